Source: an optimization exercise on an open RTL-to-GDS flow (aim: small area, a short achievable clock period and few clock cycles per item). Production flows keep margins and buffers that such runs may drop. At most, simulation tests tie the RTL to the original design; equivalence was not proved. Runs are listed by start time; runs that overlapped did not see each other's results, and the first one shown may already differ from the original design. The series may have gaps, and a smaller design here may also do less where the tests do not look. No functional check of the RTL was part of runs 1 to 6. Power and IR drop assume default switching activity.

--- config.mk ---
export PLATFORM = sky130hd
export DESIGN_NAME = time_ordered_event_queue
export DESIGN_NICKNAME = time_ordered_event_queue
export VERILOG_FILES = /design/flow/design.v
export SDC_FILE = /design/flow/constraint.sdc
export NUM_CORES = 4
export LEC_CHECK = 0
export CAP_MARGIN = 20
export CORE_MARGIN = 2
export CORE_UTILIZATION = 40
export SLEW_MARGIN = 20
--- constraint.sdc ---
create_clock -name core_clock -period 4.5 [get_ports {clock}]
set_input_delay 0.9000 -clock core_clock [delete_from_list [all_inputs] [get_ports {clock}]]
set_output_delay 0.9000 -clock core_clock [all_outputs]
set_load 0.01 [all_outputs]
--- design.v ---
`default_nettype none
package toeq_pkg;
   localparam int TimeWidth  = 32;
   localparam int IdentWidth = 16;
   localparam int FillWidth  = 5;
   localparam int EntryWidth = TimeWidth + 1 + IdentWidth;
   typedef enum logic {
      OP_INSERT = 1'b0,
      OP_REMOVE = 1'b1
   } op_type;
   typedef enum logic [1:0] {
      ST_OK    = 2'd0,
      ST_FULL  = 2'd1,
      ST_EMPTY = 2'd2
   } status_type;
   typedef struct packed {
      logic [TimeWidth-1:0]  key_time;
      logic                  kind;
      logic [IdentWidth-1:0] ident;
   } sched_event_type;
   typedef struct packed {
      logic            update;
      op_type          op;
      sched_event_type insert_event;
   } cell_ctl_type;
endpackage
`default_nettype wire
`default_nettype none
module toeq_cell
(
   input  wire logic            clock,
   input  toeq_pkg::cell_ctl_type         ctl,
   input  wire logic            occupied,
   input  wire logic            prev_keep,
   input  toeq_pkg::sched_event_type      prev_entry,
   input  toeq_pkg::sched_event_type      next_entry,
   output toeq_pkg::sched_event_type      entry,
   output toeq_pkg::sched_event_type      entry_in,
   output logic                 keep
);
   toeq_pkg::sched_event_type entry_ff;
   assign keep = occupied && !(ctl.insert_event.key_time < entry_ff.key_time);
   always_comb begin
      entry_in = entry_ff;
      if (ctl.update) begin
         case (ctl.op)
            toeq_pkg::OP_INSERT: begin
               if (keep) begin
                  entry_in = entry_ff;
               end else if (prev_keep) begin
                  entry_in = ctl.insert_event;
               end else begin
                  entry_in = prev_entry;
               end
            end
            toeq_pkg::OP_REMOVE: begin
               entry_in = next_entry;
            end
            default: begin
               entry_in = entry_ff;
            end
         endcase
      end
   end
   always_ff @(posedge clock) begin
      entry_ff <= entry_in;
   end
   assign entry = entry_ff;
endmodule
`default_nettype wire
`default_nettype none
module time_ordered_event_queue
#(
   parameter int DEPTH = 16
) (
   input  wire logic                  clock,
   input  wire logic                  reset,
   input  wire logic                  req_valid,
   output logic                       req_stall,
   input  wire logic                  req_operation,
   input  wire logic [toeq_pkg::TimeWidth-1:0]  req_event_key_time,
   input  wire logic                  req_event_kind,
   input  wire logic [toeq_pkg::IdentWidth-1:0] req_event_ident,
   output logic                       rsp_valid,
   input  wire logic                  rsp_stall,
   output logic                       rsp_head_valid,
   output logic [toeq_pkg::TimeWidth-1:0]       rsp_head_time,
   output logic                       rsp_head_kind,
   output logic [toeq_pkg::IdentWidth-1:0]      rsp_head_ident,
   output logic [toeq_pkg::FillWidth-1:0]       rsp_fill_count,
   output logic [1:0]                 rsp_status
);
   localparam int CountWidth = $clog2(DEPTH + 1);
   logic [CountWidth-1:0] count_ff, count_in;
   logic                  accept;
   logic                  is_full, is_empty;
   toeq_pkg::status_type            status;
   toeq_pkg::cell_ctl_type          ctl;
   logic [DEPTH-1:0][toeq_pkg::EntryWidth-1:0] entry;
   logic [DEPTH-1:0][toeq_pkg::EntryWidth-1:0] entry_in;
   logic [DEPTH-1:0]      keep;
   logic                  rsp_valid_ff, rsp_valid_in;
   logic                  head_valid_ff, head_valid_in;
   toeq_pkg::sched_event_type       head_ff, head_in;
   logic [CountWidth-1:0] fill_ff;
   toeq_pkg::status_type            status_ff;
   logic [CountWidth+toeq_pkg::FillWidth-1:0] fill_wide;
   assign req_stall = rsp_valid_ff && rsp_stall;
   assign accept    = req_valid && !req_stall;
   assign is_full  = (count_ff == CountWidth'(DEPTH));
   assign is_empty = (count_ff == '0);
   always_comb begin
      status   = toeq_pkg::ST_OK;
      count_in = count_ff;
      if (accept) begin
         if (toeq_pkg::op_type'(req_operation) == toeq_pkg::OP_INSERT) begin
            if (is_full) begin
               status = toeq_pkg::ST_FULL;
            end else begin
               count_in = count_ff + 1'b1;
            end
         end else begin
            if (is_empty) begin
               status = toeq_pkg::ST_EMPTY;
            end else begin
               count_in = count_ff - 1'b1;
            end
         end
      end
   end
   assign ctl = {accept && (status == toeq_pkg::ST_OK), req_operation,
                 req_event_key_time, req_event_kind, req_event_ident};
   for (genvar i = 0; i < DEPTH; i++) begin : g_cell
      logic            occupied;
      logic            prev_keep;
      toeq_pkg::sched_event_type prev_entry;
      toeq_pkg::sched_event_type next_entry;
      assign occupied = (count_ff > CountWidth'(i));
      if (i == 0) begin : g_first
         assign prev_keep  = 1'b1;
         assign prev_entry = ctl.insert_event;
      end else begin : g_rest
         assign prev_keep  = keep[i-1];
         assign prev_entry = entry[i-1];
      end
      if (i == DEPTH - 1) begin : g_last
         assign next_entry = entry[i];
      end else begin : g_inner
         assign next_entry = entry[i+1];
      end
      toeq_cell u_cell (
         .clock      (clock),
         .ctl        (ctl),
         .occupied   (occupied),
         .prev_keep  (prev_keep),
         .prev_entry (prev_entry),
         .next_entry (next_entry),
         .entry      (entry[i]),
         .entry_in   (entry_in[i]),
         .keep       (keep[i])
      );
   end
   always_comb begin
      rsp_valid_in  = rsp_valid_ff && rsp_stall;
      head_valid_in = (count_in != '0);
      head_in       = '0;
      if (accept) begin
         rsp_valid_in = 1'b1;
      end
      if (head_valid_in) begin
         head_in = entry_in[0];
      end
   end
   always_ff @(posedge clock) begin
      if (reset) begin
         count_ff     <= '0;
         rsp_valid_ff <= 1'b0;
      end else begin
         count_ff     <= count_in;
         rsp_valid_ff <= rsp_valid_in;
      end
   end
   always_ff @(posedge clock) begin
      if (accept) begin
         head_valid_ff <= head_valid_in;
         head_ff       <= head_in;
         fill_ff       <= count_in;
         status_ff     <= status;
      end
   end
   assign fill_wide = {{toeq_pkg::FillWidth{1'b0}}, fill_ff};
   assign rsp_valid      = rsp_valid_ff;
   assign rsp_head_valid = head_valid_ff;
   assign rsp_head_time  = head_ff.key_time;
   assign rsp_head_kind  = head_ff.kind;
   assign rsp_head_ident = head_ff.ident;
   assign rsp_fill_count = fill_wide[toeq_pkg::FillWidth-1:0];
   assign rsp_status     = status_ff;
endmodule
`default_nettype wire
--- run.sh ---
#!/bin/bash
# synth_recipe.tcl (not shown) runs the flow's synth.tcl, then flattens the netlist and writes it again
# the make line also repeats each setting of config.mk as NAME=value (left out here)
make -C /OpenROAD-flow-scripts/flow DESIGN_CONFIG=/design/flow/config.mk WORK_HOME=/design/flow/orfs CLKGATE_MAP_FILE= SYNTH_SCRIPT=/design/flow/synth_recipe.tcl finish
==> summary.md, run 1 <==
| Metric | Value |
|---|---|
| Outcome | complete, no violations |
| Pin count of the biggest net entering global routing | 210 |
| Clock buffer depth | 3 |
| Setup Buffers After CTS | 0 |
| Number of nets with antenna violations after routing | 0 |
| I/O pin count | 113 |
| Mean Syn Cell Area | 9.73 um^2 |
| Vias in the first global route | 47000 |
| Leakage | 27.2 nW |
| Reg clk slew, reported paths | 60 ps |
| DR iter-0 viols | 6342 |
| Clock period minus worst slack | 4240 ps |
| Mapped cell area | 0.0573 mm^2 |
| Latest clock arrival within the worst-skew pair | 720 ps |
| Internal power | 18.3 mW |
| Fmax | 0.236 GHz |
| #FFs+latches synth | 847 |
| Final Util | 0.468 |
| Yosys top cell area share | 0.415 |
| Detailed Place HPWL | 145 mm |
| Drt pass-1 iters | 9 |
| Worst r2r path cells | 12 |
| Final Cycle Share | 0.943 |
| Synthesized Nets | 6442 |
| Net Sw Frac | 0.335 |
| Die area | 0.146 mm^2 |
| Fraction of layout cells with a size suffix above 1 | 0.124 |
| Crit Path Max Fanout | 19 |
| Gr usage total | 0.275 |
| CP Capture Point | g_cell[12].u_cell.entry_ff[0]$_DFFE_PP_ |
| Worst-Margin Slew | 1260 ps |
| Slew HR | 0.157 |
| Top post-synthesis cells by area | edfxtp_1 42%, ha_1 11%, inv_1 4.0%, mux2i_1 3.1%, o221a_2 2.9% |
| RSZ-0062 raised after global routing | no |
| # DRC | 0 |
| # rows | 138 |
| Initial Utilization | 0.404 |
| Drt via density | 6.22 |
| Core Region | 0.142 mm^2 |
| Most frequent cells in the layout | 792 x edfxtp_1, 614 x inv_1, 501 x ha_1 |
| Slowest cell on crit path | a2111oi_2 |
| WP data arrival | 4700 ps |
| TritonCTS Buffers | 102 |
| Clock tree root driver cell | clkbuf_16 |
| PwrDens | 414 mW/mm^2 |
| Drt total wl | 206 mm |
| Worst hold slack | 555 ps |
| Gr ovfl total | 0 |
| Cts hold-fix bufs | 0 |
| Initial antenna violation count | 6 |
| Area Overhead vs Synth | 16.0% |
| Fillers | 13300 |
| WS Path Type | input pin to flop |
| Critical path's largest stage delay | 710 ps |
| N_diodes | 0 |
| CP Cell Sequence | clkdlybuf4s50_1 > ha_1 > o21ai_0 > o21ai_0 > a21oi_1 > a2111oi_2 > o21ai_1 > a32oi_4 > buf_12 > buf_12 > nor3b_1 > a221o_1 |
| Post-DR wirelength/cell | 25.9 um |
| Post-synth ARST share | 0 |
| H-tree levels | 3 |
| DR vias | 49500 |
| Layout net count | 6535 |
| Fin. Hold Viols | 0 |
| Worst EP required | 4960 ps |
| Die Wd | 383 um |
| Simple-gate share of the synthesized area | 0.132 |
| R2R setup slack | 590 ps |
| YS warnings | 2 |
| Die Y | 383 um |
| Synth Flop Type | edfxtp_1 |
| Post_cts resized | 0 |
| Compound-Gate Fraction of Synth Area | 0.211 |
| Post-synthesis adder-cell area fraction | 0.109 |
| Worst Setup SP | req_event_key_time[18] |
| Reg2Reg Launch Point | g_cell[14].u_cell.entry_ff[18]$_DFFE_PP_ |
| Reg power frac | 0.404 |
| Netlist cell types | 80 |
| MaxCap Viol Count | 0 |
| Most common cell after layout, fill and taps aside | edfxtp_1 |
| Placer Congestion | 0.933 |
| Mapped Cells | 5887 |
| Cell taking the most area after synthesis | edfxtp_1 |
| Port buffer count | 112 |
| Largest family of logic cells by synthesized area | compound AO/OA/AOI/OAI gates |
| CTS tree | built |
| NetSw | 9.21 mW |
| Hold WC Path Type | flop to flop |
| Crit start category | input pin |
| Register area share after synthesis | 0.434 |
| Peak VDD IR | 0.333 mV |
| Fin. max-slew vios | 0 |
| Post-synthesis mux area share | 0.0352 |
| Crit. End Element | flop |
| EDFF count, synth | 792 |
| Clock Power Share | 0.308 |
| Xor/xnor share of the synthesized area | 0.000459 |
| First-pass GRT wire length | 306 mm |
| Clock Skew | 33.5 ps |
| Sinks on Clock Net | 847 |
| Comb power frac | 0.287 |
| Final setup viols | 0 |
| RR Endpoint | g_cell[14].u_cell.entry_ff[26]$_DFFE_PP_ |
==> how the worst min path moves through the flow <==
stage	start	end	slack, ps	cells past startpoint
floorplan	g_cell[11].u_cell.entry_ff[0]$_DFFE_PP_	g_cell[10].u_cell.entry_ff[0]$_DFFE_PP_	520	2
global placement	g_cell[4].u_cell.entry_ff[10]$_DFFE_PP_	g_cell[3].u_cell.entry_ff[10]$_DFFE_PP_	530	2
detailed placement	g_cell[8].u_cell.entry_ff[7]$_DFFE_PP_	g_cell[7].u_cell.entry_ff[7]$_DFFE_PP_	540	2
CTS	g_cell[8].u_cell.entry_ff[6]$_DFFE_PP_	g_cell[7].u_cell.entry_ff[6]$_DFFE_PP_	560	2
global route	g_cell[0].u_cell.entry_ff[16]$_DFF_P_	g_cell[0].u_cell.entry_ff[16]$_DFF_P_	580	1
finish	g_cell[8].u_cell.entry_ff[8]$_DFFE_PP_	g_cell[7].u_cell.entry_ff[8]$_DFFE_PP_	550	2
==> critical path, delay by kind of cell <==
family / cells / cell delay (ps)
buffers and inverters: 3 / 1010
adder cells (fa/ha/maj): 1 / 400
AND/OR/NAND/NOR: 1 / 80
AO/OA/AOI/OAI: 7 / 2290
==> power groups by stage <==
stage | clock network, mW | logic (mW) | registers (mW)
global placement | 0 | 7.60 | 11.2
finish | 8.48 | 7.89 | 11.1
floorplan | 0 | 4.72 | 10.9
CTS | 8.56 | 7.80 | 11.1
detailed placement | 0 | 7.76 | 11.2
global route | 8.85 | 8.54 | 11.2
==> cell type report <==
cell class | count | area [um^2] | share of cell area
multi-input combinational | 3950 | 28400 | 0.428
sequential | 847 | 24900 | 0.374
timing repair buffer | 462 | 5120 | 0.0770
clock buffer | 144 | 2850 | 0.0429
tap | 1890 | 2360 | 0.0356
inverter | 617 | 2330 | 0.0350
clock inverter | 45 | 459 | 0.00691
==> cells by family (layout without fill, tap and decap cells) <==
group | Yosys count | count (layout)
buf+inv | 1090 | 1268
compound gates | 1650 | 1650
mux | 199 | 199
xor+xnor | 3 | 3
simple gates | 1597 | 1597
fa+ha+maj | 501 | 501
flops | 847 | 847
==> routing by layer <==
metal	GRT usage	up-vias	wire length (um)
met2	0.419	2608	90000
met3	0.0450	327	20900
li1	-	22300	-
met5	0	-	0
met4	0.0833	0	6270
met1	0.399	24200	89200
==> registers in the layout (all words and copies together) (netlist names) <==
name                    count
count_ff                    5
fill_ff                     5
g_cell.u_cell.entry_ff    784
head_ff                    49
head_valid_ff               1
rsp_valid_ff                1
status_ff                   2
==> cell usage after synthesis (all sizes together) (33+ instances only) <==
cell type	count
a211oi	154
a21o	139
a21oi	186
a221o	138
a22oi	33
a31oi	162
and2	53
buf	90
clkbuf	383
dfxtp	55
edfxtp	792
ha	501
inv	617
mux2i	180
nand2	384
nand3	199
nand4	58
nor2	378
nor3	295
nor3b	72
o21ai	336
o221a	146
o22ai	55
o311a	49
o311ai	63
o31ai	56
or3	54
==> stage by stage <==
stage	instances	power [mW]	instance area, um^2	setup slack, ps	TNS [ps]
after global placement	7766	18.8	63100	-1420	-217170
after global routing	7955	28.6	66500	238	0
after detailed placement	7766	19.0	63100	-388	-105620
after floorplan	5887	15.6	57400	110	0
final	7955	27.5	66500	258	0
after CTS	7955	27.4	66500	350	0
==> run 2, diff against run 1 <==
==> design.v (replaced) <==
`default_nettype none
package toeq_pkg;
   localparam int TimeWidth  = 32;
   localparam int IdentWidth = 16;
   localparam int FillWidth  = 5;
   localparam int EntryWidth = TimeWidth + 1 + IdentWidth;
   typedef enum logic {
      OP_INSERT = 1'b0,
      OP_REMOVE = 1'b1
   } op_type;
   typedef enum logic [1:0] {
      ST_OK    = 2'd0,
      ST_FULL  = 2'd1,
      ST_EMPTY = 2'd2
   } status_type;
endpackage
`default_nettype wire
`default_nettype none
module toeq_cell
(
   input  wire logic                              clock,
   input  wire logic                              load,
   input  wire logic                              sel_new,
   input  wire logic                              sel_prev,
   input  wire logic                              sel_next,
   input  wire logic [toeq_pkg::EntryWidth-1:0]   new_entry,
   input  wire logic [toeq_pkg::EntryWidth-1:0]   prev_entry,
   input  wire logic [toeq_pkg::EntryWidth-1:0]   next_entry,
   output logic      [toeq_pkg::EntryWidth-1:0]   entry
);
   logic [toeq_pkg::EntryWidth-1:0] entry_ff;
   always_ff @(posedge clock) begin
      if (load) begin
         entry_ff <= ({toeq_pkg::EntryWidth{sel_new}}  & new_entry)
                   | ({toeq_pkg::EntryWidth{sel_prev}} & prev_entry)
                   | ({toeq_pkg::EntryWidth{sel_next}} & next_entry);
      end
   end
   assign entry = entry_ff;
endmodule
`default_nettype wire
`default_nettype none
module time_ordered_event_queue
#(
   parameter int DEPTH = 16
) (
   input  wire logic                  clock,
   input  wire logic                  reset,
   input  wire logic                  req_valid,
   output logic                       req_stall,
   input  wire logic                  req_operation,
   input  wire logic [toeq_pkg::TimeWidth-1:0]  req_event_key_time,
   input  wire logic                  req_event_kind,
   input  wire logic [toeq_pkg::IdentWidth-1:0] req_event_ident,
   output logic                       rsp_valid,
   input  wire logic                  rsp_stall,
   output logic                       rsp_head_valid,
   output logic [toeq_pkg::TimeWidth-1:0]       rsp_head_time,
   output logic                       rsp_head_kind,
   output logic [toeq_pkg::IdentWidth-1:0]      rsp_head_ident,
   output logic [toeq_pkg::FillWidth-1:0]       rsp_fill_count,
   output logic [1:0]                 rsp_status
);
   localparam int EW = toeq_pkg::EntryWidth;
   localparam int TW = toeq_pkg::TimeWidth;
   localparam int CountWidth = $clog2(DEPTH + 1);
   logic                  r0_valid;
   logic                  r0_op;
   logic [EW-1:0]         r0_event;
   logic [DEPTH-1:0]      r0_lt;       
   logic [CountWidth-1:0] count_ff, count_in;
   logic                  head_valid_ff;
   toeq_pkg::status_type  status_ff, status;
   logic                  rsp_valid_ff;
   logic [DEPTH-1:0][EW-1:0] entry;
   logic                  rsp_hold, exec, take;
   logic                  is_full, is_empty, ins_ok, rem_ok;
   logic [DEPTH-1:0]      occupied, keep;
   logic [DEPTH:0]        keep_ext;    
   logic [EW-1:0]         in_event;
   logic [DEPTH-1:0]      cmp;         
   logic                  cmp_new;     
   logic [DEPTH-1:0]      lt_in;
   assign in_event = {req_event_key_time, req_event_kind, req_event_ident};
   assign rsp_hold  = rsp_valid_ff && rsp_stall;
   assign exec      = r0_valid && !rsp_hold;
   assign req_stall = r0_valid && rsp_hold;
   assign take      = !req_stall;
   assign is_full  = count_ff[CountWidth-1];
   assign is_empty = (count_ff == '0);
   assign ins_ok   = exec && (r0_op == toeq_pkg::OP_INSERT) && !is_full;
   assign rem_ok   = exec && (r0_op == toeq_pkg::OP_REMOVE) && !is_empty;
   assign keep_ext[0] = 1'b1;
   for (genvar i = 0; i < DEPTH; i++) begin : g_keep
      assign occupied[i]   = (count_ff > CountWidth'(i));
      assign keep[i]       = occupied[i] && !r0_lt[i];
      assign keep_ext[i+1] = keep[i];
   end
   always_comb begin
      status   = toeq_pkg::ST_OK;
      count_in = count_ff;
      if (r0_op == toeq_pkg::OP_INSERT) begin
         if (is_full) status = toeq_pkg::ST_FULL;
      end else begin
         if (is_empty) status = toeq_pkg::ST_EMPTY;
      end
      if (ins_ok) count_in = count_ff + 1'b1;
      if (rem_ok) count_in = count_ff - 1'b1;
   end
   for (genvar i = 0; i < DEPTH; i++) begin : g_cell
      logic load, sel_new, sel_prev, sel_next;
      logic [EW-1:0] prev_entry, next_entry;
      if (i == 0) begin : g_first
         assign prev_entry = '0;
         assign load     = reset || (ins_ok && !keep[i]) || rem_ok;
         assign sel_new  = !reset && (r0_op == toeq_pkg::OP_INSERT);
         assign sel_prev = 1'b0;
         assign sel_next = !reset && (r0_op == toeq_pkg::OP_REMOVE) && occupied[1];
      end else begin : g_rest
         assign prev_entry = entry[i-1];
         assign load     = (ins_ok && !keep[i]) || (rem_ok && (i != DEPTH - 1));
         assign sel_new  = (r0_op == toeq_pkg::OP_INSERT) && keep_ext[i];
         assign sel_prev = (r0_op == toeq_pkg::OP_INSERT) && !keep_ext[i];
         assign sel_next = (r0_op == toeq_pkg::OP_REMOVE);
      end
      if (i == DEPTH - 1) begin : g_last
         assign next_entry = '0;
      end else begin : g_inner
         assign next_entry = entry[i+1];
      end
      toeq_cell u_cell (
         .clock      (clock),
         .load       (load),
         .sel_new    (sel_new),
         .sel_prev   (sel_prev),
         .sel_next   (sel_next),
         .new_entry  (r0_event),
         .prev_entry (prev_entry),
         .next_entry (next_entry),
         .entry      (entry[i])
      );
      assign cmp[i] = (req_event_key_time < entry[i][EW-1 -: TW]);
   end
   assign cmp_new = (req_event_key_time < r0_event[EW-1 -: TW]);
   for (genvar i = 0; i < DEPTH; i++) begin : g_lt
      logic cmp_prev, cmp_next;
      if (i == 0) begin : g_first
         assign cmp_prev = 1'b0;
      end else begin : g_rest
         assign cmp_prev = cmp[i-1];
      end
      if (i == DEPTH - 1) begin : g_last
         assign cmp_next = cmp[i];
      end else begin : g_inner
         assign cmp_next = cmp[i+1];
      end
      always_comb begin
         lt_in[i] = cmp[i];
         if (ins_ok && !keep[i]) lt_in[i] = keep_ext[i] ? cmp_new : cmp_prev;
         if (rem_ok)             lt_in[i] = cmp_next;
      end
   end
   always_ff @(posedge clock) begin
      if (reset) begin
         r0_valid      <= 1'b0;
         count_ff      <= '0;
         head_valid_ff <= 1'b0;
         rsp_valid_ff  <= 1'b0;
      end else begin
         r0_valid      <= take ? req_valid : r0_valid;
         count_ff      <= count_in;
         head_valid_ff <= (count_in != '0);
         rsp_valid_ff  <= exec || rsp_hold;
      end
   end
   always_ff @(posedge clock) begin
      if (take) begin
         r0_op    <= req_operation;
         r0_event <= in_event;
         r0_lt    <= lt_in;
      end
      if (exec) begin
         status_ff <= status;
      end
   end
   assign rsp_valid      = rsp_valid_ff;
   assign rsp_head_valid = head_valid_ff;
   assign rsp_head_time  = entry[0][EW-1 -: TW];
   assign rsp_head_kind  = entry[0][toeq_pkg::IdentWidth];
   assign rsp_head_ident = entry[0][toeq_pkg::IdentWidth-1:0];
   assign rsp_fill_count = count_ff;
   assign rsp_status     = status_ff;
endmodule
`default_nettype wire
==> run 2 against run 1 <==
Critical path depth decreased by 3. Die area decreased by 3.3%. Power decreased by 23%. Worst setup slack improved by 580 ps. Register-to-register slack improved by 270 ps. Global-route usage decreased by 4.6 points. Clock-buffer cell count decreased by 26. Worst hold slack got worse by 27 ps. Largest power group unchanged.
==> summary.md, run 2 <==
| Metric | Value |
|---|---|
| Drt total wl | 165 mm (-20%) |
| Synth Flop Type | edfxtp_1 |
| Placed inst area | 0.0588 mm^2 (-6.9%) |
| Core Region | 0.137 mm^2 (-3.1%) |
| Initial antenna violation count | 2 (-4) |
| Gr ovfl total | 0 (unchanged) |
| Synthesized Nets | 6213 (-3.6%) |
| Reg power frac | 0.464 (+0.060) |
| Outcome | complete, no violations |
| Worst-Margin Slew | 1190 ps (-69.5 ps) |
| Yosys top cell area share | 0.462 (+0.0471) |
| Drt pass-1 iters | 6 (-3) |
| Top delay family on crit path | compound AO/OA/AOI/OAI gates |
| Worst EP required | 5050 ps (+90 ps) |
| Clock period minus worst slack | 3660 ps (-578 ps) |
| Leakage | 23.9 nW (-12%) |
| Clock tree root driver cell | clkbuf_16 |
| Net Sw Frac | 0.279 (-0.0555) |
| Crit Path Max Fanout | 12 (-7) |
| Critical path's largest stage delay | 940 ps (+230 ps) |
| Most frequent cells in the layout | 852 x edfxtp_1, 709 x nand2_1, 597 x o21ai_0 |
| Fin. Hold Viols | 0 (unchanged) |
| I/O pin count | 113 (unchanged) |
| Port buffer count | 112 (unchanged) |
| # rows | 136 (-1.4%) |
| Number of nets with antenna violations after routing | 0 (unchanged) |
| MaxCap Viol Count | 0 (unchanged) |
| Fraction of layout cells with a size suffix above 1 | 0.0655 (-0.0586) |
| Reg clk slew, reported paths | 60 ps (about the same) |
| Netlist cell types | 68 (-15%) |
| Vias in the first global route | 40900 (-13%) |
| Clock buffer depth | 3 (unchanged) |
| Final instance area | 0.0620 mm^2 (-6.7%) |
| Clock Power Share | 0.390 (+0.082) |
| DR iter-0 viols | 3889 (-39%) |
| Mean Syn Cell Area | 9.84 um^2 (+1.1%) |
| Post-synth top cells | 852 x edfxtp_1, 712 x nand2_1, 605 x o21ai_0 |
| Hold path depth | 2 (unchanged) |
| Area Overhead vs Synth | 12.0% |
| Top-count cell post-synth | edfxtp_1 |
| Mapped cell area | 0.0554 mm^2 (-3.4%) |
| WP data arrival | 4220 ps (-480 ps) |
| Sinks on Clock Net | 860 (+1.5%) |
| Peak VDD IR | 0.284 mV (-15%) |
| DR vias | 42100 (-15%) |
| Setup Buffers After CTS | 0 (unchanged) |
| WP buf/inv | 2 (-1) |
| Slew HR | 0.202 (+0.0446) |
| #FFs+latches synth | 860 (+1.5%) |
| Layout net count | 6179 (-5.4%) |
| First-pass GRT wire length | 250 mm (-18%) |
| Largest reg by FF count | g_cell.u_cell.entry_ff |
| WS Path Type | input pin to flop |
| Worst r2r path cells | 10 (-2) |
| Tot Pwr | 21.1 mW (-23%) |
| TritonCTS Buffers | 101 (-0.98%) |
| Mapped Cells | 5627 (-4.4%) |
| Top post-synthesis cells by area | edfxtp_1 46%, ha_1 12%, mux2i_1 8.5%, o21ai_0 5.5%, nand2_1 4.8% |
| CTS tree | built |
| YS warnings | 2 (unchanged) |
| Post-synth ARST share | 0 (unchanged) |
| N_diodes | 0 (unchanged) |
| Pin count of the biggest net entering global routing | 234 (+11%) |
| Latest clock arrival within the worst-skew pair | 730 ps (about the same) |
| Cts hold-fix bufs | 0 (unchanged) |
| Most common cell after layout, fill and taps aside | edfxtp_1 |
| NetSw | 5.90 mW (-36%) |
| Clock Skew | 36.3 ps (+2.74 ps) |
| Post-DR wirelength/cell | 22.0 um (-15%) |
| Fmax | 0.273 GHz (+16%) |
| CP Cell Sequence | clkdlybuf4s50_1 > ha_1 > a2111oi_0 > nor4_1 > buf_4 > or3_1 > a31oi_1 > a22oi_1 > o211ai_1 |
| Detailed Place HPWL | 117 mm (-19%) |
| Final Cycle Share | 0.814 (-0.129) |
| Die Wd | 376 um (-1.7%) |
| Gr usage total | 0.229 (-0.0459) |
| H-tree levels | 3 (unchanged) |
| Comb power frac | 0.146 (-0.141) |
| # DRC | 0 (unchanged) |
| Register area share after synthesis | 0.465 (+0.0307) |
| Instance count on the critical path | 9 (-3) |
| Final setup viols | 0 (unchanged) |
| Placer Congestion | 0.896 (-4.0%) |
| Pre-CTS setup slack | 87.3 ps (+476 ps) |
| Initial Utilization | 0.403 (-0.00106) |
| Slowest cell on crit path | clkdlybuf4s50_1 |
| Fin. max-slew vios | 0 (unchanged) |
| Drt via density | 5.63 (-9.5%) |
| RSZ-0062 raised after global routing | no |
| PwrDens | 341 mW/mm^2 (-18%) |
| Cell taking the most area after synthesis | edfxtp_1 |
| Die area | 0.141 mm^2 (-3.3%) |
| Die Y | 376 um (-1.7%) |
| Fillers | 13000 (-2.5%) |
| Setup ws final | 837 ps (+578 ps) |
| Hold WC Path Type | flop to flop |
| Internal power | 15.2 mW (-17%) |
| Crit start category | input pin |
| Crit. End Element | flop |
| EDFF count, synth | 852 (+7.6%) |
| Largest register FFs | 784 (unchanged) |
| Post_cts resized | 0 (unchanged) |
| Worst hold slack | 528 ps (-26.8 ps) |
run 2: changes by cell type after synthesis, sizes merged, moves of 133 or more:
cell / change
a21oi: +241
a31oi: -150
mux2i: +292
a221o: -133
nor3: -259
o221a: -144
nand3: -151
nand2: +328
o21ai: +269
run 2: path summary, 6_finish.rpt:
check                                           from                                 endpoint  slack, ps
min          g_cell[15].u_cell.entry_ff[7]$_DFFE_PP_  g_cell[14].u_cell.entry_ff[7]$_DFFE_PP_        530
min reg2reg  g_cell[15].u_cell.entry_ff[7]$_DFFE_PP_  g_cell[14].u_cell.entry_ff[7]$_DFFE_PP_        530
max reg2reg                   r0_event[32]$_DFFE_PN_                      r0_lt[13]$_DFFE_PN_        860
max                            req_event_key_time[1]                      r0_lt[10]$_DFFE_PN_        840
run 2: area by class of cell:
class / instances / area (um^2) / area share
flip-flops and latches: 860 / 25700 / 0.415
inverters: 555 / 2080 / 0.0336
clock inverters: 68 / 601 / 0.00969
repair buffers: 289 / 2780 / 0.0448
well taps: 1794 / 2240 / 0.0362
clock buffers: 118 / 2610 / 0.0421
multi-input cells: 3786 / 25900 / 0.418
run 2: power groups by stage:
stage	Sequential (mW)	Combinational (mW)	Clock (mW)
2_1_floorplan	9.75	2.05	0
3_5_place_dp	9.95	3.07	0
3_3_place_gp	9.95	3.00	0
6_report	9.81	3.09	8.24
5_1_grt	9.86	3.45	8.67
4_1_cts	9.79	3.08	8.38
run 2: tightest hold or removal path: cells and delay by family (launching register included):
family	cells	cell delay, ps
AO/OA/AOI/OAI	1	60
AND/OR/NAND/NOR	1	50
flip-flops	1	320
run 2: routing by layer:
layer  GRT usage  share of wire  vias up
li1            -              -    20200
met1       0.322           0.46    20400
met2       0.360           0.45     1232
met3      0.0397          0.062      239
met4      0.0723          0.031        0
met5           0              0        -
run 2: logic make-up after synthesis:
| logic type | Yosys count | synth area share |
|---|---|---|
| AOI/OAI and AO/OA | 1492 | 0.159 |
| and+or+nand+nor | 1286 | 0.0983 |
| buffers and inverters | 981 | 0.0716 |
| DFF | 860 | 0.465 |
| adders and majority gates | 532 | 0.120 |
| muxes | 473 | 0.0856 |
| xor gates and xnor gates | 3 | 0.000475 |
run 2: metrics by stage:
step,util,std cells,setup TNS (ps)
global route,0.451,7470,0
global placement,0.428,7284,0
floorplan,-,5627,-154390
finish,0.451,7470,0
detailed placement,0.428,7284,0
CTS,0.451,7470,0
==> run 3, diff against run 2 <==
==> design.v (replaced) <==
`default_nettype none
package toeq_pkg;
   localparam int TimeWidth  = 32;
   localparam int IdentWidth = 16;
   localparam int FillWidth  = 5;
   localparam int EntryWidth = TimeWidth + 1 + IdentWidth;
   typedef enum logic {
      OP_INSERT = 1'b0,
      OP_REMOVE = 1'b1
   } op_type;
   typedef enum logic [1:0] {
      ST_OK    = 2'd0,
      ST_FULL  = 2'd1,
      ST_EMPTY = 2'd2
   } status_type;
endpackage
`default_nettype wire
`default_nettype none
module toeq_cell
(
   input  wire logic                              clock,
   input  wire logic                              write,
   input  wire logic [toeq_pkg::EntryWidth-1:0]   new_entry,
   output logic      [toeq_pkg::EntryWidth-1:0]   entry
);
   logic [toeq_pkg::EntryWidth-1:0] entry_ff;
   always_ff @(posedge clock) begin
      if (write) begin
         entry_ff <= new_entry;
      end
   end
   assign entry = entry_ff;
endmodule
`default_nettype wire
`default_nettype none
module time_ordered_event_queue
#(
   parameter int DEPTH = 16
) (
   input  wire logic                  clock,
   input  wire logic                  reset,
   input  wire logic                  req_valid,
   output logic                       req_stall,
   input  wire logic                  req_operation,
   input  wire logic [toeq_pkg::TimeWidth-1:0]  req_event_key_time,
   input  wire logic                  req_event_kind,
   input  wire logic [toeq_pkg::IdentWidth-1:0] req_event_ident,
   output logic                       rsp_valid,
   input  wire logic                  rsp_stall,
   output logic                       rsp_head_valid,
   output logic [toeq_pkg::TimeWidth-1:0]       rsp_head_time,
   output logic                       rsp_head_kind,
   output logic [toeq_pkg::IdentWidth-1:0]      rsp_head_ident,
   output logic [toeq_pkg::FillWidth-1:0]       rsp_fill_count,
   output logic [1:0]                 rsp_status
);
   localparam int EW = toeq_pkg::EntryWidth;
   localparam int TW = toeq_pkg::TimeWidth;
   localparam int CountWidth = $clog2(DEPTH + 1);
   localparam int RankWidth  = $clog2(DEPTH);
   logic                  r0_valid;
   logic                  r0_op;
   logic [DEPTH-1:0]      r0_slot;     
   logic [DEPTH-1:0]      r0_lt;       
   logic [DEPTH-1:0][EW-1:0]        slot;
   logic [DEPTH-1:0]                slot_valid;
   logic [DEPTH-1:0][RankWidth-1:0] rank;
   logic [DEPTH-1:0]                head_oh;
   logic [CountWidth-1:0]           count_ff;
   logic                  s2_valid;
   toeq_pkg::status_type  s2_status;
   logic                  rsp_valid_ff;
   logic                  rsp_head_valid_ff;
   logic [EW-1:0]         rsp_head_ff;
   logic [CountWidth-1:0] rsp_count_ff;
   toeq_pkg::status_type  rsp_status_ff;
   logic                  rsp_hold, s2_move, exec, take, accept_ins;
   logic                  is_full, is_empty, ins_ok, rem_ok;
   toeq_pkg::status_type  status;
   logic [DEPTH-1:0]      avail, free_oh, write_oh, behind, second_oh;
   logic                  new_is_head;
   logic [RankWidth:0]    new_rank;
   logic [CountWidth-1:0] count_in;
   logic [DEPTH-1:0]      cmp;
   logic [EW-1:0]         head_data;
   function automatic logic time_lt(input logic [TW-1:0] a, input logic [TW-1:0] b);
      logic [TW-1:0] g, p;
      g = ~a & b;
      p = ~a | b;
      for (int w = 1; w < TW; w = w * 2) begin
         for (int k = 0; k + w < TW; k = k + 2 * w) begin
            g[k] = g[k+w] | (p[k+w] & g[k]);
            p[k] = p[k+w] & p[k];
         end
      end
      time_lt = g[0];
   endfunction
   logic                  stall_arm_ff, r0_valid_in, s2_valid_in, rsp_valid_in;
   assign rsp_hold  = rsp_valid_ff && rsp_stall;
   assign s2_move   = s2_valid && !rsp_hold;
   assign exec      = r0_valid && !(s2_valid && rsp_hold);
   assign take      = !(stall_arm_ff && rsp_stall);
   assign req_stall = stall_arm_ff && rsp_stall;
   assign r0_valid_in  = take ? req_valid : r0_valid;
   assign s2_valid_in  = exec || (s2_valid && rsp_hold);
   assign rsp_valid_in = s2_move || rsp_hold;
   assign is_full  = count_ff[CountWidth-1];
   assign is_empty = (count_ff == '0);
   assign ins_ok   = exec && (r0_op == toeq_pkg::OP_INSERT) && !is_full;
   assign rem_ok   = exec && (r0_op == toeq_pkg::OP_REMOVE) && !is_empty;
   always_comb begin
      status = toeq_pkg::ST_OK;
      if (r0_op == toeq_pkg::OP_INSERT) begin
         if (is_full) status = toeq_pkg::ST_FULL;
      end else begin
         if (is_empty) status = toeq_pkg::ST_EMPTY;
      end
      count_in = count_ff;
      if (ins_ok) count_in = count_ff + 1'b1;
      if (rem_ok) count_in = count_ff - 1'b1;
   end
   assign avail = (~slot_valid & ~(r0_valid && r0_op == toeq_pkg::OP_INSERT ? r0_slot : '0))
                | ((r0_valid && r0_op == toeq_pkg::OP_REMOVE && !is_empty) ? head_oh : '0);
   always_comb begin
      logic seen;
      seen = 1'b0;
      for (int j = 0; j < DEPTH; j++) begin
         free_oh[j] = avail[j] && !seen;
         seen       = seen || avail[j];
      end
   end
   assign accept_ins = take && req_valid && (req_operation == toeq_pkg::OP_INSERT);
   assign write_oh   = accept_ins ? free_oh : '0;
   assign behind      = slot_valid & ~r0_lt;
   assign new_is_head = (behind == '0);
   always_comb begin
      new_rank = '0;
      for (int j = 0; j < DEPTH; j++) new_rank = new_rank + behind[j];
   end
   for (genvar j = 0; j < DEPTH; j++) begin : g_slot
      assign second_oh[j] = slot_valid[j] && (rank[j] == RankWidth'(1));
      toeq_cell u_cell (
         .clock     (clock),
         .write     (write_oh[j]),
         .new_entry ({req_event_key_time, req_event_kind, req_event_ident}),
         .entry     (slot[j])
      );
      always_ff @(posedge clock) begin
         if (reset) begin
            slot_valid[j] <= 1'b0;
         end else if (ins_ok && r0_slot[j]) begin
            slot_valid[j] <= 1'b1;
         end else if (rem_ok && head_oh[j]) begin
            slot_valid[j] <= 1'b0;
         end
      end
      always_ff @(posedge clock) begin
         if (ins_ok && r0_slot[j]) begin
            rank[j] <= new_rank[RankWidth-1:0];
         end else if (ins_ok && r0_lt[j]) begin
            rank[j] <= rank[j] + 1'b1;
         end else if (rem_ok) begin
            rank[j] <= rank[j] - 1'b1;
         end
      end
      assign cmp[j] = time_lt(req_event_key_time, slot[j][EW-1 -: TW]);
   end
   always_ff @(posedge clock) begin
      if (reset) begin
         head_oh <= '0;
      end else if (ins_ok && new_is_head) begin
         head_oh <= r0_slot;
      end else if (rem_ok) begin
         head_oh <= second_oh;
      end
   end
   always_comb begin
      head_data = '0;
      for (int j = 0; j < DEPTH; j++) head_data = head_data | ({EW{head_oh[j]}} & slot[j]);
   end
   always_ff @(posedge clock) begin
      if (reset) begin
         r0_valid     <= 1'b0;
         count_ff     <= '0;
         s2_valid     <= 1'b0;
         rsp_valid_ff <= 1'b0;
         stall_arm_ff <= 1'b0;
      end else begin
         r0_valid     <= r0_valid_in;
         count_ff     <= count_in;
         s2_valid     <= s2_valid_in;
         rsp_valid_ff <= rsp_valid_in;
         stall_arm_ff <= r0_valid_in && s2_valid_in && rsp_valid_in;
      end
   end
   always_ff @(posedge clock) begin
      if (take) begin
         r0_op   <= req_operation;
         r0_slot <= free_oh;
         r0_lt   <= cmp;
      end
      if (exec) begin
         s2_status <= status;
      end
      if (s2_move) begin
         rsp_head_valid_ff <= (count_ff != '0);
         rsp_head_ff       <= head_data;
         rsp_count_ff      <= count_ff;
         rsp_status_ff     <= s2_status;
      end
   end
   assign rsp_valid      = rsp_valid_ff;
   assign rsp_head_valid = rsp_head_valid_ff;
   assign rsp_head_time  = rsp_head_ff[EW-1 -: TW];
   assign rsp_head_kind  = rsp_head_ff[toeq_pkg::IdentWidth];
   assign rsp_head_ident = rsp_head_ff[toeq_pkg::IdentWidth-1:0];
   assign rsp_fill_count = rsp_count_ff;
   assign rsp_status     = rsp_status_ff;
endmodule
`default_nettype wire
==> run 3 against run 2 <==
Synthesized cell count decreased by 36%. Clock-buffer cell count increased by 17. Sequential power increased by 4%. Power decreased by 4.0%. Synthesized area decreased by 18%. Fmax decreased by 16%. Design area decreased by 14%. Non-clock buffer count increased by 7. Critical path depth increased by 6. Clock skew increased by 38 ps. Critical endpoint is now rank[17]$_DFFE_PP_. Largest cell class is now flip-flops and latches. Highest routed layer unchanged.
==> summary.md, run 3 <==
| Metric | Value |
|---|---|
| Placer Congestion | 0.948 (+5.8%) |
| Port buffer count | 112 (unchanged) |
| Tot Pwr | 20.3 mW (-4.0%) |
| Register area share after synthesis | 0.638 (+0.173) |
| Reg clk slew, reported paths | 70 ps (about the same) |
| Number of nets with antenna violations after routing | 0 (unchanged) |
| Finished Layout Cells | 5362 (-28%) |
| Mean Syn Cell Area | 12.7 um^2 (+29%) |
| Sinks on Clock Net | 981 (+14%) |
| Crit Path Max Fanout | 6 (-6) |
| WP buf/inv | 4 (+2) |
| Fmax | 0.231 GHz (-16%) |
| Yosys top cell area share | 0.620 (+0.158) |
| Crit. End Element | flop |
| Worst-Margin Slew | 1150 ps (-42.3 ps) |
| Initial Utilization | 0.404 (+0.00130) |
| Final setup viols | 0 (unchanged) |
| Clock buffer depth | 3 (unchanged) |
| Cts hold-fix bufs | 0 (unchanged) |
| Synthesized Nets | 3712 (-40%) |
| Number of cells after detailed placement | 5162 (-29%) |
| Die area | 0.116 mm^2 (-18%) |
| DR vias | 34500 (-18%) |
| EDFF count, synth | 940 (+10%) |
| Clock Skew | 73.8 ps (+37.6 ps) |
| Layout net count | 3891 (-37%) |
| Drt pass-1 iters | 9 (+3) |
| Detailed Place HPWL | 103 mm (-11%) |
| Setup Buffers After CTS | 0 (unchanged) |
| Fraction of layout cells with a size suffix above 1 | 0.105 (+0.0396) |
| Latest clock arrival within the worst-skew pair | 740 ps (about the same) |
| Final Util | 0.471 (+0.0198) |
| Placed inst area | 0.0495 mm^2 (-16%) |
| H-tree levels | 3 (unchanged) |
| Peak VDD IR | 0.364 mV (+28%) |
| Crit start category | flop |
| Initial antenna violation count | 4 (+2) |
| CTS tree | built |
| Critical path's most frequent cell | fa_1 |
| # rows | 123 (-9.6%) |
| Post-synth ARST share | 0 (unchanged) |
| Vias in the first global route | 33200 (-19%) |
| Drt via density | 6.44 (+14%) |
| Post-synth top cells | 940 x edfxtp_1, 283 x a21oi_1, 231 x a221oi_1 |
| Hold WC Path Type | flop to flop |
| Outcome | complete, no violations |
| Final Cycle Share | 0.963 (+0.149) |
| Cell taking the most area after synthesis | edfxtp_1 |
| Top post-synthesis cells by area | edfxtp_1 62%, a221oi_1 4.4%, a22o_1 4.2%, a21oi_1 3.1%, maj3_1 2.0% |
| Fin. Hold Viols | 0 (unchanged) |
| Worst EP required | 4920 ps (-130 ps) |
| TritonCTS Buffers | 105 (+4.0%) |
| Gr ovfl total | 0 (unchanged) |
| Mapped Cells | 3590 (-36%) |
| Clock period minus worst slack | 4340 ps (+672 ps) |
| TNS Setup | 0 ps (unchanged) |
| # DRC | 0 (unchanged) |
| Area Overhead vs Synth | 16.5% |
| WS Path Type | flop to flop |
| Largest register FFs | 784 (unchanged) |
| Leakage | 18.0 nW (-25%) |
| Critical path's largest stage delay | 570 ps (-370 ps) |
| Top delay family on crit path | adder cells |
| Clock tree root driver cell | clkbuf_16 |
| Slew HR | 0.232 (+0.0300) |
| First-pass GRT wire length | 234 mm (-6.4%) |
| I/O pin count | 113 (unchanged) |
| PwrDens | 382 mW/mm^2 (+12%) |
| Synth Flop Type | edfxtp_1 |
| Most common cell after layout, fill and taps aside | edfxtp_1 |
| Fillers | 10100 (-22%) |
| Slowest cell on crit path | fa_1 |
| Gr usage total | 0.273 (+0.0444) |
| CP Cell Sequence | nor2b_2 > fa_1 > fa_1 > inv_1 > fa_1 > fa_1 > inv_1 > ha_1 > inv_1 > fa_1 > nand2b_4 > buf_6 > nand2_1 > o21ai_0 > o21ai_0 |
| #FFs+latches synth | 981 (+14%) |
| Die Wd | 341 um (-9.2%) |
| DR iter-0 viols | 5252 (+35%) |
| Fin. max-slew vios | 0 (unchanged) |
| Drt total wl | 163 mm (-0.85%) |
| Netlist cell types | 82 (+21%) |
| WP data arrival | 4760 ps (+540 ps) |
| Die Y | 341 um (-9.2%) |
| Final instance area | 0.0530 mm^2 (-14%) |
| Most frequent cells in the layout | 940 x edfxtp_1, 283 x a21oi_1, 231 x a221oi_1 |
| Pin count of the biggest net entering global routing | 53 (-77%) |
| Largest reg by FF count | g_slot.u_cell.entry_ff |
| Post-DR wirelength/cell | 30.4 um (+38%) |
| Top-count cell post-synth | edfxtp_1 |
| MaxCap Viol Count | 0 (unchanged) |
| Core Region | 0.113 mm^2 (-18%) |
| Mapped cell area | 0.0455 mm^2 (-18%) |
| YS warnings | 2 (unchanged) |
==> run 3: per-layer routing <==
| layer | global-route usage | wire [um] | vias up |
|---|---|---|---|
| li1 | - | - | 14700 |
| met1 | 0.382 | 66200 | 17200 |
| met2 | 0.418 | 72800 | 2221 |
| met3 | 0.0523 | 16900 | 429 |
| met4 | 0.114 | 7450 | 0 |
| met5 | 0 | 0 | - |
==> run 3: logic make-up after synthesis <==
family | after synthesis | synth area share
compound gates | 1278 | 0.201
simple gates | 675 | 0.0723
xor+xnor | 37 | 0.00712
flops | 981 | 0.638
buf+inv | 439 | 0.0366
mux | 19 | 0.00418
fa+ha+maj | 161 | 0.0410
==> run 3: layout make-up <==
class / count / area (um^2) / share of cell area
antenna: 1 / 2.50 / 0.0000472
clock inverter: 64 / 746 / 0.0141
multi-input combinational: 2170 / 15000 / 0.282
clock buffer: 135 / 2780 / 0.0524
timing repair buffer: 296 / 2780 / 0.0524
sequential: 981 / 29100 / 0.548
tap: 1500 / 1880 / 0.0354
inverter: 215 / 807 / 0.0152
==> run 3: power breakdown <==
group / switching, mW / total, mW / internal, mW / leakage (nW)
Clock: 3.81 / 8.90 / 5.09 / 1.71
Combinational: 0.770 / 1.18 / 0.413 / 7.34
Sequential: 0.0869 / 10.2 / 10.1 / 8.94
Total: 4.67 / 20.3 / 15.6 / 18.0
==> run 3: worst paths after layout <==
| path | cells past startpoint | slack, ps | start | endpoint |
|---|---|---|---|---|
| setup / recovery | 15 | 160 | r0_lt[15]$_DFFE_PN_ | rank[17]$_DFFE_PP_ |
| hold / removal | 0 | 410 | s2_status[0]$_SDFFCE_PP0P_ | rsp_status_ff[0]$_DFFE_PP_ |
| setup reg to reg | 15 | 160 | r0_lt[15]$_DFFE_PN_ | rank[17]$_DFFE_PP_ |
| hold reg to reg | 0 | 410 | s2_status[0]$_SDFFCE_PP0P_ | rsp_status_ff[0]$_DFFE_PP_ |
==> run 3: repair_timing <==
| action | CTS | global route |
|---|---|---|
| resized for setup | 0 | 7 |
| setup endpoints to repair | 0 | 17 |
| hold endpoints to repair | 0 | 0 |
==> run 3: per-stage QoR <==
step | worst slack (ps) | hold WS [ps]
global route | -5.85 | 423
detailed placement | 58.2 | 405
finish | 164 | 408
floorplan | -388 | 400
CTS | 15.8 | 404
global placement | 136 | 410
==> run 4, diff against run 3 <==
--- a/config.mk
+++ b/config.mk
@@ -7,2 +7,3 @@
 export LEC_CHECK = 0
+export ABC_CLOCK_PERIOD_IN_PS = 2500
 export CAP_MARGIN = 20
@@ -10,2 +11,3 @@
 export CORE_UTILIZATION = 40
+export SETUP_SLACK_MARGIN = 2.0
 export SLEW_MARGIN = 20
==> run 4 against run 3 <==
Still clean on timing, DRC and antenna. Clock skew fell by 18 ps. Synthesized cell count did not move. Sequential share of layout area fell by 6.7 points. Critical path depth did not move. Sequential power barely moved. Critical path type unchanged. Highest routed layer is now met5.
==> summary.md, run 4 <==
| Metric | Value |
|---|---|
| Outcome | complete, no violations |
| Initial antenna violation count | 4 (unchanged) |
| TNS Setup | 0 ps (unchanged) |
| Gr ovfl total | 0 (unchanged) |
| #FFs+latches synth | 981 (unchanged) |
| Post-DR wirelength/cell | 34.0 um (+12%) |
| Drt via density | 6.68 (+3.8%) |
| H-tree levels | 3 (unchanged) |
| Core Region | 0.113 mm^2 (unchanged) |
| First-pass GRT wire length | 266 mm (+14%) |
| Hold WC Path Type | flop to flop |
| Die area | 0.116 mm^2 (unchanged) |
| Cell taking the most area after synthesis | edfxtp_1 |
| Placer Congestion | 0.970 (+2.3%) |
| Number of nets with antenna violations after routing | 0 (unchanged) |
| Top post-synthesis cells by area | edfxtp_1 62%, a221oi_1 4.4%, a22o_1 4.2%, a21oi_1 3.1%, maj3_1 2.0% |
| Worst EP required | 4920 ps (about the same) |
| Register area share after synthesis | 0.638 (unchanged) |
| Instance count on the critical path | 15 (unchanged) |
| Mapped Cells | 3590 (unchanged) |
| Top-count cell post-synth | edfxtp_1 |
| Latest clock arrival within the worst-skew pair | 720 ps (-20 ps) |
| Met3 usage | 0.103 (+0.0503) |
| Fillers | 9164 (-9.1%) |
| Synth Flop Type | edfxtp_1 |
| CP Cell Sequence | nor2b_2 > fa_1 > fa_1 > inv_2 > fa_1 > fa_1 > inv_2 > ha_4 > inv_2 > fa_1 > nand2b_4 > buf_12 > nand2_2 > o21ai_1 > o21ai_1 |
| Layout net count | 4212 (+8.2%) |
| Final Cycle Share | 0.968 (+0.00461) |
| Clock tree root driver cell | clkbuf_16 |
| # DRC | 0 (unchanged) |
| Sinks on Clock Net | 981 (unchanged) |
| Pin count of the biggest net entering global routing | 83 (+57%) |
| Met1 usage | 0.416 (+0.0347) |
| Initial Utilization | 0.404 (unchanged) |
| Largest reg by FF count | g_slot.u_cell.entry_ff |
| Reg2Reg Launch Point | r0_lt[15]$_DFFE_PN_ |
| WS Path Type | flop to flop |
| Most common cell after layout, fill and taps aside | edfxtp_1 |
| Slowest cell on crit path | fa_1 |
| Die Y | 341 um (unchanged) |
| Vias in the first global route | 35500 (+7.0%) |
| CTS tree | built |
| I/O pin count | 113 (unchanged) |
| CP Capture Point | rank[53]$_DFFE_PP_ |
| Worst Setup SP | r0_lt[15]$_DFFE_PN_ |
| Peak VDD IR | 0.383 mV (+5.2%) |
| Largest register FFs | 784 (unchanged) |
| Post-synth top cells | 940 x edfxtp_1, 283 x a21oi_1, 231 x a221oi_1 |
| RSZ-0062 raised after global routing | yes |
| DR vias | 37900 (+9.9%) |
| Detailed Place HPWL | 102 mm (-0.99%) |
| Reg clk slew, reported paths | 60 ps (about the same) |
| Fin. max-slew vios | 0 (unchanged) |
| R2R setup slack | 140 ps (-20 ps) |
| YS warnings | 2 (unchanged) |
| WP data arrival | 4780 ps (+20 ps) |
| Critical path's most frequent cell | fa_1 |
| Yosys top cell area share | 0.620 (unchanged) |
| WP buf/inv | 4 (unchanged) |
| Clock period minus worst slack | 4360 ps (+20.7 ps) |
| Post-synth ARST share | 0 (unchanged) |
| Fmax | 0.230 GHz (-0.48%) |
| # rows | 123 (unchanged) |
| Clock Skew | 55.8 ps (-18.0 ps) |
| Netlist cell types | 82 (unchanged) |
| Synthesized Nets | 3712 (unchanged) |
| Mean Syn Cell Area | 12.7 um^2 (unchanged) |
| Gr usage total | 0.319 (+0.0458) |
| Clock buffer depth | 3 (unchanged) |
| Number of cells after detailed placement | 5146 (-0.31%) |
| Die Wd | 341 um (unchanged) |
| Crit. End Element | flop |
| TritonCTS Buffers | 102 (-2.9%) |
| RR Endpoint | rank[53]$_DFFE_PP_ |
| PwrDens | 330 mW/mm^2 (-14%) |
| Final setup viols | 0 (unchanged) |
| GR peak layer | met2 |
| Crit Path Max Fanout | 5 (-1) |
| Top delay family on crit path | adder cells |
| Port buffer count | 112 (unchanged) |
| Most frequent cells in the layout | 940 x edfxtp_1, 243 x a21oi_1, 219 x buf_4 |
| Fin. Hold Viols | 0 (unchanged) |
| Worst-Margin Slew | 1290 ps (+137 ps) |
| MaxCap Viol Count | 0 (unchanged) |
| Fraction of layout cells with a size suffix above 1 | 0.255 (+0.150) |
| Drt pass-1 iters | 9 (unchanged) |
| Finished Layout Cells | 5676 (+5.9%) |
| Crit start category | flop |
| Slew HR | 0.140 (-0.0916) |
| Mapped cell area | 0.0455 mm^2 (unchanged) |
| Critical path's largest stage delay | 560 ps (about the same) |
| Worst r2r path cells | 15 (unchanged) |
| DR iter-0 viols | 6390 (+22%) |
| GR Util met2 | 0.465 (+0.0470) |
| Area Overhead vs Synth | 32.9% |
| EDFF count, synth | 940 (unchanged) |
| Leakage | 21.2 nW (+18%) |
| Drt total wl | 193 mm (+18%) |
[run 4: cell counts after synthesis]
Identical to the previous run, type by type.
[run 4: cell type report]
type	instances	area (um^2)	share of cell area
inverters	215	880	0.0145
well taps	1500	1880	0.0310
flip-flops and latches	981	29100	0.481
diodes	2	5.00	0.0000828
clock buffers	134	2770	0.0459
repair inverters	1	7.51	0.000124
repair buffers	619	8690	0.144
multi-input cells	2170	16700	0.276
clock inverters	54	450	0.00745
[run 4: cells by family (layout without fill, tap and decap cells)]
| kind of cell | Yosys count | in the layout | share of synthesized area |
|---|---|---|---|
| adder cells (fa/ha/maj) | 161 | 161 | 0.0410 |
| flip-flops | 981 | 981 | 0.638 |
| AND/OR/NAND/NOR | 675 | 675 | 0.0723 |
| other | 0 | 2 | 0 |
| XOR/XNOR | 37 | 37 | 0.00712 |
| multiplexers | 19 | 19 | 0.00418 |
| buffers and inverters | 439 | 1023 | 0.0366 |
| AO/OA/AOI/OAI | 1278 | 1278 | 0.201 |
[run 4: metal layers]
metal  part of all wire  up-vias
met1               0.36    18600
met2               0.42     3200
met5           0.000067        -
met3               0.14      823
met4              0.076        2
li1                   -    15300
[run 4: worst min-delay path by stage]
stage | startpoint | to | slack [ps] | cells past startpoint
floorplan | s2_status[0]$_SDFFCE_PP0P_ | rsp_status_ff[0]$_DFFE_PP_ | 400 | 0
global placement | s2_status[1]$_SDFFCE_PN0P_ | rsp_status_ff[1]$_DFFE_PP_ | 410 | 0
detailed placement | s2_status[1]$_SDFFCE_PN0P_ | rsp_status_ff[1]$_DFFE_PP_ | 410 | 0
CTS | s2_status[1]$_SDFFCE_PN0P_ | rsp_status_ff[1]$_DFFE_PP_ | 420 | 0
global route | s2_status[1]$_SDFFCE_PN0P_ | rsp_status_ff[1]$_DFFE_PP_ | 430 | 0
finish | s2_status[1]$_SDFFCE_PN0P_ | rsp_status_ff[1]$_DFFE_PP_ | 420 | 0
[run 4: repair_timing]
item,4_1_cts,5_1_grt
setup endpoints to repair,949,922
pin swaps,95,118
gates cloned,95,11
gates resized for setup,643,252
setup buffers,187,47
hold buffers,0,0
[run 4: power breakdown]
group | switching (mW) | internal (mW) | leakage [nW]
sequential | 0.0957 | 10.1 | 8.94
clock | 3.71 | 4.53 | 1.58
combinational | 0.907 | 0.586 | 10.7
total | 4.71 | 15.2 | 21.2
[run 4: metrics by stage]
step                      instance area, um^2  setup slack (ps)  power [mW]  hold slack [ps]   util
after CTS                               58900               281        19.9              423  0.523
after global routing                    60500              94.0        20.4              427  0.537
after floorplan                         45800               471        11.0              400      -
after global placement                  49500               214        11.5              408  0.440
final                                   60500               144        19.9              421  0.537
after detailed placement                49500               109        11.5              408  0.440
==> run 5, diff against run 4 <==
--- a/design.v
+++ b/design.v
@@ -59,3 +59,2 @@
    localparam int CountWidth = $clog2(DEPTH + 1);
-   localparam int RankWidth  = $clog2(DEPTH);
    logic                  r0_valid;
@@ -66,3 +65,4 @@
    logic [DEPTH-1:0]                slot_valid;
-   logic [DEPTH-1:0][RankWidth-1:0] rank;
+   logic [DEPTH-1:0][DEPTH-1:0]     ahead_ff;  
+   logic [DEPTH-1:0][DEPTH-1:0]     ahead;     
    logic [DEPTH-1:0]                head_oh;
@@ -76,8 +76,12 @@
    toeq_pkg::status_type  rsp_status_ff;
-   logic                  rsp_hold, s2_move, exec, take, accept_ins;
+   logic                  sk_valid;
+   logic                  sk_head_valid;
+   logic [EW-1:0]         sk_head;
+   logic [CountWidth-1:0] sk_count;
+   toeq_pkg::status_type  sk_status;
+   logic                  rsp_take, s2_move, s2_to_rsp, rsp_load, sk_load, exec, accept, accept_ins;
    logic                  is_full, is_empty, ins_ok, rem_ok;
    toeq_pkg::status_type  status;
-   logic [DEPTH-1:0]      avail, free_oh, write_oh, behind, second_oh;
+   logic [DEPTH-1:0]      avail, free_oh, write_oh, behind, second_oh, rest;
    logic                  new_is_head;
-   logic [RankWidth:0]    new_rank;
    logic [CountWidth-1:0] count_in;
@@ -97,11 +101,15 @@
    endfunction
-   logic                  stall_arm_ff, r0_valid_in, s2_valid_in, rsp_valid_in;
-   assign rsp_hold  = rsp_valid_ff && rsp_stall;
-   assign s2_move   = s2_valid && !rsp_hold;
-   assign exec      = r0_valid && !(s2_valid && rsp_hold);
-   assign take      = !(stall_arm_ff && rsp_stall);
-   assign req_stall = stall_arm_ff && rsp_stall;
-   assign r0_valid_in  = take ? req_valid : r0_valid;
-   assign s2_valid_in  = exec || (s2_valid && rsp_hold);
-   assign rsp_valid_in = s2_move || rsp_hold;
+   logic                  req_stall_ff, r0_valid_in, s2_valid_in, rsp_valid_in, sk_valid_in;
+   assign rsp_take  = rsp_valid_ff && !rsp_stall;
+   assign s2_move   = s2_valid && (!sk_valid || rsp_take);
+   assign s2_to_rsp = !sk_valid && (!rsp_valid_ff || rsp_take);
+   assign rsp_load  = (!rsp_valid_ff || rsp_take) && (sk_valid || s2_valid);
+   assign sk_load   = s2_move && !s2_to_rsp;
+   assign exec      = r0_valid && (!s2_valid || !sk_valid);
+   assign accept    = req_valid && !req_stall_ff;
+   assign req_stall = req_stall_ff;
+   assign r0_valid_in  = accept || (r0_valid && !exec);
+   assign s2_valid_in  = exec || (s2_valid && !s2_move);
+   assign rsp_valid_in = rsp_load || (rsp_valid_ff && !rsp_take);
+   assign sk_valid_in  = sk_load || (sk_valid && !rsp_take);
    assign is_full  = count_ff[CountWidth-1];
@@ -131,3 +139,3 @@
    end
-   assign accept_ins = take && req_valid && (req_operation == toeq_pkg::OP_INSERT);
+   assign accept_ins = accept && (req_operation == toeq_pkg::OP_INSERT);
    assign write_oh   = accept_ins ? free_oh : '0;
@@ -135,8 +143,28 @@
    assign new_is_head = (behind == '0);
-   always_comb begin
-      new_rank = '0;
-      for (int j = 0; j < DEPTH; j++) new_rank = new_rank + behind[j];
+   assign rest = slot_valid & ~head_oh;
+   for (genvar j = 0; j < DEPTH; j++) begin : g_order
+      for (genvar k = 0; k < DEPTH; k++) begin : g_pair
+         if (j < k) begin : g_upper
+            assign ahead[j][k] = ahead_ff[j][k];
+            always_ff @(posedge clock) begin
+               if (ins_ok && r0_slot[j]) begin
+                  ahead_ff[j][k] <= r0_lt[k];
+               end else if (ins_ok && r0_slot[k]) begin
+                  ahead_ff[j][k] <= !r0_lt[j];
+               end
+            end
+         end else if (j > k) begin : g_lower
+            assign ahead[j][k] = !ahead_ff[k][j];
+         end else begin : g_diag
+            assign ahead[j][k] = 1'b0;
+         end
+      end
+      always_comb begin
+         second_oh[j] = rest[j];
+         for (int k = 0; k < DEPTH; k++) begin
+            if (rest[k] && ahead[k][j]) second_oh[j] = 1'b0;
+         end
+      end
    end
    for (genvar j = 0; j < DEPTH; j++) begin : g_slot
-      assign second_oh[j] = slot_valid[j] && (rank[j] == RankWidth'(1));
       toeq_cell u_cell (
@@ -156,11 +184,2 @@
       end
-      always_ff @(posedge clock) begin
-         if (ins_ok && r0_slot[j]) begin
-            rank[j] <= new_rank[RankWidth-1:0];
-         end else if (ins_ok && r0_lt[j]) begin
-            rank[j] <= rank[j] + 1'b1;
-         end else if (rem_ok) begin
-            rank[j] <= rank[j] - 1'b1;
-         end
-      end
       assign cmp[j] = time_lt(req_event_key_time, slot[j][EW-1 -: TW]);
@@ -186,3 +205,4 @@
          rsp_valid_ff <= 1'b0;
-         stall_arm_ff <= 1'b0;
+         sk_valid     <= 1'b0;
+         req_stall_ff <= 1'b0;
       end else begin
@@ -192,7 +212,8 @@
          rsp_valid_ff <= rsp_valid_in;
-         stall_arm_ff <= r0_valid_in && s2_valid_in && rsp_valid_in;
-      end
-   end
-   always_ff @(posedge clock) begin
-      if (take) begin
+         sk_valid     <= sk_valid_in;
+         req_stall_ff <= r0_valid_in && s2_valid_in && rsp_valid_in && sk_valid_in;
+      end
+   end
+   always_ff @(posedge clock) begin
+      if (!r0_valid || exec) begin
          r0_op   <= req_operation;
@@ -204,7 +225,20 @@
       end
-      if (s2_move) begin
-         rsp_head_valid_ff <= (count_ff != '0);
-         rsp_head_ff       <= head_data;
-         rsp_count_ff      <= count_ff;
-         rsp_status_ff     <= s2_status;
+      if (sk_load) begin
+         sk_head_valid <= (count_ff != '0);
+         sk_head       <= head_data;
+         sk_count      <= count_ff;
+         sk_status     <= s2_status;
+      end
+      if (rsp_load) begin
+         if (sk_valid) begin
+            rsp_head_valid_ff <= sk_head_valid;
+            rsp_head_ff       <= sk_head;
+            rsp_count_ff      <= sk_count;
+            rsp_status_ff     <= sk_status;
+         end else begin
+            rsp_head_valid_ff <= (count_ff != '0);
+            rsp_head_ff       <= head_data;
+            rsp_count_ff      <= count_ff;
+            rsp_status_ff     <= s2_status;
+         end
       end
--- a/config.mk
+++ b/config.mk
@@ -7,3 +7,2 @@
 export LEC_CHECK = 0
-export ABC_CLOCK_PERIOD_IN_PS = 2500
 export CAP_MARGIN = 20
@@ -11,3 +10,2 @@
 export CORE_UTILIZATION = 40
-export SETUP_SLACK_MARGIN = 2.0
 export SLEW_MARGIN = 20
==> run 5 against run 4 <==
Still clean. Global-route usage is 2.9 points lower. Power rose by 14%. Worst setup slack gained 300 ps. Clock skew rose by 13 ps. Cell count up 0.97%. Critical endpoint is now g_slot[15].u_cell.entry_ff[36]$_DFFE_PP_. Largest power group unchanged.
==> summary.md, run 5 <==
| Metric | Value |
|---|---|
| WP data arrival | 4470 ps (-310 ps) |
| Register area share after synthesis | 0.654 (+0.0162) |
| Setup ws final | 446 ps (+302 ps) |
| Setup Buffers After CTS | 0 (-100%) |
| Number of cells after detailed placement | 5511 (+7.1%) |
| MaxCap Viol Count | 0 (unchanged) |
| Peak VDD IR | 0.337 mV (-12%) |
| YS warnings | 2 (unchanged) |
| Seq. cell area | 0.0325 mm^2 (+12%) |
| Slew HR | 0.288 (+0.147) |
| Mapped cell area | 0.0496 mm^2 (+9.0%) |
| Core Region | 0.123 mm^2 (+9.5%) |
| Die Wd | 356 um (+4.3%) |
| Critical path's largest stage delay | 690 ps (+130 ps) |
| Vias in the first global route | 36800 (+3.6%) |
| Fillers | 11000 (+20%) |
| Number of nets with antenna violations after routing | 0 (unchanged) |
| Cell taking the most area after synthesis | edfxtp_1 |
| Placer Congestion | 0.980 (+1.0%) |
| Most frequent cells in the layout | 1053 x edfxtp_1, 259 x nand2_1, 240 x a221oi_1 |
| Gr usage total | 0.290 (-0.0292) |
| Post-DR wirelength/cell | 32.8 um (-3.5%) |
| Cts hold-fix bufs | 0 (unchanged) |
| RSZ-0062 raised after global routing | no |
| Initial antenna violation count | 6 (+2) |
| I/O pin count | 113 (unchanged) |
| Crit start category | flop |
| Clock buffer depth | 3 (unchanged) |
| Worst hold slack | 456 ps (+34.9 ps) |
| Fin. max-slew vios | 0 (unchanged) |
| Drt pass-1 iters | 7 (-2) |
| Fraction of layout cells with a size suffix above 1 | 0.117 (-0.138) |
| Pre-CTS setup slack | 235 ps (+126 ps) |
| Leakage | 20.2 nW (-4.7%) |
| Most common cell after layout, fill and taps aside | edfxtp_1 |
| CP Cell Sequence | or4_1 > o211ai_2 > o211ai_1 > nor2_2 > nand4_4 > or3b_4 > nor4b_2 > and2_4 > buf_12 |
| Crit Path Max Fanout | 16 (+11) |
| Crit. End Element | flop |
| Fin. Hold Viols | 0 (unchanged) |
| TritonCTS Buffers | 116 (+14%) |
| Netlist cell types | 73 (-11%) |
| Fmax | 0.247 GHz (+7.5%) |
| Sinks on Clock Net | 1095 (+12%) |
| Mean Syn Cell Area | 12.8 um^2 (+1.2%) |
| Largest reg by FF count | g_slot.u_cell.entry_ff |
| EDFF count, synth | 1053 (+12%) |
| # rows | 129 (+4.9%) |
| Yosys top cell area share | 0.637 (+0.0173) |
| Detailed Place HPWL | 121 mm (+18%) |
| H-tree levels | 3 (unchanged) |
| # DRC | 0 (unchanged) |
| Post-synth top cells | 1053 x edfxtp_1, 259 x nand2_1, 248 x clkbuf_1 |
| Top delay family on crit path | simple AND/OR/NAND/NOR gates |
| PwrDens | 395 mW/mm^2 (+20%) |
| #FFs+latches synth | 1095 (+12%) |
| Mapped Cells | 3868 (+7.7%) |
| Clock tree root driver cell | clkbuf_16 |
| Drt via density | 6.66 (-0.40%) |
| WP buf/inv | 1 (-3) |
| Initial Utilization | 0.402 (-0.00175) |
| Final Cycle Share | 0.901 (-0.0672) |
| Die area | 0.127 mm^2 (+8.9%) |
| Port buffer count | 112 (unchanged) |
| Pin count of the biggest net entering global routing | 58 (-30%) |
| Worst-Margin Slew | 1070 ps (-224 ps) |
| DR vias | 38200 (+0.56%) |
| Worst EP required | 4920 ps (about the same) |
| Synthesized Nets | 3926 (+5.8%) |
| Top-count cell post-synth | edfxtp_1 |
| Die Y | 356 um (+4.3%) |
| Synth Flop Type | edfxtp_1 |
| Drt total wl | 188 mm (-2.6%) |
| Final setup viols | 0 (unchanged) |
| Multi-input logic area | 0.0155 mm^2 (-7.1%) |
| Post-synth ARST share | 0 (unchanged) |
| First-pass GRT wire length | 267 mm (+0.59%) |
| Area Overhead vs Synth | 15.9% |
| CTS tree | built |
| WS Path Type | flop to flop |
| Post_cts resized | 0 (-100%) |
| Largest register FFs | 784 (unchanged) |
| Finished Layout Cells | 5731 (+0.97%) |
| Top post-synthesis cells by area | edfxtp_1 64%, a221oi_1 4.2%, a22o_1 3.6%, a21oi_1 2.4%, a21o_1 2.1% |
| Hold WC Path Type | flop to flop |
| Layout net count | 4050 (-3.8%) |
| Clock Skew | 68.3 ps (+12.5 ps) |
| Outcome | complete, no violations |
| DR iter-0 viols | 6028 (-5.7%) |
| Latest clock arrival within the worst-skew pair | 780 ps (+60 ps) |
| Clock period minus worst slack | 4050 ps (-302 ps) |
| Gr ovfl total | 0 (unchanged) |
| Slowest cell on crit path | or4_1 |
| Reg clk slew, reported paths | 60 ps (about the same) |
-- run 5: changes by cell type in the layout (fill, tap and decap cells not counted), moves of 59 or more --
cell / previous run / this run
nand2_1: 175 / 259
buf_16: 103 / 0
buf_4: 219 / 154
buf_6: 71 / 0
edfxtp_1: 940 / 1053
buf_12: 81 / 22
clkdlybuf4s50_1: 33 / 112
a21o_1: 32 / 138
-- run 5: logic make-up after synthesis --
kind of cell | after synthesis | share of synthesized area
adders and majority gates | 80 | 0.0165
buffers and inverters | 474 | 0.0360
AOI/OAI and AO/OA | 1435 | 0.210
DFF | 1095 | 0.654
xor gates and xnor gates | 3 | 0.000530
and+or+nand+nor | 725 | 0.0696
muxes | 56 | 0.0127
-- run 5: path summary, 6_finish.rpt --
kind	start	to	slack, ps	depth (start not counted)
worst max register to register	count_ff[4]$_SDFFE_PP0P_	g_slot[15].u_cell.entry_ff[36]$_DFFE_PP_	450	9
worst min-delay path	s2_status[0]$_SDFFCE_PP0P_	sk_status[0]$_DFFE_PP_	460	0
worst min register to register	s2_status[0]$_SDFFCE_PP0P_	sk_status[0]$_DFFE_PP_	460	0
worst max-delay path	count_ff[4]$_SDFFE_PP0P_	g_slot[15].u_cell.entry_ff[36]$_DFFE_PP_	450	9
-- run 5: routing by layer --
metal	share of wire	vias to the layer above	global-route usage
met1	0.39	19200	0.393
met4	0.050	6	0.131
li1	-	15700	-
met2	0.45	2673	0.454
met5	0.00018	-	0
met3	0.10	567	0.0557
-- run 5: through the flow --
step	cell area (um^2)	total power [mW]	TNS [ps]	util
6_report	57500	22.7	0	0.466
5_1_grt	57500	23.2	0	0.466
4_1_cts	57500	22.7	0	0.466
3_5_place_dp	53500	12.7	0	0.434
3_3_place_gp	53500	12.7	-109	0.434
2_1_floorplan	49600	12.1	-232600	-
-- run 5: power by group --
part           switching, mW  internal [mW]  total, mW
clock                   4.32           5.84       10.2
sequential            0.0743           11.3       11.3
combinational          0.790          0.407       1.20
total                   5.19           17.5       22.7
-- run 5: layout make-up --
| cell class | instances | share of cell area |
|---|---|---|
| Sequential cell | 1095 | 0.565 |
| Multi-Input combinational cell | 2299 | 0.269 |
| Antenna cell | 3 | 0.000131 |
| Inverter | 192 | 0.0125 |
| Clock inverter | 83 | 0.0181 |
| Timing Repair Buffer | 288 | 0.0473 |
| Clock buffer | 134 | 0.0520 |
| Tap cell | 1637 | 0.0356 |
==> run 6, diff against run 5 <==
--- a/design.v
+++ b/design.v
@@ -60,3 +60,5 @@
    logic                  r0_valid;
-   logic                  r0_op;
+   logic                  r0_ins;      
+   logic                  r0_rem;      
+   toeq_pkg::status_type  r0_status;
    logic [DEPTH-1:0]      r0_slot;     
@@ -69,2 +71,4 @@
    logic [CountWidth-1:0]           count_ff;
+   logic                            empty_ff, one_ff, fifteen_ff;
+   logic [DEPTH-1:0]                next_slot;  
    logic                  s2_valid;
@@ -81,6 +85,9 @@
    toeq_pkg::status_type  sk_status;
-   logic                  rsp_take, s2_move, s2_to_rsp, rsp_load, sk_load, exec, accept, accept_ins;
-   logic                  is_full, is_empty, ins_ok, rem_ok;
-   toeq_pkg::status_type  status;
-   logic [DEPTH-1:0]      avail, free_oh, write_oh, behind, second_oh, rest;
+   logic                  req_stall_ff, blocked_ff;
+   logic                  rsp_take, s2_move, s2_to_rsp, rsp_load, sk_load, exec, r0_load, accept;
+   logic                  r0_valid_in, s2_valid_in, rsp_valid_in, sk_valid_in;
+   logic                  is_full, ins_ok, rem_ok, full_in, empty_in;
+   logic                  r0_ins_in, r0_rem_in;
+   logic [DEPTH-1:0]      r0_slot_in, slot_valid_in, head_oh_in;
+   logic [DEPTH-1:0]      avail, avail_low, behind, second_oh, rest;
    logic                  new_is_head;
@@ -101,3 +108,2 @@
    endfunction
-   logic                  req_stall_ff, r0_valid_in, s2_valid_in, rsp_valid_in, sk_valid_in;
    assign rsp_take  = rsp_valid_ff && !rsp_stall;
@@ -107,3 +113,4 @@
    assign sk_load   = s2_move && !s2_to_rsp;
-   assign exec      = r0_valid && (!s2_valid || !sk_valid);
+   assign exec      = r0_valid && !blocked_ff;
+   assign r0_load   = !r0_valid || exec;
    assign accept    = req_valid && !req_stall_ff;
@@ -114,13 +121,6 @@
    assign sk_valid_in  = sk_load || (sk_valid && !rsp_take);
-   assign is_full  = count_ff[CountWidth-1];
-   assign is_empty = (count_ff == '0);
-   assign ins_ok   = exec && (r0_op == toeq_pkg::OP_INSERT) && !is_full;
-   assign rem_ok   = exec && (r0_op == toeq_pkg::OP_REMOVE) && !is_empty;
+   assign is_full = count_ff[CountWidth-1];
+   assign ins_ok  = exec && r0_ins;
+   assign rem_ok  = exec && r0_rem;
    always_comb begin
-      status = toeq_pkg::ST_OK;
-      if (r0_op == toeq_pkg::OP_INSERT) begin
-         if (is_full) status = toeq_pkg::ST_FULL;
-      end else begin
-         if (is_empty) status = toeq_pkg::ST_EMPTY;
-      end
       count_in = count_ff;
@@ -129,14 +129,4 @@
    end
-   assign avail = (~slot_valid & ~(r0_valid && r0_op == toeq_pkg::OP_INSERT ? r0_slot : '0))
-                | ((r0_valid && r0_op == toeq_pkg::OP_REMOVE && !is_empty) ? head_oh : '0);
-   always_comb begin
-      logic seen;
-      seen = 1'b0;
-      for (int j = 0; j < DEPTH; j++) begin
-         free_oh[j] = avail[j] && !seen;
-         seen       = seen || avail[j];
-      end
-   end
-   assign accept_ins = accept && (req_operation == toeq_pkg::OP_INSERT);
-   assign write_oh   = accept_ins ? free_oh : '0;
+   assign full_in  = is_full ? !rem_ok : (fifteen_ff && ins_ok);
+   assign empty_in = empty_ff ? !ins_ok : (one_ff && rem_ok);
    assign behind      = slot_valid & ~r0_lt;
@@ -168,2 +158,29 @@
    end
+   always_comb begin
+      slot_valid_in = slot_valid;
+      head_oh_in    = head_oh;
+      if (ins_ok) begin
+         slot_valid_in = slot_valid | r0_slot;
+         if (new_is_head) head_oh_in = r0_slot;
+      end
+      if (rem_ok) begin
+         slot_valid_in = slot_valid & ~head_oh;
+         head_oh_in    = second_oh;
+      end
+      if (reset) begin
+         slot_valid_in = '0;
+         head_oh_in    = '0;
+      end
+   end
+   assign r0_slot_in = r0_load ? next_slot : r0_slot;
+   assign r0_ins_in  = r0_load ? (accept && req_operation == toeq_pkg::OP_INSERT && !full_in) : r0_ins;
+   assign r0_rem_in  = r0_load ? (accept && req_operation == toeq_pkg::OP_REMOVE && !empty_in) : r0_rem;
+   assign avail = ~slot_valid_in & ~(r0_ins_in ? r0_slot_in : '0);
+   for (genvar j = 0; j < DEPTH; j++) begin : g_free
+      if (j == 0) begin : g_first
+         assign avail_low[j] = avail[j];
+      end else begin : g_rest
+         assign avail_low[j] = avail[j] && !(|avail[j-1:0]);
+      end
+   end
    for (genvar j = 0; j < DEPTH; j++) begin : g_slot
@@ -171,3 +188,3 @@
          .clock     (clock),
-         .write     (write_oh[j]),
+         .write     (r0_load && next_slot[j]),
          .new_entry ({req_event_key_time, req_event_kind, req_event_ident}),
@@ -175,21 +192,3 @@
       );
-      always_ff @(posedge clock) begin
-         if (reset) begin
-            slot_valid[j] <= 1'b0;
-         end else if (ins_ok && r0_slot[j]) begin
-            slot_valid[j] <= 1'b1;
-         end else if (rem_ok && head_oh[j]) begin
-            slot_valid[j] <= 1'b0;
-         end
-      end
       assign cmp[j] = time_lt(req_event_key_time, slot[j][EW-1 -: TW]);
-   end
-   always_ff @(posedge clock) begin
-      if (reset) begin
-         head_oh <= '0;
-      end else if (ins_ok && new_is_head) begin
-         head_oh <= r0_slot;
-      end else if (rem_ok) begin
-         head_oh <= second_oh;
-      end
    end
@@ -200,2 +199,11 @@
    always_ff @(posedge clock) begin
+      slot_valid <= slot_valid_in;
+      head_oh    <= head_oh_in;
+      if (reset) begin
+         next_slot <= DEPTH'(1);
+      end else begin
+         next_slot <= (|avail) ? avail_low : (r0_rem_in ? head_oh_in : '0);
+      end
+   end
+   always_ff @(posedge clock) begin
       if (reset) begin
@@ -203,2 +211,5 @@
          count_ff     <= '0;
+         empty_ff     <= 1'b1;
+         one_ff       <= 1'b0;
+         fifteen_ff   <= 1'b0;
          s2_valid     <= 1'b0;
@@ -206,2 +217,3 @@
          sk_valid     <= 1'b0;
+         blocked_ff   <= 1'b0;
          req_stall_ff <= 1'b0;
@@ -210,2 +222,5 @@
          count_ff     <= count_in;
+         empty_ff     <= empty_in;
+         one_ff       <= (count_in == CountWidth'(1));
+         fifteen_ff   <= (count_in == CountWidth'(DEPTH - 1));
          s2_valid     <= s2_valid_in;
@@ -213,2 +228,3 @@
          sk_valid     <= sk_valid_in;
+         blocked_ff   <= s2_valid_in && sk_valid_in;
          req_stall_ff <= r0_valid_in && s2_valid_in && rsp_valid_in && sk_valid_in;
@@ -217,12 +233,18 @@
    always_ff @(posedge clock) begin
-      if (!r0_valid || exec) begin
-         r0_op   <= req_operation;
-         r0_slot <= free_oh;
+      if (r0_load) begin
+         r0_ins  <= r0_ins_in;
+         r0_rem  <= r0_rem_in;
+         r0_slot <= next_slot;
          r0_lt   <= cmp;
+         if (req_operation == toeq_pkg::OP_INSERT) begin
+            r0_status <= full_in ? toeq_pkg::ST_FULL : toeq_pkg::ST_OK;
+         end else begin
+            r0_status <= empty_in ? toeq_pkg::ST_EMPTY : toeq_pkg::ST_OK;
+         end
       end
       if (exec) begin
-         s2_status <= status;
+         s2_status <= r0_status;
       end
       if (sk_load) begin
-         sk_head_valid <= (count_ff != '0);
+         sk_head_valid <= !empty_ff;
          sk_head       <= head_data;
@@ -238,3 +260,3 @@
          end else begin
-            rsp_head_valid_ff <= (count_ff != '0);
+            rsp_head_valid_ff <= !empty_ff;
             rsp_head_ff       <= head_data;
==> flow/run.sh (new file) <==
#!/bin/bash
# Standard layout, except that the port buffers are sky130_fd_sc_hd__buf_4 cells
# (resizable like any buffer) instead of the flow's default pick.
set -euo pipefail
export BUFFER_PORTS_ARGS="-buffer_cell sky130_fd_sc_hd__buf_4"
bash standard.sh > standard.log 2>&1
==> standard.sh (new file) <==
#!/bin/bash
# synth_recipe.tcl (not shown) runs the flow's synth.tcl, then flattens the netlist and writes it again
# the make line also repeats each setting of config.mk as NAME=value (left out here)
make -C /OpenROAD-flow-scripts/flow DESIGN_CONFIG=/design/flow/config.mk WORK_HOME=/design/flow/orfs CLKGATE_MAP_FILE= SYNTH_SCRIPT=/design/flow/synth_recipe.tcl "${@:-finish}"
--- a/config.mk
+++ b/config.mk
@@ -7,2 +7,3 @@
 export LEC_CHECK = 0
+export ABC_AREA = 1
 export CAP_MARGIN = 20
@@ -10,2 +11,3 @@
 export CORE_UTILIZATION = 40
+export SETUP_SLACK_MARGIN = 1.8
 export SLEW_MARGIN = 20
removed: run.sh
==> run 6 against run 5 <==
Still clean. Flip-flop and latch count up 23. Sequential power about the same. Via count up 6.7%. Clock skew down 13 ps. Critical endpoint is now r0_lt[4]$_DFFE_PN_. Largest power group unchanged.
==> summary.md, run 6 <==
| Metric | Value |
|---|---|
| Compound-Gate Fraction of Synth Area | 0.153 (-0.0575) |
| Pin count of the biggest net entering global routing | 65 (+12%) |
| DR iter-0 viols | 5425 (-10%) |
| H-tree levels | 3 (unchanged) |
| Clock period minus worst slack | 2710 ps (-1350 ps) |
| Post-DR wirelength/cell | 27.7 um (-16%) |
| Mapped cell area | 0.0511 mm^2 (+3.0%) |
| Top post-synthesis cells by area | edfxtp_1 61%, nand2_1 9.1%, o21ai_0 4.2%, inv_1 3.5%, dfxtp_1 3.1% |
| WS Path Type | input pin to flop |
| Fraction of layout cells with a size suffix above 1 | 0.113 (-0.00354) |
| Number of nets with antenna violations after routing | 0 (unchanged) |
| Initial antenna violation count | 9 (+3) |
| Gr usage total | 0.280 (-0.0106) |
| Tot Pwr | 22.8 mW (+0.60%) |
| Post-synthesis adder-cell area fraction | 0.000490 (-0.0160) |
| #FFs+latches synth | 1118 (+2.1%) |
| CTS tree | built |
| Fmax | 0.369 GHz (+50%) |
| Drt total wl | 188 mm (about the same) |
| Post-synthesis mux area share | 0 (-0.0127) |
| Largest family of logic cells by synthesized area | compound AO/OA/AOI/OAI gates |
| Fin. max-slew vios | 0 (unchanged) |
| Leakage | 22.0 nW (+9.2%) |
| Setup ws final | 1790 ps (+1350 ps) |
| Simple-gate share of the synthesized area | 0.149 (+0.0790) |
| Largest register FFs | 784 (unchanged) |
| PwrDens | 391 mW/mm^2 (-0.88%) |
| Sinks on Clock Net | 1118 (+2.1%) |
| NetSw | 5.25 mW (+1.2%) |
| Final setup viols | 0 (unchanged) |
| Net Sw Frac | 0.230 (+0.00141) |
| Clock buffer depth | 3 (unchanged) |
| Drt pass-1 iters | 6 (-1) |
| Clock Skew | 55.5 ps (-12.9 ps) |
| Internal power | 17.6 mW (+0.41%) |
| # rows | 131 (+1.6%) |
| Detailed Place HPWL | 119 mm (-1.6%) |
| Synth Flop Type | edfxtp_1 |
| Cts hold-fix bufs | 0 (unchanged) |
| Crit. End Element | flop |
| Die Y | 361 um (+1.5%) |
| Peak VDD IR | 0.337 mV (-0.11%) |
| First-pass GRT wire length | 266 mm (-0.64%) |
| Hold WC Path Type | flop to flop |
| Clock tree root driver cell | clkbuf_16 |
| Mapped Cells | 4927 (+27%) |
| Layout net count | 5085 (+26%) |
| Crit Path Max Fanout | 27 (+11) |
| Fin. Hold Viols | 0 (unchanged) |
| Die Wd | 361 um (+1.5%) |
| Yosys top cell area share | 0.611 (-0.0261) |
| Initial Utilization | 0.402 (-0.000610) |
| Die area | 0.131 mm^2 (+3.0%) |
| Fillers | 11800 (+7.7%) |
| Xor/xnor share of the synthesized area | 0.000514 (-0.0000154) |
| Post-synth ARST share | 0 (unchanged) |
| Worst EP required | 4970 ps (+50 ps) |
| Latest clock arrival within the worst-skew pair | 770 ps (about the same) |
| DR vias | 40700 (+6.7%) |
| Clock Power Share | 0.440 (-0.008) |
| Most common cell after layout, fill and taps aside | nand2_1 |
| Crit start category | input pin |
| Reg power frac | 0.506 (+0.007) |
| TNS Setup | 0 ps (unchanged) |
| Mean Syn Cell Area | 10.4 um^2 (-19%) |
| Placer Congestion | 0.962 (-1.8%) |
| Worst hold slack | 422 ps (-33.6 ps) |
| Reg clk slew, reported paths | 60 ps (about the same) |
| Drt via density | 6.00 (-9.9%) |
| Gr ovfl total | 0 (unchanged) |
| Area Overhead vs Synth | 14.3% |
| Synthesized Nets | 4983 (+27%) |
| Pre-CTS setup slack | 838 ps (+603 ps) |
| Most frequent cells in the layout | 1227 x nand2_1, 1040 x edfxtp_1, 438 x inv_1 |
| WP data arrival | 3180 ps (-1290 ps) |
| Post-synth top cells | 1234 x nand2_1, 1040 x edfxtp_1, 470 x inv_1 |
| EDFF count, synth | 1040 (-1.2%) |
| Final Cycle Share | 0.602 (-0.299) |
| Slew HR | 0.219 (-0.0686) |
| YS warnings | 2 (unchanged) |
| Worst-Margin Slew | 1170 ps (+105 ps) |
| R2R setup slack | 1860 ps (+1410 ps) |
| # DRC | 0 (unchanged) |
| Port buffer count | 112 (unchanged) |
| Register area share after synthesis | 0.642 (-0.0125) |
| Cell taking the most area after synthesis | edfxtp_1 |
| TritonCTS Buffers | 120 (+3.4%) |
| Outcome | complete, no violations |
| Netlist cell types | 56 (-23%) |
| Core Region | 0.127 mm^2 (+3.1%) |
| MaxCap Viol Count | 0 (unchanged) |
| Comb power frac | 0.054 (about the same) |
| I/O pin count | 113 (unchanged) |
| Top-count cell post-synth | nand2_1 |
| Largest reg by FF count | g_slot.u_cell.entry_ff |
| Vias in the first global route | 38300 (+4.1%) |
| RSZ-0062 raised after global routing | yes |
run 6: layer usage:
metal	part of all wire	global-route usage	vias up
li1	-	-	17900
met5	0.00036	0	-
met2	0.46	0.447	2382
met4	0.061	0.152	10
met1	0.39	0.364	19800
met3	0.094	0.0468	544
run 6: cell type report:
type	instances	area, um^2	share of cell area
multi-input combinational	3058	15600	0.267
sequential	1118	32800	0.562
tap	1662	2080	0.0356
timing repair inverter	10	55.1	0.000943
inverter	495	1970	0.0337
antenna	1	2.50	0.0000429
timing repair buffer	226	1880	0.0322
clock inverter	72	813	0.0139
clock buffer	149	3140	0.0538
run 6: cell families after synthesis:
| family | count (synthesis) |
|---|---|
| flip-flops | 1118 |
| XOR/XNOR | 3 |
| adder cells (fa/ha/maj) | 2 |
| AND/OR/NAND/NOR | 1836 |
| AO/OA/AOI/OAI | 1217 |
| buffers and inverters | 751 |
run 6: repair_timing:
action	CTS	global route
gates resized for setup	28	58
cloned	2	9
pin swaps	2	7
setup buffers	6	11
endpoints found under the setup margin	125	59
run 6: final timing paths:
check                             startpoint                   endpoint  cells past startpoint
setup / recovery       req_event_key_time[2]         r0_lt[4]$_DFFE_PN_                     12
hold / removal    r0_status[1]$_SDFFCE_PN0N_     s2_status[1]$_DFFE_PP_                      0
setup reg to reg         head_oh[13]$_DFF_P_  rsp_head_ff[24]$_DFFE_PP_                      8
hold reg to reg   r0_status[1]$_SDFFCE_PN0N_     s2_status[1]$_DFFE_PP_                      0
run 6: critical path, cell delays in order:
cell        delay [ps]
buf_4              270
clkinvlp_2         340
nand2_1            120
o21ai_0             80
o21bai_1           160
nand2_1             80
a21oi_1            150
nor2_1              70
o21ai_0            220
nand2_1            120
a21oi_2            450
o21ai_0            200
run 6: stage by stage:
stage / util / std cells / cell area, um^2
6_report: 0.459 / 6791 / 58400
5_1_grt: 0.459 / 6790 / 58400
4_1_cts: 0.456 / 6770 / 58000
3_5_place_dp: 0.424 / 6541 / 53900
3_3_place_gp: 0.424 / 6541 / 53900
2_1_floorplan: - / 4927 / 51100
run 6: power by group through the flow:
stage | clock network, mW | logic (mW) | registers [mW]
floorplan | 0 | 0.622 | 11.8
global placement | 0 | 1.17 | 11.8
detailed placement | 0 | 1.18 | 11.8
CTS | 10.1 | 1.19 | 11.6
global route | 10.5 | 1.33 | 11.6
finish | 10.0 | 1.24 | 11.6
==> run 7, diff against run 6 <==
--- a/design.v
+++ b/design.v
@@ -60,5 +60,3 @@
    logic                  r0_valid;
-   logic                  r0_ins;      
-   logic                  r0_rem;      
-   toeq_pkg::status_type  r0_status;
+   logic                  r0_op;
    logic [DEPTH-1:0]      r0_slot;     
@@ -71,4 +69,2 @@
    logic [CountWidth-1:0]           count_ff;
-   logic                            empty_ff, one_ff, fifteen_ff;
-   logic [DEPTH-1:0]                next_slot;  
    logic                  s2_valid;
@@ -85,9 +81,6 @@
    toeq_pkg::status_type  sk_status;
-   logic                  req_stall_ff, blocked_ff;
-   logic                  rsp_take, s2_move, s2_to_rsp, rsp_load, sk_load, exec, r0_load, accept;
-   logic                  r0_valid_in, s2_valid_in, rsp_valid_in, sk_valid_in;
-   logic                  is_full, ins_ok, rem_ok, full_in, empty_in;
-   logic                  r0_ins_in, r0_rem_in;
-   logic [DEPTH-1:0]      r0_slot_in, slot_valid_in, head_oh_in;
-   logic [DEPTH-1:0]      avail, avail_low, behind, second_oh, rest;
+   logic                  rsp_take, s2_move, s2_to_rsp, rsp_load, sk_load, exec, accept;
+   logic                  is_full, is_empty, empty_ff, ins_ok, rem_ok;
+   toeq_pkg::status_type  status;
+   logic [DEPTH-1:0]      avail, avail_low, free_oh, write_oh, behind, second_oh, rest;
    logic                  new_is_head;
@@ -108,2 +101,3 @@
    endfunction
+   logic                  req_stall_ff, r0_valid_in, s2_valid_in, rsp_valid_in, sk_valid_in;
    assign rsp_take  = rsp_valid_ff && !rsp_stall;
@@ -113,4 +107,3 @@
    assign sk_load   = s2_move && !s2_to_rsp;
-   assign exec      = r0_valid && !blocked_ff;
-   assign r0_load   = !r0_valid || exec;
+   assign exec      = r0_valid && (!s2_valid || !sk_valid);
    assign accept    = req_valid && !req_stall_ff;
@@ -121,6 +114,13 @@
    assign sk_valid_in  = sk_load || (sk_valid && !rsp_take);
-   assign is_full = count_ff[CountWidth-1];
-   assign ins_ok  = exec && r0_ins;
-   assign rem_ok  = exec && r0_rem;
+   assign is_full  = count_ff[CountWidth-1];
+   assign is_empty = empty_ff;
+   assign ins_ok   = exec && (r0_op == toeq_pkg::OP_INSERT) && !is_full;
+   assign rem_ok   = exec && (r0_op == toeq_pkg::OP_REMOVE) && !is_empty;
    always_comb begin
+      status = toeq_pkg::ST_OK;
+      if (r0_op == toeq_pkg::OP_INSERT) begin
+         if (is_full) status = toeq_pkg::ST_FULL;
+      end else begin
+         if (is_empty) status = toeq_pkg::ST_EMPTY;
+      end
       count_in = count_ff;
@@ -129,4 +129,12 @@
    end
-   assign full_in  = is_full ? !rem_ok : (fifteen_ff && ins_ok);
-   assign empty_in = empty_ff ? !ins_ok : (one_ff && rem_ok);
+   assign avail = ~slot_valid & ~(r0_valid && r0_op == toeq_pkg::OP_INSERT ? r0_slot : '0);
+   for (genvar j = 0; j < DEPTH; j++) begin : g_free
+      if (j == 0) begin : g_first
+         assign avail_low[j] = avail[j];
+      end else begin : g_rest
+         assign avail_low[j] = avail[j] && !(|avail[j-1:0]);
+      end
+   end
+   assign free_oh  = (|avail) ? avail_low : (rem_ok ? head_oh : '0);
+   assign write_oh = free_oh;
    assign behind      = slot_valid & ~r0_lt;
@@ -158,29 +166,2 @@
    end
-   always_comb begin
-      slot_valid_in = slot_valid;
-      head_oh_in    = head_oh;
-      if (ins_ok) begin
-         slot_valid_in = slot_valid | r0_slot;
-         if (new_is_head) head_oh_in = r0_slot;
-      end
-      if (rem_ok) begin
-         slot_valid_in = slot_valid & ~head_oh;
-         head_oh_in    = second_oh;
-      end
-      if (reset) begin
-         slot_valid_in = '0;
-         head_oh_in    = '0;
-      end
-   end
-   assign r0_slot_in = r0_load ? next_slot : r0_slot;
-   assign r0_ins_in  = r0_load ? (accept && req_operation == toeq_pkg::OP_INSERT && !full_in) : r0_ins;
-   assign r0_rem_in  = r0_load ? (accept && req_operation == toeq_pkg::OP_REMOVE && !empty_in) : r0_rem;
-   assign avail = ~slot_valid_in & ~(r0_ins_in ? r0_slot_in : '0);
-   for (genvar j = 0; j < DEPTH; j++) begin : g_free
-      if (j == 0) begin : g_first
-         assign avail_low[j] = avail[j];
-      end else begin : g_rest
-         assign avail_low[j] = avail[j] && !(|avail[j-1:0]);
-      end
-   end
    for (genvar j = 0; j < DEPTH; j++) begin : g_slot
@@ -188,3 +169,3 @@
          .clock     (clock),
-         .write     (r0_load && next_slot[j]),
+         .write     (write_oh[j]),
          .new_entry ({req_event_key_time, req_event_kind, req_event_ident}),
@@ -192,3 +173,21 @@
       );
+      always_ff @(posedge clock) begin
+         if (reset) begin
+            slot_valid[j] <= 1'b0;
+         end else if (ins_ok && r0_slot[j]) begin
+            slot_valid[j] <= 1'b1;
+         end else if (rem_ok && head_oh[j]) begin
+            slot_valid[j] <= 1'b0;
+         end
+      end
       assign cmp[j] = time_lt(req_event_key_time, slot[j][EW-1 -: TW]);
+   end
+   always_ff @(posedge clock) begin
+      if (reset) begin
+         head_oh <= '0;
+      end else if (ins_ok && new_is_head) begin
+         head_oh <= r0_slot;
+      end else if (rem_ok) begin
+         head_oh <= second_oh;
+      end
    end
@@ -197,11 +196,2 @@
       for (int j = 0; j < DEPTH; j++) head_data = head_data | ({EW{head_oh[j]}} & slot[j]);
-   end
-   always_ff @(posedge clock) begin
-      slot_valid <= slot_valid_in;
-      head_oh    <= head_oh_in;
-      if (reset) begin
-         next_slot <= DEPTH'(1);
-      end else begin
-         next_slot <= (|avail) ? avail_low : (r0_rem_in ? head_oh_in : '0);
-      end
    end
@@ -212,4 +202,2 @@
          empty_ff     <= 1'b1;
-         one_ff       <= 1'b0;
-         fifteen_ff   <= 1'b0;
          s2_valid     <= 1'b0;
@@ -217,3 +205,2 @@
          sk_valid     <= 1'b0;
-         blocked_ff   <= 1'b0;
          req_stall_ff <= 1'b0;
@@ -222,5 +209,3 @@
          count_ff     <= count_in;
-         empty_ff     <= empty_in;
-         one_ff       <= (count_in == CountWidth'(1));
-         fifteen_ff   <= (count_in == CountWidth'(DEPTH - 1));
+         empty_ff     <= (count_in == '0);
          s2_valid     <= s2_valid_in;
@@ -228,3 +213,2 @@
          sk_valid     <= sk_valid_in;
-         blocked_ff   <= s2_valid_in && sk_valid_in;
          req_stall_ff <= r0_valid_in && s2_valid_in && rsp_valid_in && sk_valid_in;
@@ -233,15 +217,9 @@
    always_ff @(posedge clock) begin
-      if (r0_load) begin
-         r0_ins  <= r0_ins_in;
-         r0_rem  <= r0_rem_in;
-         r0_slot <= next_slot;
+      if (!r0_valid || exec) begin
+         r0_op   <= req_operation;
+         r0_slot <= free_oh;
          r0_lt   <= cmp;
-         if (req_operation == toeq_pkg::OP_INSERT) begin
-            r0_status <= full_in ? toeq_pkg::ST_FULL : toeq_pkg::ST_OK;
-         end else begin
-            r0_status <= empty_in ? toeq_pkg::ST_EMPTY : toeq_pkg::ST_OK;
-         end
       end
       if (exec) begin
-         s2_status <= r0_status;
+         s2_status <= status;
       end
--- a/config.mk
+++ b/config.mk
@@ -7,3 +7,2 @@
 export LEC_CHECK = 0
-export ABC_AREA = 1
 export CAP_MARGIN = 20
==> run 7 against run 6 <==
Still clean on timing, DRC and antenna. Global-route usage increased by 3.2 points. Cell count is 13% lower. Critical path depth down 1. Sequential share of layout area fell by 3.4 points. Clock-buffer cell count down 16. Critical path type is now flop to flop.
==> summary.md, run 7 <==
| Metric | Value |
|---|---|
| Outcome | complete, no violations |
| YS warnings | 2 (unchanged) |
| Most common cell after layout, fill and taps aside | edfxtp_1 |
| Port buffer count | 112 (unchanged) |
| Detailed Place HPWL | 125 mm (+5.5%) |
| Drt total wl | 213 mm (+13%) |
| Final setup viols | 0 (unchanged) |
| Initial antenna violation count | 4 (-5) |
| Sinks on Clock Net | 1096 (-2.0%) |
| Post-DR wirelength/cell | 36.0 um (+30%) |
| Fin. Hold Viols | 0 (unchanged) |
| Area Overhead vs Synth | 24.0% |
| Latest clock arrival within the worst-skew pair | 790 ps (+20 ps) |
| Reg clk slew, reported paths | 70 ps (about the same) |
| Fin. max-slew vios | 0 (unchanged) |
| Die Wd | 357 um (-1.3%) |
| Most frequent cells in the layout | 1053 x edfxtp_1, 266 x a21oi_1, 247 x nand2_1 |
| Critical path's most frequent cell | buf_12 |
| Vias in the first global route | 37000 (-3.4%) |
| Multi-input logic area | 0.0159 mm^2 (+2.1%) |
| Hold WC Path Type | input pin to flop |
| Die area | 0.127 mm^2 (-2.6%) |
| Worst Setup SP | r0_op$_DFFE_PN_ |
| Fraction of layout cells with a size suffix above 1 | 0.190 (+0.0766) |
| Clock Skew | 72.4 ps (+16.9 ps) |
| Layout net count | 4224 (-17%) |
| Xor/xnor share of the synthesized area | 0.000528 (+0.0000141) |
| CP Cell Sequence | nand3b_4 > a222oi_1 > nand4bb_1 > buf_4 > nor3_4 > nor4b_4 > and3_4 > buf_12 > a22o_4 > buf_12 > buf_16 |
| #FFs+latches synth | 1096 (-2.0%) |
| Top-count cell post-synth | edfxtp_1 |
| Clock tree root driver cell | clkbuf_16 |
| Cts hold-fix bufs | 0 (unchanged) |
| Netlist cell types | 75 (+34%) |
| Tot Pwr | 23.3 mW (+1.9%) |
| Largest reg by FF count | g_slot.u_cell.entry_ff |
| Register area share after synthesis | 0.653 (+0.0113) |
| Compound-Gate Fraction of Synth Area | 0.209 (+0.0561) |
| DR iter-0 viols | 7718 (+42%) |
| Crit Path Max Fanout | 15 (-44%) |
| Gr ovfl total | 0 (unchanged) |
| Peak VDD IR | 0.344 mV (+2.1%) |
| Post-synth top cells | 1053 x edfxtp_1, 269 x a21oi_1, 261 x clkbuf_1, 261 x nand2_1, 236 x a221oi_1 |
| RSZ-0062 raised after global routing | yes |
| TritonCTS Buffers | 116 (-3.3%) |
| Mapped cell area | 0.0497 mm^2 (-2.7%) |
| Fillers | 10500 (-11%) |
| Largest register FFs | 784 (unchanged) |
| WP buf/inv | 4 (+2) |
| TNS Setup | 0 ps (unchanged) |
| Final Cycle Share | 0.729 (+0.127) |
| Seq. cell area | 0.0325 mm^2 (-0.86%) |
| MaxCap Viol Count | 0 (unchanged) |
| Top post-synthesis cells by area | edfxtp_1 64%, a221oi_1 4.2%, a22o_1 3.9%, a21oi_1 2.7%, clkbuf_1 2.0% |
| H-tree levels | 3 (unchanged) |
| Mapped Cells | 3887 (-21%) |
| CTS tree | built |
| EDFF count, synth | 1053 (+1.3%) |
| # DRC | 0 (unchanged) |
| Largest family of logic cells by synthesized area | compound AO/OA/AOI/OAI gates |
| PwrDens | 377 mW/mm^2 (-3.5%) |
| Yosys top cell area share | 0.636 (+0.0246) |
| Drt pass-1 iters | 10 (+4) |
| Mean Syn Cell Area | 12.8 um^2 (+23%) |
| Cell taking the most area after synthesis | edfxtp_1 |
| DR vias | 40200 (-1.2%) |
| Simple-gate share of the synthesized area | 0.0746 (-0.0741) |
| Number of nets with antenna violations after routing | 0 (unchanged) |
| Worst EP required | 4950 ps (-20 ps) |
| Clock period minus worst slack | 3280 ps (+572 ps) |
| Drt via density | 6.81 (+14%) |
| Gr usage total | 0.311 (+0.0318) |
| First-pass GRT wire length | 283 mm (+6.5%) |
| Crit. End Element | flop |
| Slew HR | 0.238 (+0.0187) |
| Post-synthesis adder-cell area fraction | 0.0134 (+0.0129) |
| Synth Flop Type | edfxtp_1 |
| Die Y | 357 um (-1.3%) |
| # rows | 129 (-1.5%) |
| Leakage | 22.1 nW (+0.24%) |
| Core Region | 0.123 mm^2 (-2.9%) |
| WS Path Type | flop to flop |
| Fmax | 0.305 GHz (-17%) |
| Crit start category | flop |
| Pin count of the biggest net entering global routing | 52 (-20%) |
| HP Start | req_operation |
| Synthesized Nets | 3943 (-21%) |
| Clock buffer depth | 3 (unchanged) |
| Worst-Margin Slew | 1140 ps (-28.1 ps) |
| Critical path's largest stage delay | 530 ps (+80 ps) |
| Slowest cell on crit path | edfxtp_1 |
| Reg2Reg Launch Point | r0_op$_DFFE_PN_ |
| Post-synth ARST share | 0 (unchanged) |
| Initial Utilization | 0.403 (+0.00109) |
| I/O pin count | 113 (unchanged) |
| Top delay family on crit path | simple AND/OR/NAND/NOR gates |
| Post-synthesis mux area share | 0.0125 (+0.0125) |
| Placer Congestion | 0.985 (+2.4%) |
| WP data arrival | 3730 ps (+550 ps) |
run 7: cell count changes after synthesis, moves of 51 or more:
cell,change
a21o_1,+119
mux2_2,+55
nor2b_1,+60
nor2_1,-69
maj3_1,+64
a221oi_1,+104
nand3_1,-145
a21oi_1,+105
clkbuf_1,+51
inv_1,-299
nand2b_1,+57
nand2_1,-973
o21ai_0,-319
a22o_1,+175
run 7: path summary, 6_finish.rpt:
kind | slack, ps | end | cells past startpoint
max reg2reg | 1220 | g_slot[1].u_cell.entry_ff[17]$_DFFE_PP_ | 11
min reg2reg | 460 | sk_status[0]$_DFFE_PP_ | 0
max | 1220 | g_slot[1].u_cell.entry_ff[17]$_DFFE_PP_ | 11
min | 340 | r0_op$_DFFE_PN_ | 1
run 7: per-layer routing:
layer  vias up  track usage  wire [um]
met3       739       0.0772      28300
met1     19900        0.417      78200
met4         6        0.161      13900
met2      3428        0.469      92200
li1      16200            -          -
met5         -            0         42
run 7: through the flow:
stage | hold WS [ps] | util | cell area [um^2] | setup slack, ps | std cells
CTS | 309 | 0.485 | 59900 | 1430 | 5833
global placement | 447 | 0.429 | 52900 | 240 | 5471
detailed placement | 454 | 0.429 | 52900 | 606 | 5471
finish | 343 | 0.499 | 61600 | 1220 | 5909
global route | 310 | 0.499 | 61600 | 1090 | 5906
floorplan | 422 | - | 49900 | 1120 | 3887
run 7: logic make-up (layout without fill, tap and decap cells):
logic type      after synthesis  in the layout
other cells                   0              6
xor+xnor                      3              3
simple gates                762            762
buf+inv                     482            859
compound gates             1423           1425
mux                          55             55
flops                      1096           1096
fa+ha+maj                    66             66
run 7: worst reg2reg max path: cells and delay by family, from the launching register on:
kind,cells,cell delay [ps]
flip-flops,1,530
AO/OA/AOI/OAI,2,630
buffers and inverters,4,740
AND/OR/NAND/NOR,5,1060
run 7: final cells by class:
| class | count | share of cell area |
|---|---|---|
| Tap cell | 1637 | 0.0332 |
| Timing Repair inverter | 1 | 0.0000812 |
| Sequential cell | 1096 | 0.528 |
| Clock inverter | 83 | 0.0183 |
| Timing Repair Buffer | 448 | 0.101 |
| Antenna cell | 6 | 0.000244 |
| Multi-Input combinational cell | 2311 | 0.259 |
| Inverter | 194 | 0.0124 |
| Clock buffer | 133 | 0.0481 |
run 7: timing repair:
item | in CTS | in global routing
endpoints found under the setup margin | 1081 | 1020
setup buffers | 105 | 35
gates cloned | 41 | 35
resized for setup | 149 | 153
pin swaps | 11 | 21
run 7: power by group:
part	leakage (nW)	internal [mW]	total [mW]	switching [mW]
clock	1.96	5.99	10.4	4.38
combinational	10.1	0.497	1.44	0.939
sequential	10.0	11.3	11.5	0.132
Testbench counts for the RTL of run 7, summed over its fixed seeds: cycles 16,024, requests 16,000.
==> run 8, diff against run 7 <==
--- a/design.v
+++ b/design.v
@@ -60,3 +60,5 @@
    logic                  r0_valid;
-   logic                  r0_op;
+   logic                  r0_ins;      
+   logic                  r0_rem;      
+   toeq_pkg::status_type  r0_status;
    logic [DEPTH-1:0]      r0_slot;     
@@ -69,2 +71,6 @@
    logic [CountWidth-1:0]           count_ff;
+   logic                            empty_ff, one_ff, fifteen_ff;
+   logic [DEPTH-1:0]                next_slot;  
+   logic                            next_head;  
+   logic [DEPTH-1:0]                write_slot;
    logic                  s2_valid;
@@ -76,11 +82,9 @@
    toeq_pkg::status_type  rsp_status_ff;
-   logic                  sk_valid;
-   logic                  sk_head_valid;
-   logic [EW-1:0]         sk_head;
-   logic [CountWidth-1:0] sk_count;
-   toeq_pkg::status_type  sk_status;
-   logic                  rsp_take, s2_move, s2_to_rsp, rsp_load, sk_load, exec, accept;
-   logic                  is_full, is_empty, empty_ff, ins_ok, rem_ok;
-   toeq_pkg::status_type  status;
-   logic [DEPTH-1:0]      avail, avail_low, free_oh, write_oh, behind, second_oh, rest;
+   logic                  full_ff;     
+   logic                  rsp_take, s2_move, exec, r0_load, accept;
+   logic                  r0_valid_in, s2_valid_in, rsp_valid_in;
+   logic                  is_full, ins_ok, rem_ok, full_in, empty_in;
+   logic                  r0_ins_in, r0_rem_in;
+   logic [DEPTH-1:0]      slot_valid_in, head_oh_in, next_slot_in;
+   logic [DEPTH-1:0]      avail, avail_low, behind, second_oh, rest;
    logic                  new_is_head;
@@ -101,26 +105,15 @@
    endfunction
-   logic                  req_stall_ff, r0_valid_in, s2_valid_in, rsp_valid_in, sk_valid_in;
    assign rsp_take  = rsp_valid_ff && !rsp_stall;
-   assign s2_move   = s2_valid && (!sk_valid || rsp_take);
-   assign s2_to_rsp = !sk_valid && (!rsp_valid_ff || rsp_take);
-   assign rsp_load  = (!rsp_valid_ff || rsp_take) && (sk_valid || s2_valid);
-   assign sk_load   = s2_move && !s2_to_rsp;
-   assign exec      = r0_valid && (!s2_valid || !sk_valid);
-   assign accept    = req_valid && !req_stall_ff;
-   assign req_stall = req_stall_ff;
+   assign s2_move   = s2_valid && (!rsp_valid_ff || rsp_take);
+   assign req_stall = full_ff && rsp_stall;
+   assign r0_load   = !(r0_valid && s2_valid && rsp_valid_ff && rsp_stall);
+   assign exec      = r0_valid && r0_load;
+   assign accept    = req_valid && r0_load;
    assign r0_valid_in  = accept || (r0_valid && !exec);
    assign s2_valid_in  = exec || (s2_valid && !s2_move);
-   assign rsp_valid_in = rsp_load || (rsp_valid_ff && !rsp_take);
-   assign sk_valid_in  = sk_load || (sk_valid && !rsp_take);
-   assign is_full  = count_ff[CountWidth-1];
-   assign is_empty = empty_ff;
-   assign ins_ok   = exec && (r0_op == toeq_pkg::OP_INSERT) && !is_full;
-   assign rem_ok   = exec && (r0_op == toeq_pkg::OP_REMOVE) && !is_empty;
+   assign rsp_valid_in = s2_move || (rsp_valid_ff && !rsp_take);
+   assign is_full = count_ff[CountWidth-1];
+   assign ins_ok  = r0_valid && r0_ins;
+   assign rem_ok  = r0_valid && r0_rem;
    always_comb begin
-      status = toeq_pkg::ST_OK;
-      if (r0_op == toeq_pkg::OP_INSERT) begin
-         if (is_full) status = toeq_pkg::ST_FULL;
-      end else begin
-         if (is_empty) status = toeq_pkg::ST_EMPTY;
-      end
       count_in = count_ff;
@@ -129,12 +122,4 @@
    end
-   assign avail = ~slot_valid & ~(r0_valid && r0_op == toeq_pkg::OP_INSERT ? r0_slot : '0);
-   for (genvar j = 0; j < DEPTH; j++) begin : g_free
-      if (j == 0) begin : g_first
-         assign avail_low[j] = avail[j];
-      end else begin : g_rest
-         assign avail_low[j] = avail[j] && !(|avail[j-1:0]);
-      end
-   end
-   assign free_oh  = (|avail) ? avail_low : (rem_ok ? head_oh : '0);
-   assign write_oh = free_oh;
+   assign full_in  = is_full ? !rem_ok : (fifteen_ff && ins_ok);
+   assign empty_in = empty_ff ? !ins_ok : (one_ff && rem_ok);
    assign behind      = slot_valid & ~r0_lt;
@@ -147,5 +132,5 @@
             always_ff @(posedge clock) begin
-               if (ins_ok && r0_slot[j]) begin
+               if (r0_load && ins_ok && r0_slot[j]) begin
                   ahead_ff[j][k] <= r0_lt[k];
-               end else if (ins_ok && r0_slot[k]) begin
+               end else if (r0_load && ins_ok && r0_slot[k]) begin
                   ahead_ff[j][k] <= !r0_lt[j];
@@ -166,2 +151,25 @@
    end
+   always_comb begin
+      slot_valid_in = slot_valid;
+      head_oh_in    = head_oh;
+      if (ins_ok) begin
+         slot_valid_in = slot_valid | r0_slot;
+         if (new_is_head) head_oh_in = r0_slot;
+      end
+      if (rem_ok) begin
+         slot_valid_in = slot_valid & ~head_oh;
+         head_oh_in    = second_oh;
+      end
+   end
+   assign r0_ins_in = req_valid && req_operation == toeq_pkg::OP_INSERT && !full_in;
+   assign r0_rem_in = req_valid && req_operation == toeq_pkg::OP_REMOVE && !empty_in;
+   assign write_slot = next_slot | (next_head ? head_oh : '0);
+   assign avail = ~slot_valid_in & ~(r0_ins_in ? write_slot : '0);
+   for (genvar j = 0; j < DEPTH; j++) begin : g_free
+      if (j == 0) begin : g_first
+         assign avail_low[j] = avail[j];
+      end else begin : g_rest
+         assign avail_low[j] = avail[j] && !(|avail[j-1:0]);
+      end
+   end
    for (genvar j = 0; j < DEPTH; j++) begin : g_slot
@@ -169,3 +177,3 @@
          .clock     (clock),
-         .write     (write_oh[j]),
+         .write     (r0_load && write_slot[j]),
          .new_entry ({req_event_key_time, req_event_kind, req_event_ident}),
@@ -173,21 +181,3 @@
       );
-      always_ff @(posedge clock) begin
-         if (reset) begin
-            slot_valid[j] <= 1'b0;
-         end else if (ins_ok && r0_slot[j]) begin
-            slot_valid[j] <= 1'b1;
-         end else if (rem_ok && head_oh[j]) begin
-            slot_valid[j] <= 1'b0;
-         end
-      end
       assign cmp[j] = time_lt(req_event_key_time, slot[j][EW-1 -: TW]);
-   end
-   always_ff @(posedge clock) begin
-      if (reset) begin
-         head_oh <= '0;
-      end else if (ins_ok && new_is_head) begin
-         head_oh <= r0_slot;
-      end else if (rem_ok) begin
-         head_oh <= second_oh;
-      end
    end
@@ -196,2 +186,16 @@
       for (int j = 0; j < DEPTH; j++) head_data = head_data | ({EW{head_oh[j]}} & slot[j]);
+   end
+   assign next_slot_in = avail_low;
+   always_ff @(posedge clock) begin
+      if (reset) begin
+         slot_valid <= '0;
+         head_oh    <= '0;
+         next_slot  <= DEPTH'(1);
+         next_head  <= 1'b0;
+      end else if (r0_load) begin
+         slot_valid <= slot_valid_in;
+         head_oh    <= head_oh_in;
+         next_slot  <= next_slot_in;
+         next_head  <= !(|avail) && r0_rem_in;
+      end
    end
@@ -202,43 +206,40 @@
          empty_ff     <= 1'b1;
+         one_ff       <= 1'b0;
+         fifteen_ff   <= 1'b0;
          s2_valid     <= 1'b0;
          rsp_valid_ff <= 1'b0;
-         sk_valid     <= 1'b0;
-         req_stall_ff <= 1'b0;
+         full_ff      <= 1'b0;
       end else begin
          r0_valid     <= r0_valid_in;
-         count_ff     <= count_in;
-         empty_ff     <= (count_in == '0);
+         if (r0_load) begin
+            count_ff   <= count_in;
+            empty_ff   <= empty_in;
+            one_ff     <= (count_in == CountWidth'(1));
+            fifteen_ff <= (count_in == CountWidth'(DEPTH - 1));
+         end
          s2_valid     <= s2_valid_in;
          rsp_valid_ff <= rsp_valid_in;
-         sk_valid     <= sk_valid_in;
-         req_stall_ff <= r0_valid_in && s2_valid_in && rsp_valid_in && sk_valid_in;
-      end
-   end
-   always_ff @(posedge clock) begin
-      if (!r0_valid || exec) begin
-         r0_op   <= req_operation;
-         r0_slot <= free_oh;
+         full_ff      <= r0_valid_in && s2_valid_in && rsp_valid_in;
+      end
+   end
+   always_ff @(posedge clock) begin
+      if (r0_load) begin
+         r0_ins  <= r0_ins_in;
+         r0_rem  <= r0_rem_in;
+         r0_slot <= write_slot;
          r0_lt   <= cmp;
+         if (req_operation == toeq_pkg::OP_INSERT) begin
+            r0_status <= full_in ? toeq_pkg::ST_FULL : toeq_pkg::ST_OK;
+         end else begin
+            r0_status <= empty_in ? toeq_pkg::ST_EMPTY : toeq_pkg::ST_OK;
+         end
       end
       if (exec) begin
-         s2_status <= status;
-      end
-      if (sk_load) begin
-         sk_head_valid <= !empty_ff;
-         sk_head       <= head_data;
-         sk_count      <= count_ff;
-         sk_status     <= s2_status;
-      end
-      if (rsp_load) begin
-         if (sk_valid) begin
-            rsp_head_valid_ff <= sk_head_valid;
-            rsp_head_ff       <= sk_head;
-            rsp_count_ff      <= sk_count;
-            rsp_status_ff     <= sk_status;
-         end else begin
-            rsp_head_valid_ff <= !empty_ff;
-            rsp_head_ff       <= head_data;
-            rsp_count_ff      <= count_ff;
-            rsp_status_ff     <= s2_status;
-         end
+         s2_status <= r0_status;
+      end
+      if (s2_move) begin
+         rsp_head_valid_ff <= !empty_ff;
+         rsp_head_ff       <= head_data;
+         rsp_count_ff      <= count_ff;
+         rsp_status_ff     <= s2_status;
       end
--- a/config.mk
+++ b/config.mk
@@ -7,2 +7,3 @@
 export LEC_CHECK = 0
+export ABC_AREA = 1
 export CAP_MARGIN = 20
@@ -10,3 +11,5 @@
 export CORE_UTILIZATION = 40
-export SETUP_SLACK_MARGIN = 1.8
+export CTS_CLUSTER_DIAMETER = 80
+export CTS_CLUSTER_SIZE = 25
+export SETUP_SLACK_MARGIN = 2.1
 export SLEW_MARGIN = 20
==> run 8 against run 7 <==
Still clean. Design area fell by 10%. First-iteration DRC count decreased by 20%. Cell count is 14% higher. Sequential share of layout area is 3.8 points higher.
==> summary.md, run 8 <==
| Metric | Value |
|---|---|
| YS warnings | 2 (unchanged) |
| Clock period minus worst slack | 2480 ps (-801 ps) |
| I/O pin count | 113 (unchanged) |
| WS Path Type | input pin to flop |
| Multi-input logic area | 0.0160 mm^2 (+0.55%) |
| Cts hold-fix bufs | 0 (unchanged) |
| Worst hold slack | 429 ps (+86.4 ps) |
| WP data arrival | 2940 ps (-790 ps) |
| Port buffer count | 112 (unchanged) |
| Crit. End Element | flop |
| Initial antenna violation count | 8 (+4) |
| Hold WC Path Type | flop to flop |
| Pre-CTS setup slack | 919 ps (+313 ps) |
| Die Wd | 357 um (about the same) |
| MaxCap Viol Count | 0 (unchanged) |
| Setup ws final | 2020 ps (+801 ps) |
| Crit Path Max Fanout | 29 (+14) |
| Seq. cell area | 0.0313 mm^2 (-3.9%) |
| Mean Syn Cell Area | 9.94 um^2 (-22%) |
| Initial Utilization | 0.403 (about the same) |
| Gr ovfl total | 0 (unchanged) |
| CTS tree | built |
| Leakage | 20.9 nW (-5.5%) |
| Placer Congestion | 0.988 (+0.31%) |
| PwrDens | 358 mW/mm^2 (-5.0%) |
| Mapped cell area | 0.0497 mm^2 (about the same) |
| Slew HR | 0.322 (+0.0846) |
| # rows | 129 (unchanged) |
| Crit start category | input pin |
| Register area share after synthesis | 0.628 (-0.0251) |
| DR iter-0 viols | 6138 (-20%) |
| Number of nets with antenna violations after routing | 0 (unchanged) |
| Number of cells after detailed placement | 6572 (+20%) |
| Final Cycle Share | 0.551 (-0.178) |
| Clock tree root driver cell | clkbuf_16 |
| R2R setup slack | 2100 ps (+880 ps) |
| TNS Setup | 0 ps (unchanged) |
| Synth Flop Type | edfxtp_1 |
| Fillers | 11600 (+11%) |
| Netlist cell types | 57 (-24%) |
| Finished Layout Cells | 6727 (+14%) |
| Top-count cell post-synth | nand2_1 |
| Final setup viols | 0 (unchanged) |
| Worst r2r path cells | 5 (-6) |
| Drt total wl | 185 mm (-13%) |
| Fmax | 0.403 GHz (+32%) |
| Synthesized Nets | 5055 (+28%) |
| Die area | 0.127 mm^2 (about the same) |
| Gr usage total | 0.282 (-0.0294) |
| Yosys top cell area share | 0.604 (-0.0324) |
| First-pass GRT wire length | 262 mm (-7.5%) |
| Layout net count | 5101 (+21%) |
| Fin. Hold Viols | 0 (unchanged) |
| Outcome | complete, no violations |
| Worst-Margin Slew | 1010 ps (-131 ps) |
| Reg clk slew, reported paths | 100 ps (+30 ps) |
| DR vias | 40500 (+0.67%) |
| TritonCTS Buffers | 60 (-48%) |
| # DRC | 0 (unchanged) |
| Mapped Cells | 4999 (+29%) |
| Detailed Place HPWL | 120 mm (-4.3%) |
| Area Overhead vs Synth | 11.1% |
| Hold path depth | 0 (-1) |
| Drt pass-1 iters | 6 (-4) |
| Post-synth ARST share | 0 (unchanged) |
| Peak VDD IR | 0.331 mV (-3.6%) |
| Die Y | 357 um (about the same) |
| Drt via density | 6.02 (-12%) |
| Latest clock arrival within the worst-skew pair | 770 ps (-20 ps) |
| Largest register FFs | 784 (unchanged) |
| Top post-synthesis cells by area | edfxtp_1 60%, nand2_1 10%, o21ai_0 4.4%, inv_1 3.2%, nor2_1 2.5% |
| H-tree levels | 2 (-1) |
| Fraction of layout cells with a size suffix above 1 | 0.101 (-0.0889) |
| Clock buffer depth | 3 (unchanged) |
| Worst EP required | 4960 ps (about the same) |
| Pin count of the biggest net entering global routing | 54 (+3.8%) |
| Fin. max-slew vios | 0 (unchanged) |
| Tot Pwr | 19.8 mW (-15%) |
| EDFF count, synth | 999 (-5.1%) |
| Most frequent cells in the layout | 1308 x nand2_1, 999 x edfxtp_1, 431 x o21ai_0 |
| Cell taking the most area after synthesis | edfxtp_1 |
| #FFs+latches synth | 1060 (-3.3%) |
| Post-DR wirelength/cell | 27.5 um (-24%) |
| Core Region | 0.123 mm^2 (unchanged) |
| Largest reg by FF count | g_slot.u_cell.entry_ff |
| Sinks on Clock Net | 1060 (-3.3%) |
| Vias in the first global route | 37300 (+0.84%) |
| Clock Skew | 57.6 ps (-14.8 ps) |
| Most common cell after layout, fill and taps aside | nand2_1 |
| RSZ-0062 raised after global routing | yes |
| Post-synth top cells | 1333 x nand2_1, 999 x edfxtp_1, 436 x o21ai_0 |
[run 8: changes by cell type after synthesis, moves of 128 or more]
cell      change
inv_1       +251
a221oi_1    -128
o21ai_0     +322
a22o_1      -199
nand2_1    +1072
nand3_1     +160
nor2_1      +173
[run 8: layer usage]
layer | up-vias | track usage | share of wire | wire (um)
met5 | - | 0 | 0.00036 | 67
met4 | 10 | 0.126 | 0.052 | 9670
met3 | 479 | 0.0541 | 0.11 | 20100
met2 | 2549 | 0.438 | 0.45 | 82400
met1 | 19700 | 0.384 | 0.39 | 72700
li1 | 17800 | - | - | -
[run 8: kinds of logic after synthesis]
family / Yosys count / share of synthesized area
AO/OA/AOI/OAI: 1140 / 0.140
XOR/XNOR: 2 / 0.000352
adder cells (fa/ha/maj): 2 / 0.000503
buffers and inverters: 700 / 0.0559
flip-flops: 1060 / 0.628
AND/OR/NAND/NOR: 2095 / 0.175
[run 8: area by class of cell]
class | count | share of cell area
Antenna cell | 2 | 0.0000906
Clock buffer | 69 | 0.0280
Clock inverter | 36 | 0.00960
Inverter | 439 | 0.0313
Multi-Input combinational cell | 3239 | 0.290
Sequential cell | 1060 | 0.566
Tap cell | 1637 | 0.0371
Timing Repair Buffer | 232 | 0.0363
Timing Repair inverter | 13 | 0.00150
[run 8: path summary, 6_finish.rpt]
path	start	end
worst min register to register	r0_status[1]$_SDFFCE_PN0N_	s2_status[1]$_DFFE_PP_
worst min-delay path	r0_status[1]$_SDFFCE_PN0N_	s2_status[1]$_DFFE_PP_
worst max register to register	head_oh[12]$_SDFFE_PP0P_	g_slot[12].u_cell.entry_ff[47]$_DFFE_PP_
worst max-delay path	req_event_key_time[15]	r0_lt[9]$_DFFE_PN_
[run 8: through the flow]
step                      instance area [um^2]   util
after floorplan                          49900      -
after global placement                   52400  0.425
after detailed placement                 52400  0.425
after CTS                                54900  0.445
after global routing                     55200  0.447
final                                    55200  0.447
[run 8: worst max-delay path, stage by stage]
cell,delay [ps]
buf_6,220
clkinvlp_4,190
buf_4,180
or2_2,290
o21ai_0,80
nor2_1,80
o21ai_1,290
a31oi_1,80
nor2_1,270
nand2_1,170
nand2_1,100
nand2_1,60
[run 8: power breakdown]
part | internal (mW) | leakage, nW | switching, mW
Sequential | 11.1 | 9.67 | 0.162
Clock | 2.77 | 0.999 | 3.73
Combinational | 0.562 | 10.2 | 1.51
Total | 14.4 | 20.9 | 5.40
[run 8: what timing repair did]
action,CTS,global route
setup buffers,17,17
cloned,7,6
resized for setup,63,39
pin swaps,5,1
endpoints found under the setup margin,981,96
Testbench counts for the RTL of run 8, summed over its fixed seeds: cycles 16,024, requests 16,000.
==> run 9, diff against run 8 <==
--- a/config.mk
+++ b/config.mk
@@ -10,6 +10,6 @@
 export CORE_MARGIN = 2
-export CORE_UTILIZATION = 40
+export CORE_UTILIZATION = 55
 export CTS_CLUSTER_DIAMETER = 80
 export CTS_CLUSTER_SIZE = 25
-export SETUP_SLACK_MARGIN = 2.1
+export SETUP_SLACK_MARGIN = 2.3
 export SLEW_MARGIN = 20
==> run 9 against run 8 <==
Critical path depth down 11. Critical endpoint is now rsp_head_time[11]. Synthesized area is the same. Sequential share of layout area fell by 0.11 points. Non-clock buffer count rose by 52. First-iteration DRC count up 3.7%. Still clean.
==> summary.md, run 9 <==
| Metric | Value |
|---|---|
| Drt via density | 6.48 (+7.6%) |
| Slowest cell on crit path | edfxtp_1 |
| Final setup viols | 0 (unchanged) |
| Initial Utilization | 0.554 (+0.151) |
| Mapped cell area | 0.0497 mm^2 (unchanged) |
| Pin count of the biggest net entering global routing | 92 (+70%) |
| Mapped Cells | 4999 (unchanged) |
| # DRC | 0 (unchanged) |
| Top post-synthesis cells by area | edfxtp_1 60%, nand2_1 10%, o21ai_0 4.4%, inv_1 3.2%, nor2_1 2.5% |
| Die Wd | 305 um (-15%) |
| Most frequent cells in the layout | 1298 x nand2_1, 999 x edfxtp_1, 429 x o21ai_0 |
| Yosys top cell area share | 0.604 (unchanged) |
| Met1 usage | 0.526 (+0.142) |
| Die area | 0.0928 mm^2 (-27%) |
| Tot Pwr | 19.4 mW (-2.1%) |
| Synthesized Nets | 5055 (unchanged) |
| Leakage | 21.2 nW (+1.3%) |
| I/O pin count | 113 (unchanged) |
| Largest register FFs | 784 (unchanged) |
| Drt total wl | 184 mm (-0.76%) |
| Hold WC Path Type | flop to flop |
| Critical path's largest stage delay | 470 ps (+180 ps) |
| GR peak layer | met2 |
| Initial antenna violation count | 6 (-2) |
| Most common cell after layout, fill and taps aside | nand2_1 |
| Sinks on Clock Net | 1060 (unchanged) |
| Reg clk slew, reported paths | 100 ps (about the same) |
| Top delay family on crit path | flip-flops |
| Post-synth top cells | 1333 x nand2_1, 999 x edfxtp_1, 436 x o21ai_0 |
| CP Capture Point | rsp_head_time[11] |
| Post-synth ARST share | 0 (unchanged) |
| Register area share after synthesis | 0.628 (unchanged) |
| R2R setup slack | 2250 ps (+150 ps) |
| Worst r2r path cells | 5 (unchanged) |
| Port buffer count | 112 (unchanged) |
| Largest reg by FF count | g_slot.u_cell.entry_ff |
| Mean Syn Cell Area | 9.94 um^2 (unchanged) |
| Reg2Reg Launch Point | head_oh[14]$_SDFFE_PP0P_ |
| Top-count cell post-synth | nand2_1 |
| Clock tree root driver cell | clkbuf_16 |
| Post-DR wirelength/cell | 29.1 um (+5.7%) |
| Final Cycle Share | 0.501 (-0.0497) |
| Detailed Place HPWL | 115 mm (-4.1%) |
| MaxCap Viol Count | 0 (unchanged) |
| Fin. max-slew vios | 0 (unchanged) |
| Layout net count | 5154 (+1.0%) |
| Outcome | complete, no violations |
| TritonCTS Buffers | 55 (-8.3%) |
| WP data arrival | 1360 ps (-1580 ps) |
| First-pass GRT wire length | 260 mm (-0.76%) |
| Placer Congestion | 1.02 (+2.8%) |
| Cell taking the most area after synthesis | edfxtp_1 |
| #FFs+latches synth | 1060 (unchanged) |
| YS warnings | 2 (unchanged) |
| Fraction of layout cells with a size suffix above 1 | 0.116 (+0.0154) |
| Crit. End Element | primary output |
| TNS Setup | 0 ps (unchanged) |
| Die Y | 305 um (-15%) |
| Area Overhead vs Synth | 11.4% |
| Clock period minus worst slack | 2260 ps (-224 ps) |
| CP Cell Sequence | buf_6 |
| Peak VDD IR | 0.433 mV (+31%) |
| H-tree levels | 2 (unchanged) |
| Latest clock arrival within the worst-skew pair | 740 ps (-30 ps) |
| WS Path Type | flop to primary output |
| Fmax | 0.443 GHz (+9.9%) |
| RR Endpoint | rsp_head_ff[22]$_DFFE_PP_ |
| Clock buffer depth | 3 (unchanged) |
| RSZ-0062 raised after global routing | yes |
| EDFF count, synth | 999 (unchanged) |
| Gr ovfl total | 0 (unchanged) |
| Met3 usage | 0.0798 (+0.0257) |
| Worst EP required | 3600 ps (-1360 ps) |
| Netlist cell types | 57 (unchanged) |
| CTS tree | built |
| Clock Skew | 43.3 ps (-14.3 ps) |
| Worst-Margin Slew | 1100 ps (+84.4 ps) |
| Number of nets with antenna violations after routing | 0 (unchanged) |
| Core Region | 0.0897 mm^2 (-27%) |
| Worst Setup SP | rsp_head_ff[28]$_DFFE_PP_ |
| WP buf/inv | 1 (-2) |
| Slew HR | 0.269 (-0.0538) |
| GR Util met2 | 0.596 (+0.158) |
| Crit start category | flop |
| Instance count on the critical path | 1 (-11) |
| DR iter-0 viols | 6367 (+3.7%) |
| Crit Path Max Fanout | 1 (-97%) |
| Fin. Hold Viols | 0 (unchanged) |
| Gr usage total | 0.387 (+0.105) |
| Drt pass-1 iters | 6 (unchanged) |
| PwrDens | 350 mW/mm^2 (-2.4%) |
| Synth Flop Type | edfxtp_1 |
| DR vias | 40900 (+0.99%) |
| # rows | 110 (-15%) |
| Vias in the first global route | 37400 (+0.47%) |
run 9: cell counts after synthesis:
No cell type changed its count.
run 9: worst min path at each step:
stage                                 startpoint                    endpoint  depth (start not counted)
after floorplan           s2_status[0]$_DFFE_PP_  rsp_status_ff[0]$_DFFE_PP_                          0
after global placement    s2_status[0]$_DFFE_PP_  rsp_status_ff[0]$_DFFE_PP_                          0
after detailed placement  s2_status[1]$_DFFE_PP_  rsp_status_ff[1]$_DFFE_PP_                          0
after CTS                 s2_status[1]$_DFFE_PP_  rsp_status_ff[1]$_DFFE_PP_                          0
after global routing      s2_status[1]$_DFFE_PP_  rsp_status_ff[1]$_DFFE_PP_                          0
final                     s2_status[1]$_DFFE_PP_  rsp_status_ff[1]$_DFFE_PP_                          0
run 9: final cells by class:
| class | count | area [um^2] |
|---|---|---|
| inverter | 439 | 1780 |
| multi-input combinational | 3241 | 16200 |
| clock inverter | 25 | 368 |
| timing repair buffer | 284 | 2670 |
| antenna | 5 | 12.5 |
| fill | 7521 | 34400 |
| clock buffer | 69 | 1430 |
| tap | 1176 | 1470 |
| timing repair inverter | 17 | 120 |
| sequential | 1060 | 31300 |
run 9: timing repair:
| item | CTS | global route |
|---|---|---|
| hold buffers | 0 | 0 |
| endpoints found under the hold margin | 0 | 0 |
| cloned | 15 | 7 |
| setup buffers | 33 | 50 |
| resized for setup | 141 | 107 |
| endpoints found under the setup margin | 1120 | 303 |
| pin swaps | 6 | 12 |
run 9: metal layers:
metal / part of all wire / up-vias / wire length [um]
li1: - / 17900 / -
met1: 0.38 / 19700 / 69100
met4: 0.056 / 8 / 10200
met5: 0.00036 / - / 66
met2: 0.45 / 2775 / 82100
met3: 0.12 / 542 / 22000
run 9: logic make-up after synthesis:
kind of cell	Yosys count	share of synthesized area
xor gates and xnor gates	2	0.000352
AOI/OAI and AO/OA	1140	0.140
DFF	1060	0.628
adders and majority gates	2	0.000503
buffers and inverters	700	0.0559
and+or+nand+nor	2095	0.175
run 9: per-stage QoR:
step | area [um^2] | setup slack [ps] | utilization | instances | hold WS (ps)
global route | 55400 | 2210 | 0.617 | 6311 | 447
global placement | 51800 | 913 | 0.577 | 6112 | 408
detailed placement | 51800 | 941 | 0.577 | 6112 | 407
floorplan | 49900 | 2000 | - | 4999 | 400
CTS | 54500 | 2200 | 0.607 | 6254 | 431
finish | 55400 | 2240 | 0.617 | 6316 | 431
run 9: report_power, final:
| part | switching, mW | internal [mW] | leakage (nW) |
|---|---|---|---|
| Combinational | 1.54 | 0.608 | 10.6 |
| Clock | 3.46 | 2.54 | 0.864 |
| Sequential | 0.143 | 11.1 | 9.67 |
==> run 10, diff against run 9 <==
--- a/config.mk
+++ b/config.mk
@@ -13,3 +13,3 @@
 export CTS_CLUSTER_SIZE = 25
-export SETUP_SLACK_MARGIN = 2.3
+export SETUP_SLACK_MARGIN = 2.5
 export SLEW_MARGIN = 20
==> run 10 against run 9 <==
Largest power group unchanged. Worst hold slack improved by 0.62 ps. First-iteration DRC count increased by 4.3%. Power increased by 0.92%. Worst setup slack improved by 86 ps. Utilization increased by 2.1 points. Combinational power increased by 11%.
==> summary.md, run 10 <==
| Metric | Value |
|---|---|
| Outcome | complete, no violations |
| Clock period minus worst slack | 2170 ps (-85.6 ps) |
| Leakage | 22.0 nW (+3.7%) |
| Largest reg by FF count | g_slot.u_cell.entry_ff |
| EDFF count, synth | 999 (unchanged) |
| Initial antenna violation count | 11 (+5) |
| Crit start category | flop |
| Cell taking the most area after synthesis | edfxtp_1 |
| Area Overhead vs Synth | 15.1% |
| Number of nets with antenna violations after routing | 0 (unchanged) |
| Crit Path Max Fanout | 1 (unchanged) |
| RR Endpoint | rsp_head_ff[45]$_DFFE_PP_ |
| Mean Syn Cell Area | 9.94 um^2 (unchanged) |
| Die area | 0.0928 mm^2 (unchanged) |
| Gr ovfl total | 0 (unchanged) |
| Die Y | 305 um (unchanged) |
| Slew HR | 0.407 (+0.139) |
| I/O pin count | 113 (unchanged) |
| CTS tree | built |
| Vias in the first global route | 38000 (+1.5%) |
| Reg2Reg Launch Point | head_oh[7]$_SDFFE_PP0P_ |
| Register area share after synthesis | 0.628 (unchanged) |
| WP data arrival | 1270 ps (-90 ps) |
| Netlist cell types | 57 (unchanged) |
| Synthesized Nets | 5055 (unchanged) |
| Top-count cell post-synth | nand2_1 |
| Fraction of layout cells with a size suffix above 1 | 0.147 (+0.0308) |
| Largest register FFs | 784 (unchanged) |
| Port buffer count | 112 (unchanged) |
| Worst r2r path cells | 5 (unchanged) |
| R2R setup slack | 2430 ps (+180 ps) |
| Top post-synthesis cells by area | edfxtp_1 60%, nand2_1 10%, o21ai_0 4.4%, inv_1 3.2%, nor2_1 2.5% |
| Die Wd | 305 um (unchanged) |
| Core Region | 0.0897 mm^2 (unchanged) |
| Most common cell after layout, fill and taps aside | nand2_1 |
| Most frequent cells in the layout | 1282 x nand2_1, 999 x edfxtp_1, 401 x o21ai_0 |
| Detailed Place HPWL | 113 mm (-1.2%) |
| Slowest cell on crit path | edfxtp_1 |
| Worst EP required | 3600 ps (about the same) |
| Latest clock arrival within the worst-skew pair | 700 ps (-40 ps) |
| Clock Skew | 26.8 ps (-16.5 ps) |
| Cts hold-fix bufs | 0 (unchanged) |
| Top delay family on crit path | flip-flops |
| Critical path's largest stage delay | 430 ps (-40 ps) |
| Worst-Margin Slew | 889 ps (-208 ps) |
| Sinks on Clock Net | 1060 (unchanged) |
| Gr usage total | 0.385 (-0.00122) |
| Drt total wl | 187 mm (+2.0%) |
| Clock buffer depth | 3 (unchanged) |
| Fin. Hold Viols | 0 (unchanged) |
| Layout net count | 5249 (+1.8%) |
| TNS Setup | 0 ps (unchanged) |
| Post-synth top cells | 1333 x nand2_1, 999 x edfxtp_1, 436 x o21ai_0 |
| Reg clk slew, reported paths | 100 ps (about the same) |
| Tot Pwr | 19.5 mW (+0.92%) |
| HP Start | r0_status[1]$_SDFFCE_PN0N_ |
| Fin. max-slew vios | 0 (unchanged) |
| Yosys top cell area share | 0.604 (unchanged) |
| H-tree levels | 2 (unchanged) |
| Crit. End Element | primary output |
| Drt pass-1 iters | 7 (+1) |
| YS warnings | 2 (unchanged) |
| Instance count on the critical path | 1 (unchanged) |
| Worst hold slack | 432 ps (+0.619 ps) |
| MaxCap Viol Count | 0 (unchanged) |
| DR vias | 41700 (+1.9%) |
| Peak VDD IR | 0.322 mV (-26%) |
| DR iter-0 viols | 6643 (+4.3%) |
| # rows | 110 (unchanged) |
| CP Cell Sequence | buf_6 |
| Placer Congestion | 0.992 (-2.4%) |
| Worst Setup SP | rsp_head_ff[28]$_DFFE_PP_ |
| Pin count of the biggest net entering global routing | 82 (-11%) |
| Hold WC Path Type | flop to flop |
| Clock tree root driver cell | clkbuf_16 |
| Final setup viols | 0 (unchanged) |
| Mapped cell area | 0.0497 mm^2 (unchanged) |
| Post-DR wirelength/cell | 29.2 um (+0.36%) |
| PwrDens | 342 mW/mm^2 (-2.4%) |
| Synth Flop Type | edfxtp_1 |
| #FFs+latches synth | 1060 (unchanged) |
| RSZ-0062 raised after global routing | yes |
| # DRC | 0 (unchanged) |
| Drt via density | 6.49 (+0.23%) |
| Initial Utilization | 0.554 (unchanged) |
| Post-synth ARST share | 0 (unchanged) |
| Fmax | 0.461 GHz (+3.9%) |
| CP Capture Point | rsp_head_time[11] |
| Final Cycle Share | 0.482 (-0.0190) |
| WP buf/inv | 1 (unchanged) |
| Mapped Cells | 4999 (unchanged) |
| First-pass GRT wire length | 260 mm (about the same) |
| TritonCTS Buffers | 55 (unchanged) |
| WS Path Type | flop to primary output |
==> run 10: what timing repair did <==
action	CTS	global route
setup endpoints to repair	1212	755
pin swaps	20	57
setup buffers	91	77
cloned	20	15
gates resized for setup	272	220
==> run 10: final cells by class <==
class,instances,area [um^2]
repair inverters,19,141
multi-input cells,3243,16700
clock inverters,30,348
well taps,1176,1470
repair buffers,375,4010
diodes,6,15.0
inverters,439,1840
fillers,7252,32500
clock buffers,71,1450
flip-flops and latches,1060,31300
==> run 10: worst min path at each step <==
stage,endpoint,slack [ps],cells after the start
final,s2_status[1]$_DFFE_PP_,430,0
after global routing,g_slot[4].u_cell.entry_ff[28]$_DFFE_PP_,420,1
after CTS,s2_status[0]$_DFFE_PP_,430,0
after detailed placement,s2_status[0]$_DFFE_PP_,410,0
after global placement,s2_status[0]$_DFFE_PP_,400,0
after floorplan,rsp_status_ff[0]$_DFFE_PP_,400,0
==> run 10: cell families (layout without fill, tap and decap cells) <==
| family | count (synthesis) | count (layout) | share of synthesized area |
|---|---|---|---|
| compound gates | 1140 | 1140 | 0.140 |
| xor+xnor | 2 | 2 | 0.000352 |
| fa+ha+maj | 2 | 2 | 0.000503 |
| buf+inv | 700 | 934 | 0.0559 |
| flops | 1060 | 1060 | 0.628 |
| other cells | 0 | 6 | 0 |
| simple gates | 2095 | 2099 | 0.175 |
==> run 10: where the power goes <==
group | switching (mW) | total [mW] | internal [mW]
sequential | 0.148 | 11.2 | 11.1
clock | 3.44 | 5.95 | 2.51
combinational | 1.65 | 2.39 | 0.741
total | 5.23 | 19.5 | 14.3
==> run 10: routing by layer <==
layer,global-route usage,wire length [um]
met4,0.201,11300
met5,0,48
met2,0.597,83900
met1,0.519,69900
met3,0.0749,22000
==> run 10: stage by stage <==
step	setup slack [ps]	cells	cell area, um^2	utilization
after CTS	2290	6321	55600	0.619
after global placement	922	6108	51800	0.577
after global routing	2290	6413	57200	0.638
final	2330	6419	57200	0.638
after floorplan	2000	4999	49900	-
after detailed placement	855	6109	51800	0.577
==> run 11, diff against run 10 <==
--- a/config.mk
+++ b/config.mk
@@ -10,3 +10,3 @@
 export CORE_MARGIN = 2
-export CORE_UTILIZATION = 55
+export CORE_UTILIZATION = 62
 export CTS_CLUSTER_DIAMETER = 80
==> run 11 against run 10 <==
Highest routed layer unchanged. First-iteration DRC count up 7.4%. Synthesized cell count unchanged. Register-to-register slack got worse by 170 ps. Via count is 2.7% higher. Combinational power shrank 3%. Flip-flop and latch count stayed put. Worst setup slack lost 71 ps. Synthesized area did not move. Largest power group unchanged. Critical path type is now flop to flop.
==> summary.md, run 11 <==
| Metric | Value |
|---|---|
| Final Util | 0.723 (+0.0850) |
| Post-synth top cells | 1333 x nand2_1, 999 x edfxtp_1, 436 x o21ai_0 |
| Finished Layout Cells | 6302 (-1.8%) |
| Worst hold slack | 437 ps (+5.32 ps) |
| Compound-Gate Fraction of Synth Area | 0.140 (unchanged) |
| WS Path Type | flop to flop |
| # rows | 103 (-6.4%) |
| Vias in the first global route | 38800 (+2.1%) |
| RSZ-0062 raised after global routing | yes |
| Initial antenna violation count | 9 (-2) |
| First-pass GRT wire length | 256 mm (-1.5%) |
| Final Cycle Share | 0.498 (+0.0157) |
| Outcome | complete, no violations |
| Mapped Cells | 4999 (unchanged) |
| Drt total wl | 185 mm (-1.4%) |
| Drt via density | 6.79 (+4.6%) |
| Seq. cell area | 0.0313 mm^2 (about the same) |
| Synthesized Nets | 5055 (unchanged) |
| Post-synthesis mux area share | 0 (unchanged) |
| Reg clk slew, reported paths | 100 ps (about the same) |
| CTS tree | built |
| Clock Skew | 31.1 ps (+4.30 ps) |
| Detailed Place HPWL | 110 mm (-3.0%) |
| Latest clock arrival within the worst-skew pair | 700 ps (about the same) |
| Clock buffer depth | 3 (unchanged) |
| Multi-input logic area | 0.0167 mm^2 (+0.38%) |
| Pre-CTS setup slack | 1010 ps (+159 ps) |
| Peak VDD IR | 0.396 mV (+23%) |
| Core Region | 0.0791 mm^2 (-12%) |
| Gr usage total | 0.428 (+0.0429) |
| Crit Path Max Fanout | 4 (+3) |
| Worst EP required | 5060 ps (+1460 ps) |
| Cell taking the most area after synthesis | edfxtp_1 |
| H-tree levels | 2 (unchanged) |
| Largest family of logic cells by synthesized area | simple AND/OR/NAND/NOR gates |
| Top post-synthesis cells by area | edfxtp_1 60%, nand2_1 10%, o21ai_0 4.4%, inv_1 3.2%, nor2_1 2.5% |
| Port buffer count | 112 (unchanged) |
| Fraction of layout cells with a size suffix above 1 | 0.150 (+0.00247) |
| Leakage | 22.0 nW (about the same) |
| I/O pin count | 113 (unchanged) |
| Netlist cell types | 57 (unchanged) |
| DR vias | 42800 (+2.7%) |
| Slew HR | 0.346 (-0.0615) |
| Mean Syn Cell Area | 9.94 um^2 (unchanged) |
| Layout net count | 5259 (+0.19%) |
| YS warnings | 2 (unchanged) |
| Setup ws final | 2260 ps (-70.8 ps) |
| EDFF count, synth | 999 (unchanged) |
| Slowest cell on crit path | edfxtp_1 |
| Fin. Hold Viols | 0 (unchanged) |
| Critical path's largest stage delay | 510 ps (+80 ps) |
| CP Cell Sequence | clkinvlp_4 > nand2_1 > o2111ai_1 > nor3_2 > nand2_1 > nand2_4 > clkinvlp_4 > buf_4 > nor2_1 > nor2_1 |
| Largest register FFs | 784 (unchanged) |
| Clock period minus worst slack | 2240 ps (+70.8 ps) |
| Yosys top cell area share | 0.604 (unchanged) |
| TNS Setup | 0 ps (unchanged) |
| Pin count of the biggest net entering global routing | 50 (-39%) |
| Post-synthesis adder-cell area fraction | 0.000503 (unchanged) |
| Die area | 0.0825 mm^2 (-11%) |
| Fin. max-slew vios | 0 (unchanged) |
| Mapped cell area | 0.0497 mm^2 (unchanged) |
| Post-DR wirelength/cell | 29.3 um (+0.41%) |
| Hold WC Path Type | flop to flop |
| Sinks on Clock Net | 1060 (unchanged) |
| Top-count cell post-synth | nand2_1 |
| MaxCap Viol Count | 0 (unchanged) |
| Simple-gate share of the synthesized area | 0.175 (unchanged) |
| Drt pass-1 iters | 7 (unchanged) |
| Fmax | 0.446 GHz (-3.2%) |
| Fillers | 5595 (-23%) |
| TritonCTS Buffers | 53 (-3.6%) |
| Number of nets with antenna violations after routing | 0 (unchanged) |
| Cts hold-fix bufs | 0 (unchanged) |
| Xor/xnor share of the synthesized area | 0.000352 (unchanged) |
| Crit. End Element | flop |
| DR iter-0 viols | 7132 (+7.4%) |
| Synth Flop Type | edfxtp_1 |
| # DRC | 0 (unchanged) |
| Placer Congestion | 1.01 (+2.1%) |
| Register area share after synthesis | 0.628 (unchanged) |
| Largest reg by FF count | g_slot.u_cell.entry_ff |
| Die Y | 287 um (-5.7%) |
| Area Overhead vs Synth | 15.0% (about the same) |
| Post-synth ARST share | 0 (unchanged) |
| Die Wd | 287 um (-5.7%) |
| Number of cells after detailed placement | 5972 (-2.2%) |
| Gr ovfl total | 0 (unchanged) |
| PwrDens | 338 mW/mm^2 (-1.1%) |
| Clock tree root driver cell | clkbuf_16 |
| Most frequent cells in the layout | 1278 x nand2_1, 999 x edfxtp_1, 405 x o21ai_0 |
| Final setup viols | 0 (unchanged) |
| Most common cell after layout, fill and taps aside | nand2_1 |
| Initial Utilization | 0.628 (+0.0743) |
| Crit start category | flop |
| Worst-Margin Slew | 981 ps (+92.3 ps) |
| #FFs+latches synth | 1060 (unchanged) |
| WP data arrival | 2800 ps (+1530 ps) |
[run 11: final timing paths]
check,from,cells past startpoint,slack [ps],end
max,r0_lt[13]$_DFFE_PN_,10,2260,head_oh[15]$_SDFFE_PP0P_
min,s2_status[1]$_DFFE_PP_,0,440,rsp_status_ff[1]$_DFFE_PP_
max reg2reg,r0_lt[13]$_DFFE_PN_,10,2260,head_oh[15]$_SDFFE_PP0P_
min reg2reg,s2_status[1]$_DFFE_PP_,0,440,rsp_status_ff[1]$_DFFE_PP_
[run 11: power breakdown]
group          switching [mW]  internal [mW]  leakage, nW  total (mW)
Clock                    3.34           2.43        0.827        5.78
Sequential              0.145           11.1         9.68        11.2
Combinational            1.61          0.719         11.5        2.33
[run 11: what timing repair did]
action | 4_1_cts | 5_1_grt
endpoints found under the hold margin | 0 | 0
pin swaps | 28 | 43
gates resized for setup | 283 | 238
cloned | 28 | 14
setup buffers | 95 | 89
endpoints found under the setup margin | 1225 | 488
[run 11: routing by layer]
metal,share of wire,wire length [um],vias up,track usage
met5,0.00029,53,-,0
met3,0.15,28100,817,0.0970
met2,0.43,79700,3830,0.640
met4,0.074,13600,6,0.239
met1,0.34,63000,20000,0.585
li1,-,-,18100,-
[run 11: cells by family after synthesis]
| family | count (synthesis) |
|---|---|
| xor gates and xnor gates | 2 |
| and+or+nand+nor | 2095 |
| AOI/OAI and AO/OA | 1140 |
| adders and majority gates | 2 |
| DFF | 1060 |
| buffers and inverters | 700 |
[run 11: cell type report]
type | count | share of cell area
Sequential cell | 1060 | 0.547
Multi-Input combinational cell | 3246 | 0.292
Timing Repair Buffer | 383 | 0.0722
Inverter | 439 | 0.0324
Clock buffer | 74 | 0.0249
Tap cell | 1050 | 0.0230
Clock inverter | 22 | 0.00521
Timing Repair inverter | 20 | 0.00256
Antenna cell | 8 | 0.000350
[run 11: through the flow]
stage                     total power, mW  area (um^2)
final                                19.3        57200
after CTS                            19.0        55300
after detailed placement             13.3        51500
after floorplan                      12.4        49900
after global routing                 19.7        57200
after global placement               13.3        51500
[run 11: worst max-delay path, delay by kind of cell (launching register included)]
| kind | cells | cell delay, ps |
|---|---|---|
| AND/OR/NAND/NOR | 6 | 840 |
| AO/OA/AOI/OAI | 1 | 200 |
| flip-flops | 1 | 510 |
| buffers and inverters | 3 | 550 |
==> run 12, diff against run 11 <==
--- a/config.mk
+++ b/config.mk
@@ -10,3 +10,3 @@
 export CORE_MARGIN = 2
-export CORE_UTILIZATION = 62
+export CORE_UTILIZATION = 50
 export CTS_CLUSTER_DIAMETER = 80
==> run 12 against run 11 <==
Still clean. Design area increased by 0.58%. Clock skew increased by 1.7 ps. Worst hold slack worse by 32 ps. Critical path type is now flop to primary output. Critical endpoint is now rsp_head_time[30]. Largest power group unchanged. Highest routed layer is now met4.
==> summary.md, run 12 <==
| Metric | Value |
|---|---|
| Outcome | complete, no violations |
| Mapped Cells | 4999 (unchanged) |
| Crit. End Element | primary output |
| Clock tree root driver cell | clkbuf_16 |
| Clock period minus worst slack | 2300 ps (+60.0 ps) |
| Area Overhead vs Synth | 15.7% |
| Post-DR wirelength/cell | 29.1 um (-0.69%) |
| Post-synth ARST share | 0 (unchanged) |
| Placer Congestion | 0.995 (-1.7%) |
| Initial Utilization | 0.505 (-0.123) |
| Cts hold-fix bufs | 0 (unchanged) |
| Yosys top cell area share | 0.604 (unchanged) |
| WP buf/inv | 1 (-2) |
| CTS tree | built |
| Most common cell after layout, fill and taps aside | nand2_1 |
| Slowest cell on crit path | edfxtp_1 |
| HP Start | req_event_key_time[11] |
| Gr ovfl total | 0 (unchanged) |
| Reg clk slew, reported paths | 90 ps (about the same) |
| Slew HR | 0.447 (+0.101) |
| #FFs+latches synth | 1060 (unchanged) |
| Worst r2r path cells | 5 (-5) |
| Gr usage total | 0.358 (-0.0699) |
| Most frequent cells in the layout | 1273 x nand2_1, 999 x edfxtp_1, 397 x o21ai_0 |
| Die Y | 319 um (+11%) |
| # rows | 115 (+12%) |
| WP data arrival | 1400 ps (-1400 ps) |
| Final setup viols | 0 (unchanged) |
| Hold path depth | 1 (+1) |
| Clock buffer depth | 3 (unchanged) |
| Mean Syn Cell Area | 9.94 um^2 (unchanged) |
| Fin. Hold Viols | 0 (unchanged) |
| Register area share after synthesis | 0.628 (unchanged) |
| Met1 usage | 0.484 (-0.101) |
| Die area | 0.102 mm^2 (+24%) |
| First-pass GRT wire length | 265 mm (+3.4%) |
| Worst EP required | 3600 ps (-1460 ps) |
| Number of nets with antenna violations after routing | 0 (unchanged) |
| I/O pin count | 113 (unchanged) |
| WS Path Type | flop to primary output |
| MaxCap Viol Count | 0 (unchanged) |
| Synth Flop Type | edfxtp_1 |
| Fraction of layout cells with a size suffix above 1 | 0.147 (-0.00261) |
| GR Util met2 | 0.545 (-0.0948) |
| Fin. max-slew vios | 0 (unchanged) |
| Top delay family on crit path | flip-flops |
| Worst hold endpoint | g_slot[4].u_cell.entry_ff[28]$_DFFE_PP_ |
| Drt via density | 6.39 (-5.9%) |
| Layout net count | 5248 (-0.21%) |
| Tot Pwr | 19.6 mW (+1.7%) |
| Mapped cell area | 0.0497 mm^2 (unchanged) |
| Vias in the first global route | 38000 (-2.1%) |
| Synthesized Nets | 5055 (unchanged) |
| Die Wd | 319 um (+11%) |
| Detailed Place HPWL | 115 mm (+4.8%) |
| EDFF count, synth | 999 (unchanged) |
| Sinks on Clock Net | 1060 (unchanged) |
| Latest clock arrival within the worst-skew pair | 730 ps (+30 ps) |
| PwrDens | 341 mW/mm^2 (+1.1%) |
| Port buffer count | 112 (unchanged) |
| TritonCTS Buffers | 56 (+5.7%) |
| Drt total wl | 190 mm (+2.9%) |
| Initial antenna violation count | 5 (-4) |
| DR iter-0 viols | 6284 (-12%) |
| Post-synth top cells | 1333 x nand2_1, 999 x edfxtp_1, 436 x o21ai_0 |
| Met3 usage | 0.0762 (-0.0208) |
| GR peak layer | met2 |
| Leakage | 22.0 nW (+0.20%) |
| YS warnings | 2 (unchanged) |
| Netlist cell types | 57 (unchanged) |
| R2R setup slack | 2480 ps (+220 ps) |
| RR Endpoint | rsp_head_ff[21]$_DFFE_PP_ |
| RSZ-0062 raised after global routing | yes |
| Largest register FFs | 784 (unchanged) |
| Core Region | 0.0984 mm^2 (+24%) |
| Drt pass-1 iters | 6 (-1) |
| Crit Path Max Fanout | 1 (-3) |
| DR vias | 41700 (-2.6%) |
| CP Cell Sequence | buf_6 |
| Pre-CTS setup slack | 991 ps (-23.0 ps) |
| Final Cycle Share | 0.511 (+0.0133) |
| Clock Skew | 32.8 ps (+1.71 ps) |
| Top-count cell post-synth | nand2_1 |
| Worst-Margin Slew | 830 ps (-151 ps) |
| Crit start category | flop |
| Critical path's largest stage delay | 510 ps (about the same) |
| Hold WC Path Type | input pin to flop |
| H-tree levels | 2 (unchanged) |
| Setup ws final | 2200 ps (-60.0 ps) |
| Fmax | 0.434 GHz (-2.6%) |
| Cell taking the most area after synthesis | edfxtp_1 |
| Top post-synthesis cells by area | edfxtp_1 60%, nand2_1 10%, o21ai_0 4.4%, inv_1 3.2%, nor2_1 2.5% |
| TNS Setup | 0 ps (unchanged) |
| Peak VDD IR | 0.351 mV (-11%) |
| Reg2Reg Launch Point | head_oh[5]$_SDFFE_PP0P_ |
| Pin count of the biggest net entering global routing | 58 (+16%) |
| Largest reg by FF count | g_slot.u_cell.entry_ff |
| # DRC | 0 (unchanged) |
| Fillers | 8372 (+50%) |
## run 12: cell type report
cell class,instances,area [um^2],area share
tap,1287,1610,0.0280
antenna,6,15.0,0.000261
inverter,439,1870,0.0325
timing repair buffer,372,4090,0.0712
multi-input combinational,3244,16700,0.290
timing repair inverter,19,140,0.00244
clock buffer,73,1510,0.0262
sequential,1060,31300,0.544
clock inverter,28,325,0.00566
## run 12: worst max path at each step
stage / start / to / slack, ps / cells after the start
after floorplan: rsp_stall / g_slot[2].u_cell.entry_ff[0]$_DFFE_PP_ / 2000 / 4
after global placement: rsp_stall / r0_lt[6]$_DFFE_PN_ / 1030 / 7
after detailed placement: rsp_stall / r0_lt[7]$_DFFE_PN_ / 990 / 7
after CTS: rsp_head_ff[47]$_DFFE_PP_ / rsp_head_time[30] / 2160 / 1
after global routing: rsp_head_ff[47]$_DFFE_PP_ / rsp_head_time[30] / 2190 / 1
final: rsp_head_ff[47]$_DFFE_PP_ / rsp_head_time[30] / 2200 / 1
## run 12: layer usage
layer,share of wire,vias up
li1,-,18100
met1,0.38,20400
met2,0.44,2704
met3,0.11,534
met4,0.060,0
met5,0,-
## run 12: worst reg2reg max path, stage by stage (launching register included)
cell      delay [ps]
dfxtp_4          380
buf_12           150
buf_16           160
buf_4            160
a221oi_1         640
nand4_1          230
## run 12: logic make-up (layout without fill, tap and decap cells)
family                     count (synthesis)  after routing  share of synthesized area
adders and majority gates                  2              2                   0.000503
DFF                                     1060           1060                      0.628
other                                      0              6                          0
AOI/OAI and AO/OA                       1140           1144                      0.140
xor gates and xnor gates                   2              2                   0.000352
buffers and inverters                    700            931                     0.0559
and+or+nand+nor                         2095           2096                      0.175
## run 12: where the power goes
| group | total [mW] | internal [mW] | switching (mW) |
|---|---|---|---|
| clock network | 6.07 | 2.55 | 3.52 |
| registers | 11.2 | 11.1 | 0.148 |
| logic | 2.37 | 0.750 | 1.62 |
| total | 19.6 | 14.4 | 5.28 |
## run 12: through the flow
step           cells  area, um^2  utilization  hold WS, ps
2_1_floorplan   4999       49900            -          400
3_3_place_gp    6216       51900        0.527          411
3_5_place_dp    6216       51900        0.527          408
4_1_cts         6452       55900        0.568          411
5_1_grt         6522       57500        0.584          398
6_report        6528       57500        0.584          405
## run 12: what timing repair did
action / in CTS / in global routing
pin swaps: 18 / 53
gates cloned: 27 / 9
resized for setup: 291 / 240
setup endpoints to repair: 1256 / 422
setup buffers: 108 / 61
==> run 13, diff against run 12 <==
--- a/config.mk
+++ b/config.mk
@@ -10,6 +10,6 @@
 export CORE_MARGIN = 2
-export CORE_UTILIZATION = 50
+export CORE_UTILIZATION = 55
 export CTS_CLUSTER_DIAMETER = 80
 export CTS_CLUSTER_SIZE = 25
-export SETUP_SLACK_MARGIN = 2.5
+export SETUP_SLACK_MARGIN = 2.65
 export SLEW_MARGIN = 20
==> run 13 against run 12 <==
Highest routed layer is now met5. Clock power shrank 4.3%. Sequential power hardly changed. Worst hold slack lost 13 ps. Design area grew 4.8%. First-iteration DRC count rose by 7.1%. Still clean on timing, DRC and antenna. Register-to-register slack got worse by 110 ps. Synthesized cell count did not move. Synthesized area stayed put. Wire length increased by 3.1%. Largest cell class unchanged. Non-clock buffer count rose by 102. Critical path type unchanged. Flip-flop and latch count unchanged. Clock skew grew 5.5 ps.
==> summary.md, run 13 <==
| Metric | Value |
|---|---|
| Mean Syn Cell Area | 9.94 um^2 (unchanged) |
| #FFs+latches synth | 1060 (unchanged) |
| Latest clock arrival within the worst-skew pair | 710 ps (-20 ps) |
| RR Endpoint | head_oh[12]$_SDFFE_PP0P_ |
| Outcome | complete, no violations |
| Post-synth ARST share | 0 (unchanged) |
| DR vias | 43000 (+3.0%) |
| WS Path Type | flop to primary output |
| Netlist cell types | 57 (unchanged) |
| Worst Setup SP | rsp_head_ff[29]$_DFFE_PP_ |
| Die area | 0.0928 mm^2 (-9.0%) |
| Clock tree root driver cell | clkbuf_16 |
| Fraction of layout cells with a size suffix above 1 | 0.204 (+0.0573) |
| Register area share after synthesis | 0.628 (unchanged) |
| Layout net count | 5346 (+1.9%) |
| Final Util | 0.672 (+0.0873) |
| Gr ovfl total | 0 (unchanged) |
| CP Capture Point | rsp_head_time[12] |
| # rows | 110 (-4.3%) |
| Gr usage total | 0.402 (+0.0437) |
| Drt total wl | 196 mm (+3.1%) |
| Initial Utilization | 0.554 (+0.0489) |
| Peak VDD IR | 0.408 mV (+16%) |
| Critical path's largest stage delay | 420 ps (-90 ps) |
| WP buf/inv | 1 (unchanged) |
| Core Region | 0.0897 mm^2 (-8.8%) |
| Tot Pwr | 19.6 mW (unchanged) |
| Drt pass-1 iters | 11 (+5) |
| Die Y | 305 um (-4.6%) |
| Crit Path Max Fanout | 1 (unchanged) |
| Synthesized Nets | 5055 (unchanged) |
| Worst EP required | 3600 ps (about the same) |
| Hold WC Path Type | input pin to flop |
| Final setup viols | 0 (unchanged) |
| Port buffer count | 112 (unchanged) |
| Cts hold-fix bufs | 0 (unchanged) |
| Yosys top cell area share | 0.604 (unchanged) |
| Crit start category | flop |
| RSZ-0062 raised after global routing | yes |
| Setup ws final | 2340 ps (+137 ps) |
| Detailed Place HPWL | 112 mm (-2.5%) |
| Die Wd | 305 um (-4.6%) |
| First-pass GRT wire length | 270 mm (+2.2%) |
| Placer Congestion | 0.995 (about the same) |
| CTS tree | built |
| Top-count cell post-synth | nand2_1 |
| H-tree levels | 2 (unchanged) |
| Initial antenna violation count | 7 (+2) |
| Largest register FFs | 784 (unchanged) |
| Post-synth top cells | 1333 x nand2_1, 999 x edfxtp_1, 436 x o21ai_0 |
| Clock period minus worst slack | 2160 ps (-137 ps) |
| Top delay family on crit path | flip-flops |
| Largest reg by FF count | g_slot.u_cell.entry_ff |
| Instance count on the critical path | 1 (unchanged) |
| PwrDens | 326 mW/mm^2 (-4.6%) |
| Vias in the first global route | 39100 (+3.1%) |
| Mapped cell area | 0.0497 mm^2 (unchanged) |
| WP data arrival | 1260 ps (-140 ps) |
| Worst-Margin Slew | 805 ps (-24.9 ps) |
| I/O pin count | 113 (unchanged) |
| Mapped Cells | 4999 (unchanged) |
| Worst r2r path cells | 10 (+5) |
| TNS Setup | 0 ps (unchanged) |
| Synth Flop Type | edfxtp_1 |
| TritonCTS Buffers | 53 (-5.4%) |
| Most common cell after layout, fill and taps aside | nand2_1 |
| DR iter-0 viols | 6731 (+7.1%) |
| Post-DR wirelength/cell | 30.1 um (+3.4%) |
| Sinks on Clock Net | 1060 (unchanged) |
| Clock buffer depth | 3 (unchanged) |
| YS warnings | 2 (unchanged) |
| # DRC | 0 (unchanged) |
| Fin. Hold Viols | 0 (unchanged) |
| Drt via density | 6.60 (+3.3%) |
| Fillers | 6880 (-18%) |
| Crit. End Element | primary output |
| Hold path depth | 1 (unchanged) |
| Fin. max-slew vios | 0 (unchanged) |
| Leakage | 23.1 nW (+4.9%) |
| Slew HR | 0.463 (+0.0166) |
| EDFF count, synth | 999 (unchanged) |
| Clock Skew | 38.3 ps (+5.50 ps) |
| Slowest cell on crit path | edfxtp_1 |
| R2R setup slack | 2370 ps (-110 ps) |
| Top post-synthesis cells by area | edfxtp_1 60%, nand2_1 10%, o21ai_0 4.4%, inv_1 3.2%, nor2_1 2.5% |
| Reg clk slew, reported paths | 100 ps (about the same) |
| Pin count of the biggest net entering global routing | 58 (unchanged) |
| Area Overhead vs Synth | 21.3% |
| Most frequent cells in the layout | 1218 x nand2_1, 999 x edfxtp_1, 375 x inv_1 |
| Cell taking the most area after synthesis | edfxtp_1 |
| Reg2Reg Launch Point | head_oh[6]$_SDFFE_PP0P_ |
| Number of nets with antenna violations after routing | 0 (unchanged) |
| Final Cycle Share | 0.481 (-0.0305) |
| Fmax | 0.462 GHz (+6.3%) |
| MaxCap Viol Count | 0 (unchanged) |
| CP Cell Sequence | buf_6 |
| Pre-CTS setup slack | 995 ps (+4.14 ps) |
-- run 13: cell count changes in the layout (fill, tap and decap cells not counted), sizes merged, moves of 3 or more --
cell    change
clkbuf      +4
buf        +87
inv         -8
a21oi       -3
bufbuf      +9
-- run 13: worst min-delay path by stage --
stage	start	to	slack, ps
after floorplan	s2_status[0]$_DFFE_PP_	rsp_status_ff[0]$_DFFE_PP_	400
after global placement	s2_status[1]$_DFFE_PP_	rsp_status_ff[1]$_DFFE_PP_	400
after detailed placement	s2_status[1]$_DFFE_PP_	rsp_status_ff[1]$_DFFE_PP_	410
after CTS	req_event_key_time[29]	g_slot[9].u_cell.entry_ff[46]$_DFFE_PP_	390
after global routing	req_event_key_time[14]	g_slot[4].u_cell.entry_ff[31]$_DFFE_PP_	380
final	req_event_key_time[29]	g_slot[9].u_cell.entry_ff[46]$_DFFE_PP_	390
-- run 13: area by class of cell --
class	instances	area, um^2	area share
repair buffers	474	5840	0.0968
flip-flops and latches	1060	31300	0.519
diodes	6	15.0	0.000249
well taps	1176	1470	0.0244
clock inverters	22	285	0.00473
inverters	439	1880	0.0313
repair inverters	20	150	0.00249
multi-input cells	3242	17900	0.298
clock buffers	71	1400	0.0233
-- run 13: cell families after synthesis --
logic type,share of synthesized area
AND/OR/NAND/NOR,0.175
AO/OA/AOI/OAI,0.140
flip-flops,0.628
buffers and inverters,0.0559
XOR/XNOR,0.000352
adder cells (fa/ha/maj),0.000503
-- run 13: layer usage --
metal	GRT usage	wire (um)	vias to the layer above
li1	-	-	18300
met4	0.210	13300	6
met3	0.0868	25200	707
met2	0.619	86700	3210
met5	0	111	-
met1	0.539	70500	20700
-- run 13: repair_timing --
item / 4_1_cts / 5_1_grt
setup buffers: 171 / 80
gates resized for setup: 570 / 417
setup endpoints to repair: 1261 / 507
endpoints found under the hold margin: 0 / 0
pin swaps: 99 / 152
gates cloned: 38 / 17
-- run 13: per-stage QoR --
step | hold slack, ps | std cells | instance area [um^2]
final | 392 | 6510 | 60300
after floorplan | 400 | 4999 | 50000
after detailed placement | 407 | 6104 | 51700
after global routing | 377 | 6505 | 60300
after CTS | 386 | 6406 | 57700
after global placement | 401 | 6104 | 51700
-- run 13: where the power goes --
| group | internal, mW | switching (mW) | leakage, nW | total [mW] |
|---|---|---|---|---|
| Combinational | 0.879 | 1.74 | 12.6 | 2.62 |
| Clock | 2.42 | 3.40 | 0.814 | 5.81 |
| Sequential | 11.1 | 0.150 | 9.68 | 11.2 |
==> run 14, diff against run 13 <==
--- a/config.mk
+++ b/config.mk
@@ -10,6 +10,6 @@
 export CORE_MARGIN = 2
-export CORE_UTILIZATION = 55
+export CORE_UTILIZATION = 57
 export CTS_CLUSTER_DIAMETER = 80
 export CTS_CLUSTER_SIZE = 25
-export SETUP_SLACK_MARGIN = 2.65
+export SETUP_SLACK_MARGIN = 2.42
 export SLEW_MARGIN = 20
==> run 14 against run 13 <==
Still clean. Largest power group unchanged. Clock skew shrank 10 ps. Register-to-register slack gained 30 ps. Highest routed layer unchanged. Sequential share of layout area grew 3.8 points. Critical path type unchanged. First-iteration DRC count shrank 8.9%. Cell count shrank 2.4%. Design area shrank 6.7%. Sequential power is essentially flat.
==> summary.md, run 14 <==
| Metric | Value |
|---|---|
| Outcome | complete, no violations |
| Leakage | 21.6 nW (-6.4%) |
| Top delay family on crit path | flip-flops |
| Placed inst area | 0.0518 mm^2 (about the same) |
| Detailed Place HPWL | 115 mm (+2.5%) |
| Vias in the first global route | 37700 (-3.7%) |
| Largest register FFs | 784 (unchanged) |
| Synthesized Nets | 5055 (unchanged) |
| Finished Layout Cells | 6351 (-2.4%) |
| Post-DR wirelength/cell | 28.6 um (-4.9%) |
| Most frequent cells in the layout | 1291 x nand2_1, 999 x edfxtp_1, 401 x o21ai_0 |
| CP Capture Point | rsp_head_time[11] |
| Post-synth ARST share | 0 (unchanged) |
| Post-synth top cells | 1333 x nand2_1, 999 x edfxtp_1, 436 x o21ai_0 |
| I/O pin count | 113 (unchanged) |
| PwrDens | 342 mW/mm^2 (+5.1%) |
| H-tree levels | 2 (unchanged) |
| #FFs+latches synth | 1060 (unchanged) |
| Fin. max-slew vios | 0 (unchanged) |
| Final instance area | 0.0562 mm^2 (-6.7%) |
| Fillers | 6879 (-0.015%) |
| First-pass GRT wire length | 258 mm (-4.7%) |
| EDFF count, synth | 999 (unchanged) |
| Sinks on Clock Net | 1060 (unchanged) |
| Port buffer count | 112 (unchanged) |
| Initial Utilization | 0.574 (+0.0199) |
| Drt via density | 6.52 (-1.3%) |
| Mapped Cells | 4999 (unchanged) |
| YS warnings | 2 (unchanged) |
| Initial antenna violation count | 9 (+2) |
| Gr usage total | 0.397 (-0.00497) |
| Peak VDD IR | 0.394 mV (-3.4%) |
| Clock tree root driver cell | clkbuf_16 |
| Die Wd | 299 um (-1.7%) |
| Critical path's largest stage delay | 470 ps (+50 ps) |
| Gr ovfl total | 0 (unchanged) |
| TritonCTS Buffers | 54 (+1.9%) |
| Netlist cell types | 57 (unchanged) |
| Drt pass-1 iters | 9 (-2) |
| Cell taking the most area after synthesis | edfxtp_1 |
| Worst EP required | 3600 ps (about the same) |
| Area Overhead vs Synth | 13.1% |
| Synth Flop Type | edfxtp_1 |
| Die area | 0.0896 mm^2 (-3.5%) |
| Crit. End Element | primary output |
| Crit Path Max Fanout | 1 (unchanged) |
| Register area share after synthesis | 0.628 (unchanged) |
| DR iter-0 viols | 6131 (-8.9%) |
| Top post-synthesis cells by area | edfxtp_1 60%, nand2_1 10%, o21ai_0 4.4%, inv_1 3.2%, nor2_1 2.5% |
| Tot Pwr | 19.3 mW (-2.0%) |
| Most common cell after layout, fill and taps aside | nand2_1 |
| Worst r2r path cells | 4 (-6) |
| R2R setup slack | 2400 ps (+30 ps) |
| Cts hold-fix bufs | 0 (unchanged) |
| TNS Setup | 0 ps (unchanged) |
| Clock Skew | 28.2 ps (-10.1 ps) |
| Reg clk slew, reported paths | 100 ps (about the same) |
| Pre-CTS setup slack | 928 ps (-66.7 ps) |
| Largest reg by FF count | g_slot.u_cell.entry_ff |
| Crit start category | flop |
| Reg2Reg Launch Point | head_oh[12]$_SDFFE_PP0P_ |
| Final setup viols | 0 (unchanged) |
| WP data arrival | 1310 ps (+50 ps) |
| CP Cell Sequence | buf_6 |
| Worst hold slack | 433 ps (+41.3 ps) |
| Mean Syn Cell Area | 9.94 um^2 (unchanged) |
| CTS tree | built |
| Worst-Margin Slew | 1180 ps (+373 ps) |
| RR Endpoint | g_slot[12].u_cell.entry_ff[14]$_DFFE_PP_ |
| Pin count of the biggest net entering global routing | 97 (+67%) |
| Die Y | 299 um (-1.7%) |
| Final Util | 0.649 (-0.0226) |
| MaxCap Viol Count | 0 (unchanged) |
| Fraction of layout cells with a size suffix above 1 | 0.134 (-0.0704) |
| DR vias | 41400 (-3.7%) |
| Top-count cell post-synth | nand2_1 |
| RSZ-0062 raised after global routing | yes |
| Layout net count | 5211 (-2.5%) |
| Latest clock arrival within the worst-skew pair | 690 ps (-20 ps) |
| Drt total wl | 182 mm (-7.3%) |
| Placer Congestion | 1.01 (+1.1%) |
| Final Cycle Share | 0.492 (+0.0110) |
| Worst Setup SP | rsp_head_ff[28]$_DFFE_PP_ |
| Number of nets with antenna violations after routing | 0 (unchanged) |
| Multi-input logic area | 0.0164 mm^2 (-8.5%) |
| Slowest cell on crit path | edfxtp_1 |
| WP buf/inv | 1 (unchanged) |
| Yosys top cell area share | 0.604 (unchanged) |
| Seq. cell area | 0.0313 mm^2 (about the same) |
| Slew HR | 0.214 (-0.249) |
| Fmax | 0.452 GHz (-2.2%) |
| Number of cells after detailed placement | 6089 (-0.25%) |
| Clock buffer depth | 3 (unchanged) |
| Mapped cell area | 0.0497 mm^2 (unchanged) |
| Setup ws final | 2290 ps (-49.3 ps) |
| # rows | 108 (-1.8%) |
| # DRC | 0 (unchanged) |
| Core Region | 0.0866 mm^2 (-3.5%) |
| Fin. Hold Viols | 0 (unchanged) |
| Hold WC Path Type | flop to flop |
| Clock period minus worst slack | 2210 ps (+49.3 ps) |
| Instance count on the critical path | 1 (unchanged) |
| WS Path Type | flop to primary output |
[run 14: how the worst min path moves through the flow]
stage / start / end / slack (ps) / cells past startpoint
2_1_floorplan: s2_status[0]$_DFFE_PP_ / rsp_status_ff[0]$_DFFE_PP_ / 400 / 0
3_3_place_gp: s2_status[0]$_DFFE_PP_ / rsp_status_ff[0]$_DFFE_PP_ / 410 / 0
3_5_place_dp: s2_status[1]$_DFFE_PP_ / rsp_status_ff[1]$_DFFE_PP_ / 410 / 0
4_1_cts: s2_status[1]$_DFFE_PP_ / rsp_status_ff[1]$_DFFE_PP_ / 440 / 0
5_1_grt: r0_status[1]$_SDFFCE_PN0N_ / s2_status[1]$_DFFE_PP_ / 450 / 0
6_report: s2_status[1]$_DFFE_PP_ / rsp_status_ff[1]$_DFFE_PP_ / 430 / 0
[run 14: metal layers]
metal,routed length (um),global-route usage,vias to the layer above
met1,66800,0.538,19900
met2,80500,0.609,2874
met3,22600,0.0817,636
li1,-,-,18000
met4,11600,0.209,8
met5,55,0,-
[run 14: power breakdown]
part / switching [mW] / leakage, nW / total (mW) / internal [mW]
clock network: 3.40 / 0.840 / 5.84 / 2.44
logic: 1.55 / 11.1 / 2.20 / 0.652
registers: 0.152 / 9.68 / 11.2 / 11.1
[run 14: logic make-up (layout without fill, tap and decap cells)]
kind of cell	after synthesis	count (layout)	share of synthesized area
flip-flops	1060	1060	0.628
other	0	3	0
AO/OA/AOI/OAI	1140	1141	0.140
AND/OR/NAND/NOR	2095	2095	0.175
XOR/XNOR	2	2	0.000352
adder cells (fa/ha/maj)	2	2	0.000503
buffers and inverters	700	893	0.0559
[run 14: final cells by class]
cell class / instances / share of cell area
flip-flops and latches: 1060 / 0.556
well taps: 1155 / 0.0257
repair inverters: 16 / 0.00200
multi-input cells: 3240 / 0.292
repair buffers: 344 / 0.0606
inverters: 439 / 0.0323
clock inverters: 26 / 0.00576
diodes: 3 / 0.000134
clock buffers: 68 / 0.0250
[run 14: what timing repair did]
item	4_1_cts	5_1_grt
pin swaps	23	36
setup buffers	90	57
cloned	15	3
gates resized for setup	226	155
endpoints found under the setup margin	1215	297

[afterwards: timing with drivers on the ports]
The results above use ideal ports. As a check the final layouts listed here were re-extracted and re-timed, cells and wires unchanged. Step 1 (the two cells are an assumption about what drives the block):
set clk [get_ports {clock}]
set_driving_cell -lib_cell sky130_fd_sc_hd__clkbuf_16 $clk
set_driving_cell -lib_cell sky130_fd_sc_hd__buf_2 [delete_from_list [all_inputs] $clk]
Step 2, shift: input delay + t, output delay - t, t = (earliest + latest rising clock arrival at the registers) / 2. This alone moves slack from input paths to output paths. a / b / c = no drivers / after step 1 / after step 2; a / b = the first two.
| run | t, ns | slack for setup (ns) | worst setup path after step 2 | worst register clock-pin slew, ns | worst data-port slew with drivers (ns) |
|---|---|---|---|---|---|
| run 1 | 0.780 | 0.258 / 0.317 / -0.463 | input to register | 0.06 / 0.06 | 0.13 |
| run 2 | 0.784 | 0.837 / 0.860 / 0.105 | input to register | 0.07 / 0.07 | 0.08 |
| run 3 | 0.781 | 0.164 / 0.164 / 0.164 | register to register | 0.07 / 0.07 | 0.08 |
| run 4 | 0.770 | 0.144 / 0.144 / 0.144 | register to register | 0.07 / 0.07 | 0.10 |
| run 5 | 0.825 | 0.446 / 0.446 / 0.177 | input to register | 0.07 / 0.07 | 0.13 |
| run 6 | 0.828 | 1.791 / 1.797 / 0.969 | input to register | 0.07 / 0.07 | 0.14 |
| run 7 | 0.833 | 1.219 / 1.219 / 0.968 | input to register | 0.07 / 0.07 | 0.10 |
| run 8 | 0.817 | 2.020 / 2.059 / 1.242 | input to register | 0.11 / 0.11 | 0.11 |
| run 9 | 0.791 | 2.244 / 2.174 / 1.453 | input to register | 0.11 / 0.11 | 0.12 |
| run 10 | 0.762 | 2.329 / 2.257 / 1.601 | input to register | 0.10 / 0.10 | 0.19 |
| run 11 | 0.751 | 2.258 / 2.219 / 1.629 | input to register | 0.11 / 0.11 | 0.22 |
| run 12 | 0.785 | 2.198 / 2.124 / 1.644 | input to register | 0.11 / 0.11 | 0.19 |
| run 13 | 0.768 | 2.336 / 2.259 / 1.727 | input to register | 0.11 / 0.11 | 0.22 |
| run 14 | 0.754 | 2.286 / 2.211 / 1.571 | input to register | 0.11 / 0.11 | 0.13 |
With both steps, setup timing fails in run 1, where it was met with ideal ports. The setup slack of run 6, which loses most, moves by +0.006 ns with the drivers and by -0.822 ns with both steps.
